Source: an optimization exercise on an open RTL-to-GDS flow (aim: small area and few clock cycles per item). Production flows keep margins and buffers that such runs may drop. RTL that was checked went through simulation tests only; none was proved equivalent to the original. Runs are listed by start time; runs that overlapped did not see each other's results, and the first one shown may already differ from the original design. The series may have gaps, and a smaller design here may also do less where the tests do not look. The RTL of runs 2 to 4, 13 and 14 was laid out without a check of its function. The clock port is modelled as an ideal driver; clocking choices that lean on that would not hold on a real chip.

File: design/flow/run.sh
#!/bin/bash
# synth_recipe.tcl (not shown) runs the flow's synth.tcl, then flattens the netlist and writes it again
# the make line also repeats each setting of config.mk as NAME=value (left out here)
make -C /OpenROAD-flow-scripts/flow DESIGN_CONFIG=/design/flow/config.mk WORK_HOME=/design/flow/orfs CLKGATE_MAP_FILE= SYNTH_SCRIPT=/design/flow/synth_recipe.tcl finish
File: design/flow/config.mk
export PLATFORM = sky130hd
export DESIGN_NAME = cp_insert
export DESIGN_NICKNAME = cp_insert
export VERILOG_FILES = /design/flow/design.v
export SDC_FILE = /design/flow/constraint.sdc
export NUM_CORES = 4
export LEC_CHECK = 0
export CAP_MARGIN = 20
export CORE_MARGIN = 2
export CORE_UTILIZATION = 40
export SLEW_MARGIN = 20
export SYNTH_MEMORY_MAX_BITS = 16384
File: design/flow/design.v
package ofdm_pkg;
  localparam int N_FFT    = 64;
  localparam int LOG2_N   = 6;
  localparam int CP_LEN   = 16;
  localparam int SAMPLE_W = 32;
  typedef enum logic [1:0] {
    IDLE = 2'd0,
    PFX  = 2'd1,
    BODY = 2'd2
  } rd_state_e;
endpackage
module cp_ram
#(
   parameter int WIDTH = 32,
   parameter int N     = 64
) (
   input  logic             clk,
   input  logic [N/4-1:0]   ins,      
   input  logic [WIDTH-1:0] wd,
   input  logic [1:0]       tap,      
   output logic [WIDTH-1:0] rd
);
   logic [WIDTH-1:0] ring [N];
   always_ff @(posedge clk) begin
      for (int p = 0; p < N; p++) begin
         if (p % 4 == 1 && ins[p / 4]) ring[p] <= wd;
         else                          ring[p] <= ring[(p + N - 1) % N];
      end
   end
   always_comb begin
      case (tap)
         2'd0:    rd = ring[0];
         2'd1:    rd = ring[N / 4];
         2'd2:    rd = ring[N / 2];
         default: rd = ring[3 * N / 4];
      endcase
   end
endmodule
module cp_insert
#(
   parameter int WIDTH = 32,
   parameter int N     = 64,
   parameter int B     = 6,
   parameter int CP    = 16
) (
   input  logic             clk,
   input  logic             rst,
   input  logic             ena_in,
   input  logic [WIDTH-1:0] dat_in,
   output logic             in_rdy,
   output logic             val_out,
   output logic             sym_sta,
   output logic [WIDTH-1:0] dat_out
);
   if (N != 64 || B != 6 || CP != 16) begin : g_bad_par
      $error("cp_insert: this implementation is built for N = 64, B = 6, CP = 16");
   end
   localparam int L = N + CP;
   logic [B-1:0] ph, ph_nxt;
   logic [B-1:0] wa, wa_nxt;
   logic [B-1:0] wpos;
   logic         full, full_nxt;
   logic         act, act_nxt;
   logic [6:0]   cnt, cnt_nxt;
   logic [1:0]   tsel, tsel_nxt;
   logic         free, rdy, acc, last_in, last_out, start;
   logic [N/4-1:0] ins;
   assign wpos = ph + B'(1) - wa;
   assign free = !full || (act && cnt >= 7'(CP) && {1'b0, wa} <= cnt - 7'(CP));
   assign rdy  = (wpos[1:0] == 2'b01) && free;
   assign acc  = ena_in && rdy;
   always_comb begin
      ins = '0;
      if (acc) ins[wpos[B-1:2]] = 1'b1;
   end
   assign last_in  = acc && (wa == B'(N - 1));
   assign last_out = act && (cnt == 7'(L - 1));
   assign wa_nxt   = acc ? wa + B'(1) : wa;
   assign full_nxt = last_in || (full && !last_out);
   assign ph_nxt   = (!full_nxt && wa_nxt == '0) ? '0 : ph + B'(1);
   assign start    = full_nxt && (!act || last_out) && (ph_nxt[3:0] == 4'(N - CP));
   always_comb begin
      act_nxt  = act;
      cnt_nxt  = cnt;
      tsel_nxt = tsel;
      if (start) begin
         act_nxt  = 1'b1;
         cnt_nxt  = '0;
         tsel_nxt = ph_nxt[5:4] - 2'd3;
      end else if (act) begin
         cnt_nxt = cnt + 7'd1;
         if (last_out) act_nxt = 1'b0;
      end
   end
   always_ff @(posedge clk or negedge rst) begin
      if (!rst) begin
         ph   <= '0;
         wa   <= '0;
         full <= 1'b0;
         act  <= 1'b0;
         cnt  <= '0;
         tsel <= '0;
      end else begin
         ph   <= ph_nxt;
         wa   <= wa_nxt;
         full <= full_nxt;
         act  <= act_nxt;
         cnt  <= cnt_nxt;
         tsel <= tsel_nxt;
      end
   end
   cp_ram #(
      .WIDTH (WIDTH),
      .N     (N)
   ) u_ram (
      .clk (clk),
      .ins (ins),
      .wd  (dat_in),
      .tap (tsel),
      .rd  (dat_out)
   );
   assign in_rdy  = rdy;
   assign val_out = act;
   assign sym_sta = act && (cnt == '0);
endmodule
File: design/flow/constraint.sdc
create_clock -name core_clock -period 7.0 [get_ports {clk}]
set_input_delay 1.4000 -clock core_clock [delete_from_list [all_inputs] [get_ports {clk}]]
set_output_delay 1.4000 -clock core_clock [all_outputs]
set_load 0.01 [all_outputs]
==> results.toml, run 1 <==
[yosys]
async_reset_ff_share_pct = 1.11
ys_top_cells_by_area = "dfxtp_1, mux2_2, mux4_2, mux2_1, dfrtp_1"
synth_top_area_cell = "dfxtp_1"
synth-seq-cells = 2071
ys_warn_count = 3
syn_nets = 2944
synth_ff_type = "dfxtp_1"
synth.distinct_cells = 63
postSynthAreaPerCell_um2 = 17.3
yosysTopAreaCellShare_pct = 82.1
synth_edf_count = 0
synthCells = 2888
ys_seq_area_share_pct = 83.3
synth_area_mm2 = 0.0499

[layout]
final_cell_mix = "dfxtp_1, mux2_2, clkbuf_16"
multi_input_comb_area_mm2 = 0.00797
nFillCells = 10300
mostFrequentLayoutCell = "dfxtp_1"
syn_to_final_growth_pct = 17.7
drive_gt1_share_pct = 25.9
final_nets = 3119
seqCellArea_mm2 = 0.0416
n_antenna_cell = 0

[worst_setup_path]
crit_path_cell_trace = "inv_1 > ha_1 > ha_1 > nand3_1 > a21o_1 > a21oi_1 > nor2_1 > clkdlybuf4s50_1"
crit_type = "flip-flop to primary output"
end_kind = "primary output"
cpPeakStageDelay_ns = 0.57
crit_top_cell = "ha_1"
crit_path_top_delay_cell = "a21oi_1"
required_ns = 5.60
path_max_fanout = 9
cp-start-kind = "flip-flop"
crit_arrival_ns = 3.45

[grt]
grt_first_pass_wirelength_um = 120000
antenna_found_initial = 2
overflow = 0
grt_max_degree = 34
grt.total_usage_pct = 12.4
first_global_vias = 20500

[cts]
clk_pin_slew_ns = 0.06
cts_max_path_buffers = 3
postCtsSetupBuffers = 0
hold_buffers = 0
cts_resized = 0
ctsHtreeMaxLevel = 4
cts_root_buf = "clkbuf_16"
cts.sinks = 2071
cts_tree = "built"
clkLatencyLatePin_ns = 0.74
numCtsBuffers = 187

[sta]
final_max_slew_viol_count = 0
slew_headroom_pct = 34.8
setup_viol_count_final = 0
max_slew.worst_pin.slew_ns = 0.979
tns_ns = 0
fmax_mhz = 206
hold_viol = 0
skew_ns = 0.0199
finalCriticalPeriod_ns = 4.85
grt_setup_unrepaired = "false"
fin_crit_sh_pct = 69.3

[placement]
numPortBuffers = 69
hpwl_um = 40200
gp_congestion = 0.690

[job]
drv_cap = 0

[die]
die_w_um = 357
dieArea_mm2 = 0.128
pin_count = 70
core-area_mm2 = 0.124
die_h_um = 357
start_util_pct = 40.3
fp-row-count = 129

[outcome]
status = "no timing/DRC/antenna violations"

[drt]
vias_per_cell = 4.16
remaining_drc_errors = 0
wl_um = 78000
dr.pass1.iters = 18
via_count = 20200
initialDrtViolationCount = 875
wl_per_cell_um = 16.1
antenna_left = 0

[worst_hold_path]
hp-class = "flip-flop to flip-flop"
-- metrics by stage --
step / setup slack, ns / utilization, % / instances / area [um2] / hold slack (ns)
floorplan: 3.43 / - / 2888 / 49900 / 0.310
global placement: 2.17 / 42.3 / 4510 / 52400 / 0.310
detailed placement: 2.17 / 42.3 / 4510 / 52400 / 0.312
CTS: 2.06 / 47.4 / 4843 / 58700 / 0.306
global route: 1.84 / 47.5 / 4844 / 58700 / 0.310
finish: 2.15 / 47.5 / 4844 / 58700 / 0.309
-- metal layers --
layer | track usage [%] | wire [um] | vias up | part of all wire (%)
met4 | 4.64 | 1750 | 0 | 2.2
met5 | 0 | 0 | - | 0
met3 | 2.75 | 2820 | 139 | 3.6
met2 | 18.8 | 34100 | 283 | 44
li1 | - | - | 9907 | -
met1 | 17.4 | 39300 | 9841 | 50
-- layout make-up --
cell class                      count  share of cell area [%]
Sequential cell                  2071                    70.8
Clock buffer                      278                    9.58
Multi-Input combinational cell    707                    13.6
Timing Repair Buffer               78                    1.32
Clock inverter                     55                    1.16
Tap cell                         1637                    3.49
Inverter                           18                   0.115
-- flip-flops by register name, summed over array words and instances (netlist names) --
| signal | cells |
|---|---|
| wa | 6 |
| cnt | 7 |
| u_ram.ring | 2048 |
| tsel | 2 |
| full | 1 |
| act | 1 |
| ph | 6 |
-- cell usage after synthesis, drive strengths merged, types with 2 or more instances --
| cell | instances |
|---|---|
| nand4 | 7 |
| nor2 | 17 |
| mux4 | 32 |
| a31oi | 2 |
| and2 | 2 |
| nor3b | 2 |
| xnor2 | 17 |
| a21o | 3 |
| nand2 | 14 |
| nor3 | 6 |
| nor2b | 5 |
| nand3 | 13 |
| or2 | 4 |
| or3 | 2 |
| mux2 | 514 |
| and3 | 2 |
| o211ai | 2 |
| inv | 18 |
| dfrtp | 23 |
| clkbuf | 37 |
| dfxtp | 2048 |
| o21ai | 4 |
| o31ai | 2 |
| buf | 55 |
| nand3b | 3 |
| ha | 20 |
| a21oi | 8 |
| nor4 | 3 |
| xor2 | 6 |
-- critical path, delay by kind of cell, from the launching register on --
kind / cells / cell delay [ns]
adders and majority gates: 2 / 0.60
DFF: 1 / 0.43
and+or+nand+nor: 2 / 0.27
buffers and inverters: 2 / 0.65
AOI/OAI and AO/OA: 2 / 0.74
-- kinds of logic (layout without fill, tap and decap cells) --
| group | Yosys count | after routing | synth area share (%) |
|---|---|---|---|
| buf+inv | 110 | 429 | 1.06 |
| xor+xnor | 25 | 25 | 0.564 |
| mux | 547 | 547 | 13.1 |
| flops | 2071 | 2071 | 83.3 |
| fa+ha+maj | 21 | 21 | 0.541 |
| simple gates | 87 | 87 | 1.01 |
| compound gates | 27 | 27 | 0.491 |
-- path summary, 6_finish.rpt --
kind | depth (start not counted) | end | start | slack, ns
setup / recovery | 8 | in_rdy | cnt[4] | 2.15
hold / removal | 0 | u_ram.ring[51][0] | u_ram.ring[50][0] | 0.31
setup reg to reg | 12 | u_ram.ring[5][30] | ph[0] | 2.20
hold reg to reg | 0 | u_ram.ring[51][0] | u_ram.ring[50][0] | 0.31
max in group asynchronous | 1 | tsel[0] | rst | 5.95
min in group asynchronous | 1 | cnt[0] | rst | 0.63
Testbench counts, summed over its fixed seeds: cycles 15,872, symbols 192.
Power of run 1 is not shown: the default activity estimate is doubtful for this run.
==> run 2, diff against run 1 <==
--- a/design/flow/design.v
+++ b/design/flow/design.v
@@ -23,6 +23,9 @@
    logic [WIDTH-1:0] ring [N];
+   logic [WIDTH-1:0] wd_n;
+   assign wd_n = ~wd;
    always_ff @(posedge clk) begin
       for (int p = 0; p < N; p++) begin
-         if (p % 4 == 1 && ins[p / 4]) ring[p] <= wd;
-         else                          ring[p] <= ring[(p + N - 1) % N];
+         if (p % 4 == 1) ring[p] <= ins[p / 4] ? (((p / 4) % 2 == 1) ? wd_n : wd)
+                                               : ~ring[(p + N - 1) % N];
+         else            ring[p] <= ring[(p + N - 1) % N];
       end
@@ -31,6 +34,6 @@
       case (tap)
-         2'd0:    rd = ring[0];
-         2'd1:    rd = ring[N / 4];
-         2'd2:    rd = ring[N / 2];
-         default: rd = ring[3 * N / 4];
+         2'd0:    rd = ~ring[0];
+         2'd1:    rd = ~ring[N / 4];
+         2'd2:    rd = ~ring[N / 2];
+         default: rd = ~ring[3 * N / 4];
       endcase
--- a/design/flow/config.mk
+++ b/design/flow/config.mk
@@ -9,3 +9,6 @@
 export CORE_MARGIN = 2
-export CORE_UTILIZATION = 40
+export CORE_UTILIZATION = 60
+export CTS_BUF_LIST = sky130_fd_sc_hd__clkbuf_8
+export CTS_CLUSTER_DIAMETER = 50
+export CTS_CLUSTER_SIZE = 20
 export SLEW_MARGIN = 20
==> results.toml, run 2 <==
[cts]
cts_root_buf = "clkbuf_8"
clk_pin_slew_ns = 0.10
cts.sinks = 2071
cts_resized = 0
numCtsBuffers = 140
postCtsSetupBuffers = 0
clkLatencyLatePin_ns = 0.79
ctsHtreeMaxLevel = 4
cts_tree = "built"
cts_max_path_buffers = 3
hold_buffers = 0

[yosys]
synth-seq-cells = 2071
synth_area_mm2 = 0.0494
synth.distinct_cells = 50
yosys.cell_count.top_type = "dfxtp_1"
postSynthAreaPerCell_um2 = 16.6
ys_top_cells_by_count = "dfxtp_1, mux2i_1, inv_1, nand2_1, clkbuf_1"
async_reset_ff_share_pct = 1.11
synth_edf_count = 0
ys_top_cells_by_area = "dfxtp_1, mux2i_1, mux4_2, dfrtp_1, inv_1"
yosysTopAreaCellShare_pct = 83.0
synthCells = 2985
ys_seq_area_share_pct = 84.1
syn_nets = 3041
ys_warn_count = 3
synth_ff_type = "dfxtp_1"
synth_top_area_cell = "dfxtp_1"

[worst_setup_path]
r2r_cells = 11
required_ns = 7.68
critPathLaunch = "ph[0]"
crit_arrival_ns = 5.57
crit_type = "flip-flop to flip-flop"
cp-start-kind = "flip-flop"
path_max_fanout = 32
end_kind = "flip-flop"
r2r_start = "ph[0]"

[grt]
antenna_found_initial = 1
grt_max_degree = 65
use_met3_pct = 2.95
busiest_layer = "met2"
first_global_vias = 21200
grtUsageMet1_pct = 29.0
met2_usage_pct = 29.2
overflow = 0
grt_first_pass_wirelength_um = 125000
grt.total_usage_pct = 19.3

[layout]
final_nets = 3168
regMostFlops = "u_ram.ring"
largest_reg_flops = 2048
top_regs = "u_ram.ring: 2048 flops, cnt: 7 flops"
drive_gt1_share_pct = 9.35
final_cell_mix = "dfxtp_1, mux2i_1, clkbuf_8"
mostFrequentLayoutCell = "dfxtp_1"
syn_to_final_growth_pct = 9.63

[drt]
wl_um = 80000
vias_per_cell = 4.75
wl_per_cell_um = 18.7
dr.pass1.iters = 7
remaining_drc_errors = 0
initialDrtViolationCount = 786
via_count = 20400
antenna_left = 0

[sta]
hold_viol = 0
fin_crit_sh_pct = 69.7
tns_ns = 0
slew_headroom_pct = 25.2
setup_viol_count_final = 0
final_max_slew_viol_count = 0
finalCriticalPeriod_ns = 4.88
grt_setup_unrepaired = "false"
skew_ns = 0.0381
setup_ws_ns = 2.12
fmax_mhz = 205
max_slew.worst_pin.slew_ns = 1.12

[worst_hold_path]
hold_path_depth = 0
min_from = "u_ram.ring[9][1]"
hp-class = "flip-flop to flip-flop"

[die]
die_h_um = 291
pin_count = 70
fp-row-count = 105
start_util_pct = 60.4
die_w_um = 291
core-area_mm2 = 0.0818
dieArea_mm2 = 0.0847

[job]
drv_cap = 0

[outcome]
status = "no timing/DRC/antenna violations"

[placement]
numPortBuffers = 69
gp_congestion = 0.772
hpwl_um = 43400
post-place-ws_ns = 2.16
## run 2: critical path: stages (launching register included)
cell and delay, ns:
dfrtp_1 0.44, ha_1 0.25, xor2_1 0.25, ha_1 0.33, a21oi_1 0.23, a21boi_0 0.14, or2_2 0.32, ha_1 0.28
xnor2_2 0.29, nor3_2 0.82, nand3_4 0.98, mux2i_1 0.46
## run 2: worst paths after layout
check / endpoint / slack (ns)
max: u_ram.ring[17][5] / 2.12
min: u_ram.ring[10][1] / 0.31
max reg2reg: u_ram.ring[17][5] / 2.12
min reg2reg: u_ram.ring[10][1] / 0.31
max in group asynchronous: tsel[0] / 5.98
min in group asynchronous: wa[1] / 0.60
## run 2: kinds of logic (layout without fill, tap and decap cells)
family | Yosys count | after routing | synth area share (%)
flip-flops | 2071 | 2071 | 84.1
AO/OA/AOI/OAI | 54 | 54 | 0.625
XOR/XNOR | 26 | 26 | 0.577
buffers and inverters | 180 | 405 | 1.55
AND/OR/NAND/NOR | 116 | 116 | 1.27
adder cells (fa/ha/maj) | 21 | 21 | 0.547
other | 0 | 1 | 0
multiplexers | 517 | 517 | 11.3
## run 2: stage by stage
step           hold slack (ns)  area (um2)  utilization [%]  instances
2_1_floorplan            0.310       49400                -       2985
3_3_place_gp             0.310       51200             62.6       4040
3_5_place_dp             0.312       51200             62.6       4040
5_1_grt                  0.317       54200             66.2       4281
6_report                 0.314       54200             66.2       4281
4_1_cts                  0.316       54200             66.2       4280
## run 2: cell type report
type                    instances  area [um2]
clock buffers                 163        2240
repair buffers                 82         808
inverters                      83         312
diodes                          1        2.50
flip-flops and latches       2071       41600
clock inverters                77         697
fillers                      5809       27700
well taps                    1070        1340
multi-input cells             734        7190
## run 2: routing by layer
metal  wire length [um]  up-vias
li1                   -     9916
met1              41100    10000
met2              34900      257
met3               2400      132
met4               1640        0
met5                  0        -
Power of run 2 is not shown: the default activity estimate is doubtful for this run.
==> run 3, diff against run 2 <==
--- a/design/flow/design.v
+++ b/design/flow/design.v
@@ -60,3 +60,2 @@
    end
-   localparam int L = N + CP;
    logic [B-1:0] ph, ph_nxt;
@@ -66,8 +65,10 @@
    logic         act, act_nxt;
-   logic [6:0]   cnt, cnt_nxt;
+   logic         body, body_nxt;
    logic [1:0]   tsel, tsel_nxt;
-   logic         free, rdy, acc, last_in, last_out, start;
+   logic [B-1:0] ra;
+   logic         free, rdy, acc, last_in, last_pfx, last_out, start;
    logic [N/4-1:0] ins;
+   assign ra = {ph[5:4] - tsel, ph[3:0]};
    assign wpos = ph + B'(1) - wa;
-   assign free = !full || (act && cnt >= 7'(CP) && {1'b0, wa} <= cnt - 7'(CP));
+   assign free = !full || (act && body && wa <= ra);
    assign rdy  = (wpos[1:0] == 2'b01) && free;
@@ -79,3 +80,4 @@
    assign last_in  = acc && (wa == B'(N - 1));
-   assign last_out = act && (cnt == 7'(L - 1));
+   assign last_pfx = act && !body && (ph[3:0] == 4'hf);
+   assign last_out = act && body && (ra == B'(N - 1));
    assign wa_nxt   = acc ? wa + B'(1) : wa;
@@ -83,6 +85,6 @@
    assign ph_nxt   = (!full_nxt && wa_nxt == '0) ? '0 : ph + B'(1);
-   assign start    = full_nxt && (!act || last_out) && (ph_nxt[3:0] == 4'(N - CP));
+   assign start    = full_nxt && (!act || last_out) && (ph_nxt[3:0] == 4'h0);
    always_comb begin
       act_nxt  = act;
-      cnt_nxt  = cnt;
+      body_nxt = body;
       tsel_nxt = tsel;
@@ -90,7 +92,7 @@
          act_nxt  = 1'b1;
-         cnt_nxt  = '0;
-         tsel_nxt = ph_nxt[5:4] - 2'd3;
-      end else if (act) begin
-         cnt_nxt = cnt + 7'd1;
-         if (last_out) act_nxt = 1'b0;
+         body_nxt = 1'b0;
+         tsel_nxt = ph_nxt[5:4] + 2'd1;
+      end else begin
+         if (last_pfx) body_nxt = 1'b1;
+         if (last_out) act_nxt  = 1'b0;
       end
@@ -103,4 +105,2 @@
          act  <= 1'b0;
-         cnt  <= '0;
-         tsel <= '0;
       end else begin
@@ -110,5 +110,7 @@
          act  <= act_nxt;
-         cnt  <= cnt_nxt;
-         tsel <= tsel_nxt;
       end
+   end
+   always_ff @(posedge clk) begin
+      body <= body_nxt;
+      tsel <= tsel_nxt;
    end
@@ -126,3 +128,3 @@
    assign val_out = act;
-   assign sym_sta = act && (cnt == '0);
+   assign sym_sta = act && !body && (ph[3:0] == 4'h0);
 endmodule
--- a/design/flow/config.mk
+++ b/design/flow/config.mk
@@ -10,5 +10,5 @@
 export CORE_UTILIZATION = 60
-export CTS_BUF_LIST = sky130_fd_sc_hd__clkbuf_8
-export CTS_CLUSTER_DIAMETER = 50
-export CTS_CLUSTER_SIZE = 20
+export CTS_BUF_LIST = sky130_fd_sc_hd__clkbuf_16
+export CTS_CLUSTER_DIAMETER = 70
+export CTS_CLUSTER_SIZE = 32
 export SLEW_MARGIN = 20
==> results.toml, run 3 <==
[outcome]
status = "no timing/DRC/antenna violations"

[worst_setup_path]
cp_num_buf_inv = 3
crit_arrival_ns = 5.74
critPathTopFamily = "compound AO/OA/AOI/OAI gates"
regToRegEndpoint = "u_ram.ring[9][13]"
end_kind = "flip-flop"
path_max_fanout = 19
crit_top_cell = "ha_1"
r2r_cells = 15
r2r_start = "ph[0]"
critPathLaunch = "ph[0]"
rrSetupSlack_ns = 1.83
cp-start-kind = "flip-flop"
required_ns = 7.57
crit_path_cell_trace = "ha_1 > xnor2_1 > inv_1 > ha_1 > o21a_1 > o31a_1 > a21oi_1 > inv_1 > ha_1 > xnor3_1 > a21oi_1 > or4b_1 > a21oi_4 > buf_4 > mux2i_1"
crit_type = "flip-flop to flip-flop"
crit_path_top_delay_cell = "a21oi_4"
cpPeakStageDelay_ns = 0.76

[sta]
hold_viol = 0
setup_viol_count_final = 0
fmax_mhz = 193
final_max_slew_viol_count = 0
skew_ns = 0.0211
finalCriticalPeriod_ns = 5.17
grt_setup_unrepaired = "false"
tns_ns = 0
max_slew.worst_pin.slew_ns = 1.09
fin_crit_sh_pct = 73.9
slew_headroom_pct = 27.0

[drt]
initialDrtViolationCount = 846
wl_um = 81000
vias_per_cell = 4.81
dr.pass1.iters = 4
wl_per_cell_um = 19.8
via_count = 19600
antenna_left = 0
remaining_drc_errors = 0

[die]
pin_count = 70
die_w_um = 291
die_h_um = 291
fp-row-count = 105
start_util_pct = 60.4
dieArea_mm2 = 0.0845
core-area_mm2 = 0.0817

[layout]
drive_gt1_share_pct = 5.60
syn_to_final_growth_pct = 7.82
regMostFlops = "u_ram.ring"
final_nets = 3059
n_antenna_cell = 0
mostFrequentLayoutCell = "dfxtp_1"
top_regs = "u_ram.ring: 2048 flops, ph: 6 flops, wa: 6 flops"
largest_reg_flops = 2048
final_cell_mix = "dfxtp_1, mux2i_1, inv_1"

[grt]
grt_first_pass_wirelength_um = 125000
antenna_found_initial = 1
first_global_vias = 20500
grt.total_usage_pct = 19.5
overflow = 0
grt_max_degree = 33

[yosys]
synth_ff_type = "dfxtp_1"
synth-seq-cells = 2065
synth_top_area_cell = "dfxtp_1"
ys_top_cells_by_count = "dfxtp_1, mux2i_1, inv_1, buf_4, buf_1"
yosysTopAreaCellShare_pct = 83.1
postSynthAreaPerCell_um2 = 16.8
yosys.cell_count.top_type = "dfxtp_1"
synth_edf_count = 2
ys_seq_area_share_pct = 84.0
synth.distinct_cells = 53
syn_nets = 2981
ys_warn_count = 3
async_reset_ff_share_pct = 0.678
synth_area_mm2 = 0.0493
synthCells = 2929
ys_top_cells_by_area = "dfxtp_1, mux2i_1, mux4_2, dfrtp_1, buf_4"

[worst_hold_path]
min_from = "u_ram.ring[30][8]"
min_to = "u_ram.ring[31][8]"
hold_path_depth = 0
hp-class = "flip-flop to flip-flop"

[cts]
numCtsBuffers = 75
clk_pin_slew_ns = 0.11
clkLatencyLatePin_ns = 0.65
cts_tree = "built"
cts_max_path_buffers = 3
cts_resized = 0
ctsHtreeMaxLevel = 3
cts_root_buf = "clkbuf_16"
hold_buffers = 0
postCtsSetupBuffers = 0
cts.sinks = 2065

[placement]
numPortBuffers = 69
gp_congestion = 0.743
hpwl_um = 47200

[job]
drv_cap = 0
[run 3: cell count changes in the layout (fill, tap and decap cells not counted), moves of 7 or more]
cell        before  now
inv_1           98   83
a21oi_4          0   14
clkinv_4         9    0
clkbuf_8       163    0
bufinv_16        7    0
inv_6            9    1
buf_4           11   24
mux2i_1        483  515
clkinv_2        19    0
o21ai_0         34    4
clkinvlp_4      12    0
nand2_1         46    8
dfrtp_1         21   14
clkbuf_16        0   79
[run 3: worst max path at each step]
stage / slack [ns] / cells past startpoint / end
global route: 1.55 / 15 / u_ram.ring[9][5]
detailed placement: 1.89 / 15 / u_ram.ring[9][29]
finish: 1.83 / 15 / u_ram.ring[9][13]
CTS: 1.85 / 15 / u_ram.ring[9][13]
global placement: 1.94 / 15 / u_ram.ring[5][12]
floorplan: 3.10 / 16 / u_ram.ring[1][10]
[run 3: logic make-up (layout without fill, tap and decap cells)]
family / count (synthesis) / in the layout / synth area share (%)
adder cells (fa/ha/maj): 17 / 17 / 0.446
flip-flops: 2065 / 2065 / 84.0
AO/OA/AOI/OAI: 44 / 44 / 0.829
multiplexers: 547 / 547 / 11.9
AND/OR/NAND/NOR: 61 / 61 / 0.730
buffers and inverters: 179 / 266 / 1.77
XOR/XNOR: 16 / 16 / 0.340
[run 3: through the flow]
| step | instances | cell area, um2 | hold WS (ns) | utilization (%) | worst slack, ns |
|---|---|---|---|---|---|
| floorplan | 2929 | 49300 | 0.310 | - | 3.10 |
| global placement | 4000 | 51100 | 0.310 | 62.6 | 1.94 |
| detailed placement | 4000 | 51100 | 0.312 | 62.6 | 1.89 |
| CTS | 4086 | 53200 | 0.320 | 65.1 | 1.85 |
| global route | 4086 | 53200 | 0.327 | 65.1 | 1.55 |
| finish | 4086 | 53200 | 0.315 | 65.1 | 1.83 |
[run 3: area by class of cell]
type | instances | area (um2)
sequential | 2065 | 41400
fill | 5733 | 28500
multi-input combinational | 685 | 7110
clock buffer | 79 | 1980
tap | 1070 | 1340
timing repair buffer | 97 | 951
inverter | 83 | 312
clock inverter | 7 | 67.6
[run 3: routing by layer]
metal / track usage (%) / vias up / wire length [um]
met5: 0 / - / 13
met4: 4.42 / 2 / 1420
met3: 3.08 / 103 / 2500
met2: 30.8 / 192 / 36300
met1: 28.6 / 9760 / 40800
li1: - / 9587 / -
Power of run 3 is not shown: the default activity estimate is doubtful for this run.
==> run 4, diff against run 3 <==
--- a/design/flow/config.mk
+++ b/design/flow/config.mk
@@ -9,6 +9,6 @@
 export CORE_MARGIN = 2
-export CORE_UTILIZATION = 60
+export CORE_UTILIZATION = 70
 export CTS_BUF_LIST = sky130_fd_sc_hd__clkbuf_16
-export CTS_CLUSTER_DIAMETER = 70
-export CTS_CLUSTER_SIZE = 32
+export CTS_CLUSTER_DIAMETER = 60
+export CTS_CLUSTER_SIZE = 35
 export SLEW_MARGIN = 20
==> results.toml, run 4 <==
[outcome]
status = "no timing/DRC/antenna violations"

[yosys]
ys_seq_area_share_pct = 84.0
synth_ff_type = "dfxtp_1"
yosysTopAreaCellShare_pct = 83.1
synth_edf_count = 2
ys_top_cells_by_count = "dfxtp_1, mux2i_1, inv_1, buf_4, buf_1"
yosys.cell_count.top_type = "dfxtp_1"
syn_nets = 2981
synth.distinct_cells = 53
synth_area_mm2 = 0.0493
synthCells = 2929
synth-seq-cells = 2065
synth_top_area_cell = "dfxtp_1"
ys_top_cells_by_area = "dfxtp_1, mux2i_1, mux4_2, dfrtp_1, buf_4"
postSynthAreaPerCell_um2 = 16.8
ys_warn_count = 3
async_reset_ff_share_pct = 0.678

[drt]
via_count = 19700
wl_um = 79000
dr.pass1.iters = 5
initialDrtViolationCount = 1015
antenna_left = 0
wl_per_cell_um = 19.8
remaining_drc_errors = 0
vias_per_cell = 4.93

[sta]
grt_setup_unrepaired = "false"
hold_viol = 0
slew_headroom_pct = 25.1
fin_hold_ws_ns = 0.307
fin_crit_sh_pct = 74.2
fmax_mhz = 193
tns_ns = 0
setup_viol_count_final = 0
max_slew.worst_pin.slew_ns = 1.12
final_max_slew_viol_count = 0
skew_ns = 0.0420
setup_ws_ns = 1.81
finalCriticalPeriod_ns = 5.19

[cts]
clk_pin_slew_ns = 0.11
cts_root_buf = "clkbuf_16"
cts_max_path_buffers = 3
cts.sinks = 2065
numCtsBuffers = 77
cts_tree = "built"
cts_resized = 0
postCtsSetupBuffers = 0
hold_buffers = 0
ctsHtreeMaxLevel = 3
clkLatencyLatePin_ns = 0.66

[layout]
largest_reg_flops = 2048
final_cell_mix = "dfxtp_1, mux2i_1, inv_1"
fin_area_mm2 = 0.0535
syn_to_final_growth_pct = 8.46
final_nets = 3058
nFillCells = 4194
top_regs = "u_ram.ring: 2048 flops, ph: 6 flops, wa: 6 flops"
drive_gt1_share_pct = 6.40
mostFrequentLayoutCell = "dfxtp_1"
n_antenna_cell = 0
regMostFlops = "u_ram.ring"

[worst_setup_path]
crit_top_cell = "ha_1"
crit_path_cell_trace = "ha_1 > xnor2_1 > inv_1 > ha_1 > o21a_1 > o31a_1 > a21oi_1 > inv_1 > ha_1 > xnor3_1 > a21oi_1 > or4b_1 > a21oi_4 > buf_4 > mux2i_1"
crit_arrival_ns = 5.77
end_kind = "flip-flop"
path_max_fanout = 21
required_ns = 7.57
r2r_cells = 15
critPathTopFamily = "compound AO/OA/AOI/OAI gates"
cp-start-kind = "flip-flop"
cpPeakStageDelay_ns = 0.67
cp_num_buf_inv = 3
cp.depth = 15
crit_path_top_delay_cell = "or4b_1"
crit_type = "flip-flop to flip-flop"

[placement]
post-place-ws_ns = 1.85
hpwl_um = 46000
place_area_mm2 = 0.0510
numPortBuffers = 69
gp_congestion = 0.810

[job]
drv_cap = 0

[die]
core-area_mm2 = 0.0699
die_h_um = 269
start_util_pct = 70.6
pin_count = 70
dieArea_mm2 = 0.0726
die_w_um = 269
fp-row-count = 97

[grt]
antenna_found_initial = 2
overflow = 0
grt_first_pass_wirelength_um = 121000
grt_max_degree = 36
grt.total_usage_pct = 21.9
first_global_vias = 20400

[worst_hold_path]
hp-class = "flip-flop to flip-flop"
hold_path_depth = 0
run 4: metrics by stage:
stage	utilization [%]	instances
6_report	76.5	3986
5_1_grt	76.5	3986
4_1_cts	76.5	3986
3_5_place_dp	72.9	3867
3_3_place_gp	72.9	3865
2_1_floorplan	-	2929
run 4: cells by family (layout without fill, tap and decap cells):
group           count (synthesis)  count (layout)  share of synthesized area, %
compound gates                 44              44                         0.829
flops                        2065            2065                          84.0
xor+xnor                       16              16                         0.340
simple gates                   61              61                         0.730
buf+inv                       179             296                          1.77
mux                           547             547                          11.9
fa+ha+maj                      17              17                         0.446
run 4: final cells by class:
class                   count  area (um2)  share of cell area, %
well taps                 940        1180                   2.20
clock inverters            38         488                  0.912
inverters                  83         312                  0.582
clock buffers              81        2030                   3.79
multi-input cells         685        7110                   13.3
repair buffers             94         968                   1.81
flip-flops and latches   2065       41400                   77.4
run 4: per-layer routing:
metal	GRT usage [%]	share of wire [%]
met4	5.19	2.1
met2	35.1	46
met1	32.1	50
met5	0	0.016
met3	3.13	2.6
run 4: final timing paths:
| path | end | start | slack (ns) |
|---|---|---|---|
| worst min-delay path | u_ram.ring[32][7] | u_ram.ring[31][7] | 0.31 |
| worst min register to register | u_ram.ring[32][7] | u_ram.ring[31][7] | 0.31 |
| max in group asynchronous | wa[1] | rst | 5.36 |
| min in group asynchronous | wa[4] | rst | 1.16 |
| worst max-delay path | u_ram.ring[9][9] | ph[0] | 1.81 |
| worst max register to register | u_ram.ring[9][9] | ph[0] | 1.81 |
Power of run 4 is not shown: the default activity estimate is doubtful for this run.
==> run 5, diff against run 4 <==
--- a/design/flow/design.v
+++ b/design/flow/design.v
@@ -19,3 +19,3 @@
    input  logic [WIDTH-1:0] wd,
-   input  logic [1:0]       tap,      
+   input  logic [3:0]       tap,      
    output logic [WIDTH-1:0] rd
@@ -27,3 +27,3 @@
       for (int p = 0; p < N; p++) begin
-         if (p % 4 == 1) ring[p] <= ins[p / 4] ? (((p / 4) % 2 == 1) ? wd_n : wd)
+         if (p % 4 == 1) ring[p] <= ins[p / 4] ? (((p / 4) % 2 == 0) ? wd_n : wd)
                                                : ~ring[(p + N - 1) % N];
@@ -32,10 +32,4 @@
    end
-   always_comb begin
-      case (tap)
-         2'd0:    rd = ~ring[0];
-         2'd1:    rd = ~ring[N / 4];
-         2'd2:    rd = ~ring[N / 2];
-         default: rd = ~ring[3 * N / 4];
-      endcase
-   end
+   assign rd = ({WIDTH{tap[0]}} & ring[0])     | ({WIDTH{tap[1]}} & ring[N / 4]) |
+               ({WIDTH{tap[2]}} & ring[N / 2]) | ({WIDTH{tap[3]}} & ring[3 * N / 4]);
 endmodule
@@ -67,2 +61,3 @@
    logic [1:0]   tsel, tsel_nxt;
+   logic [3:0]   toh, toh_nxt;
    logic [B-1:0] ra;
@@ -90,2 +85,3 @@
       tsel_nxt = tsel;
+      toh_nxt  = toh;
       if (start) begin
@@ -94,2 +90,3 @@
          tsel_nxt = ph_nxt[5:4] + 2'd1;
+         toh_nxt  = 4'b0001 << (ph_nxt[5:4] + 2'd1);
       end else begin
@@ -115,2 +112,3 @@
       tsel <= tsel_nxt;
+      toh  <= toh_nxt;
    end
@@ -123,3 +121,3 @@
       .wd  (dat_in),
-      .tap (tsel),
+      .tap (toh),
       .rd  (dat_out)
--- a/design/flow/config.mk
+++ b/design/flow/config.mk
@@ -9,6 +9,6 @@
 export CORE_MARGIN = 2
-export CORE_UTILIZATION = 70
+export CORE_UTILIZATION = 60
 export CTS_BUF_LIST = sky130_fd_sc_hd__clkbuf_16
-export CTS_CLUSTER_DIAMETER = 60
-export CTS_CLUSTER_SIZE = 35
+export CTS_CLUSTER_DIAMETER = 50
+export CTS_CLUSTER_SIZE = 36
 export SLEW_MARGIN = 20
==> results.toml, run 5 <==
[layout]
regMostFlops = "u_ram.ring"
mostFrequentLayoutCell = "dfxtp_1"
top_regs = "u_ram.ring: 2048 flops, ph: 6 flops, wa: 6 flops"
largest_reg_flops = 2048
fin_area_mm2 = 0.0553
final_cell_mix = "dfxtp_1, mux2i_1, nor2_1"
final_nets = 3346
syn_to_final_growth_pct = 13.1
drive_gt1_share_pct = 8.10

[placement]
numPortBuffers = 69
post-place-ws_ns = 1.94
hpwl_um = 44100
place_area_mm2 = 0.0505
gp_congestion = 0.768

[yosys]
synth_edf_count = 6
synth.distinct_cells = 57
synth_area_mm2 = 0.0489
ys_top_cells_by_area = "dfxtp_1, mux2i_1, a21oi_1, nor2_1, a22oi_1"
ys_warn_count = 3
synth-seq-cells = 2069
async_reset_ff_share_pct = 0.677
ys_top_cells_by_count = "dfxtp_1, mux2i_1, nor2_1, a21oi_1, clkbuf_1"
synth_compound_area_share_pct = 4.36
yosysTopAreaCellShare_pct = 83.9
synthAdderAreaFrac_pct = 0.451
yosys.area_share.simple_pct = 2.88
muxShareOfSynthArea_pct = 5.24
yosys.cell_count.top_type = "dfxtp_1"
ys_seq_area_share_pct = 85.0
postSynthAreaPerCell_um2 = 15.2
syn_nets = 3277
synthXorXnorAreaFrac_pct = 0.420
synth_top_area_cell = "dfxtp_1"
synth_ff_type = "dfxtp_1"
synthCells = 3225
synth_comb_area_leader = "multiplexers"

[sta]
fmax_mhz = 197
grt_setup_unrepaired = "false"
setup_ws_ns = 1.93
final_max_slew_viol_count = 0
fin_crit_sh_pct = 72.4
max_slew.worst_pin.slew_ns = 1.12
skew_ns = 0.0258
tns_ns = 0
finalCriticalPeriod_ns = 5.07
hold_viol = 0
setup_viol_count_final = 0
slew_headroom_pct = 24.9

[die]
fp-row-count = 104
core-area_mm2 = 0.0805
start_util_pct = 60.7
die_w_um = 289
pin_count = 70
die_h_um = 289
dieArea_mm2 = 0.0838

[cts]
postCtsSetupBuffers = 0
cts.sinks = 2069
cts_resized = 0
clkLatencyLatePin_ns = 0.73
clk_pin_slew_ns = 0.09
hold_buffers = 0
numCtsBuffers = 138
cts_root_buf = "clkbuf_16"
cts_tree = "built"
ctsHtreeMaxLevel = 4
cts_max_path_buffers = 3

[drt]
via_count = 21700
dr.pass1.iters = 4
antenna_left = 0
remaining_drc_errors = 0
vias_per_cell = 4.85
wl_um = 84200
wl_per_cell_um = 18.8
initialDrtViolationCount = 1045

[worst_setup_path]
regToRegEndpoint = "u_ram.ring[49][15]"
crit_path_top_delay_cell = "xnor2_2"
critPathTopFamily = "XOR/XNOR gates"
required_ns = 7.63
cp.depth = 13
crit_path_cell_trace = "ha_1 > xnor2_1 > inv_1 > ha_1 > a21oi_1 > o21ai_2 > xnor2_1 > ha_1 > xnor2_2 > nand2b_1 > nor2_4 > buf_4 > mux2i_1"
crit_end = "u_ram.ring[49][15]"
crit_top_cell = "ha_1"
crit_type = "flip-flop to flip-flop"
r2r_start = "ph[0]"
cpPeakStageDelay_ns = 0.89
rrSetupSlack_ns = 1.93
critPathLaunch = "ph[0]"
cp-start-kind = "flip-flop"
path_max_fanout = 21
r2r_cells = 13
end_kind = "flip-flop"
crit_arrival_ns = 5.70
cp_num_buf_inv = 2

[grt]
grt_max_degree = 65
grt.total_usage_pct = 20.6
overflow = 0
grt_first_pass_wirelength_um = 130000
first_global_vias = 22100
antenna_found_initial = 2

[outcome]
status = "no timing/DRC/antenna violations"

[worst_hold_path]
hold_path_depth = 0
hp-class = "flip-flop to flip-flop"

[job]
drv_cap = 0
-- run 5: cell types whose count changed in the layout (fill, tap and decap cells not counted), moves of 19 or more --
cell	change
mux2i_1	-259
a21oi_1	+227
nor2_1	+217
a22oi_1	+64
clkbuf_16	+61
inv_1	-59
nand2_1	+38
a2bb2oi_1	+33
mux4_2	-32
inv_6	+19
-- run 5: logic make-up after synthesis --
kind of cell	Yosys count
multiplexers	256
XOR/XNOR	20
AO/OA/AOI/OAI	353
adder cells (fa/ha/maj)	17
flip-flops	2069
buffers and inverters	175
AND/OR/NAND/NOR	335
-- run 5: per-stage QoR --
step	utilization (%)	hold WS [ns]	cells
CTS	68.6	0.304	4468
global route	68.6	0.302	4470
global placement	62.6	0.310	4212
floorplan	-	0.310	3225
detailed placement	62.6	0.312	4213
finish	68.6	0.302	4471
-- run 5: worst min-delay path by stage --
stage,from,end,slack [ns]
after floorplan,u_ram.ring[63][0],u_ram.ring[0][0],0.31
after CTS,u_ram.ring[17][17],u_ram.ring[18][17],0.30
after global routing,u_ram.ring[25][30],u_ram.ring[26][30],0.30
after detailed placement,u_ram.ring[34][2],u_ram.ring[35][2],0.31
final,u_ram.ring[17][17],u_ram.ring[18][17],0.30
after global placement,u_ram.ring[43][20],u_ram.ring[44][20],0.31
-- run 5: area by class of cell --
type,count,area [um2]
fill,5493,25300
clock inverter,113,1220
timing repair buffer,89,878
clock buffer,142,3550
antenna,2,5.00
sequential,2069,41500
multi-input combinational,981,6660
tap,1060,1330
inverter,15,56.3
-- run 5: layer usage --
layer	GRT usage, %	vias to the layer above	part of all wire [%]
li1	-	10700	-
met1	29.8	10600	50
met2	32.2	300	45
met3	3.12	138	2.8
met4	6.30	0	2.0
met5	0	-	0
Testbench counts for the RTL of run 5, summed over its fixed seeds: cycles 15,872, symbols 192.
Power of run 5 is not shown: the default activity estimate is doubtful for this run.
==> run 6, diff against run 5 <==
--- a/design/flow/config.mk
+++ b/design/flow/config.mk
@@ -11,4 +11,4 @@
 export CTS_BUF_LIST = sky130_fd_sc_hd__clkbuf_16
-export CTS_CLUSTER_DIAMETER = 50
-export CTS_CLUSTER_SIZE = 36
+export CTS_CLUSTER_DIAMETER = 70
+export CTS_CLUSTER_SIZE = 32
 export SLEW_MARGIN = 20
==> results.toml, run 6 <==
[yosys]
ys_top_cells_by_count = "dfxtp_1, mux2i_1, nor2_1, a21oi_1, clkbuf_1"
syn_nets = 3277
synth.distinct_cells = 57
synthCells = 3225
synth_top_area_cell = "dfxtp_1"
ys_warn_count = 3
postSynthAreaPerCell_um2 = 15.2
ys_seq_area_share_pct = 85.0
yosysTopAreaCellShare_pct = 83.9
synth_ff_type = "dfxtp_1"
synth-seq-cells = 2069
synth_edf_count = 6
ys_top_cells_by_area = "dfxtp_1, mux2i_1, a21oi_1, nor2_1, a22oi_1"
synth_area_mm2 = 0.0489
yosys.cell_count.top_type = "dfxtp_1"
async_reset_ff_share_pct = 0.677

[cts]
ctsHtreeMaxLevel = 3
hold_buffers = 0
cts_tree = "built"
clk_pin_slew_ns = 0.11
clkLatencyLatePin_ns = 0.65
cts.sinks = 2069
numCtsBuffers = 75
cts_max_path_buffers = 3
postCtsSetupBuffers = 0
cts_root_buf = "clkbuf_16"
cts_resized = 0

[sta]
slew_headroom_pct = 25.2
final_max_slew_viol_count = 0
finalCriticalPeriod_ns = 5.08
setup_viol_count_final = 0
grt_setup_unrepaired = "false"
fmax_mhz = 197
setup_ws_ns = 1.92
fin_crit_sh_pct = 72.6
hold_viol = 0
tns_ns = 0
skew_ns = 0.0257
max_slew.worst_pin.slew_ns = 1.12

[worst_setup_path]
r2r_start = "ph[0]"
crit_path_top_delay_cell = "xnor2_2"
required_ns = 7.56
r2r_cells = 13
path_max_fanout = 21
end_kind = "flip-flop"
cpPeakStageDelay_ns = 0.88
crit_top_cell = "ha_1"
crit_arrival_ns = 5.64
critPathTopFamily = "XOR/XNOR gates"
crit_path_cell_trace = "ha_1 > xnor2_1 > inv_1 > ha_1 > a21oi_1 > o21ai_2 > xnor2_1 > ha_1 > xnor2_2 > nand2b_1 > nor2_4 > buf_4 > mux2i_1"
rrSetupSlack_ns = 1.92
crit_type = "flip-flop to flip-flop"
regToRegEndpoint = "u_ram.ring[49][15]"
cp_num_buf_inv = 2
cp-start-kind = "flip-flop"
crit_end = "u_ram.ring[49][15]"
cp.depth = 13
critPathLaunch = "ph[0]"

[die]
dieArea_mm2 = 0.0838
start_util_pct = 60.7
pin_count = 70
die_h_um = 289
fp-row-count = 104
die_w_um = 289
core-area_mm2 = 0.0805

[grt]
grt.total_usage_pct = 19.9
antenna_found_initial = 1
first_global_vias = 21200
overflow = 0
grt_max_degree = 65
grt_first_pass_wirelength_um = 126000

[placement]
gp_congestion = 0.768
post-place-ws_ns = 1.94
numPortBuffers = 69
hpwl_um = 44100

[drt]
via_count = 21100
vias_per_cell = 4.90
antenna_left = 0
initialDrtViolationCount = 1057
dr.pass1.iters = 7
wl_per_cell_um = 19.1
remaining_drc_errors = 0
wl_um = 82100

[layout]
top_regs = "u_ram.ring: 2048 flops, ph: 6 flops, wa: 6 flops"
drive_gt1_share_pct = 4.04
largest_reg_flops = 2048
syn_to_final_growth_pct = 7.49
final_nets = 3283
mostFrequentLayoutCell = "dfxtp_1"
regMostFlops = "u_ram.ring"
nFillCells = 5785
n_antenna_cell = 0
final_cell_mix = "dfxtp_1, mux2i_1, nor2_1"

[worst_hold_path]
hp-class = "flip-flop to flip-flop"

[job]
drv_cap = 0

[outcome]
status = "no timing/DRC/antenna violations"
==> run 6: worst min path at each step <==
| stage | slack (ns) | cells after the start | end | startpoint |
|---|---|---|---|---|
| 6_report | 0.33 | 0 | u_ram.ring[55][9] | u_ram.ring[54][9] |
| 5_1_grt | 0.33 | 0 | u_ram.ring[38][1] | u_ram.ring[37][1] |
| 4_1_cts | 0.32 | 0 | u_ram.ring[11][7] | u_ram.ring[10][7] |
| 3_5_place_dp | 0.31 | 0 | u_ram.ring[35][2] | u_ram.ring[34][2] |
| 3_3_place_gp | 0.31 | 0 | u_ram.ring[44][20] | u_ram.ring[43][20] |
| 2_1_floorplan | 0.31 | 0 | u_ram.ring[0][0] | u_ram.ring[63][0] |
==> run 6: layout make-up <==
| cell class | instances | area, um2 | area share [%] |
|---|---|---|---|
| sequential | 2069 | 41500 | 79.1 |
| multi-input combinational | 981 | 6660 | 12.7 |
| clock buffer | 80 | 2000 | 3.81 |
| tap | 1060 | 1330 | 2.52 |
| timing repair buffer | 89 | 878 | 1.67 |
| clock inverter | 8 | 61.3 | 0.117 |
| inverter | 15 | 56.3 | 0.107 |
==> run 6: worst register-to-register path: cells and delay by family (launching register included) <==
kind	cells	cell delay, ns
compound gates	2	0.31
xor+xnor	3	1.35
fa+ha+maj	3	0.92
buf+inv	2	0.74
flops	1	0.48
mux	1	0.31
simple gates	2	0.92
==> run 6: stage by stage <==
stage / instances / utilization, % / area (um2) / hold WS (ns)
floorplan: 3225 / - / 48900 / 0.310
global placement: 4212 / 62.6 / 50400 / 0.310
detailed placement: 4213 / 62.6 / 50500 / 0.312
CTS: 4301 / 65.2 / 52500 / 0.323
global route: 4302 / 65.2 / 52500 / 0.332
finish: 4302 / 65.2 / 52500 / 0.326
==> run 6: cells by family (layout without fill, tap and decap cells) <==
family          Yosys count  after routing  share of synthesized area [%]
xor+xnor                 20             20                          0.420
mux                     256            256                           5.24
fa+ha+maj                17             17                          0.451
flops                  2069           2069                           85.0
compound gates          353            353                           4.36
buf+inv                 175            192                           1.63
simple gates            335            335                           2.88
==> run 6: metal layers <==
| metal | GRT usage [%] | part of all wire [%] | up-vias |
|---|---|---|---|
| li1 | - | - | 10400 |
| met1 | 29.3 | 50 | 10400 |
| met2 | 31.5 | 45 | 211 |
| met3 | 2.20 | 2.3 | 101 |
| met4 | 4.90 | 2.0 | 0 |
| met5 | 0 | 0 | - |
Power of run 6 is not shown: the default activity estimate is doubtful for this run.
==> run 7, diff against run 6 <==
--- a/design/flow/config.mk
+++ b/design/flow/config.mk
@@ -7,3 +7,3 @@
 export LEC_CHECK = 0
-export CAP_MARGIN = 20
+export CAP_MARGIN = 0
 export CORE_MARGIN = 2
@@ -11,5 +11,5 @@
 export CTS_BUF_LIST = sky130_fd_sc_hd__clkbuf_16
-export CTS_CLUSTER_DIAMETER = 70
+export CTS_CLUSTER_DIAMETER = 100
 export CTS_CLUSTER_SIZE = 32
-export SLEW_MARGIN = 20
+export SLEW_MARGIN = 0
 export SYNTH_MEMORY_MAX_BITS = 16384
==> results.toml, run 7 <==
[outcome]
status = "no timing/DRC/antenna violations"

[drt]
remaining_drc_errors = 0
initialDrtViolationCount = 1093
wl_um = 81600
via_count = 21000
dr.pass1.iters = 5
vias_per_cell = 4.89
antenna_left = 0
wl_per_cell_um = 19.0

[cts]
cts_resized = 0
hold_buffers = 0
clkLatencyLatePin_ns = 0.65
postCtsSetupBuffers = 0
clk_pin_slew_ns = 0.12
cts_root_buf = "clkbuf_16"
numCtsBuffers = 74
cts_max_path_buffers = 3
cts.sinks = 2069
ctsHtreeMaxLevel = 3
cts_tree = "built"

[sta]
slew_headroom_pct = 23.5
grt_setup_unrepaired = "false"
fin_crit_sh_pct = 72.8
setup_viol_count_final = 0
fmax_mhz = 196
final_max_slew_viol_count = 0
max_slew.worst_pin.slew_ns = 1.15
hold_viol = 0
finalCriticalPeriod_ns = 5.10
tns_ns = 0
skew_ns = 0.0212

[worst_setup_path]
end_kind = "flip-flop"
crit_type = "flip-flop to flip-flop"
cp_num_buf_inv = 2
cp-start-kind = "flip-flop"
crit_arrival_ns = 5.66
cpPeakStageDelay_ns = 0.89
crit_top_cell = "ha_1"
crit_path_top_delay_cell = "xnor2_2"
critPathTopFamily = "XOR/XNOR gates"
required_ns = 7.56
crit_path_cell_trace = "ha_1 > xnor2_1 > inv_1 > ha_1 > a21oi_1 > o21ai_2 > xnor2_1 > ha_1 > xnor2_2 > nand2b_1 > nor2_4 > buf_4 > mux2i_1"
path_max_fanout = 21

[worst_hold_path]
hp-class = "flip-flop to flip-flop"

[layout]
mostFrequentLayoutCell = "dfxtp_1"
top_regs = "u_ram.ring: 2048 flops, ph: 6 flops, wa: 6 flops"
final_nets = 3280
regMostFlops = "u_ram.ring"
n_antenna_cell = 0
syn_to_final_growth_pct = 7.22
drive_gt1_share_pct = 3.83
final_cell_mix = "dfxtp_1, mux2i_1, nor2_1"
largest_reg_flops = 2048

[grt]
grt.total_usage_pct = 19.7
overflow = 0
first_global_vias = 21300
grt_max_degree = 65
grt_first_pass_wirelength_um = 125000
antenna_found_initial = 2

[job]
drv_cap = 0

[die]
core-area_mm2 = 0.0805
fp-row-count = 104
die_h_um = 289
die_w_um = 289
start_util_pct = 60.7
dieArea_mm2 = 0.0838
pin_count = 70

[yosys]
ys_warn_count = 3
synth_edf_count = 6
postSynthAreaPerCell_um2 = 15.2
synth.distinct_cells = 57
syn_nets = 3277
synth_area_mm2 = 0.0489
synthCells = 3225
yosys.cell_count.top_type = "dfxtp_1"
synth_ff_type = "dfxtp_1"
synth_top_area_cell = "dfxtp_1"
synth-seq-cells = 2069
ys_top_cells_by_count = "dfxtp_1, mux2i_1, nor2_1, a21oi_1, clkbuf_1"
async_reset_ff_share_pct = 0.677
ys_seq_area_share_pct = 85.0
ys_top_cells_by_area = "dfxtp_1, mux2i_1, a21oi_1, nor2_1, a22oi_1"
yosysTopAreaCellShare_pct = 83.9

[placement]
hpwl_um = 43500
gp_congestion = 0.768
numPortBuffers = 69
## run 7: changes by cell type in the layout (fill, tap and decap cells not counted), sizes merged
cell / previous run / this run
clkbuf: 80 / 77
buf: 20 / 18
inv: 22 / 20
## run 7: kinds of logic after synthesis
group | Yosys count | share of synthesized area (%)
adder cells (fa/ha/maj) | 17 | 0.451
flip-flops | 2069 | 85.0
buffers and inverters | 175 | 1.63
XOR/XNOR | 20 | 0.420
AO/OA/AOI/OAI | 353 | 4.36
AND/OR/NAND/NOR | 335 | 2.88
multiplexers | 256 | 5.24
## run 7: final cells by class
class	instances	area (um2)
flip-flops and latches	2069	41500
multi-input cells	981	6660
clock buffers	77	1930
fillers	5871	28100
inverters	15	56.3
repair buffers	87	838
clock inverters	6	45.0
well taps	1060	1330
## run 7: metrics by stage
stage                     setup slack, ns  area, um2  std cells  util (%)  hold slack [ns]
after floorplan                      3.68      48900       3225         -            0.310
after global placement               2.09      50400       4212      62.6            0.310
after detailed placement             1.92      50400       4212      62.6            0.312
after CTS                            1.89      52400       4295      65.1            0.316
after global routing                 1.59      52400       4295      65.1            0.320
final                                1.90      52400       4295      65.1            0.313
## run 7: path summary, 6_finish.rpt
path,from,to,slack [ns],depth (start not counted)
max,ph[0],u_ram.ring[49][15],1.90,13
min,u_ram.ring[37][4],u_ram.ring[38][4],0.31,0
max reg2reg,ph[0],u_ram.ring[49][15],1.90,13
min reg2reg,u_ram.ring[37][4],u_ram.ring[38][4],0.31,0
max in group asynchronous,rst,ph[2],5.42,1
min in group asynchronous,rst,wa[4],1.15,1
## run 7: per-layer routing
layer | wire length, um | share of wire, % | up-vias | global-route usage (%)
met5 | 0 | 0 | - | 0
met4 | 1650 | 2.0 | 0 | 4.99
met3 | 2050 | 2.5 | 109 | 2.24
met2 | 36900 | 45 | 242 | 31.2
met1 | 41000 | 50 | 10300 | 29.2
li1 | - | - | 10400 | -
Power of run 7 is not shown: the default activity estimate is doubtful for this run.
==> run 8, diff against run 7 <==
==> design/flow/flow/run.sh (new file) <==
#!/bin/bash
set -e
export BUFFER_PORTS_ARGS="-buffer_cell sky130_fd_sc_hd__buf_1"
bash standard.sh > standard.log 2>&1
==> design/flow/standard.sh (new file) <==
#!/bin/bash
# synth_recipe.tcl (not shown) runs the flow's synth.tcl, then flattens the netlist and writes it again
# the make line also repeats each setting of config.mk as NAME=value (left out here)
make -C /OpenROAD-flow-scripts/flow DESIGN_CONFIG=/design/flow/config.mk WORK_HOME=/design/flow/orfs CLKGATE_MAP_FILE= SYNTH_SCRIPT=/design/flow/synth_recipe.tcl "${@:-finish}"
--- a/design/flow/config.mk
+++ b/design/flow/config.mk
@@ -7,3 +7,3 @@
 export LEC_CHECK = 0
-export CAP_MARGIN = 0
+export CAP_MARGIN = 20
 export CORE_MARGIN = 2
@@ -11,5 +11,5 @@
 export CTS_BUF_LIST = sky130_fd_sc_hd__clkbuf_16
-export CTS_CLUSTER_DIAMETER = 100
+export CTS_CLUSTER_DIAMETER = 70
 export CTS_CLUSTER_SIZE = 32
-export SLEW_MARGIN = 0
+export SLEW_MARGIN = 20
 export SYNTH_MEMORY_MAX_BITS = 16384
removed: design/flow/run.sh
==> results.toml, run 8 <==
[worst_setup_path]
crit_arrival_ns = 5.24
end_kind = "flip-flop"
path_max_fanout = 19
cp-start-kind = "flip-flop"
crit_type = "flip-flop to flip-flop"
required_ns = 7.57

[sta]
finalCriticalPeriod_ns = 4.68
grt_setup_unrepaired = "false"
fin_crit_sh_pct = 66.8
tns_ns = 0
fmax_mhz = 214
hold_viol = 0
slew_headroom_pct = 26.6
skew_ns = 0.0228
setup_viol_count_final = 0
final_max_slew_viol_count = 0
max_slew.worst_pin.slew_ns = 1.10

[yosys]
synthCells = 3225
ys_warn_count = 3
postSynthAreaPerCell_um2 = 15.2
yosysTopAreaCellShare_pct = 83.9
synth_edf_count = 6
syn_nets = 3277
synth_ff_type = "dfxtp_1"
synth_top_area_cell = "dfxtp_1"
async_reset_ff_share_pct = 0.677
ys_seq_area_share_pct = 85.0
synth_area_mm2 = 0.0489
ys_top_cells_by_area = "dfxtp_1, mux2i_1, a21oi_1, nor2_1, a22oi_1"
yosys.cell_count.top_type = "dfxtp_1"
ys_top_cells_by_count = "dfxtp_1, mux2i_1, nor2_1, a21oi_1, clkbuf_1"
synth.distinct_cells = 57
synth-seq-cells = 2069

[layout]
regMostFlops = "u_ram.ring"
nFillCells = 5794
multi_input_comb_area_mm2 = 0.00666
mostFrequentLayoutCell = "dfxtp_1"
seqCellArea_mm2 = 0.0415
largest_reg_flops = 2048
final_nets = 3285
syn_to_final_growth_pct = 6.68
drive_gt1_share_pct = 4.04
n_antenna_cell = 0
top_regs = "u_ram.ring: 2048 flops, ph: 6 flops, wa: 6 flops"
final_cell_mix = "dfxtp_1, mux2i_1, nor2_1"

[grt]
grt_max_degree = 65
first_global_vias = 20900
grt_first_pass_wirelength_um = 123000
overflow = 0
grt.total_usage_pct = 19.3
antenna_found_initial = 0

[placement]
numPortBuffers = 69
gp_congestion = 0.761
hpwl_um = 42900

[cts]
numCtsBuffers = 75
ctsHtreeMaxLevel = 3
clkLatencyLatePin_ns = 0.64
cts_tree = "built"
postCtsSetupBuffers = 0
cts_root_buf = "clkbuf_16"
hold_buffers = 0
cts_max_path_buffers = 3
cts_resized = 0
clk_pin_slew_ns = 0.11
cts.sinks = 2069

[drt]
via_count = 21000
remaining_drc_errors = 0
wl_um = 80300
dr.pass1.iters = 4
initialDrtViolationCount = 1010
vias_per_cell = 4.88
wl_per_cell_um = 18.7
antenna_left = 0

[worst_hold_path]
hp-class = "flip-flop to flip-flop"

[die]
core-area_mm2 = 0.0805
start_util_pct = 60.7
pin_count = 70
die_h_um = 289
fp-row-count = 104
die_w_um = 289
dieArea_mm2 = 0.0838

[outcome]
status = "no timing/DRC/antenna violations"

[job]
drv_cap = 0
run 8: cell counts after synthesis:
No cell type changed its count.
run 8: per-stage QoR:
step	util, %	instance area (um2)	hold WS [ns]	setup WS [ns]	std cells
floorplan	-	48900	0.310	3.68	3225
global placement	62.1	50000	0.309	2.21	4211
detailed placement	62.1	50000	0.312	2.27	4212
CTS	64.6	52000	0.325	2.26	4298
global route	64.7	52100	0.322	1.98	4302
finish	64.7	52100	0.315	2.32	4302
run 8: worst paths after layout:
check                             startpoint                  to  slack (ns)  depth (start not counted)
setup / recovery                       ph[0]  u_ram.ring[49][15]        2.32                         12
hold / removal             u_ram.ring[42][6]   u_ram.ring[43][6]        0.31                          0
setup reg to reg                       ph[0]  u_ram.ring[49][15]        2.32                         12
hold reg to reg            u_ram.ring[42][6]   u_ram.ring[43][6]        0.31                          0
max in group asynchronous                rst               ph[5]        5.73                          1
min in group asynchronous                rst               wa[2]        0.80                          1
run 8: cell families after synthesis:
group / after synthesis / synth area share [%]
buffers and inverters: 175 / 1.63
XOR/XNOR: 20 / 0.420
multiplexers: 256 / 5.24
adder cells (fa/ha/maj): 17 / 0.451
AND/OR/NAND/NOR: 335 / 2.88
flip-flops: 2069 / 85.0
AO/OA/AOI/OAI: 353 / 4.36
run 8: cell type report:
cell class              instances  share of cell area, %
multi-input cells             981                   12.8
clock buffers                  79                   3.79
flip-flops and latches       2069                   79.7
clock inverters                 7                  0.122
repair buffers                 91                  0.962
well taps                    1060                   2.54
inverters                      15                  0.108
run 8: per-layer routing:
layer / vias up / share of wire (%) / global-route usage, %
li1: 10400 / - / -
met1: 10300 / 51 / 28.9
met2: 210 / 44 / 30.3
met3: 105 / 2.5 / 2.24
met4: 0 / 2.1 / 4.66
met5: - / 0 / 0
run 8: critical path: stages (launching register included):
cell and delay [ns]:
dfrtp_1 0.49, ha_1 0.26, nand3_1 0.16, xnor2_1 0.40
inv_1 0.16, ha_1 0.41, a21o_1 0.25, a31oi_4 0.23
xor2_2 0.42, xnor2_1 0.26, nor2_4 0.68, buf_4 0.57
mux2i_1 0.25
Power of run 8 is not shown: the default activity estimate is doubtful for this run.
==> run 9, diff against run 8 <==
==> design/flow/flow/run.sh (replaced) <==
#!/bin/bash
set -e
export BUFFER_PORTS_ARGS="-buffer_cell sky130_fd_sc_hd__buf_1"
export CTS_ARGS="-sink_clustering_enable -repair_clock_nets -sink_clustering_size 32 -sink_clustering_max_diameter 100 -buf_list sky130_fd_sc_hd__clkbuf_16 -dont_use_dummy_load"
bash standard.sh > standard.log 2>&1
--- a/design/flow/config.mk
+++ b/design/flow/config.mk
@@ -7,3 +7,3 @@
 export LEC_CHECK = 0
-export CAP_MARGIN = 20
+export CAP_MARGIN = 0
 export CORE_MARGIN = 2
@@ -11,5 +11,5 @@
 export CTS_BUF_LIST = sky130_fd_sc_hd__clkbuf_16
-export CTS_CLUSTER_DIAMETER = 70
+export CTS_CLUSTER_DIAMETER = 100
 export CTS_CLUSTER_SIZE = 32
-export SLEW_MARGIN = 20
+export SLEW_MARGIN = 0
 export SYNTH_MEMORY_MAX_BITS = 16384
==> results.toml, run 9 <==
[yosys]
synth_edf_count = 6
synth_area_mm2 = 0.0489
synth_ff_type = "dfxtp_1"
syn_nets = 3277
ys_top_cells_by_area = "dfxtp_1, mux2i_1, a21oi_1, nor2_1, a22oi_1"
async_reset_ff_share_pct = 0.677
yosysTopAreaCellShare_pct = 83.9
ys_top_cells_by_count = "dfxtp_1, mux2i_1, nor2_1, a21oi_1, clkbuf_1"
synth_top_area_cell = "dfxtp_1"
ys_warn_count = 3
postSynthAreaPerCell_um2 = 15.2
ys_seq_area_share_pct = 85.0
synth.distinct_cells = 57
synthCells = 3225
synth-seq-cells = 2069
yosys.cell_count.top_type = "dfxtp_1"

[grt]
grt_first_pass_wirelength_um = 123000
grt.total_usage_pct = 19.3
overflow = 0
first_global_vias = 20900
grt_max_degree = 65
antenna_found_initial = 0

[cts]
hold_buffers = 0
numCtsBuffers = 74
cts_tree = "built"
cts_root_buf = "clkbuf_16"
cts_resized = 0
ctsHtreeMaxLevel = 3
cts.sinks = 2069
clkLatencyLatePin_ns = 0.65
postCtsSetupBuffers = 0
clk_pin_slew_ns = 0.11
cts_max_path_buffers = 3

[die]
core-area_mm2 = 0.0805
dieArea_mm2 = 0.0838
die_h_um = 289
die_w_um = 289
fp-row-count = 104
pin_count = 70
start_util_pct = 60.7

[sta]
final_max_slew_viol_count = 0
max_slew.worst_pin.slew_ns = 1.31
hold_viol = 0
slew_headroom_pct = 12.6
tns_ns = 0
fmax_mhz = 200
finalCriticalPeriod_ns = 5.01
grt_setup_unrepaired = "false"
fin_crit_sh_pct = 71.5
skew_ns = 0.0332
setup_viol_count_final = 0

[layout]
n_antenna_cell = 0
top_regs = "u_ram.ring: 2048 flops, ph: 6 flops, wa: 6 flops"
final_nets = 3279
utilization_pct = 64.4
mostFrequentLayoutCell = "dfxtp_1"
drive_gt1_share_pct = 3.63
regMostFlops = "u_ram.ring"
syn_to_final_growth_pct = 6.05
final_cell_mix = "dfxtp_1, mux2i_1, nor2_1"
largest_reg_flops = 2048

[drt]
initialDrtViolationCount = 1154
wl_per_cell_um = 18.7
remaining_drc_errors = 0
antenna_left = 0
via_count = 20900
wl_um = 80100
vias_per_cell = 4.89
dr.pass1.iters = 5

[worst_hold_path]
hp-class = "flip-flop to flip-flop"
hold_path_depth = 0

[worst_setup_path]
critPathTopFamily = "XOR/XNOR gates"
cp.depth = 12
path_max_fanout = 23
crit_type = "flip-flop to flip-flop"
cp_num_buf_inv = 2
crit_arrival_ns = 5.57
crit_path_top_delay_cell = "nor2_4"
end_kind = "flip-flop"
required_ns = 7.56
crit_path_cell_trace = "ha_1 > nand3_1 > xnor2_1 > inv_1 > ha_1 > a21o_1 > a31oi_4 > xnor2_2 > xnor2_2 > nor2_4 > buf_4 > mux2i_1"
cpPeakStageDelay_ns = 1.04
cp-start-kind = "flip-flop"
r2r_cells = 12

[outcome]
status = "no timing/DRC/antenna violations"

[job]
drv_cap = 0

[placement]
hpwl_um = 42600
gp_congestion = 0.761
numPortBuffers = 69
==> run 9: metal layers <==
layer	vias to the layer above	global-route usage (%)	wire [um]
met4	0	4.55	1540
met3	98	2.44	2400
met2	240	30.0	35300
met5	-	0	0
li1	10400	-	-
met1	10200	29.0	40800
==> run 9: stage by stage <==
| step | instance area (um2) | std cells | worst slack, ns | hold WS (ns) |
|---|---|---|---|---|
| after CTS | 51800 | 4285 | 2.00 | 0.311 |
| after floorplan | 48900 | 3225 | 3.68 | 0.310 |
| final | 51800 | 4285 | 1.99 | 0.305 |
| after global routing | 51800 | 4285 | 1.68 | 0.312 |
| after detailed placement | 50000 | 4211 | 2.04 | 0.312 |
| after global placement | 50000 | 4211 | 2.21 | 0.309 |
==> run 9: area by class of cell <==
class                   count  area [um2]
repair buffers             86         387
flip-flops and latches   2069       41500
multi-input cells         981        6660
fillers                  5842       28700
clock buffers              74        1850
inverters                  15        56.3
well taps                1060        1330
==> run 9: worst paths after layout <==
path	start	endpoint	slack, ns
max in group asynchronous	rst	wa[5]	5.73
worst min register to register	u_ram.ring[2][1]	u_ram.ring[3][1]	0.31
worst min-delay path	u_ram.ring[2][1]	u_ram.ring[3][1]	0.31
worst max-delay path	ph[0]	u_ram.ring[17][15]	1.99
min in group asynchronous	rst	wa[3]	0.80
worst max register to register	ph[0]	u_ram.ring[17][15]	1.99
==> run 9: cell families after synthesis <==
group           Yosys count  share of synthesized area, %
compound gates          353                          4.36
xor+xnor                 20                         0.420
fa+ha+maj                17                         0.451
buf+inv                 175                          1.63
flops                  2069                          85.0
mux                     256                          5.24
simple gates            335                          2.88
Power of run 9 is not shown: the default activity estimate is doubtful for this run.
==> run 10, diff against run 9 <==
--- a/design/flow/config.mk
+++ b/design/flow/config.mk
@@ -9,3 +9,3 @@
 export CORE_MARGIN = 2
-export CORE_UTILIZATION = 60
+export CORE_UTILIZATION = 75
 export CTS_BUF_LIST = sky130_fd_sc_hd__clkbuf_16
==> results.toml, run 10 <==
[grt]
grt_first_pass_wirelength_um = 127000
overflow = 0
first_global_vias = 21800
grt_max_degree = 65
grt.total_usage_pct = 24.9
antenna_found_initial = 2

[placement]
gp_congestion = 0.806
numPortBuffers = 69
hpwl_um = 43800

[yosys]
async_reset_ff_share_pct = 0.677
yosysTopAreaCellShare_pct = 83.9
ys_seq_area_share_pct = 85.0
synth-seq-cells = 2069
ys_warn_count = 3
ys_top_cells_by_count = "dfxtp_1, mux2i_1, nor2_1, a21oi_1, clkbuf_1"
yosys.cell_count.top_type = "dfxtp_1"
synthCells = 3225
synth_ff_type = "dfxtp_1"
synth.distinct_cells = 57
synth_top_area_cell = "dfxtp_1"
postSynthAreaPerCell_um2 = 15.2
synth_edf_count = 6
ys_top_cells_by_area = "dfxtp_1, mux2i_1, a21oi_1, nor2_1, a22oi_1"
synth_area_mm2 = 0.0489
syn_nets = 3277

[sta]
tns_ns = 0
finalCriticalPeriod_ns = 5.19
fin_crit_sh_pct = 74.1
fmax_mhz = 193
max_slew.worst_pin.slew_ns = 1.21
grt_setup_unrepaired = "false"
setup_viol_count_final = 0
skew_ns = 0.0526
final_max_slew_viol_count = 0
slew_headroom_pct = 19.0
hold_viol = 0

[cts]
cts_resized = 0
cts_max_path_buffers = 3
ctsHtreeMaxLevel = 3
clkLatencyLatePin_ns = 0.66
cts_tree = "built"
cts_root_buf = "clkbuf_16"
numCtsBuffers = 74
postCtsSetupBuffers = 0
hold_buffers = 0
cts.sinks = 2069
clk_pin_slew_ns = 0.11

[layout]
regMostFlops = "u_ram.ring"
largest_reg_flops = 2048
mostFrequentLayoutCell = "dfxtp_1"
final_nets = 3279
top_regs = "u_ram.ring: 2048 flops, ph: 6 flops, wa: 6 flops"
final_cell_mix = "dfxtp_1, mux2i_1, nor2_1"
drive_gt1_share_pct = 3.63
syn_to_final_growth_pct = 5.56
n_antenna_cell = 0

[drt]
vias_per_cell = 5.22
antenna_left = 0
dr.pass1.iters = 5
wl_um = 82400
wl_per_cell_um = 20.2
remaining_drc_errors = 0
initialDrtViolationCount = 1246
via_count = 21300

[worst_setup_path]
crit_top_cell = "ha_1"
crit_path_top_delay_cell = "a21oi_4"
cp-start-kind = "flip-flop"
cpPeakStageDelay_ns = 1.00
end_kind = "flip-flop"
crit_arrival_ns = 5.76
crit_type = "flip-flop to flip-flop"
crit_path_cell_trace = "ha_1 > xnor2_1 > inv_1 > ha_1 > a21oi_1 > o21ai_2 > xnor2_1 > ha_1 > xnor2_2 > nor3_1 > a21oi_4 > buf_4 > mux2i_1"
path_max_fanout = 18
critPathTopFamily = "XOR/XNOR gates"
required_ns = 7.57
cp_num_buf_inv = 2

[die]
dieArea_mm2 = 0.0672
pin_count = 70
die_w_um = 259
fp-row-count = 93
die_h_um = 259
start_util_pct = 75.8
core-area_mm2 = 0.0645

[job]
drv_cap = 0

[outcome]
status = "no timing/DRC/antenna violations"

[worst_hold_path]
hp-class = "flip-flop to flip-flop"
run 10: changes by cell type in the layout (fill, tap and decap cells not counted):
cell	delta
buf_4	-1
buf_12	+1
run 10: final cells by class:
type / count / area (um2)
Inverter: 15 / 56.3
Sequential cell: 2069 / 41500
Fill cell: 3577 / 12900
Timing Repair Buffer: 86 / 399
Clock buffer: 74 / 1850
Multi-Input combinational cell: 981 / 6660
Tap cell: 855 / 1070
run 10: routing by layer:
metal | routed length [um] | GRT usage (%)
met2 | 38400 | 40.3
met4 | 1630 | 5.97
met5 | 25 | 0
met1 | 39900 | 36.3
met3 | 2410 | 3.09
run 10: cell families (layout without fill, tap and decap cells):
| logic type | count (synthesis) | in the layout | synth area share [%] |
|---|---|---|---|
| AO/OA/AOI/OAI | 353 | 353 | 4.36 |
| XOR/XNOR | 20 | 20 | 0.420 |
| adder cells (fa/ha/maj) | 17 | 17 | 0.451 |
| buffers and inverters | 175 | 175 | 1.63 |
| flip-flops | 2069 | 2069 | 85.0 |
| multiplexers | 256 | 256 | 5.24 |
| AND/OR/NAND/NOR | 335 | 335 | 2.88 |
run 10: worst paths after layout:
path | startpoint | end | slack, ns | depth (start not counted)
worst max-delay path | ph[0] | u_ram.ring[33][8] | 1.81 | 13
max in group asynchronous | rst | wa[3] | 5.69 | 1
worst min-delay path | u_ram.ring[13][6] | u_ram.ring[14][6] | 0.30 | 0
worst min register to register | u_ram.ring[13][6] | u_ram.ring[14][6] | 0.30 | 0
worst max register to register | ph[0] | u_ram.ring[33][8] | 1.81 | 13
min in group asynchronous | rst | wa[4] | 0.82 | 1
run 10: stage by stage:
step           worst slack [ns]  area [um2]  hold WS (ns)  instances  utilization [%]
2_1_floorplan              3.68       48900         0.310       3225                -
3_3_place_gp               2.06       49700         0.310       4006             77.2
3_5_place_dp               1.89       49700         0.312       4006             77.2
4_1_cts                    1.83       51600         0.306       4080             80.0
5_1_grt                    1.56       51600         0.303       4080             80.0
6_report                   1.81       51600         0.300       4080             80.0
Power of run 10 is not shown: the default activity estimate is doubtful for this run.
==> run 11, diff against run 10 <==
==> design/flow/flow/run.sh (replaced) <==
#!/bin/bash
set -e
export BUFFER_PORTS_ARGS="-buffer_cell sky130_fd_sc_hd__buf_1"
export CTS_ARGS="-sink_clustering_enable -repair_clock_nets -sink_clustering_size 36 -sink_clustering_max_diameter 100 -buf_list sky130_fd_sc_hd__clkbuf_16 -dont_use_dummy_load"
bash standard.sh > standard.log 2>&1
--- a/design/flow/config.mk
+++ b/design/flow/config.mk
@@ -9,6 +9,6 @@
 export CORE_MARGIN = 2
-export CORE_UTILIZATION = 75
+export CORE_UTILIZATION = 60
 export CTS_BUF_LIST = sky130_fd_sc_hd__clkbuf_16
 export CTS_CLUSTER_DIAMETER = 100
-export CTS_CLUSTER_SIZE = 32
+export CTS_CLUSTER_SIZE = 36
 export SLEW_MARGIN = 0
==> results.toml, run 11 <==
[outcome]
status = "no timing/DRC/antenna violations"

[placement]
numPortBuffers = 69
gp_congestion = 0.761
hpwl_um = 42600

[sta]
final_max_slew_viol_count = 0
fin_hold_ws_ns = 0.289
grt_setup_unrepaired = "false"
tns_ns = 0
fmax_mhz = 200
finalCriticalPeriod_ns = 5.00
max_slew.worst_pin.slew_ns = 1.29
skew_ns = 0.0411
fin_crit_sh_pct = 71.4
slew_headroom_pct = 13.5
setup_viol_count_final = 0
hold_viol = 0

[cts]
cts_tree = "built"
numCtsBuffers = 67
ctsHtreeMaxLevel = 3
hold_buffers = 0
cts_max_path_buffers = 3
clkLatencyLatePin_ns = 0.64
cts.sinks = 2069
cts_resized = 0
postCtsSetupBuffers = 0
clk_pin_slew_ns = 0.12
cts_root_buf = "clkbuf_16"

[grt]
grt.total_usage_pct = 19.2
grt_first_pass_wirelength_um = 123000
use_met3_pct = 2.26
antenna_found_initial = 0
grtUsageMet1_pct = 28.8
grt_max_degree = 65
overflow = 0
first_global_vias = 20800
met2_usage_pct = 30.0
busiest_layer = "met2"

[drt]
dr.pass1.iters = 6
vias_per_cell = 4.89
wl_um = 80000
initialDrtViolationCount = 1124
remaining_drc_errors = 0
wl_per_cell_um = 18.7
antenna_left = 0
via_count = 20900

[layout]
nFillCells = 5864
mostFrequentLayoutCell = "dfxtp_1"
top_regs = "u_ram.ring: 2048 flops, ph: 6 flops, wa: 6 flops"
regMostFlops = "u_ram.ring"
syn_to_final_growth_pct = 5.70
final_nets = 3272
drive_gt1_share_pct = 3.42
largest_reg_flops = 2048
final_cell_mix = "dfxtp_1, mux2i_1, nor2_1"

[yosys]
ys_seq_area_share_pct = 85.0
synth_ff_type = "dfxtp_1"
synth_area_mm2 = 0.0489
yosysTopAreaCellShare_pct = 83.9
ys_top_cells_by_area = "dfxtp_1, mux2i_1, a21oi_1, nor2_1, a22oi_1"
ys_top_cells_by_count = "dfxtp_1, mux2i_1, nor2_1, a21oi_1, clkbuf_1"
synth_top_area_cell = "dfxtp_1"
synth-seq-cells = 2069
synthCells = 3225
yosys.cell_count.top_type = "dfxtp_1"
synth_edf_count = 6
async_reset_ff_share_pct = 0.677
ys_warn_count = 3
syn_nets = 3277
postSynthAreaPerCell_um2 = 15.2
synth.distinct_cells = 57

[worst_setup_path]
regToRegEndpoint = "u_ram.ring[17][3]"
path_max_fanout = 23
required_ns = 7.57
crit_arrival_ns = 5.57
r2r_cells = 12
end_kind = "flip-flop"
crit_type = "flip-flop to flip-flop"
rrSetupSlack_ns = 2.00
r2r_start = "ph[0]"
cp-start-kind = "flip-flop"
crit_end = "u_ram.ring[17][3]"
critPathLaunch = "ph[0]"

[die]
die_h_um = 289
fp-row-count = 104
die_w_um = 289
pin_count = 70
start_util_pct = 60.7
core-area_mm2 = 0.0805
dieArea_mm2 = 0.0838

[worst_hold_path]
hold_path_depth = 0
hp-class = "flip-flop to flip-flop"

[job]
drv_cap = 0
run 11: cells by family (layout without fill, tap and decap cells):
kind of cell | after synthesis | count (layout) | share of synthesized area (%)
buf+inv | 175 | 168 | 1.63
other cells | 0 | 1 | 0
mux | 256 | 256 | 5.24
flops | 2069 | 2069 | 85.0
compound gates | 353 | 353 | 4.36
simple gates | 335 | 335 | 2.88
fa+ha+maj | 17 | 17 | 0.451
xor+xnor | 20 | 20 | 0.420
run 11: how the worst min path moves through the flow:
stage / end / from / slack [ns]
finish: u_ram.ring[59][6] / u_ram.ring[58][6] / 0.29
global route: u_ram.ring[59][6] / u_ram.ring[58][6] / 0.29
CTS: u_ram.ring[59][6] / u_ram.ring[58][6] / 0.29
detailed placement: u_ram.ring[0][25] / u_ram.ring[63][25] / 0.31
global placement: u_ram.ring[44][10] / u_ram.ring[43][10] / 0.31
floorplan: u_ram.ring[0][0] / u_ram.ring[63][0] / 0.31
run 11: worst max-delay path, stage by stage (launching register included):
cell     delay, ns
dfrtp_1       0.50
ha_1          0.26
nand3_1       0.16
xnor2_1       0.40
inv_1         0.17
ha_1          0.46
a21o_1        0.21
a31oi_4       0.06
xnor2_2       0.80
xnor2_2       0.26
nor2_4        1.04
buf_4         0.39
mux2i_1       0.22
run 11: stage by stage:
stage	std cells	worst slack, ns	util (%)	area [um2]
CTS	4278	2.02	64.1	51700
global placement	4211	2.21	62.1	50000
global route	4278	1.69	64.1	51700
finish	4279	2.00	64.1	51700
floorplan	3225	3.68	-	48900
detailed placement	4211	2.04	62.1	50000
run 11: per-layer routing:
layer / up-vias / share of wire, %
met5: - / 0
met1: 10300 / 51
met2: 219 / 44
met4: 0 / 1.8
met3: 88 / 2.7
li1: 10300 / -
run 11: area by class of cell:
cell class	count	area (um2)	share of cell area, %
sequential	2069	41500	80.4
inverter	15	56.3	0.109
timing repair buffer	86	387	0.748
tap	1060	1330	2.57
clock buffer	67	1680	3.25
antenna	1	2.50	0.00484
multi-input combinational	981	6660	12.9
Power of run 11 is not shown: the default activity estimate is doubtful for this run.
==> run 12, diff against run 11 <==
==> design/flow/flow/run.sh (replaced) <==
#!/bin/bash
set -e
export BUFFER_PORTS_ARGS="-buffer_cell sky130_fd_sc_hd__buf_1"
export CTS_ARGS="-sink_clustering_enable -repair_clock_nets -sink_clustering_size 34 -sink_clustering_max_diameter 100 -buf_list {sky130_fd_sc_hd__clkbuf_8 sky130_fd_sc_hd__clkbuf_16} -dont_use_dummy_load"
bash standard.sh > standard.log 2>&1
--- a/design/flow/config.mk
+++ b/design/flow/config.mk
@@ -10,5 +10,5 @@
 export CORE_UTILIZATION = 60
-export CTS_BUF_LIST = sky130_fd_sc_hd__clkbuf_16
+export CTS_BUF_LIST = sky130_fd_sc_hd__clkbuf_8 sky130_fd_sc_hd__clkbuf_16
 export CTS_CLUSTER_DIAMETER = 100
-export CTS_CLUSTER_SIZE = 36
+export CTS_CLUSTER_SIZE = 34
 export SLEW_MARGIN = 0
==> results.toml, run 12 <==
[sta]
fin_crit_sh_pct = 71.6
hold_viol = 0
max_slew.worst_pin.slew_ns = 1.30
setup_viol_count_final = 0
fmax_mhz = 200
final_max_slew_viol_count = 0
finalCriticalPeriod_ns = 5.01
tns_ns = 0
slew_headroom_pct = 12.9
skew_ns = 0.0706
grt_setup_unrepaired = "false"

[worst_setup_path]
required_ns = 7.57
crit_end = "u_ram.ring[17][3]"
regToRegEndpoint = "u_ram.ring[17][3]"
end_kind = "flip-flop"
cp-start-kind = "flip-flop"
cpPeakStageDelay_ns = 1.04
crit_arrival_ns = 5.58
critPathLaunch = "ph[0]"
crit_path_cell_trace = "ha_1 > nand3_1 > xnor2_1 > inv_1 > ha_1 > a21o_1 > a31oi_4 > xnor2_2 > xnor2_2 > nor2_4 > buf_4 > mux2i_1"
path_max_fanout = 23
r2r_start = "ph[0]"
crit_type = "flip-flop to flip-flop"
crit_path_top_delay_cell = "nor2_4"
r2r_cells = 12
rrSetupSlack_ns = 1.99

[cts]
clk_pin_slew_ns = 0.11
hold_buffers = 0
numCtsBuffers = 71
cts_root_buf = "clkbuf_16"
cts_resized = 0
cts_tree = "built"
postCtsSetupBuffers = 0
cts_max_path_buffers = 3
ctsHtreeMaxLevel = 3
cts.sinks = 2069
clkLatencyLatePin_ns = 0.65

[layout]
largest_reg_flops = 2048
nFillCells = 5844
regMostFlops = "u_ram.ring"
n_antenna_cell = 0
top_regs = "u_ram.ring: 2048 flops, ph: 6 flops, wa: 6 flops"
final_nets = 3276
mostFrequentLayoutCell = "dfxtp_1"
final_cell_mix = "dfxtp_1, mux2i_1, nor2_1"
syn_to_final_growth_pct = 5.90
drive_gt1_share_pct = 3.54

[die]
start_util_pct = 60.7
die_w_um = 289
core-area_mm2 = 0.0805
die_h_um = 289
dieArea_mm2 = 0.0838
fp-row-count = 104
pin_count = 70

[grt]
grt_max_degree = 65
overflow = 0
grt_first_pass_wirelength_um = 123000
antenna_found_initial = 0
grt.total_usage_pct = 19.2
first_global_vias = 20900

[drt]
vias_per_cell = 4.90
initialDrtViolationCount = 1218
antenna_left = 0
wl_um = 80000
dr.pass1.iters = 5
via_count = 21000
remaining_drc_errors = 0
wl_per_cell_um = 18.7

[yosys]
ys_seq_area_share_pct = 85.0
synth-seq-cells = 2069
ys_warn_count = 3
synth_area_mm2 = 0.0489
yosys.cell_count.top_type = "dfxtp_1"
async_reset_ff_share_pct = 0.677
synth_edf_count = 6
ys_top_cells_by_area = "dfxtp_1, mux2i_1, a21oi_1, nor2_1, a22oi_1"
postSynthAreaPerCell_um2 = 15.2
synth_ff_type = "dfxtp_1"
ys_top_cells_by_count = "dfxtp_1, mux2i_1, nor2_1, a21oi_1, clkbuf_1"
syn_nets = 3277
synth.distinct_cells = 57
synth_top_area_cell = "dfxtp_1"
synthCells = 3225
yosysTopAreaCellShare_pct = 83.9

[placement]
gp_congestion = 0.761
hpwl_um = 42600
numPortBuffers = 69

[worst_hold_path]
hp-class = "flip-flop to flip-flop"

[outcome]
status = "no timing/DRC/antenna violations"

[job]
drv_cap = 0
## run 12: cell counts after synthesis
No cell type changed its count.
## run 12: worst min path at each step
stage                                  start                  to  slack [ns]  cells past startpoint
after CTS                   u_ram.ring[2][6]    u_ram.ring[3][6]        0.25                      0
after global placement    u_ram.ring[43][10]  u_ram.ring[44][10]        0.31                      0
after floorplan            u_ram.ring[63][0]    u_ram.ring[0][0]        0.31                      0
after detailed placement  u_ram.ring[63][25]   u_ram.ring[0][25]        0.31                      0
final                       u_ram.ring[2][6]    u_ram.ring[3][6]        0.25                      0
after global routing        u_ram.ring[2][6]    u_ram.ring[3][6]        0.25                      0
## run 12: through the flow
step | instance area (um2) | setup WS [ns] | util [%] | instances | hold slack [ns]
floorplan | 48900 | 3.68 | - | 3225 | 0.310
global placement | 50000 | 2.21 | 62.1 | 4211 | 0.309
detailed placement | 50000 | 2.04 | 62.1 | 4211 | 0.312
CTS | 51800 | 2.02 | 64.3 | 4282 | 0.249
global route | 51800 | 1.69 | 64.3 | 4282 | 0.246
finish | 51800 | 1.99 | 64.3 | 4282 | 0.247
## run 12: layout make-up
cell class	count	area, um2	share of cell area (%)
clock buffer	71	1780	3.43
inverter	15	56.3	0.109
multi-input combinational	981	6660	12.9
sequential	2069	41500	80.3
tap	1060	1330	2.56
timing repair buffer	86	387	0.747
## run 12: cells by family (layout without fill, tap and decap cells)
group / after synthesis / count (layout) / share of synthesized area (%)
xor gates and xnor gates: 20 / 20 / 0.420
buffers and inverters: 175 / 172 / 1.63
AOI/OAI and AO/OA: 353 / 353 / 4.36
muxes: 256 / 256 / 5.24
DFF: 2069 / 2069 / 85.0
and+or+nand+nor: 335 / 335 / 2.88
adders and majority gates: 17 / 17 / 0.451
## run 12: worst max-delay path, delay by kind of cell, from the launching register on
kind | cells | cell delay (ns)
compound gates | 2 | 0.27
xor+xnor | 3 | 1.45
fa+ha+maj | 2 | 0.72
buf+inv | 2 | 0.56
flops | 1 | 0.49
mux | 1 | 0.21
simple gates | 2 | 1.20
## run 12: routing by layer
layer  GRT usage [%]  part of all wire [%]  up-vias
li1                -                     -    10400
met1            28.8                    51    10300
met4            4.97                   2.2        0
met3            2.13                   2.7       99
met5               0                     0        -
met2            29.9                    44      237
Power of run 12 is not shown: the default activity estimate is doubtful for this run.
==> run 13, diff against run 12 <==
--- a/design/flow/design.v
+++ b/design/flow/design.v
@@ -60,3 +60,3 @@
    logic         body, body_nxt;
-   logic [1:0]   tsel, tsel_nxt;
+   logic [1:0]   tsel;
    logic [3:0]   toh, toh_nxt;
@@ -65,3 +65,4 @@
    logic [N/4-1:0] ins;
-   assign ra = {ph[5:4] - tsel, ph[3:0]};
+   assign tsel = {toh[3] | toh[2], toh[3] | toh[1]};
+   assign ra   = {ph[5:4] - tsel, ph[3:0]};
    assign wpos = ph + B'(1) - wa;
@@ -84,3 +85,2 @@
       body_nxt = body;
-      tsel_nxt = tsel;
       toh_nxt  = toh;
@@ -89,3 +89,2 @@
          body_nxt = 1'b0;
-         tsel_nxt = ph_nxt[5:4] + 2'd1;
          toh_nxt  = 4'b0001 << (ph_nxt[5:4] + 2'd1);
@@ -111,3 +110,2 @@
       body <= body_nxt;
-      tsel <= tsel_nxt;
       toh  <= toh_nxt;
==> design/flow/flow/run.sh (replaced) <==
#!/bin/bash
set -e
export BUFFER_PORTS_ARGS="-buffer_cell sky130_fd_sc_hd__buf_1"
export CTS_ARGS="-sink_clustering_enable -repair_clock_nets -sink_clustering_size 34 -sink_clustering_max_diameter 100 -buf_list sky130_fd_sc_hd__clkbuf_16 -dont_use_dummy_load"
bash standard.sh > standard.log 2>&1
--- a/design/flow/config.mk
+++ b/design/flow/config.mk
@@ -10,5 +10,7 @@
 export CORE_UTILIZATION = 60
-export CTS_BUF_LIST = sky130_fd_sc_hd__clkbuf_8 sky130_fd_sc_hd__clkbuf_16
+export CTS_BUF_LIST = sky130_fd_sc_hd__clkbuf_16
 export CTS_CLUSTER_DIAMETER = 100
 export CTS_CLUSTER_SIZE = 34
+export GPL_ROUTABILITY_DRIVEN = 0
+export GPL_TIMING_DRIVEN = 0
 export SLEW_MARGIN = 0
==> results.toml, run 13 <==
[yosys]
ys_warn_count = 3
postSynthAreaPerCell_um2 = 15.3
syn_nets = 3237
synth_edf_count = 4
ys_seq_area_share_pct = 84.9
synth.distinct_cells = 52
yosysTopAreaCellShare_pct = 84.0
synthCells = 3185
async_reset_ff_share_pct = 0.677
synth_ff_type = "dfxtp_1"
synth_area_mm2 = 0.0489
synth_top_area_cell = "dfxtp_1"
synth-seq-cells = 2067
yosys.cell_count.top_type = "dfxtp_1"
ys_top_cells_by_count = "dfxtp_1, mux2i_1, nor2_1, a21oi_1, clkbuf_1"
ys_top_cells_by_area = "dfxtp_1, mux2i_1, a21oi_1, nor2_1, a22oi_1"

[drt]
remaining_drc_errors = 0
via_count = 21500
wl_um = 89600
initialDrtViolationCount = 1354
antenna_left = 0
wl_per_cell_um = 20.4
vias_per_cell = 4.91
dr.pass1.iters = 5

[layout]
mostFrequentLayoutCell = "dfxtp_1"
final_nets = 3378
regMostFlops = "u_ram.ring"
final_cell_mix = "dfxtp_1, mux2i_1, nor2_1"
syn_to_final_growth_pct = 6.84
largest_reg_flops = 2048
top_regs = "u_ram.ring: 2048 flops, ph: 6 flops, wa: 6 flops"
drive_gt1_share_pct = 3.85

[grt]
first_global_vias = 21600
antenna_found_initial = 6
grt_max_degree = 35
grt_first_pass_wirelength_um = 134000
grt.total_usage_pct = 21.6
overflow = 0

[sta]
tns_ns = 0
skew_ns = 0.0353
final_max_slew_viol_count = 0
max_slew.worst_pin.slew_ns = 1.27
hold_viol = 0
grt_setup_unrepaired = "false"
slew_headroom_pct = 15.0
setup_viol_count_final = 0
fmax_mhz = 180
finalCriticalPeriod_ns = 5.55
fin_crit_sh_pct = 79.3

[worst_setup_path]
cp-start-kind = "flip-flop"
crit_path_cell_trace = "inv_1 > ha_1 > fa_1 > xor2_1 > inv_2 > ha_1 > xnor3_1 > a2111oi_4 > nand3_1 > clkbuf_1 > nor2_1 > a21oi_1"
crit_top_cell = "ha_1"
rrSetupSlack_ns = 1.45
crit_path_top_delay_cell = "nand3_1"
crit_arrival_ns = 6.02
cpPeakStageDelay_ns = 0.84
required_ns = 7.47
crit_type = "flip-flop to flip-flop"
end_kind = "flip-flop"
path_max_fanout = 10

[cts]
cts_tree = "built"
clkLatencyLatePin_ns = 0.66
cts.sinks = 2067
numCtsBuffers = 70
postCtsSetupBuffers = 0
cts_root_buf = "clkbuf_16"
cts_max_path_buffers = 3
cts_resized = 0
clk_pin_slew_ns = 0.12
hold_buffers = 0
ctsHtreeMaxLevel = 3

[die]
pin_count = 70
die_w_um = 289
core-area_mm2 = 0.0805
dieArea_mm2 = 0.0837
fp-row-count = 104
start_util_pct = 60.7
die_h_um = 289

[worst_hold_path]
hp-class = "flip-flop to flip-flop"

[job]
drv_cap = 0

[placement]
numPortBuffers = 69
hpwl_um = 55100

[outcome]
status = "no timing/DRC/antenna violations"
==> run 13: cell count changes after synthesis, sizes merged, moves of 3 or more <==
cell,previous run,this run
nand2,47,81
nor2,236,169
a2bb2oi,33,1
a21oi,235,169
mux2i,256,321
buf,52,37
clkbuf,108,83
inv,15,52
nand2b,4,1
xor2,4,8
o21ai,6,37
==> run 13: area by class of cell <==
class	instances	area, um2
tap	1060	1330
inverter	52	195
multi-input combinational	946	6640
clock buffer	70	1750
antenna	1	2.50
sequential	2067	41500
fill	5908	28400
buffer	120	534
timing repair buffer	69	259
==> run 13: final timing paths <==
| path | startpoint | to | depth (start not counted) |
|---|---|---|---|
| hold reg to reg | u_ram.ring[39][7] | u_ram.ring[40][7] | 0 |
| hold / removal | u_ram.ring[39][7] | u_ram.ring[40][7] | 0 |
| setup / recovery | ph[0] | u_ram.ring[61][21] | 12 |
| min in group asynchronous | rst | wa[0] | 1 |
| max in group asynchronous | rst | act | 1 |
| setup reg to reg | ph[0] | u_ram.ring[61][21] | 12 |
==> run 13: kinds of logic (layout without fill, tap and decap cells) <==
family	count (synthesis)	count (layout)	share of synthesized area (%)
XOR/XNOR	23	23	0.502
flip-flops	2067	2067	84.9
adder cells (fa/ha/maj)	17	17	0.451
other	0	1	0
buffers and inverters	172	311	1.49
multiplexers	321	321	6.58
AO/OA/AOI/OAI	285	285	3.47
AND/OR/NAND/NOR	300	300	2.58
==> run 13: routing by layer <==
metal	part of all wire (%)	up-vias	GRT usage (%)	wire length, um
met1	49	10600	31.3	43600
met2	45	307	34.3	40700
met4	2.2	10	5.71	1980
met3	3.6	121	3.11	3220
li1	-	10500	-	-
met5	0.074	-	0	66
==> run 13: worst max-delay path, delay by kind of cell (launching register included) <==
| family | cells | cell delay (ns) |
|---|---|---|
| AOI/OAI and AO/OA | 2 | 0.54 |
| xor gates and xnor gates | 2 | 1.01 |
| adders and majority gates | 3 | 1.15 |
| buffers and inverters | 3 | 1.05 |
| DFF | 1 | 0.52 |
| and+or+nand+nor | 2 | 1.08 |
==> run 13: through the flow <==
step	hold slack (ns)	util (%)	cells	setup WS, ns	cell area, um2
2_1_floorplan	0.310	-	3185	3.33	48900
3_3_place_gp	0.310	62.6	4314	1.79	50400
3_5_place_dp	0.312	62.6	4314	1.73	50400
4_1_cts	0.301	64.8	4384	1.61	52200
5_1_grt	0.313	64.8	4384	1.23	52200
6_report	0.309	64.8	4385	1.45	52200
Power of run 13 is not shown: the default activity estimate is doubtful for this run.
==> run 14, diff against run 13 <==
--- a/design/flow/config.mk
+++ b/design/flow/config.mk
@@ -13,4 +13,2 @@
 export CTS_CLUSTER_SIZE = 34
-export GPL_ROUTABILITY_DRIVEN = 0
-export GPL_TIMING_DRIVEN = 0
 export SLEW_MARGIN = 0
==> results.toml, run 14 <==
[yosys]
synth_area_mm2 = 0.0489
syn_nets = 3237
synth_top_area_cell = "dfxtp_1"
synth.distinct_cells = 52
yosysTopAreaCellShare_pct = 84.0
synthCells = 3185
async_reset_ff_share_pct = 0.677
postSynthAreaPerCell_um2 = 15.3
ys_warn_count = 3
ys_seq_area_share_pct = 84.9
yosys.cell_count.top_type = "dfxtp_1"
ys_top_cells_by_area = "dfxtp_1, mux2i_1, a21oi_1, nor2_1, a22oi_1"
synth-seq-cells = 2067
synth_edf_count = 4
synth_ff_type = "dfxtp_1"
ys_top_cells_by_count = "dfxtp_1, mux2i_1, nor2_1, a21oi_1, clkbuf_1"

[worst_setup_path]
cp-start-kind = "flip-flop"
crit_type = "flip-flop to flip-flop"
crit_arrival_ns = 5.80
end_kind = "flip-flop"
path_max_fanout = 64
required_ns = 7.47
r2r_cells = 11

[drt]
via_count = 20800
vias_per_cell = 4.85
antenna_left = 0
remaining_drc_errors = 0
initialDrtViolationCount = 1101
wl_per_cell_um = 19.2
dr.pass1.iters = 5
wl_um = 82500

[grt]
overflow = 0
first_global_vias = 21100
grt_max_degree = 65
grt.total_usage_pct = 19.8
grt_first_pass_wirelength_um = 126000
antenna_found_initial = 0

[layout]
n_antenna_cell = 0
final_cell_mix = "dfxtp_1, mux2i_1, nor2_1"
syn_to_final_growth_pct = 6.28
top_regs = "u_ram.ring: 2048 flops, ph: 6 flops, wa: 6 flops"
mostFrequentLayoutCell = "dfxtp_1"
fin_area_mm2 = 0.0519
largest_reg_flops = 2048
regMostFlops = "u_ram.ring"
final_nets = 3279
drive_gt1_share_pct = 3.69

[cts]
cts_max_path_buffers = 3
numCtsBuffers = 70
cts_tree = "built"
clk_pin_slew_ns = 0.12
clkLatencyLatePin_ns = 0.64
ctsHtreeMaxLevel = 3
cts.sinks = 2067
postCtsSetupBuffers = 0
cts_resized = 0
hold_buffers = 0
cts_root_buf = "clkbuf_16"

[sta]
finalCriticalPeriod_ns = 5.33
fmax_mhz = 188
skew_ns = 0.0423
fin_crit_sh_pct = 76.1
grt_setup_unrepaired = "false"
tns_ns = 0
slew_headroom_pct = 23.6
final_max_slew_viol_count = 0
hold_viol = 0
setup_viol_count_final = 0
max_slew.worst_pin.slew_ns = 1.15

[placement]
place_area_mm2 = 0.0502
hpwl_um = 44700
gp_congestion = 0.780
numPortBuffers = 69

[outcome]
status = "no timing/DRC/antenna violations"

[die]
fp-row-count = 104
start_util_pct = 60.7
die_h_um = 289
dieArea_mm2 = 0.0837
die_w_um = 289
pin_count = 70
core-area_mm2 = 0.0805

[job]
drv_cap = 0

[worst_hold_path]
hp-class = "flip-flop to flip-flop"
hold_path_depth = 0
==> run 14: cell types whose count changed in the layout (fill, tap and decap cells not counted), sizes merged <==
cell and change:
buf -16, diode -1, clkbuf -83
==> run 14: stage by stage <==
step / hold slack, ns / setup WS (ns) / utilization, % / instances
CTS: 0.307 / 1.67 / 64.5 / 4285
floorplan: 0.310 / 3.33 / - / 3185
global route: 0.315 / 1.37 / 64.5 / 4285
detailed placement: 0.312 / 1.66 / 62.3 / 4215
finish: 0.296 / 1.67 / 64.5 / 4285
global placement: 0.310 / 1.99 / 62.3 / 4215
==> run 14: routing by layer <==
layer	GRT usage, %	vias up	part of all wire [%]
li1	-	10300	-
met1	29.0	10200	50
met2	31.5	247	45
met3	2.76	101	2.9
met4	4.78	0	2.0
met5	0	-	0
==> run 14: worst paths after layout <==
kind | start | endpoint | slack, ns
hold reg to reg | u_ram.ring[58][5] | u_ram.ring[59][5] | 0.30
min in group asynchronous | rst | full | 0.83
max in group asynchronous | rst | wa[2] | 5.65
setup reg to reg | ph[0] | u_ram.ring[1][19] | 1.67
hold / removal | u_ram.ring[58][5] | u_ram.ring[59][5] | 0.30
setup / recovery | ph[0] | u_ram.ring[1][19] | 1.67
==> run 14: cell families (layout without fill, tap and decap cells) <==
group / after synthesis / count (layout) / share of synthesized area, %
fa+ha+maj: 17 / 17 / 0.451
mux: 321 / 321 / 6.58
buf+inv: 172 / 212 / 1.49
flops: 2067 / 2067 / 84.9
xor+xnor: 23 / 23 / 0.502
compound gates: 285 / 285 / 3.47
simple gates: 300 / 300 / 2.58
==> run 14: final cells by class <==
class / instances / area (um2)
repair buffers: 90 / 417
flip-flops and latches: 2067 / 41500
well taps: 1060 / 1330
inverters: 52 / 195
clock buffers: 70 / 1750
multi-input cells: 946 / 6740
fillers: 5891 / 28600
==> run 14: critical path, cell delays in order, from the launching register on <==
cell and delay [ns]:
dfrtp_1 0.48, inv_1 0.09, ha_1 0.37, fa_1 0.45
xor2_1 0.62, inv_2 0.27, ha_1 0.32, xnor3_1 0.56
a2111oi_4 0.62, nand3_4 0.91, nor2_1 0.36, a21oi_1 0.07
Power of run 14 is not shown: the default activity estimate is doubtful for this run.
==> run 15, diff against run 14 <==
--- a/design/flow/design.v
+++ b/design/flow/design.v
@@ -60,3 +60,3 @@
    logic         body, body_nxt;
-   logic [1:0]   tsel;
+   logic [1:0]   tsel, tsel_nxt;
    logic [3:0]   toh, toh_nxt;
@@ -65,4 +65,3 @@
    logic [N/4-1:0] ins;
-   assign tsel = {toh[3] | toh[2], toh[3] | toh[1]};
-   assign ra   = {ph[5:4] - tsel, ph[3:0]};
+   assign ra = {ph[5:4] - tsel, ph[3:0]};
    assign wpos = ph + B'(1) - wa;
@@ -85,2 +84,3 @@
       body_nxt = body;
+      tsel_nxt = tsel;
       toh_nxt  = toh;
@@ -89,2 +89,3 @@
          body_nxt = 1'b0;
+         tsel_nxt = ph_nxt[5:4] + 2'd1;
          toh_nxt  = 4'b0001 << (ph_nxt[5:4] + 2'd1);
@@ -110,2 +111,3 @@
       body <= body_nxt;
+      tsel <= tsel_nxt;
       toh  <= toh_nxt;
==> results.toml, run 15 <==
[outcome]
status = "no timing/DRC/antenna violations"

[layout]
syn_to_final_growth_pct = 5.90
final_nets = 3276
n_antenna_cell = 0
top_regs = "u_ram.ring: 2048 flops, ph: 6 flops, wa: 6 flops"
final_cell_mix = "dfxtp_1, mux2i_1, nor2_1"
largest_reg_flops = 2048
regMostFlops = "u_ram.ring"
mostFrequentLayoutCell = "dfxtp_1"
drive_gt1_share_pct = 3.54

[sta]
slew_headroom_pct = 12.9
setup_viol_count_final = 0
fin_crit_sh_pct = 71.6
max_slew.worst_pin.slew_ns = 1.30
fin_hold_ws_ns = 0.247
final_max_slew_viol_count = 0
hold_viol = 0
tns_ns = 0
fmax_mhz = 200
finalCriticalPeriod_ns = 5.01
grt_setup_unrepaired = "false"
skew_ns = 0.0706

[placement]
gp_congestion = 0.761
hpwl_um = 42600
numPortBuffers = 69

[worst_setup_path]
path_max_fanout = 23
cp_num_buf_inv = 2
cp-start-kind = "flip-flop"
r2r_cells = 12
critPathTopFamily = "XOR/XNOR gates"
crit_arrival_ns = 5.58
crit_path_top_delay_cell = "nor2_4"
crit_type = "flip-flop to flip-flop"
end_kind = "flip-flop"
regToRegEndpoint = "u_ram.ring[17][3]"
required_ns = 7.57
cpPeakStageDelay_ns = 1.04
rrSetupSlack_ns = 1.99
crit_path_cell_trace = "ha_1 > nand3_1 > xnor2_1 > inv_1 > ha_1 > a21o_1 > a31oi_4 > xnor2_2 > xnor2_2 > nor2_4 > buf_4 > mux2i_1"
r2r_start = "ph[0]"

[yosys]
ys_top_cells_by_count = "dfxtp_1, mux2i_1, nor2_1, a21oi_1, clkbuf_1"
synthCells = 3225
synth_area_mm2 = 0.0489
ys_seq_area_share_pct = 85.0
async_reset_ff_share_pct = 0.677
ys_top_cells_by_area = "dfxtp_1, mux2i_1, a21oi_1, nor2_1, a22oi_1"
synth.distinct_cells = 57
ys_warn_count = 3
yosysTopAreaCellShare_pct = 83.9
synth-seq-cells = 2069
synth_edf_count = 6
yosys.cell_count.top_type = "dfxtp_1"
postSynthAreaPerCell_um2 = 15.2
syn_nets = 3277
synth_top_area_cell = "dfxtp_1"
synth_ff_type = "dfxtp_1"

[cts]
ctsHtreeMaxLevel = 3
cts_max_path_buffers = 3
clkLatencyLatePin_ns = 0.65
cts.sinks = 2069
hold_buffers = 0
clk_pin_slew_ns = 0.11
cts_resized = 0
numCtsBuffers = 71
cts_root_buf = "clkbuf_16"
postCtsSetupBuffers = 0
cts_tree = "built"

[die]
fp-row-count = 104
pin_count = 70
start_util_pct = 60.7
die_h_um = 289
core-area_mm2 = 0.0805
die_w_um = 289
dieArea_mm2 = 0.0838

[drt]
dr.pass1.iters = 5
wl_um = 80000
remaining_drc_errors = 0
antenna_left = 0
vias_per_cell = 4.90
initialDrtViolationCount = 1218
via_count = 21000
wl_per_cell_um = 18.7

[worst_hold_path]
hold_path_depth = 0
min_from = "u_ram.ring[2][6]"
min_to = "u_ram.ring[3][6]"
hp-class = "flip-flop to flip-flop"

[grt]
grt_first_pass_wirelength_um = 123000
grt_max_degree = 65
antenna_found_initial = 0
first_global_vias = 20900
grt.total_usage_pct = 19.2
overflow = 0

[job]
drv_cap = 0
## run 15: how the worst max path moves through the flow
stage,from,end,slack [ns],depth (start not counted)
finish,ph[0],u_ram.ring[17][3],1.99,12
global route,ph[0],u_ram.ring[17][3],1.69,12
CTS,ph[0],u_ram.ring[17][1],2.02,12
detailed placement,ph[0],u_ram.ring[17][3],2.04,12
global placement,ph[0],u_ram.ring[17][17],2.21,12
floorplan,ph[0],u_ram.ring[33][10],3.68,15
## run 15: area by class of cell
class | count | area, um2
sequential | 2069 | 41500
fill | 5844 | 28800
multi-input combinational | 981 | 6660
clock buffer | 71 | 1780
tap | 1060 | 1330
timing repair buffer | 86 | 387
inverter | 15 | 56.3
## run 15: stage by stage
step | cells | setup WS [ns] | utilization (%) | instance area [um2]
6_report | 4282 | 1.99 | 64.3 | 51800
5_1_grt | 4282 | 1.69 | 64.3 | 51800
4_1_cts | 4282 | 2.02 | 64.3 | 51800
3_5_place_dp | 4211 | 2.04 | 62.1 | 50000
3_3_place_gp | 4211 | 2.21 | 62.1 | 50000
2_1_floorplan | 3225 | 3.68 | - | 48900
## run 15: cells by family (layout without fill, tap and decap cells)
logic type | Yosys count | after routing | synth area share [%]
compound gates | 353 | 353 | 4.36
xor+xnor | 20 | 20 | 0.420
fa+ha+maj | 17 | 17 | 0.451
buf+inv | 175 | 172 | 1.63
flops | 2069 | 2069 | 85.0
mux | 256 | 256 | 5.24
simple gates | 335 | 335 | 2.88
## run 15: routing by layer
metal,share of wire [%],GRT usage (%)
met1,51,28.8
met5,0,0
met4,2.2,4.97
met2,44,29.9
met3,2.7,2.13
Testbench counts for the RTL of run 15, summed over its fixed seeds: cycles 15,872, symbols 192.
Power of run 15 is not shown: the default activity estimate is doubtful for this run.
==> run 16, diff against run 15 <==
--- a/design/flow/flow/run.sh
+++ b/design/flow/flow/run.sh
@@ -2,2 +2,7 @@
 set -e
+rm -rf scripts_abc
+cp -r "$FLOW_HOME/scripts" scripts_abc
+sed -i 's/^&nf$/\&nf -R 1000/; /^buffer -c$/d; /^upsize -c$/d; /^dnsize -c$/d' scripts_abc/abc_speed.script
+cp scripts_abc/abc_speed.script abc_speed_script.log
+export SCRIPTS_DIR="$PWD/scripts_abc"
 export BUFFER_PORTS_ARGS="-buffer_cell sky130_fd_sc_hd__buf_1"
==> results.toml, run 16 <==
[outcome]
status = "no timing/DRC/antenna violations"

[layout]
syn_to_final_growth_pct = 7.44
regMostFlops = "u_ram.ring"
seqCellArea_mm2 = 0.0415
top_regs = "u_ram.ring: 2048 flops, ph: 6 flops, wa: 6 flops"
final_nets = 3310
drive_gt1_share_pct = 3.10
largest_reg_flops = 2048
multi_input_comb_area_mm2 = 0.00649
final_cell_mix = "dfxtp_1, nor2_1, a21oi_1"
n_antenna_cell = 0
mostFrequentLayoutCell = "dfxtp_1"
nFillCells = 5757
fin_area_mm2 = 0.0516

[placement]
place_area_mm2 = 0.0498
gp_congestion = 0.812
hpwl_um = 42100
numPortBuffers = 69

[cts]
cts.sinks = 2069
hold_buffers = 0
cts_root_buf = "clkbuf_16"
cts_max_path_buffers = 3
numCtsBuffers = 70
postCtsSetupBuffers = 0
ctsHtreeMaxLevel = 3
clkLatencyLatePin_ns = 0.65
cts_tree = "built"
clk_pin_slew_ns = 0.12
cts_resized = 0

[grt]
first_global_vias = 21200
grt.total_usage_pct = 20.3
grt_max_degree = 65
overflow = 0
grt_first_pass_wirelength_um = 128000
antenna_found_initial = 1

[worst_setup_path]
cpPeakStageDelay_ns = 0.82
path_max_fanout = 32
crit_arrival_ns = 5.50
end_kind = "flip-flop"
required_ns = 7.55
crit_path_top_delay_cell = "buf_4"
cp-start-kind = "flip-flop"
crit_path_cell_trace = "ha_1 > xnor2_1 > clkinv_1 > ha_1 > nand2_1 > o21ai_0 > xnor2_1 > clkinv_1 > ha_1 > xor2_1 > nand2b_1 > nor3_2 > buf_4 > mux2i_1"
crit_top_cell = "ha_1"
crit_type = "flip-flop to flip-flop"

[yosys]
ys_seq_area_share_pct = 86.6
yosys.cell_count.top_type = "dfxtp_1"
async_reset_ff_share_pct = 0.677
synth_ff_type = "dfxtp_1"
syn_nets = 3154
ys_top_cells_by_count = "dfxtp_1, nor2_1, a21oi_1, mux2i_1, a22oi_1"
synth.distinct_cells = 32
synth_area_mm2 = 0.0480
postSynthAreaPerCell_um2 = 15.5
synth_edf_count = 6
ys_warn_count = 3
ys_top_cells_by_area = "dfxtp_1, mux2i_1, a21oi_1, nor2_1, a22oi_1"
yosysTopAreaCellShare_pct = 85.5
synthCells = 3102
synth-seq-cells = 2069
synth_top_area_cell = "dfxtp_1"

[job]
drv_cap = 0

[die]
die_h_um = 287
dieArea_mm2 = 0.0823
pin_count = 70
start_util_pct = 60.7
fp-row-count = 103
core-area_mm2 = 0.0791
die_w_um = 287

[sta]
slew_headroom_pct = 23.2
grt_setup_unrepaired = "false"
final_max_slew_viol_count = 0
fmax_mhz = 202
skew_ns = 0.0434
max_slew.worst_pin.slew_ns = 1.15
fin_crit_sh_pct = 70.8
hold_viol = 0
setup_viol_count_final = 0
finalCriticalPeriod_ns = 4.96
tns_ns = 0

[drt]
via_count = 21000
remaining_drc_errors = 0
dr.pass1.iters = 5
wl_um = 82400
vias_per_cell = 4.88
wl_per_cell_um = 19.1
antenna_left = 0
initialDrtViolationCount = 1320

[worst_hold_path]
hp-class = "flip-flop to flip-flop"
==> run 16: cell type report <==
type / count / area share (%)
Inverter: 21 / 0.153
Timing Repair Buffer: 84 / 0.721
Tap cell: 1050 / 2.55
Multi-Input combinational cell: 1012 / 12.6
Clock buffer: 70 / 3.40
Sequential cell: 2069 / 80.6
==> run 16: cells by family after synthesis <==
family                   after synthesis  share of synthesized area [%]
flip-flops                          2069                           86.6
AND/OR/NAND/NOR                      373                           3.09
AO/OA/AOI/OAI                        345                           3.99
multiplexers                         256                           5.34
XOR/XNOR                              21                          0.383
buffers and inverters                 21                          0.164
adder cells (fa/ha/maj)               17                          0.459
==> run 16: worst paths after layout <==
check | from | depth (start not counted) | end | slack (ns)
hold reg to reg | u_ram.ring[53][28] | 0 | u_ram.ring[54][28] | 0.30
setup / recovery | ph[0] | 14 | u_ram.ring[1][5] | 2.04
setup reg to reg | ph[0] | 14 | u_ram.ring[1][5] | 2.04
hold / removal | u_ram.ring[53][28] | 0 | u_ram.ring[54][28] | 0.30
max in group asynchronous | rst | 1 | ph[1] | 5.73
min in group asynchronous | rst | 1 | wa[3] | 0.80
==> run 16: layer usage <==
| metal | GRT usage, % | vias up | part of all wire [%] |
|---|---|---|---|
| li1 | - | 10400 | - |
| met1 | 30.5 | 10300 | 50 |
| met2 | 31.7 | 262 | 45 |
| met3 | 2.47 | 100 | 2.8 |
| met4 | 5.13 | 2 | 2.0 |
| met5 | 0 | - | 0.019 |
==> run 16: per-stage QoR <==
stage	setup WS [ns]	hold slack [ns]	utilization, %	std cells
2_1_floorplan	0.694	0.310	-	3102
3_5_place_dp	2.15	0.312	62.9	4236
5_1_grt	1.83	0.314	65.2	4306
4_1_cts	2.15	0.302	65.2	4306
3_3_place_gp	2.38	0.310	62.9	4236
6_report	2.04	0.303	65.2	4306
==> run 16: critical path: cells and delay by family, from the launching register on <==
family | cells | cell delay (ns)
AOI/OAI and AO/OA | 1 | 0.33
xor gates and xnor gates | 3 | 1.14
muxes | 1 | 0.33
buffers and inverters | 3 | 1.04
DFF | 1 | 0.48
adders and majority gates | 3 | 0.92
and+or+nand+nor | 3 | 0.57
Power of run 16 is not shown: the default activity estimate is doubtful for this run.
==> run 17, diff against run 16 <==
--- a/design/flow/design.v
+++ b/design/flow/design.v
@@ -17,2 +17,3 @@
    input  logic             clk,
+   input  logic [N/4-1:0]   sel,      
    input  logic [N/4-1:0]   ins,      
@@ -27,4 +28,4 @@
       for (int p = 0; p < N; p++) begin
-         if (p % 4 == 1) ring[p] <= ins[p / 4] ? (((p / 4) % 2 == 0) ? wd_n : wd)
-                                               : ~ring[(p + N - 1) % N];
+         if (p % 4 == 1) ring[p] <= ~((ring[(p + N - 1) % N] & {WIDTH{~sel[p / 4]}}) |
+                                      ({WIDTH{ins[p / 4]}} & (((p / 4) % 2 == 0) ? wd : wd_n)));
          else            ring[p] <= ring[(p + N - 1) % N];
@@ -60,3 +61,3 @@
    logic         body, body_nxt;
-   logic [1:0]   tsel, tsel_nxt;
+   logic [1:0]   tsel;
    logic [3:0]   toh, toh_nxt;
@@ -64,6 +65,7 @@
    logic         free, rdy, acc, last_in, last_pfx, last_out, start;
-   logic [N/4-1:0] ins;
-   assign ra = {ph[5:4] - tsel, ph[3:0]};
+   logic [N/4-1:0] sel, ins;
+   assign tsel = {toh[3] | toh[2], toh[3] | toh[1]};
+   assign ra   = {ph[5:4] - tsel, ph[3:0]};
    assign wpos = ph + B'(1) - wa;
-   assign free = !full || (act && body && wa <= ra);
+   assign free = !full || (act && body);
    assign rdy  = (wpos[1:0] == 2'b01) && free;
@@ -71,5 +73,6 @@
    always_comb begin
-      ins = '0;
-      if (acc) ins[wpos[B-1:2]] = 1'b1;
+      sel = '0;
+      if (rdy) sel[wpos[B-1:2]] = 1'b1;
    end
+   assign ins = ena_in ? sel : '0;
    assign last_in  = acc && (wa == B'(N - 1));
@@ -84,3 +87,2 @@
       body_nxt = body;
-      tsel_nxt = tsel;
       toh_nxt  = toh;
@@ -89,3 +91,2 @@
          body_nxt = 1'b0;
-         tsel_nxt = ph_nxt[5:4] + 2'd1;
          toh_nxt  = 4'b0001 << (ph_nxt[5:4] + 2'd1);
@@ -111,3 +112,2 @@
       body <= body_nxt;
-      tsel <= tsel_nxt;
       toh  <= toh_nxt;
@@ -119,2 +119,3 @@
       .clk (clk),
+      .sel (sel),
       .ins (ins),
==> design/flow/flow/run.sh (replaced) <==
#!/bin/bash
set -e
export BUFFER_PORTS_ARGS="-buffer_cell sky130_fd_sc_hd__buf_1"
export CTS_ARGS="-sink_clustering_enable -repair_clock_nets -sink_clustering_size 34 -sink_clustering_max_diameter 100 -buf_list sky130_fd_sc_hd__clkbuf_16 -dont_use_dummy_load"
bash standard.sh > standard.log 2>&1
--- a/design/flow/config.mk
+++ b/design/flow/config.mk
@@ -14,2 +14,3 @@
 export SLEW_MARGIN = 0
+export SYNTH_HIERARCHICAL = 1
 export SYNTH_MEMORY_MAX_BITS = 16384
==> results.toml, run 17 <==
[layout]
n_antenna_cell = 0
final_cell_mix = "dfxtp_1, a22oi_1, clkbuf_16"
mostFrequentLayoutCell = "dfxtp_1"
regMostFlops = "u_ram.ring"
largest_reg_flops = 2048
drive_gt1_share_pct = 5.03
syn_to_final_growth_pct = 5.73
final_nets = 3151
top_regs = "u_ram.ring: 2048 flops, ph: 6 flops, wa: 6 flops"

[grt]
antenna_found_initial = 1
grt.total_usage_pct = 23.6
grt_first_pass_wirelength_um = 143000
grt_max_degree = 35
first_global_vias = 22100
overflow = 0

[die]
pin_count = 70
die_w_um = 288
fp-row-count = 104
core-area_mm2 = 0.0803
start_util_pct = 60.4
die_h_um = 288
dieArea_mm2 = 0.0831

[job]
drv_cap = 0

[worst_setup_path]
cp-start-kind = "flip-flop"
regToRegEndpoint = "u_ram.ring[17][21]"
critPathTopFamily = "simple AND/OR/NAND/NOR gates"
crit_path_cell_trace = "ha_1 > xor2_1 > ha_1 > a21oi_1 > nand2_1 > xor2_1 > inv_1 > ha_1 > nor4_1 > and2_1 > nand4_1 > mux2i_4 > buf_4 > a22oi_1"
r2r_start = "ph[0]"
r2r_cells = 14
crit_arrival_ns = 6.10
crit_type = "flip-flop to flip-flop"
path_max_fanout = 20
rrSetupSlack_ns = 1.38
cpPeakStageDelay_ns = 0.92
crit_path_top_delay_cell = "mux2i_4"
crit_top_cell = "ha_1"
end_kind = "flip-flop"
required_ns = 7.48
cp_num_buf_inv = 2

[worst_hold_path]
hp-class = "flip-flop to flip-flop"
hold_path_depth = 0
min_from = "u_ram.ring[61][27]"
min_to = "u_ram.ring[62][27]"

[cts]
numCtsBuffers = 70
cts_tree = "built"
clkLatencyLatePin_ns = 0.67
hold_buffers = 0
cts.sinks = 2067
ctsHtreeMaxLevel = 3
postCtsSetupBuffers = 0
cts_max_path_buffers = 3
cts_root_buf = "clkbuf_16"
cts_resized = 0
clk_pin_slew_ns = 0.12

[yosys]
ys_warn_count = 9
synth-seq-cells = 2067
synth_edf_count = 4
synth.distinct_cells = 60
synth_top_area_cell = "dfxtp_1"
async_reset_ff_share_pct = 0.677
ys_top_cells_by_area = "dfxtp_1, a22oi_1, buf_2, dfrtp_1, buf_4"
synthCells = 3078
yosysTopAreaCellShare_pct = 84.6
synth_area_mm2 = 0.0485
postSynthAreaPerCell_um2 = 15.8
syn_nets = 3124
ys_top_cells_by_count = "dfxtp_1, a22oi_1, buf_2, inv_1, nand2_1"
synth_ff_type = "dfxtp_1"
ys_seq_area_share_pct = 85.6
yosys.cell_count.top_type = "dfxtp_1"

[drt]
via_count = 22300
antenna_left = 0
initialDrtViolationCount = 1538
dr.pass1.iters = 7
remaining_drc_errors = 0
vias_per_cell = 5.36
wl_per_cell_um = 23.6
wl_um = 98400

[placement]
gp_congestion = 0.791
numPortBuffers = 69
hpwl_um = 56000

[sta]
max_slew.worst_pin.slew_ns = 1.19
hold_viol = 0
fin_crit_sh_pct = 80.3
fmax_mhz = 178
setup_viol_count_final = 0
tns_ns = 0
slew_headroom_pct = 20.8
grt_setup_unrepaired = "false"
final_max_slew_viol_count = 0
skew_ns = 0.0509
finalCriticalPeriod_ns = 5.62

[outcome]
status = "no timing/DRC/antenna violations"
==> run 17: layer usage <==
| metal | routed length [um] | GRT usage (%) | share of wire, % |
|---|---|---|---|
| met5 | 0 | 0 | 0 |
| met4 | 2410 | 6.06 | 2.5 |
| met3 | 3960 | 3.06 | 4.0 |
| met2 | 45000 | 37.8 | 46 |
| met1 | 47000 | 34.2 | 48 |
==> run 17: worst max-delay path by stage <==
| stage | start | endpoint | slack, ns | cells past startpoint |
|---|---|---|---|---|
| after detailed placement | ph[0] | u_ram.ring[17][20] | 1.42 | 14 |
| after global routing | ph[0] | u_ram.ring[17][21] | 0.89 | 14 |
| final | ph[0] | u_ram.ring[17][21] | 1.38 | 14 |
| after global placement | ph[0] | u_ram.ring[17][30] | 1.46 | 14 |
| after CTS | ph[0] | u_ram.ring[17][21] | 1.37 | 14 |
| after floorplan | ph[0] | u_ram.ring[49][10] | 2.82 | 14 |
==> run 17: layout make-up <==
cell class              count  area [um2]
clock buffers              70        1750
fillers                  5884       29000
flip-flops and latches   2067       41500
multi-input cells         795        5900
well taps                1060        1330
inverters                  64         240
repair buffers            107         557
==> run 17: logic make-up after synthesis <==
family                   synth area share (%)
AND/OR/NAND/NOR                          1.57
flip-flops                               85.6
buffers and inverters                    2.48
adder cells (fa/ha/maj)                 0.299
AO/OA/AOI/OAI                            9.65
multiplexers                            0.191
XOR/XNOR                                0.235
==> run 17: metrics by stage <==
| step | setup slack (ns) | area (um2) | cells | hold WS (ns) | utilization, % |
|---|---|---|---|---|---|
| 4_1_cts | 1.37 | 51300 | 4163 | 0.300 | 63.8 |
| 5_1_grt | 0.892 | 51300 | 4163 | 0.314 | 63.8 |
| 2_1_floorplan | 2.82 | 48500 | 3078 | 0.310 | - |
| 3_3_place_gp | 1.46 | 49500 | 4093 | 0.309 | 61.7 |
| 6_report | 1.38 | 51300 | 4163 | 0.303 | 63.8 |
| 3_5_place_dp | 1.42 | 49500 | 4093 | 0.312 | 61.7 |
==> run 17: worst reg2reg max path: stages, from the launching register on <==
cell and delay (ns):
dfrtp_1 0.47, ha_1 0.26, xor2_1 0.24, ha_1 0.35
a21oi_1 0.23, nand2_1 0.10, xor2_1 0.44, inv_1 0.32
ha_1 0.43, nor4_1 0.75, and2_1 0.31, nand4_1 0.16
mux2i_4 0.92, buf_4 0.40, a22oi_1 0.09
Testbench counts for the RTL of run 17, summed over its fixed seeds: cycles 15,872, symbols 192.
Power of run 17 is not shown: the default activity estimate is doubtful for this run.
==> run 18, diff against run 17 <==
--- a/design/flow/flow/run.sh
+++ b/design/flow/flow/run.sh
@@ -2,2 +2,7 @@
 set -e
+rm -rf scripts_abc
+cp -r "$FLOW_HOME/scripts" scripts_abc
+sed -i 's/^&nf$/\&nf -R 1000/; /^buffer -c$/d; /^upsize -c$/d; /^dnsize -c$/d' scripts_abc/abc_speed.script
+cp scripts_abc/abc_speed.script abc_speed_script.log
+export SCRIPTS_DIR="$PWD/scripts_abc"
 export BUFFER_PORTS_ARGS="-buffer_cell sky130_fd_sc_hd__buf_1"
==> results.toml, run 18 <==
[yosys]
async_reset_ff_share_pct = 0.677
ys_warn_count = 9
ys_top_cells_by_area = "dfxtp_1, a22oi_1, dfrtp_1, clkinv_1, nand2_1"
synth_area_mm2 = 0.0471
synth_edf_count = 4
synth-seq-cells = 2067
yosysTopAreaCellShare_pct = 87.1
yosys.cell_count.top_type = "dfxtp_1"
postSynthAreaPerCell_um2 = 16.3
ys_top_cells_by_count = "dfxtp_1, a22oi_1, clkinv_1, nand2_1, nor2_1"
ys_seq_area_share_pct = 88.1
synth_ff_type = "dfxtp_1"
synthCells = 2893
syn_nets = 2939
synth.distinct_cells = 36
synth_top_area_cell = "dfxtp_1"

[grt]
grt_first_pass_wirelength_um = 143000
grt_max_degree = 35
first_global_vias = 22000
grt.total_usage_pct = 24.1
overflow = 0
antenna_found_initial = 1

[cts]
hold_buffers = 0
cts_tree = "built"
cts_max_path_buffers = 3
clk_pin_slew_ns = 0.12
ctsHtreeMaxLevel = 3
cts_resized = 0
cts_root_buf = "clkbuf_16"
cts.sinks = 2067
clkLatencyLatePin_ns = 0.65
numCtsBuffers = 70
postCtsSetupBuffers = 0

[worst_setup_path]
regToRegEndpoint = "u_ram.ring[5][23]"
crit_end = "u_ram.ring[5][23]"
required_ns = 7.50
crit_type = "flip-flop to flip-flop"
rrSetupSlack_ns = 2.05
critPathLaunch = "ph[0]"
r2r_cells = 15
end_kind = "flip-flop"
cp-start-kind = "flip-flop"
crit_arrival_ns = 5.45
path_max_fanout = 18
r2r_start = "ph[0]"

[die]
die_h_um = 284
fp-row-count = 102
dieArea_mm2 = 0.0808
die_w_um = 284
core-area_mm2 = 0.0776
start_util_pct = 60.7
pin_count = 70

[sta]
fin_crit_sh_pct = 70.7
slew_headroom_pct = 9.64
final_max_slew_viol_count = 0
setup_viol_count_final = 0
finalCriticalPeriod_ns = 4.95
max_slew.worst_pin.slew_ns = 1.35
skew_ns = 0.0295
fin_hold_ws_ns = 0.314
fmax_mhz = 202
hold_viol = 0
tns_ns = 0
grt_setup_unrepaired = "false"

[layout]
largest_reg_flops = 2048
final_cell_mix = "dfxtp_1, a22oi_1, clkbuf_16"
syn_to_final_growth_pct = 7.83
drive_gt1_share_pct = 4.44
mostFrequentLayoutCell = "dfxtp_1"
nFillCells = 5627
final_nets = 3114
final_cell_count_no_fill = 4106
n_antenna_cell = 0
regMostFlops = "u_ram.ring"
top_regs = "u_ram.ring: 2048 flops, ph: 6 flops, wa: 6 flops"
fin_area_mm2 = 0.0508

[placement]
dp_cells = 4036
place_area_mm2 = 0.0490
numPortBuffers = 69
gp_congestion = 0.766
hpwl_um = 54000

[job]
drv_cap = 0

[outcome]
status = "no timing/DRC/antenna violations"

[drt]
wl_um = 98300
initialDrtViolationCount = 1586
via_count = 22100
vias_per_cell = 5.38
antenna_left = 0
dr.pass1.iters = 7
remaining_drc_errors = 0
wl_per_cell_um = 23.9

[worst_hold_path]
hp-class = "flip-flop to flip-flop"
run 18: cell type report:
cell class                      count  area [um2]  area share, %
Sequential cell                  2067       41500           81.7
Multi-Input combinational cell    760        5470           10.8
Clock buffer                       70        1750           3.45
Tap cell                         1040        1300           2.56
Timing Repair Buffer              103         527           1.04
Inverter                           66         248          0.488
run 18: logic make-up (layout without fill, tap and decap cells):
kind of cell / Yosys count / count (layout) / share of synthesized area (%)
flip-flops: 2067 / 2067 / 88.1
XOR/XNOR: 17 / 17 / 0.316
multiplexers: 2 / 2 / 0.0425
AND/OR/NAND/NOR: 138 / 138 / 1.32
buffers and inverters: 66 / 239 / 0.526
adder cells (fa/ha/maj): 11 / 11 / 0.308
AO/OA/AOI/OAI: 592 / 592 / 9.40
run 18: per-stage QoR:
step | util (%) | worst slack [ns]
finish | 65.5 | 2.05
global route | 65.5 | 1.64
CTS | 65.5 | 2.07
detailed placement | 63.2 | 2.10
global placement | 63.2 | 2.14
floorplan | - | 2.20
run 18: critical path: stages (launching register included):
cell	delay, ns
dfrtp_1	0.46
ha_1	0.27
xnor2_1	0.30
clkinv_1	0.11
ha_1	0.37
a21oi_1	0.21
nand2_1	0.10
xor2_1	0.21
clkinv_1	0.10
ha_1	0.23
nor2b_1	0.18
nor2_1	0.42
nand2_1	0.35
nor2_4	0.86
buf_4	0.44
a22oi_1	0.15
run 18: per-layer routing:
| layer | up-vias | GRT usage [%] | part of all wire [%] |
|---|---|---|---|
| met5 | - | 0 | 0 |
| met4 | 0 | 6.72 | 2.6 |
| met3 | 131 | 2.93 | 4.5 |
| met2 | 539 | 37.5 | 45 |
| met1 | 11100 | 35.8 | 48 |
| li1 | 10300 | - | - |
run 18: worst min-delay path by stage:
stage / end / depth (start not counted) / startpoint
6_report: u_ram.ring[23][3] / 0 / u_ram.ring[22][3]
5_1_grt: u_ram.ring[23][3] / 0 / u_ram.ring[22][3]
4_1_cts: u_ram.ring[23][3] / 0 / u_ram.ring[22][3]
3_5_place_dp: u_ram.ring[28][24] / 0 / u_ram.ring[27][24]
3_3_place_gp: u_ram.ring[40][2] / 0 / u_ram.ring[39][2]
2_1_floorplan: u_ram.ring[0][0] / 0 / u_ram.ring[63][0]
Power of run 18 is not shown: the default activity estimate is doubtful for this run.
==> run 19, diff against run 18 <==
--- a/design/flow/config.mk
+++ b/design/flow/config.mk
@@ -13,2 +13,3 @@
 export CTS_CLUSTER_SIZE = 34
+export PLACE_DENSITY = 0.8
 export SLEW_MARGIN = 0
==> results.toml, run 19 <==
[outcome]
status = "no timing/DRC/antenna violations"

[drt]
antenna_left = 0
remaining_drc_errors = 0
wl_per_cell_um = 24.6
dr.pass1.iters = 6
wl_um = 101000
vias_per_cell = 5.57
via_count = 22800
initialDrtViolationCount = 2083

[die]
fp-row-count = 102
die_w_um = 284
start_util_pct = 60.7
die_h_um = 284
dieArea_mm2 = 0.0808
core-area_mm2 = 0.0776
pin_count = 70

[yosys]
synth_ff_type = "dfxtp_1"
muxShareOfSynthArea_pct = 0.0425
synthAdderAreaFrac_pct = 0.308
yosys.area_share.simple_pct = 1.32
synth_area_mm2 = 0.0471
synth-seq-cells = 2067
synthXorXnorAreaFrac_pct = 0.316
postSynthAreaPerCell_um2 = 16.3
yosysTopAreaCellShare_pct = 87.1
synth_comb_area_leader = "compound AO/OA/AOI/OAI gates"
ys_top_cells_by_area = "dfxtp_1, a22oi_1, dfrtp_1, clkinv_1, nand2_1"
yosys.cell_count.top_type = "dfxtp_1"
synth_top_area_cell = "dfxtp_1"
synth_compound_area_share_pct = 9.40
ys_top_cells_by_count = "dfxtp_1, a22oi_1, clkinv_1, nand2_1, nor2_1"
ys_warn_count = 9
async_reset_ff_share_pct = 0.677
synth_edf_count = 4
synth.distinct_cells = 36
syn_nets = 2939
ys_seq_area_share_pct = 88.1
synthCells = 2893

[layout]
syn_to_final_growth_pct = 7.61
fin_area_mm2 = 0.0507
nFillCells = 5077
final_cell_mix = "dfxtp_1, a22oi_1, clkbuf_16"
top_regs = "u_ram.ring: 2048 flops, ph: 6 flops, wa: 6 flops"
final_nets = 3101
regMostFlops = "u_ram.ring"
drive_gt1_share_pct = 4.03
final_cell_count_no_fill = 4094
utilization_pct = 65.3
largest_reg_flops = 2048
mostFrequentLayoutCell = "dfxtp_1"

[worst_setup_path]
crit_arrival_ns = 5.63
crit_path_cell_trace = "ha_1 > xnor2_1 > clkinv_1 > ha_1 > a21oi_1 > nand2_1 > xor2_1 > clkinv_1 > ha_1 > nor2b_1 > nor2_1 > nand2_1 > nor2_4 > a22oi_1"
cp-start-kind = "flip-flop"
cp_num_buf_inv = 2
crit_path_top_delay_cell = "nor2_4"
crit_type = "flip-flop to flip-flop"
critPathTopFamily = "simple AND/OR/NAND/NOR gates"
cpPeakStageDelay_ns = 1.15
crit_top_cell = "ha_1"
end_kind = "flip-flop"
path_max_fanout = 32
required_ns = 7.45

[placement]
place_area_mm2 = 0.0489
dp_cells = 4023
numPortBuffers = 69
gp_congestion = 0.811
hpwl_um = 54300

[cts]
cts_tree = "built"
clk_pin_slew_ns = 0.12
cts_resized = 0
cts.sinks = 2067
cts_max_path_buffers = 3
postCtsSetupBuffers = 0
numCtsBuffers = 70
clkLatencyLatePin_ns = 0.67
hold_buffers = 0
cts_root_buf = "clkbuf_16"
ctsHtreeMaxLevel = 3

[sta]
final_max_slew_viol_count = 0
skew_ns = 0.0491
finalCriticalPeriod_ns = 5.17
tns_ns = 0
grt_setup_unrepaired = "false"
setup_viol_count_final = 0
max_slew.worst_pin.slew_ns = 1.42
slew_headroom_pct = 5.14
fmax_mhz = 193
hold_viol = 0
fin_crit_sh_pct = 73.9

[job]
drv_cap = 0

[grt]
first_global_vias = 23300
grt.total_usage_pct = 24.5
antenna_found_initial = 2
grt_first_pass_wirelength_um = 147000
overflow = 0
grt_max_degree = 35

[worst_hold_path]
hp-class = "flip-flop to flip-flop"
==> run 19: cell count changes in the layout (fill, tap and decap cells not counted), sizes merged <==
cell | previous run | this run
diode | 0 | 1
buf | 103 | 90
==> run 19: stage by stage <==
stage	worst slack, ns	hold slack [ns]
finish	1.83	0.310
global route	1.65	0.313
CTS	1.98	0.310
detailed placement	2.02	0.312
global placement	2.22	0.310
floorplan	2.20	0.310
==> run 19: kinds of logic after synthesis <==
group,Yosys count
compound gates,592
xor+xnor,17
fa+ha+maj,11
buf+inv,66
flops,2067
mux,2
simple gates,138
==> run 19: final cells by class <==
cell class / count / area (um2) / area share (%)
flip-flops and latches: 2067 / 41500 / 81.9
multi-input cells: 760 / 5470 / 10.8
clock buffers: 70 / 1750 / 3.46
well taps: 1040 / 1300 / 2.57
repair buffers: 90 / 417 / 0.822
inverters: 66 / 248 / 0.489
diodes: 1 / 2.50 / 0.00494
==> run 19: routing by layer <==
layer / part of all wire, % / global-route usage (%)
met5: 0 / 0
met4: 2.5 / 7.09
met3: 6.4 / 3.81
met2: 46 / 39.0
met1: 45 / 34.9
==> run 19: final timing paths <==
path                                      endpoint          startpoint  depth (start not counted)  slack [ns]
worst min register to register  u_ram.ring[20][20]  u_ram.ring[19][20]                          0        0.31
worst max register to register   u_ram.ring[37][6]               ph[0]                         14        1.83
min in group asynchronous                    ph[4]                 rst                          1        0.80
worst max-delay path             u_ram.ring[37][6]               ph[0]                         14        1.83
worst min-delay path            u_ram.ring[20][20]  u_ram.ring[19][20]                          0        0.31
max in group asynchronous                    wa[4]                 rst                          1        5.72
==> run 19: worst register-to-register path: cells and delay by family (launching register included) <==
kind	cells	cell delay, ns
xor+xnor	2	0.62
simple gates	5	2.22
flops	1	0.46
buf+inv	2	0.27
compound gates	2	0.53
fa+ha+maj	3	0.90
Power of run 19 is not shown: the default activity estimate is doubtful for this run.
==> run 20, diff against run 19 <==
--- a/design/flow/flow/run.sh
+++ b/design/flow/flow/run.sh
@@ -8,3 +8,3 @@
 export BUFFER_PORTS_ARGS="-buffer_cell sky130_fd_sc_hd__buf_1"
-export CTS_ARGS="-sink_clustering_enable -repair_clock_nets -sink_clustering_size 34 -sink_clustering_max_diameter 100 -buf_list sky130_fd_sc_hd__clkbuf_16 -dont_use_dummy_load"
+export CTS_ARGS="-sink_clustering_enable -repair_clock_nets -sink_clustering_size 36 -sink_clustering_max_diameter 100 -buf_list sky130_fd_sc_hd__clkbuf_16 -dont_use_dummy_load"
 bash standard.sh > standard.log 2>&1
--- a/design/flow/config.mk
+++ b/design/flow/config.mk
@@ -12,3 +12,3 @@
 export CTS_CLUSTER_DIAMETER = 100
-export CTS_CLUSTER_SIZE = 34
+export CTS_CLUSTER_SIZE = 36
 export PLACE_DENSITY = 0.8
==> results.toml, run 20 <==
[sta]
skew_ns = 0.0408
final_max_slew_viol_count = 0
slew_headroom_pct = 5.66
hold_viol = 0
max_slew.worst_pin.slew_ns = 1.41
setup_viol_count_final = 0
fin_crit_sh_pct = 73.5
grt_setup_unrepaired = "false"
finalCriticalPeriod_ns = 5.15
fmax_mhz = 194
tns_ns = 0

[grt]
grt_max_degree = 37
first_global_vias = 23200
antenna_found_initial = 3
overflow = 0
grt_first_pass_wirelength_um = 146000
grt.total_usage_pct = 24.3

[yosys]
ys_top_cells_by_count = "dfxtp_1, a22oi_1, clkinv_1, nand2_1, nor2_1"
yosysTopAreaCellShare_pct = 87.1
async_reset_ff_share_pct = 0.677
synthCells = 2893
yosys.cell_count.top_type = "dfxtp_1"
synth.distinct_cells = 36
ys_top_cells_by_area = "dfxtp_1, a22oi_1, dfrtp_1, clkinv_1, nand2_1"
ys_warn_count = 9
synth_top_area_cell = "dfxtp_1"
ys_seq_area_share_pct = 88.1
syn_nets = 2939
postSynthAreaPerCell_um2 = 16.3
synth_ff_type = "dfxtp_1"
synth_area_mm2 = 0.0471
synth-seq-cells = 2067
synth_edf_count = 4

[worst_setup_path]
crit_type = "flip-flop to flip-flop"
required_ns = 7.48
crit_arrival_ns = 5.62
rrSetupSlack_ns = 1.85
r2r_cells = 14
crit_end = "u_ram.ring[37][6]"
critPathLaunch = "ph[0]"
end_kind = "flip-flop"
path_max_fanout = 32
r2r_start = "ph[0]"
regToRegEndpoint = "u_ram.ring[37][6]"
cp-start-kind = "flip-flop"

[die]
die_w_um = 284
core-area_mm2 = 0.0776
dieArea_mm2 = 0.0808
fp-row-count = 102
pin_count = 70
start_util_pct = 60.7
die_h_um = 284

[cts]
numCtsBuffers = 67
cts_root_buf = "clkbuf_16"
clkLatencyLatePin_ns = 0.66
cts_tree = "built"
cts_resized = 0
postCtsSetupBuffers = 0
clk_pin_slew_ns = 0.12
hold_buffers = 0
cts.sinks = 2067
ctsHtreeMaxLevel = 3
cts_max_path_buffers = 3

[placement]
numPortBuffers = 69
gp_congestion = 0.811
hpwl_um = 54300

[drt]
via_count = 22800
vias_per_cell = 5.56
remaining_drc_errors = 0
wl_per_cell_um = 24.4
wl_um = 100000
antenna_left = 0
initialDrtViolationCount = 2161
dr.pass1.iters = 6

[layout]
drive_gt1_share_pct = 3.93
final_nets = 3098
top_regs = "u_ram.ring: 2048 flops, ph: 6 flops, wa: 6 flops"
mostFrequentLayoutCell = "dfxtp_1"
final_cell_mix = "dfxtp_1, a22oi_1, buf_1"
regMostFlops = "u_ram.ring"
largest_reg_flops = 2048
syn_to_final_growth_pct = 7.46

[worst_hold_path]
hp-class = "flip-flop to flip-flop"

[outcome]
status = "no timing/DRC/antenna violations"

[job]
drv_cap = 0
-- run 20: cell counts after synthesis --
No cell type changed its count.
-- run 20: worst max-delay path, stage by stage, from the launching register on --
cell      delay [ns]
dfrtp_1         0.47
ha_1            0.28
xnor2_1         0.32
clkinv_1        0.13
ha_1            0.38
a21oi_1         0.20
nand2_1         0.11
xor2_1          0.29
clkinv_1        0.14
ha_1            0.24
nor2b_1         0.19
nor2_1          0.40
nand2_1         0.37
nor2_4          1.15
a22oi_1         0.29
-- run 20: worst min-delay path by stage --
stage,endpoint,slack [ns],start,cells after the start
after floorplan,u_ram.ring[0][0],0.31,u_ram.ring[63][0],0
after detailed placement,u_ram.ring[28][28],0.31,u_ram.ring[27][28],0
after CTS,u_ram.ring[11][29],0.30,u_ram.ring[10][29],0
final,u_ram.ring[55][21],0.30,u_ram.ring[54][21],0
after global placement,u_ram.ring[31][10],0.31,u_ram.ring[30][10],0
after global routing,u_ram.ring[7][29],0.30,u_ram.ring[6][29],0
-- run 20: layout make-up --
type                            instances  area (um2)
Clock buffer                           67        1680
Fill cell                            5129       27000
Multi-Input combinational cell        760        5470
Tap cell                             1040        1300
Timing Repair Buffer                   90         417
Sequential cell                      2067       41500
Inverter                               66         248
Antenna cell                            3        7.51
-- run 20: cell families after synthesis --
logic type / count (synthesis) / share of synthesized area, %
compound gates: 592 / 9.40
xor+xnor: 17 / 0.316
flops: 2067 / 88.1
mux: 2 / 0.0425
fa+ha+maj: 11 / 0.308
simple gates: 138 / 1.32
buf+inv: 66 / 0.526
-- run 20: metal layers --
| metal | routed length [um] | GRT usage, % |
|---|---|---|
| met1 | 44600 | 34.1 |
| met2 | 45100 | 37.9 |
| met3 | 7180 | 5.01 |
| met4 | 3170 | 8.30 |
| met5 | 9 | 0 |
-- run 20: through the flow --
step / cells / util [%] / setup slack (ns) / hold slack (ns) / instance area (um2)
floorplan: 2893 / - / 2.20 / 0.310 / 47100
global placement: 4023 / 63.1 / 2.22 / 0.310 / 48900
detailed placement: 4023 / 63.1 / 2.02 / 0.312 / 48900
CTS: 4090 / 65.2 / 1.97 / 0.300 / 50600
global route: 4091 / 65.2 / 1.68 / 0.296 / 50600
finish: 4093 / 65.2 / 1.85 / 0.303 / 50600
Power of run 20 is not shown: the default activity estimate is doubtful for this run.
==> run 21, diff against run 20 <==
--- a/design/flow/design.v
+++ b/design/flow/design.v
@@ -17,6 +17,6 @@
    input  logic             clk,
-   input  logic [N/4-1:0]   sel,      
+   input  logic [N/4-1:0]   keep,     
    input  logic [N/4-1:0]   ins,      
    input  logic [WIDTH-1:0] wd,
-   input  logic [3:0]       tap,      
+   input  logic [3:0]       tap_n,    
    output logic [WIDTH-1:0] rd
@@ -28,4 +28,4 @@
       for (int p = 0; p < N; p++) begin
-         if (p % 4 == 1) ring[p] <= ~((ring[(p + N - 1) % N] & {WIDTH{~sel[p / 4]}}) |
-                                      ({WIDTH{ins[p / 4]}} & (((p / 4) % 2 == 0) ? wd : wd_n)));
+         if (p % 4 == 1) ring[p] <= ~((ring[(p + N - 1) % N] | {WIDTH{ins[p / 4]}}) &
+                                      ((((p / 4) % 2 == 0) ? wd : wd_n) | {WIDTH{keep[p / 4]}}));
          else            ring[p] <= ring[(p + N - 1) % N];
@@ -33,4 +33,4 @@
    end
-   assign rd = ({WIDTH{tap[0]}} & ring[0])     | ({WIDTH{tap[1]}} & ring[N / 4]) |
-               ({WIDTH{tap[2]}} & ring[N / 2]) | ({WIDTH{tap[3]}} & ring[3 * N / 4]);
+   assign rd = (ring[0]     | {WIDTH{tap_n[0]}}) & (ring[N / 4]     | {WIDTH{tap_n[1]}}) &
+               (ring[N / 2] | {WIDTH{tap_n[2]}}) & (ring[3 * N / 4] | {WIDTH{tap_n[3]}});
 endmodule
@@ -119,6 +119,6 @@
       .clk (clk),
-      .sel (sel),
+      .keep(~sel),
       .ins (ins),
       .wd  (dat_in),
-      .tap (toh),
+      .tap_n (~toh),
       .rd  (dat_out)
--- a/design/flow/flow/run.sh
+++ b/design/flow/flow/run.sh
@@ -8,3 +8,3 @@
 export BUFFER_PORTS_ARGS="-buffer_cell sky130_fd_sc_hd__buf_1"
-export CTS_ARGS="-sink_clustering_enable -repair_clock_nets -sink_clustering_size 36 -sink_clustering_max_diameter 100 -buf_list sky130_fd_sc_hd__clkbuf_16 -dont_use_dummy_load"
+export CTS_ARGS="-sink_clustering_enable -repair_clock_nets -sink_clustering_size 34 -sink_clustering_max_diameter 100 -buf_list sky130_fd_sc_hd__clkbuf_16 -dont_use_dummy_load"
 bash standard.sh > standard.log 2>&1
--- a/design/flow/config.mk
+++ b/design/flow/config.mk
@@ -12,3 +12,3 @@
 export CTS_CLUSTER_DIAMETER = 100
-export CTS_CLUSTER_SIZE = 36
+export CTS_CLUSTER_SIZE = 34
 export PLACE_DENSITY = 0.8
==> results.toml, run 21 <==
[placement]
post-place-ws_ns = 1.97
hpwl_um = 55800
numPortBuffers = 69
gp_congestion = 0.843
place_area_mm2 = 0.0483

[cts]
cts_root_buf = "clkbuf_16"
ctsHtreeMaxLevel = 3
postCtsSetupBuffers = 0
numCtsBuffers = 71
cts_tree = "built"
hold_buffers = 0
clk_pin_slew_ns = 0.12
cts_resized = 0
cts.sinks = 2067
clkLatencyLatePin_ns = 0.67
cts_max_path_buffers = 3

[yosys]
synthCells = 2881
synth_edf_count = 4
yosys.cell_count.top_type = "dfxtp_1"
ys_top_cells_by_count = "dfxtp_1, o22ai_1, clkinv_1, nor2_1, nand2_1"
ys_top_cells_by_area = "dfxtp_1, o22ai_1, dfrtp_1, clkinv_1, nor2_1"
synth-seq-cells = 2067
synth_comb_area_leader = "compound AO/OA/AOI/OAI gates"
ys_seq_area_share_pct = 89.5
syn_nets = 2927
postSynthAreaPerCell_um2 = 16.1
synth_area_mm2 = 0.0464
synth_compound_area_share_pct = 8.05
synth.distinct_cells = 32
synth_ff_type = "dfxtp_1"
synthAdderAreaFrac_pct = 0.313
synth_top_area_cell = "dfxtp_1"
ys_warn_count = 9
yosys.area_share.simple_pct = 1.33
yosysTopAreaCellShare_pct = 88.5
synthXorXnorAreaFrac_pct = 0.359
async_reset_ff_share_pct = 0.677
muxShareOfSynthArea_pct = 0.0243

[grt]
overflow = 0
grt_first_pass_wirelength_um = 147000
use_met3_pct = 4.14
first_global_vias = 23300
grtUsageMet1_pct = 34.8
met2_usage_pct = 40.8
grt_max_degree = 35
antenna_found_initial = 5
grt.total_usage_pct = 25.2
busiest_layer = "met2"

[worst_setup_path]
cp_num_buf_inv = 3
crit_path_top_delay_cell = "nor2_1"
r2r_start = "ph[0]"
crit_arrival_ns = 5.62
critPathLaunch = "ph[0]"
critPathTopFamily = "simple AND/OR/NAND/NOR gates"
path_max_fanout = 19
cpPeakStageDelay_ns = 0.87
end_kind = "flip-flop"
crit_top_cell = "ha_1"
crit_type = "flip-flop to flip-flop"
required_ns = 7.46
cp-start-kind = "flip-flop"
crit_path_cell_trace = "clkinv_1 > ha_1 > ha_1 > a21o_1 > a21o_1 > xor2_1 > clkinv_1 > ha_1 > nor2b_1 > nor2_1 > nand2_1 > nor2_4 > buf_4 > o22ai_1"

[drt]
dr.pass1.iters = 5
antenna_left = 0
remaining_drc_errors = 0
vias_per_cell = 5.58
wl_per_cell_um = 24.7
initialDrtViolationCount = 2138
via_count = 22800
wl_um = 101000

[sta]
tns_ns = 0
finalCriticalPeriod_ns = 5.16
fmax_mhz = 194
hold_viol = 0
setup_ws_ns = 1.84
final_max_slew_viol_count = 0
skew_ns = 0.0780
slew_headroom_pct = 10.6
setup_viol_count_final = 0
fin_crit_sh_pct = 73.7
max_slew.worst_pin.slew_ns = 1.33
grt_setup_unrepaired = "false"

[job]
drv_cap = 0

[layout]
final_nets = 3107
syn_to_final_growth_pct = 8.11
utilization_pct = 65.8
largest_reg_flops = 2048
mostFrequentLayoutCell = "dfxtp_1"
fin_area_mm2 = 0.0501
regMostFlops = "u_ram.ring"
final_cell_mix = "dfxtp_1, o22ai_1, clkbuf_16"
drive_gt1_share_pct = 4.67
top_regs = "u_ram.ring: 2048 flops, ph: 6 flops, wa: 6 flops"

[die]
start_util_pct = 60.8
pin_count = 70
core-area_mm2 = 0.0762
fp-row-count = 101
dieArea_mm2 = 0.0795
die_h_um = 282
die_w_um = 282

[worst_hold_path]
min_from = "u_ram.ring[9][1]"
hp-class = "flip-flop to flip-flop"

[outcome]
status = "no timing/DRC/antenna violations"
[run 21: cell count changes after synthesis, moves of 3 or more]
cell / previous run / this run
a21oi_1: 3 / 6
a22oi_1: 576 / 1
and3_1: 0 / 3
clkinv_1: 66 / 52
nand2_1: 51 / 28
nand3_1: 8 / 12
nor2_1: 42 / 51
nor3_1: 10 / 14
o22ai_1: 1 / 577
[run 21: final cells by class]
type	count	area (um2)
clock buffer	71	1780
inverter	52	195
fill	4933	26100
multi-input combinational	762	4810
sequential	2067	41500
tap	1030	1290
timing repair buffer	107	557
antenna	1	2.50
[run 21: kinds of logic (layout without fill, tap and decap cells)]
kind of cell	Yosys count	in the layout
and+or+nand+nor	134	134
other	0	1
DFF	2067	2067
muxes	1	1
adders and majority gates	11	11
AOI/OAI and AO/OA	597	597
buffers and inverters	52	230
xor gates and xnor gates	19	19
[run 21: worst reg2reg max path, stage by stage (launching register included)]
cell      delay (ns)
dfrtp_1         0.46
clkinv_1        0.16
ha_1            0.37
ha_1            0.29
a21o_1          0.16
a21o_1          0.20
xor2_1          0.30
clkinv_1        0.20
ha_1            0.26
nor2b_1         0.17
nor2_1          0.87
nand2_1         0.33
nor2_4          0.59
buf_4           0.47
o22ai_1         0.15
[run 21: worst paths after layout]
kind	to	slack [ns]	depth (start not counted)
max	u_ram.ring[41][5]	1.84	14
min	u_ram.ring[10][1]	0.29	0
max reg2reg	u_ram.ring[41][5]	1.84	14
min reg2reg	u_ram.ring[10][1]	0.29	0
max in group asynchronous	full	5.64	1
min in group asynchronous	wa[5]	0.81	1
[run 21: per-stage QoR]
stage	hold slack, ns	instances
5_1_grt	0.289	4089
2_1_floorplan	0.310	2881
3_3_place_gp	0.310	4018
3_5_place_dp	0.312	4018
4_1_cts	0.290	4089
6_report	0.286	4090
[run 21: layer usage]
layer	routed length, um	vias up
met1	43600	11400
met5	49	-
met2	47100	880
met4	3350	6
li1	-	10300
met3	6790	220
Testbench counts for the RTL of run 21, summed over its fixed seeds: cycles 15,872, symbols 192.
Power of run 21 is not shown: the default activity estimate is doubtful for this run.
==> run 22, diff against run 21 <==
--- a/design/flow/config.mk
+++ b/design/flow/config.mk
@@ -7,3 +7,3 @@
 export LEC_CHECK = 0
-export CAP_MARGIN = 0
+export CAP_MARGIN = 10
 export CORE_MARGIN = 2
@@ -13,4 +13,3 @@
 export CTS_CLUSTER_SIZE = 34
-export PLACE_DENSITY = 0.8
-export SLEW_MARGIN = 0
+export SLEW_MARGIN = 10
 export SYNTH_HIERARCHICAL = 1
==> results.toml, run 22 <==
[drt]
initialDrtViolationCount = 1582
remaining_drc_errors = 0
antenna_left = 0
wl_um = 97200
dr.pass1.iters = 5
wl_per_cell_um = 23.8
via_count = 22000
vias_per_cell = 5.39

[sta]
slew_headroom_pct = 12.1
fin_hold_ws_ns = 0.303
fin_crit_sh_pct = 73.6
final_max_slew_viol_count = 0
setup_viol_count_final = 0
hold_viol = 0
fmax_mhz = 194
max_slew.worst_pin.slew_ns = 1.32
skew_ns = 0.0412
tns_ns = 0
finalCriticalPeriod_ns = 5.15
grt_setup_unrepaired = "false"

[die]
die_h_um = 282
fp-row-count = 101
start_util_pct = 60.8
core-area_mm2 = 0.0762
die_w_um = 282
pin_count = 70
dieArea_mm2 = 0.0795

[yosys]
synth-seq-cells = 2067
synth_ff_type = "dfxtp_1"
ys_top_cells_by_count = "dfxtp_1, o22ai_1, clkinv_1, nor2_1, nand2_1"
ys_seq_area_share_pct = 89.5
async_reset_ff_share_pct = 0.677
postSynthAreaPerCell_um2 = 16.1
yosysTopAreaCellShare_pct = 88.5
ys_top_cells_by_area = "dfxtp_1, o22ai_1, dfrtp_1, clkinv_1, nor2_1"
synthCells = 2881
ys_warn_count = 9
synth.distinct_cells = 32
synth_edf_count = 4
syn_nets = 2927
synth_top_area_cell = "dfxtp_1"
synth_area_mm2 = 0.0464
yosys.cell_count.top_type = "dfxtp_1"

[grt]
grt_max_degree = 35
grt_first_pass_wirelength_um = 140000
overflow = 0
antenna_found_initial = 0
first_global_vias = 21500
grt.total_usage_pct = 24.5

[cts]
hold_buffers = 0
cts_resized = 0
numCtsBuffers = 70
clk_pin_slew_ns = 0.12
cts_tree = "built"
cts_root_buf = "clkbuf_16"
ctsHtreeMaxLevel = 3
clkLatencyLatePin_ns = 0.67
cts_max_path_buffers = 3
cts.sinks = 2067
postCtsSetupBuffers = 0

[layout]
n_antenna_cell = 0
final_cell_mix = "dfxtp_1, o22ai_1, clkbuf_16"
regMostFlops = "u_ram.ring"
mostFrequentLayoutCell = "dfxtp_1"
largest_reg_flops = 2048
top_regs = "u_ram.ring: 2048 flops, ph: 6 flops, wa: 6 flops"
final_cell_count_no_fill = 4086
final_nets = 3104
syn_to_final_growth_pct = 8.02
drive_gt1_share_pct = 4.58

[worst_setup_path]
cp-start-kind = "flip-flop"
r2r_start = "ph[0]"
rrSetupSlack_ns = 1.85
crit_type = "flip-flop to flip-flop"
crit_arrival_ns = 5.62
end_kind = "flip-flop"
regToRegEndpoint = "u_ram.ring[49][5]"
path_max_fanout = 32
required_ns = 7.47
r2r_cells = 13

[outcome]
status = "no timing/DRC/antenna violations"

[job]
drv_cap = 0

[placement]
hpwl_um = 54900
numPortBuffers = 69
gp_congestion = 0.771
dp_cells = 4016

[worst_hold_path]
hp-class = "flip-flop to flip-flop"
min_to = "u_ram.ring[54][23]"
min_from = "u_ram.ring[53][23]"
hold_path_depth = 0
==> run 22: cell counts after synthesis <==
Identical to the previous run, type by type.
==> run 22: metal layers <==
layer / share of wire [%] / GRT usage (%) / vias up
li1: - / - / 10300
met3: 4.9 / 3.75 / 152
met2: 44 / 37.4 / 510
met1: 49 / 36.6 / 11100
met4: 2.5 / 6.75 / 0
met5: 0 / 0 / -
==> run 22: through the flow <==
stage | util (%) | area (um2) | worst slack, ns
5_1_grt | 65.7 | 50100 | 1.59
4_1_cts | 65.7 | 50100 | 1.87
3_3_place_gp | 63.4 | 48300 | 2.03
2_1_floorplan | - | 46400 | 1.80
3_5_place_dp | 63.4 | 48300 | 1.92
6_report | 65.7 | 50100 | 1.85
==> run 22: worst max-delay path, cell delays in order (launching register included) <==
cell and delay (ns):
dfrtp_1 0.45, clkinv_1 0.14, ha_1 0.37, ha_1 0.29, a21o_1 0.16, a21o_1 0.20, xor2_1 0.25, clkinv_1 0.15
ha_1 0.24, nor2b_1 0.17, nor2_1 0.87, nand2_1 0.35, nor2_4 1.09, o22ai_1 0.22
==> run 22: final cells by class <==
class | instances | area (um2)
Inverter | 52 | 195
Multi-Input combinational cell | 762 | 4810
Timing Repair Buffer | 105 | 542
Tap cell | 1030 | 1290
Clock buffer | 70 | 1750
Fill cell | 5525 | 26100
Sequential cell | 2067 | 41500
==> run 22: worst max-delay path by stage <==
| stage | cells past startpoint | to | from | slack [ns] |
|---|---|---|---|---|
| floorplan | 12 | u_ram.ring[1][30] | ph[0] | 1.80 |
| global placement | 13 | u_ram.ring[41][30] | ph[0] | 2.03 |
| detailed placement | 13 | u_ram.ring[41][30] | ph[0] | 1.92 |
| CTS | 13 | u_ram.ring[49][4] | ph[0] | 1.87 |
| global route | 13 | u_ram.ring[49][5] | ph[0] | 1.59 |
| finish | 13 | u_ram.ring[49][5] | ph[0] | 1.85 |
==> run 22: kinds of logic after synthesis <==
family,share of synthesized area (%)
and+or+nand+nor,1.33
buffers and inverters,0.421
xor gates and xnor gates,0.359
AOI/OAI and AO/OA,8.05
DFF,89.5
muxes,0.0243
adders and majority gates,0.313
Power of run 22 is not shown: the default activity estimate is doubtful for this run.
==> run 23, diff against run 22 <==
--- a/design/flow/design.v
+++ b/design/flow/design.v
@@ -61,9 +61,6 @@
    logic         body, body_nxt;
-   logic [1:0]   tsel;
-   logic [3:0]   toh, toh_nxt;
-   logic [B-1:0] ra;
+   logic [3:0]   tap_n, tap_n_nxt;
+   logic [1:0]   tnew;
    logic         free, rdy, acc, last_in, last_pfx, last_out, start;
    logic [N/4-1:0] sel, ins;
-   assign tsel = {toh[3] | toh[2], toh[3] | toh[1]};
-   assign ra   = {ph[5:4] - tsel, ph[3:0]};
    assign wpos = ph + B'(1) - wa;
@@ -79,15 +76,16 @@
    assign last_pfx = act && !body && (ph[3:0] == 4'hf);
-   assign last_out = act && body && (ra == B'(N - 1));
+   assign last_out = act && body && (ph[3:0] == 4'hf) && !tap_n[ph[5:4] + 2'd1];
    assign wa_nxt   = acc ? wa + B'(1) : wa;
    assign full_nxt = last_in || (full && !last_out);
-   assign ph_nxt   = (!full_nxt && wa_nxt == '0) ? '0 : ph + B'(1);
-   assign start    = full_nxt && (!act || last_out) && (ph_nxt[3:0] == 4'h0);
+   assign ph_nxt   = (!full_nxt && wa == '0 && !acc) ? '0 : ph + B'(1);
+   assign start    = full_nxt && (!act || last_out) && (ph[3:0] == 4'hf);
+   assign tnew     = ph[5:4] + 2'd2;
    always_comb begin
-      act_nxt  = act;
-      body_nxt = body;
-      toh_nxt  = toh;
+      act_nxt   = act;
+      body_nxt  = body;
+      tap_n_nxt = tap_n;
       if (start) begin
-         act_nxt  = 1'b1;
-         body_nxt = 1'b0;
-         toh_nxt  = 4'b0001 << (ph_nxt[5:4] + 2'd1);
+         act_nxt   = 1'b1;
+         body_nxt  = 1'b0;
+         tap_n_nxt = ~(4'b0001 << tnew);
       end else begin
@@ -111,4 +109,4 @@
    always_ff @(posedge clk) begin
-      body <= body_nxt;
-      toh  <= toh_nxt;
+      body  <= body_nxt;
+      tap_n <= tap_n_nxt;
    end
@@ -122,3 +120,3 @@
       .wd  (dat_in),
-      .tap_n (~toh),
+      .tap_n (tap_n),
       .rd  (dat_out)
==> results.toml, run 23 <==
[outcome]
status = "no timing/DRC/antenna violations"

[grt]
grt_max_degree = 35
grt_first_pass_wirelength_um = 140000
overflow = 0
grt.total_usage_pct = 24.0
first_global_vias = 22000
antenna_found_initial = 0

[worst_setup_path]
cp_num_buf_inv = 1
end_kind = "flip-flop"
cp-start-kind = "flip-flop"
cpPeakStageDelay_ns = 0.80
critPathTopFamily = "XOR/XNOR gates"
required_ns = 7.52
path_max_fanout = 32
crit_type = "flip-flop to flip-flop"
crit_arrival_ns = 5.67
crit_path_top_delay_cell = "xnor2_1"
crit_path_cell_trace = "ha_1 > and3_1 > xnor2_1 > clkinv_1 > ha_1 > a21o_1 > a31oi_1 > xnor2_1 > xor2_1 > a21oi_1 > nand2_2 > o22ai_1"

[job]
drv_cap = 0

[drt]
wl_per_cell_um = 23.3
remaining_drc_errors = 0
wl_um = 94800
vias_per_cell = 5.36
via_count = 21800
antenna_left = 0
initialDrtViolationCount = 1406
dr.pass1.iters = 4

[layout]
regMostFlops = "u_ram.ring"
final_cell_mix = "dfxtp_1, o22ai_1, clkbuf_16"
largest_reg_flops = 2048
final_nets = 3094
drive_gt1_share_pct = 4.57
top_regs = "u_ram.ring: 2048 flops, ph: 6 flops, wa: 6 flops"
syn_to_final_growth_pct = 8.09
n_antenna_cell = 0
mostFrequentLayoutCell = "dfxtp_1"

[yosys]
postSynthAreaPerCell_um2 = 16.2
synth_top_area_cell = "dfxtp_1"
synth.distinct_cells = 34
yosysTopAreaCellShare_pct = 88.6
synthCells = 2866
yosys.cell_count.top_type = "dfxtp_1"
ys_top_cells_by_area = "dfxtp_1, o22ai_1, dfrtp_1, nor2_1, clkinv_1"
synth_compound_area_share_pct = 8.00
muxShareOfSynthArea_pct = 0.0486
ys_top_cells_by_count = "dfxtp_1, o22ai_1, nor2_1, clkinv_1, nand2_1"
async_reset_ff_share_pct = 0.677
synth-seq-cells = 2067
ys_seq_area_share_pct = 89.6
synth_ff_type = "dfxtp_1"
ys_warn_count = 9
syn_nets = 2916
synth_edf_count = 4
synthAdderAreaFrac_pct = 0.422
synthXorXnorAreaFrac_pct = 0.322
synth_area_mm2 = 0.0463
synth_comb_area_leader = "compound AO/OA/AOI/OAI gates"
yosys.area_share.simple_pct = 1.19

[cts]
cts_resized = 0
postCtsSetupBuffers = 0
cts_root_buf = "clkbuf_16"
cts.sinks = 2067
cts_tree = "built"
hold_buffers = 0
ctsHtreeMaxLevel = 3
cts_max_path_buffers = 3
clk_pin_slew_ns = 0.12
clkLatencyLatePin_ns = 0.66
numCtsBuffers = 70

[sta]
finalCriticalPeriod_ns = 5.16
max_slew.worst_pin.slew_ns = 1.27
hold_viol = 0
final_max_slew_viol_count = 0
skew_ns = 0.0438
tns_ns = 0
setup_viol_count_final = 0
fmax_mhz = 194
grt_setup_unrepaired = "false"
fin_crit_sh_pct = 73.7
slew_headroom_pct = 14.9

[placement]
hpwl_um = 54800
gp_congestion = 0.781
numPortBuffers = 69

[die]
fp-row-count = 101
die_w_um = 282
dieArea_mm2 = 0.0794
pin_count = 70
core-area_mm2 = 0.0762
start_util_pct = 60.8
die_h_um = 282

[worst_hold_path]
hp-class = "flip-flop to flip-flop"
-- run 23: final cells by class --
class,count,area (um2)
inverters,51,191
multi-input cells,748,4780
repair buffers,106,557
fillers,5564,26100
well taps,1030,1290
clock buffers,70,1750
flip-flops and latches,2067,41500
-- run 23: routing by layer --
layer | global-route usage, % | routed length, um | up-vias
met4 | 6.38 | 2210 | 0
met3 | 3.75 | 4320 | 131
met5 | 0 | 0 | -
met2 | 36.9 | 41700 | 440
li1 | - | - | 10200
met1 | 35.6 | 46600 | 11000
-- run 23: through the flow --
stage	cells	worst slack [ns]	utilization, %	hold WS (ns)	cell area (um2)
CTS	4072	1.92	65.7	0.308	50100
global route	4072	1.59	65.7	0.322	50100
floorplan	2866	2.31	-	0.310	46300
global placement	4000	2.09	63.3	0.310	48300
detailed placement	4002	1.97	63.4	0.312	48300
finish	4072	1.84	65.7	0.308	50100
-- run 23: worst paths after layout --
check | startpoint | endpoint | slack [ns] | cells past startpoint
max | ph[0] | u_ram.ring[21][4] | 1.84 | 12
min in group asynchronous | rst | wa[5] | 0.81 | 1
min | u_ram.ring[33][18] | u_ram.ring[34][18] | 0.31 | 0
max reg2reg | ph[0] | u_ram.ring[21][4] | 1.84 | 12
max in group asynchronous | rst | act | 5.68 | 1
min reg2reg | u_ram.ring[33][18] | u_ram.ring[34][18] | 0.31 | 0
-- run 23: worst reg2reg max path: stages, from the launching register on --
cell and delay [ns]:
dfrtp_1 0.46, ha_1 0.25, and3_1 0.20, xnor2_1 0.25
clkinv_1 0.13, ha_1 0.43, a21o_1 0.16, a31oi_1 0.06
xnor2_1 0.80, xor2_1 0.42, a21oi_1 0.51, nand2_2 0.80
o22ai_1 0.59
-- run 23: cell families (layout without fill, tap and decap cells) --
logic type,Yosys count,in the layout
AO/OA/AOI/OAI,591,591
XOR/XNOR,17,17
adder cells (fa/ha/maj),15,15
buffers and inverters,51,227
flip-flops,2067,2067
multiplexers,1,1
AND/OR/NAND/NOR,124,124
Testbench counts for the RTL of run 23, summed over its fixed seeds: cycles 15,872, symbols 192.
Power of run 23 is not shown: the default activity estimate is doubtful for this run.
==> run 24, diff against run 23 <==
==> design/flow/run.sh (new file) <==
#!/bin/bash
# synth_recipe.tcl (not shown) runs the flow's synth.tcl, then flattens the netlist and writes it again
# the make line also repeats each setting of config.mk as NAME=value (left out here)
make -C /OpenROAD-flow-scripts/flow DESIGN_CONFIG=/design/flow/config.mk WORK_HOME=/design/flow/orfs CLKGATE_MAP_FILE= SYNTH_SCRIPT=/design/flow/synth_recipe.tcl finish
removed: design/flow/flow/run.sh
removed: design/flow/standard.sh
==> results.toml, run 24 <==
[outcome]
status = "no timing/DRC/antenna violations"

[sta]
final_max_slew_viol_count = 0
setup_ws_ns = 2.01
slew_headroom_pct = 14.0
finalCriticalPeriod_ns = 4.99
fmax_mhz = 200
hold_viol = 0
skew_ns = 0.0225
max_slew.worst_pin.slew_ns = 1.29
setup_viol_count_final = 0
fin_crit_sh_pct = 71.3
tns_ns = 0
grt_setup_unrepaired = "false"

[yosys]
synth_ff_type = "dfxtp_1"
ys_top_cells_by_count = "dfxtp_1, o22ai_1, buf_2, nor2_1, inv_1"
ys_seq_area_share_pct = 87.6
synth.distinct_cells = 49
synth_top_area_cell = "dfxtp_1"
ys_top_cells_by_area = "dfxtp_1, o22ai_1, buf_2, dfrtp_1, buf_4"
async_reset_ff_share_pct = 0.677
yosysTopAreaCellShare_pct = 86.6
ys_warn_count = 9
synth-seq-cells = 2067
synthCells = 3021
postSynthAreaPerCell_um2 = 15.7
syn_nets = 3071
synth_area_mm2 = 0.0474
yosys.cell_count.top_type = "dfxtp_1"
synth_edf_count = 4

[worst_hold_path]
hold_path_depth = 0
hp-class = "flip-flop to flip-flop"
min_from = "u_ram.ring[3][29]"
min_to = "u_ram.ring[4][29]"

[layout]
syn_to_final_growth_pct = 7.34
final_cell_mix = "dfxtp_1, o22ai_1, clkbuf_16"
utilization_pct = 64.7
fin_area_mm2 = 0.0508
largest_reg_flops = 2048
mostFrequentLayoutCell = "dfxtp_1"
final_nets = 3105
top_regs = "u_ram.ring: 2048 flops, ph: 6 flops, wa: 6 flops"
drive_gt1_share_pct = 5.12
regMostFlops = "u_ram.ring"
n_antenna_cell = 0

[worst_setup_path]
path_max_fanout = 23
regToRegEndpoint = "u_ram.ring[33][19]"
end_kind = "flip-flop"
crit_type = "flip-flop to flip-flop"
required_ns = 7.51
cp-start-kind = "flip-flop"
r2r_start = "ph[0]"
crit_arrival_ns = 5.50
rrSetupSlack_ns = 2.01
r2r_cells = 15

[grt]
grt_first_pass_wirelength_um = 148000
grt_max_degree = 36
grt.total_usage_pct = 24.7
overflow = 0
first_global_vias = 22200
antenna_found_initial = 2

[drt]
wl_per_cell_um = 24.7
wl_um = 101000
via_count = 22400
antenna_left = 0
remaining_drc_errors = 0
dr.pass1.iters = 5
vias_per_cell = 5.44
initialDrtViolationCount = 1521

[die]
dieArea_mm2 = 0.0812
core-area_mm2 = 0.0786
start_util_pct = 60.2
pin_count = 70
die_h_um = 285
die_w_um = 285
fp-row-count = 103

[cts]
hold_buffers = 0
cts_max_path_buffers = 3
cts.sinks = 2067
numCtsBuffers = 70
postCtsSetupBuffers = 0
clk_pin_slew_ns = 0.12
cts_root_buf = "clkbuf_16"
clkLatencyLatePin_ns = 0.66
ctsHtreeMaxLevel = 3
cts_resized = 0
cts_tree = "built"

[job]
drv_cap = 0

[placement]
post-place-ws_ns = 2.09
gp_congestion = 0.806
place_area_mm2 = 0.0489
numPortBuffers = 69
hpwl_um = 56100
[run 24: cell count changes in the layout (fill, tap and decap cells not counted), sizes merged, moves of 4 or more]
cell           previous run  this run
inv                       0        61
nand4                     6        11
nand3                     9         4
buf                     106        36
clkinv                   51         1
clkdlybuf4s50             0        69
clkbuf                   70        74
[run 24: final cells by class]
class                   instances  area (um2)
clock buffers                  74        1850
clock inverters                 9        61.3
fillers                      5729       27800
inverters                      53         199
multi-input cells             758        4960
flip-flops and latches       2067       41500
well taps                    1050        1310
repair buffers                105         961
[run 24: stage by stage]
stage / std cells / hold WS (ns)
floorplan: 3021 / 0.310
global placement: 4033 / 0.310
detailed placement: 4033 / 0.312
CTS: 4116 / 0.322
global route: 4116 / 0.328
finish: 4116 / 0.313
[run 24: kinds of logic (layout without fill, tap and decap cells)]
logic type / count (synthesis) / in the layout / synth area share [%]
AOI/OAI and AO/OA: 594 / 594 / 7.99
xor gates and xnor gates: 19 / 19 / 0.423
adders and majority gates: 15 / 15 / 0.412
buffers and inverters: 196 / 241 / 2.21
DFF: 2067 / 2067 / 87.6
muxes: 2 / 2 / 0.0713
and+or+nand+nor: 128 / 128 / 1.29
[run 24: worst max-delay path, cell delays in order (launching register included)]
cell	delay, ns
dfrtp_1	0.46
ha_1	0.25
xnor2_1	0.21
inv_1	0.07
ha_1	0.37
nor2_1	0.08
a21oi_2	0.20
xnor2_1	0.22
ha_1	0.38
nor2_1	0.07
mux2_2	0.27
a31oi_1	0.69
a31oi_1	0.19
nand4_1	0.64
buf_4	0.55
o22ai_1	0.17
[run 24: worst max-delay path by stage]
stage                  start                 end  slack [ns]  cells past startpoint
floorplan              ph[0]  u_ram.ring[21][30]        3.55                     16
global placement       ph[0]  u_ram.ring[33][29]        2.26                     15
detailed placement     ph[0]  u_ram.ring[33][16]        2.09                     15
CTS                 tap_n[0]          dat_out[6]        2.02                      4
global route           ph[0]  u_ram.ring[33][17]        1.80                     15
finish                 ph[0]  u_ram.ring[33][19]        2.01                     15
[run 24: per-layer routing]
metal / vias to the layer above / GRT usage [%] / wire length (um)
met5: - / 0 / 23
met3: 142 / 3.73 / 5150
met1: 11300 / 37.8 / 50200
met4: 4 / 6.62 / 2290
met2: 631 / 37.0 / 43800
li1: 10300 / - / -
Power of run 24 is not shown: the default activity estimate is doubtful for this run.
==> run 25, diff against run 24 <==
==> design/flow/flow/run.sh (new file) <==
#!/bin/bash
set -e
rm -rf scripts_abc
cp -r "$FLOW_HOME/scripts" scripts_abc
sed -i 's/^&nf$/\&nf -R 1000/; /^buffer -c$/d; /^upsize -c$/d; /^dnsize -c$/d' scripts_abc/abc_speed.script
cp scripts_abc/abc_speed.script abc_speed_script.log
export SCRIPTS_DIR="$PWD/scripts_abc"
export BUFFER_PORTS_ARGS="-buffer_cell sky130_fd_sc_hd__buf_1"
export CTS_ARGS="-sink_clustering_enable -repair_clock_nets -sink_clustering_size 36 -sink_clustering_max_diameter 70 -buf_list sky130_fd_sc_hd__clkbuf_16 -dont_use_dummy_load"
bash standard.sh > standard.log 2>&1
==> design/flow/standard.sh (new file) <==
#!/bin/bash
# synth_recipe.tcl (not shown) runs the flow's synth.tcl, then flattens the netlist and writes it again
# the make line also repeats each setting of config.mk as NAME=value (left out here)
make -C /OpenROAD-flow-scripts/flow DESIGN_CONFIG=/design/flow/config.mk WORK_HOME=/design/flow/orfs CLKGATE_MAP_FILE= SYNTH_SCRIPT=/design/flow/synth_recipe.tcl "${@:-finish}"
--- a/design/flow/config.mk
+++ b/design/flow/config.mk
@@ -11,4 +11,4 @@
 export CTS_BUF_LIST = sky130_fd_sc_hd__clkbuf_16
-export CTS_CLUSTER_DIAMETER = 100
-export CTS_CLUSTER_SIZE = 34
+export CTS_CLUSTER_DIAMETER = 70
+export CTS_CLUSTER_SIZE = 36
 export SLEW_MARGIN = 10
removed: design/flow/run.sh
==> results.toml, run 25 <==
[sta]
max_slew.worst_pin.slew_ns = 1.27
slew_headroom_pct = 15.0
tns_ns = 0
finalCriticalPeriod_ns = 5.15
fmax_mhz = 194
hold_viol = 0
final_max_slew_viol_count = 0
setup_viol_count_final = 0
fin_crit_sh_pct = 73.5
grt_setup_unrepaired = "false"
skew_ns = 0.0538

[drt]
initialDrtViolationCount = 1411
remaining_drc_errors = 0
antenna_left = 0
dr.pass1.iters = 5
wl_um = 94500
via_count = 21800
wl_per_cell_um = 23.2
vias_per_cell = 5.36

[layout]
final_cell_mix = "dfxtp_1, o22ai_1, buf_1"
final_cell_count_no_fill = 4071
largest_reg_flops = 2048
drive_gt1_share_pct = 4.51
syn_to_final_growth_pct = 7.99
mostFrequentLayoutCell = "dfxtp_1"
regMostFlops = "u_ram.ring"
utilization_pct = 65.6
top_regs = "u_ram.ring: 2048 flops, ph: 6 flops, wa: 6 flops"
fin_area_mm2 = 0.0500
final_nets = 3092
nFillCells = 5589

[yosys]
ys_warn_count = 9
yosys.cell_count.top_type = "dfxtp_1"
yosysTopAreaCellShare_pct = 88.6
async_reset_ff_share_pct = 0.677
synth_area_mm2 = 0.0463
synth_ff_type = "dfxtp_1"
ys_top_cells_by_area = "dfxtp_1, o22ai_1, dfrtp_1, nor2_1, clkinv_1"
ys_top_cells_by_count = "dfxtp_1, o22ai_1, nor2_1, clkinv_1, nand2_1"
syn_nets = 2916
synthCells = 2866
postSynthAreaPerCell_um2 = 16.2
ys_seq_area_share_pct = 89.6
synth-seq-cells = 2067
synth.distinct_cells = 34
synth_top_area_cell = "dfxtp_1"
synth_edf_count = 4

[worst_hold_path]
hp-class = "flip-flop to flip-flop"

[die]
pin_count = 70
start_util_pct = 60.8
fp-row-count = 101
dieArea_mm2 = 0.0794
core-area_mm2 = 0.0762
die_w_um = 282
die_h_um = 282

[cts]
clkLatencyLatePin_ns = 0.65
hold_buffers = 0
cts.sinks = 2067
cts_tree = "built"
postCtsSetupBuffers = 0
cts_resized = 0
clk_pin_slew_ns = 0.12
cts_max_path_buffers = 3
ctsHtreeMaxLevel = 3
cts_root_buf = "clkbuf_16"
numCtsBuffers = 68

[outcome]
status = "no timing/DRC/antenna violations"

[placement]
dp_cells = 4002
place_area_mm2 = 0.0483
gp_congestion = 0.781
numPortBuffers = 69
hpwl_um = 54800

[grt]
grt.total_usage_pct = 23.9
antenna_found_initial = 0
overflow = 0
grt_first_pass_wirelength_um = 140000
first_global_vias = 22100
grt_max_degree = 37

[worst_setup_path]
path_max_fanout = 32
cp-start-kind = "flip-flop"
required_ns = 7.50
end_kind = "flip-flop"
crit_type = "flip-flop to flip-flop"
crit_arrival_ns = 5.65

[job]
drv_cap = 0
[run 25: changes by cell type after synthesis, sizes merged, moves of 2 or more]
cell	previous run	this run
nand2	23	25
nor4	4	1
nand3	4	9
xnor2	14	11
o21ai	3	1
nand4	11	6
buf	142	0
a31oi	4	1
clkinv	0	51
or2	3	1
a21o	2	4
inv	53	0
[run 25: worst max-delay path, cell delays in order, from the launching register on]
cell      delay [ns]
dfrtp_1         0.45
ha_1            0.25
and3_1          0.19
xnor2_1         0.25
clkinv_1        0.13
ha_1            0.43
a21o_1          0.16
a31oi_1         0.06
xnor2_1         0.78
xor2_1          0.41
a21oi_1         0.52
nand2_2         0.83
o22ai_1         0.57
[run 25: logic make-up (layout without fill, tap and decap cells)]
kind of cell | after synthesis | in the layout | synth area share (%)
multiplexers | 1 | 1 | 0.0486
other | 0 | 1 | 0
flip-flops | 2067 | 2067 | 89.6
adder cells (fa/ha/maj) | 15 | 15 | 0.422
XOR/XNOR | 17 | 17 | 0.322
AO/OA/AOI/OAI | 591 | 591 | 8.00
buffers and inverters | 51 | 225 | 0.413
AND/OR/NAND/NOR | 124 | 124 | 1.19
[run 25: cell type report]
class                   instances  area (um2)  area share [%]
diodes                          1        2.50         0.00500
repair buffers                106         557            1.11
multi-input cells             748        4780            9.55
flip-flops and latches       2067       41500            83.0
clock buffers                  68        1700            3.40
inverters                      51         191           0.383
well taps                    1030        1290            2.58
[run 25: worst paths after layout]
| kind | startpoint | to | slack [ns] | cells after the start |
|---|---|---|---|---|
| worst min register to register | u_ram.ring[3][22] | u_ram.ring[4][22] | 0.30 | 0 |
| max in group asynchronous | rst | wa[4] | 5.66 | 1 |
| worst min-delay path | u_ram.ring[3][22] | u_ram.ring[4][22] | 0.30 | 0 |
| worst max-delay path | ph[0] | u_ram.ring[21][9] | 1.85 | 12 |
| worst max register to register | ph[0] | u_ram.ring[21][9] | 1.85 | 12 |
| min in group asynchronous | rst | ph[1] | 0.80 | 1 |
[run 25: stage by stage]
step / worst slack (ns) / hold slack (ns)
2_1_floorplan: 2.31 / 0.310
3_3_place_gp: 2.09 / 0.310
3_5_place_dp: 1.97 / 0.312
4_1_cts: 1.91 / 0.306
5_1_grt: 1.59 / 0.309
6_report: 1.85 / 0.298
[run 25: metal layers]
layer  track usage (%)  up-vias  wire, um
met5                 0        -         0
met4              6.00        0      1990
met3              3.72      117      3950
met2              36.9      396     41600
met1              35.7    11100     47000
li1                  -    10200         -
Power of run 25 is not shown: the default activity estimate is doubtful for this run.
==> run 26, diff against run 25 <==
--- a/design/flow/flow/run.sh
+++ b/design/flow/flow/run.sh
@@ -8,3 +8,3 @@
 export BUFFER_PORTS_ARGS="-buffer_cell sky130_fd_sc_hd__buf_1"
-export CTS_ARGS="-sink_clustering_enable -repair_clock_nets -sink_clustering_size 36 -sink_clustering_max_diameter 70 -buf_list sky130_fd_sc_hd__clkbuf_16 -dont_use_dummy_load"
+export CTS_ARGS="-sink_clustering_enable -repair_clock_nets -sink_clustering_size 35 -sink_clustering_max_diameter 100 -buf_list sky130_fd_sc_hd__clkbuf_16 -dont_use_dummy_load"
 bash standard.sh > standard.log 2>&1
--- a/design/flow/config.mk
+++ b/design/flow/config.mk
@@ -11,4 +11,4 @@
 export CTS_BUF_LIST = sky130_fd_sc_hd__clkbuf_16
-export CTS_CLUSTER_DIAMETER = 70
-export CTS_CLUSTER_SIZE = 36
+export CTS_CLUSTER_DIAMETER = 100
+export CTS_CLUSTER_SIZE = 35
 export SLEW_MARGIN = 10
==> results.toml, run 26 <==
[outcome]
status = "no timing/DRC/antenna violations"

[worst_setup_path]
cp-start-kind = "flip-flop"
r2r_start = "ph[0]"
crit_path_top_delay_cell = "nand2_2"
r2r_cells = 12
cpPeakStageDelay_ns = 0.82
regToRegEndpoint = "u_ram.ring[21][4]"
end_kind = "flip-flop"
crit_path_cell_trace = "ha_1 > and3_1 > xnor2_1 > clkinv_1 > ha_1 > a21o_1 > a31oi_1 > xnor2_1 > xor2_1 > a21oi_1 > nand2_2 > o22ai_1"
rrSetupSlack_ns = 1.79
path_max_fanout = 32
crit_arrival_ns = 5.73
required_ns = 7.52
crit_type = "flip-flop to flip-flop"

[sta]
tns_ns = 0
finalCriticalPeriod_ns = 5.21
slew_headroom_pct = 15.4
grt_setup_unrepaired = "false"
max_slew.worst_pin.slew_ns = 1.26
final_max_slew_viol_count = 0
fin_crit_sh_pct = 74.5
fmax_mhz = 192
skew_ns = 0.0713
setup_viol_count_final = 0
hold_viol = 0

[yosys]
ys_top_cells_by_count = "dfxtp_1, o22ai_1, nor2_1, clkinv_1, nand2_1"
synthCells = 2866
synth_area_mm2 = 0.0463
async_reset_ff_share_pct = 0.677
synth_top_area_cell = "dfxtp_1"
synth-seq-cells = 2067
synth.distinct_cells = 34
syn_nets = 2916
synth_ff_type = "dfxtp_1"
yosys.cell_count.top_type = "dfxtp_1"
postSynthAreaPerCell_um2 = 16.2
synth_edf_count = 4
ys_warn_count = 9
ys_top_cells_by_area = "dfxtp_1, o22ai_1, dfrtp_1, nor2_1, clkinv_1"
ys_seq_area_share_pct = 89.6
yosysTopAreaCellShare_pct = 88.6

[layout]
regMostFlops = "u_ram.ring"
mostFrequentLayoutCell = "dfxtp_1"
syn_to_final_growth_pct = 8.04
nFillCells = 5585
drive_gt1_share_pct = 4.54
final_nets = 3093
top_regs = "u_ram.ring: 2048 flops, ph: 6 flops, wa: 6 flops"
largest_reg_flops = 2048
final_cell_mix = "dfxtp_1, o22ai_1, clkbuf_16, buf_1, clkinv_1"

[placement]
hpwl_um = 54800
gp_congestion = 0.781
numPortBuffers = 69

[grt]
grt_max_degree = 36
overflow = 0
grt_first_pass_wirelength_um = 140000
antenna_found_initial = 0
grt.total_usage_pct = 24.0
first_global_vias = 22000

[cts]
cts_resized = 0
hold_buffers = 0
ctsHtreeMaxLevel = 3
clk_pin_slew_ns = 0.12
numCtsBuffers = 69
postCtsSetupBuffers = 0
cts_max_path_buffers = 3
cts.sinks = 2067
cts_tree = "built"
cts_root_buf = "clkbuf_16"
clkLatencyLatePin_ns = 0.65

[drt]
antenna_left = 0
dr.pass1.iters = 5
wl_um = 94600
remaining_drc_errors = 0
vias_per_cell = 5.36
via_count = 21800
initialDrtViolationCount = 1450
wl_per_cell_um = 23.2

[worst_hold_path]
hold_path_depth = 0
min_to = "u_ram.ring[19][25]"
min_from = "u_ram.ring[18][25]"
hp-class = "flip-flop to flip-flop"

[die]
dieArea_mm2 = 0.0794
fp-row-count = 101
start_util_pct = 60.8
pin_count = 70
core-area_mm2 = 0.0762
die_w_um = 282
die_h_um = 282

[job]
drv_cap = 0
[run 26: through the flow]
step	hold WS, ns	instances	cell area (um2)	setup slack (ns)	util (%)
4_1_cts	0.247	4071	50000	1.86	65.7
2_1_floorplan	0.310	2866	46300	2.31	-
6_report	0.244	4072	50000	1.79	65.7
5_1_grt	0.242	4071	50000	1.56	65.7
3_3_place_gp	0.310	4000	48300	2.09	63.3
3_5_place_dp	0.312	4002	48300	1.97	63.4
[run 26: metal layers]
metal | vias up | global-route usage (%) | wire (um)
met5 | - | 0 | 0
met4 | 0 | 6.48 | 2270
met3 | 132 | 3.81 | 4070
met2 | 413 | 36.7 | 41400
met1 | 11100 | 35.7 | 46800
li1 | 10200 | - | -
[run 26: worst max-delay path: cells and delay by family (launching register included)]
family	cells	cell delay, ns
AOI/OAI and AO/OA	4	1.27
DFF	1	0.46
and+or+nand+nor	2	1.02
buffers and inverters	1	0.14
adders and majority gates	2	0.68
xor gates and xnor gates	3	1.50
[run 26: cells by family (layout without fill, tap and decap cells)]
family,after synthesis,count (layout),share of synthesized area [%]
AO/OA/AOI/OAI,591,591,8.00
AND/OR/NAND/NOR,124,124,1.19
other,0,1,0
flip-flops,2067,2067,89.6
multiplexers,1,1,0.0486
XOR/XNOR,17,17,0.322
adder cells (fa/ha/maj),15,15,0.422
buffers and inverters,51,226,0.413
[run 26: cell type report]
type | count | area (um2) | area share, %
Sequential cell | 2067 | 41500 | 82.9
Multi-Input combinational cell | 748 | 4780 | 9.55
Clock buffer | 69 | 1730 | 3.45
Tap cell | 1030 | 1290 | 2.58
Timing Repair Buffer | 106 | 557 | 1.11
Inverter | 51 | 191 | 0.383
Antenna cell | 1 | 2.50 | 0.00500
[run 26: worst max-delay path by stage]
stage / startpoint / endpoint / depth (start not counted)
5_1_grt: ph[0] / u_ram.ring[21][9] / 12
2_1_floorplan: ph[0] / u_ram.ring[57][30] / 10
3_3_place_gp: ph[0] / u_ram.ring[21][4] / 12
6_report: ph[0] / u_ram.ring[21][4] / 12
3_5_place_dp: ph[0] / u_ram.ring[21][4] / 12
4_1_cts: ph[0] / u_ram.ring[21][4] / 12
Power of run 26 is not shown: the default activity estimate is doubtful for this run.

[re-timing with driven ports]
In the flow no input, the clock included, has a driving cell. The finished layouts below were timed again as built, in two steps.
Step 1: set_driving_cell puts a clkbuf_16 on clk and a buf_2 on each other input, an assumption about the parent block.
Step 2 adds t to the input delays and takes it off the output delays; t is the mean of the earliest and latest rising clock arrival at the registers after step 1. Input paths then give back, and output paths get back, about the clock's delay inside the block.
Three values: ideal ports, drivers, drivers and shift; two values: the first two.
run | t, ns | slack for setup (ns) | worst setup path at the end | worst data-port slew with drivers (ns)
run 1 | 0.808 | 2.152 / 2.080 / 2.203 | register to register | 0.15
run 2 | 0.831 | 2.118 / 2.118 / 2.118 | register to register | 0.14
run 3 | 0.702 | 1.827 / 1.827 / 1.827 | register to register | 0.11
run 4 | 0.700 | 1.809 / 1.809 / 1.809 | register to register | 0.13
run 5 | 0.778 | 1.933 / 1.933 / 1.933 | register to register | 0.11
run 6 | 0.705 | 1.917 / 1.917 / 1.917 | register to register | 0.10
run 7 | 0.702 | 1.904 / 1.904 / 1.904 | register to register | 0.10
run 8 | 0.699 | 2.324 / 2.324 / 2.324 | register to register | 0.09
run 9 | 0.690 | 1.992 / 1.992 / 1.992 | register to register | 0.09
run 10 | 0.699 | 1.810 / 1.810 / 1.810 | register to register | 0.10
run 11 | 0.693 | 1.999 / 1.999 / 1.999 | register to register | 0.10
run 12 | 0.681 | 1.990 / 1.990 / 1.990 | register to register | 0.09
run 13 | 0.704 | 1.452 / 1.452 / 1.452 | register to register | 0.11
run 14 | 0.686 | 1.670 / 1.670 / 1.670 | register to register | 0.10
run 15 | 0.681 | 1.990 / 1.990 / 1.990 | register to register | 0.09
run 16 | 0.694 | 2.045 / 2.045 / 2.045 | register to register | 0.07
run 17 | 0.708 | 1.382 / 1.382 / 1.382 | register to register | 0.10
run 18 | 0.701 | 2.053 / 2.052 / 2.052 | register to register | 0.04
run 19 | 0.708 | 1.828 / 1.828 / 1.828 | register to register | 0.10
run 20 | 0.702 | 1.854 / 1.854 / 1.854 | register to register | 0.10
run 21 | 0.698 | 1.843 / 1.843 / 1.843 | register to register | 0.11
run 22 | 0.704 | 1.845 / 1.845 / 1.845 | register to register | 0.07
run 23 | 0.711 | 1.844 / 1.844 / 1.844 | register to register | 0.05
run 24 | 0.714 | 2.006 / 1.981 / 2.006 | register to register | 0.09
run 25 | 0.697 | 1.853 / 1.853 / 1.853 | register to register | 0.05
run 26 | 0.689 | 1.787 / 1.787 / 1.787 | register to register | 0.05
After both steps setup and hold are still met in every run listed. For run 18, which loses most, drivers alone change the setup slack by -0.001 ns; drivers and shift together by -0.001 ns.
